This is an optimization exercise on Yosys and OpenROAD, whose aim is small area, a short achievable clock period and few clock cycles per item, not a production implementation. Where RTL was checked, it was by simulation tests only, not by an equivalence proof against the original. Order is by start time. A run may have started before the one above it ended, and the first run may already hold edits. Some runs may be left out. An edit can pass the tests and still lose a function that they never use. Only the layout flow was run in runs 1 to 3, 5, 6, 11, 14 and 15; the RTL was not checked for function there.

==> design/flow/run.sh <==
#!/bin/bash
# synth_recipe.tcl (not shown) runs the flow's synth.tcl, then flattens the netlist and writes it again
# the make line also repeats each setting of config.mk as NAME=value (left out here)
make -C /OpenROAD-flow-scripts/flow DESIGN_CONFIG=/design/flow/config.mk WORK_HOME=/design/flow/orfs CLKGATE_MAP_FILE= SYNTH_SCRIPT=/design/flow/synth_recipe.tcl finish
==> design/flow/config.mk <==
export PLATFORM = sky130hd
export DESIGN_NAME = magnetometer_heading_unpack
export DESIGN_NICKNAME = magnetometer_heading_unpack
export VERILOG_FILES = /design/flow/design.v
export SDC_FILE = /design/flow/constraint.sdc
export NUM_CORES = 4
export LEC_CHECK = 0
export CAP_MARGIN = 20
export CORE_MARGIN = 2
export CORE_UTILIZATION = 40
export SETUP_SLACK_MARGIN = 2.5
export SLEW_MARGIN = 20
==> design/flow/constraint.sdc <==
create_clock -name core_clock -period 6.0 [get_ports {clk}]
set_input_delay 1.2000 -clock core_clock [delete_from_list [all_inputs] [get_ports {clk}]]
set_output_delay 1.2000 -clock core_clock [all_outputs]
set_load 0.01 [all_outputs]
==> design/flow/design.v <==
`default_nettype none
package mhu_pkg;
    localparam bit PREFIX_ADD = 1'b1;
endpackage
`default_nettype wire
`default_nettype none
module mhu_add
#(
    parameter int W = 8
)
(
    input  wire logic [W-1:0] a,
    input  wire logic [W-1:0] b,
    input  wire logic         cin,
    output logic [W-1:0]      s
);
    localparam int LV = (W > 1) ? $clog2(W) : 1;
    logic [W-1:0] p0;
    logic [LV:0][W-1:0] g;
    logic [LV:0][W-1:0] p;
    always_comb
    begin
        p0 = a ^ b;
        g = '0;
        p = '0;
        s = a + b + W'(cin);
        if (mhu_pkg::PREFIX_ADD)
        begin
        g[0] = a & b;
        g[0][0] = (a[0] & b[0]) | (p0[0] & cin);
        p[0] = p0;
        for (int l = 0; l < LV; l++)
        begin
            for (int i = 0; i < W; i++)
            begin
                if (((i >> l) & 1) != 0)
                begin
                    g[l+1][i] = g[l][i] | (p[l][i] & g[l][((i >> l) << l) - 1]);
                    p[l+1][i] = p[l][i] & p[l][((i >> l) << l) - 1];
                end
                else
                begin
                    g[l+1][i] = g[l][i];
                    p[l+1][i] = p[l][i];
                end
            end
        end
        s[0] = p0[0] ^ cin;
        for (int i = 1; i < W; i++)
            s[i] = p0[i] ^ g[LV][i-1];
        end
    end
endmodule
module mhu_cordic_stage
#(
    parameter int STEP = 0,
    parameter int WXI  = 25,
    parameter int WYI  = 25,
    parameter int WYO  = 25,
    parameter int KE   = 25,
    parameter int SELY = 0
)
(
    input  wire logic [WXI-1:0]        x_in,
    input  wire logic signed [WYI-1:0] y_in,
    output logic                       d,
    output logic [WXI-1:0]             x_out,
    output logic signed [WYO-1:0]      y_out
);
    localparam int W = ((WXI + 1 > WYI) ? WXI + 1 : WYI) + 1;
    logic signed [W-1:0] xs, ys, dx, dy;
    logic neg;
    logic [WYO-1:0] yp, ym;
    always_comb
    begin
        xs  = $signed({{(W-WXI){1'b0}}, x_in});
        ys  = W'(y_in);
        dx  = ys >>> STEP;
        dy  = xs >>> STEP;
        neg = y_in[WYI-1];
        d   = !neg && (y_in != '0);
    end
    mhu_add #(.W(WXI)) u_x (
        .a   (x_in),
        .b   (WXI'(dx[KE-1:0] ^ {KE{neg}})),
        .cin (neg),
        .s   (x_out)
    );
    generate
        if (SELY != 0)
        begin : g_sel
            mhu_add #(.W(WYO)) u_yp (.a(ys[WYO-1:0]), .b(dy[WYO-1:0]), .cin(1'b0), .s(yp));
            mhu_add #(.W(WYO)) u_ym (.a(ys[WYO-1:0]), .b(~dy[WYO-1:0]), .cin(1'b1), .s(ym));
            assign y_out = d ? ym : yp;
        end
        else
        begin : g_xor
            mhu_add #(.W(WYO)) u_y (.a(ys[WYO-1:0]), .b(dy[WYO-1:0] ^ {WYO{d}}), .cin(d), .s(yp));
            assign y_out = yp;
        end
    endgenerate
endmodule
`default_nettype wire
`default_nettype none
module magnetometer_heading_unpack
(
    input  wire logic              clk,
    input  wire logic              rst_n,
    input  wire logic              in_valid,
    output logic                   in_ready,
    input  wire logic [7:0]        x_high_byte,
    input  wire logic [7:0]        x_low_byte,
    input  wire logic [7:0]        y_high_byte,
    input  wire logic [7:0]        y_low_byte,
    input  wire logic [7:0]        z_high_byte,
    input  wire logic [7:0]        z_low_byte,
    output logic                   out_valid,
    input  wire logic              out_ready,
    output logic signed [15:0]     mag_x,
    output logic signed [15:0]     mag_y,
    output logic signed [15:0]     mag_z,
    output logic [16:0]            heading
);
    logic go;             
    logic ov;             
    logic [15:1] v;       
    assign go = !ov || out_ready;
    logic [15:0] in_x, in_y, in_z;
    logic signed [16:0] xe, ye, xa, ya;
    logic [24:0] x_0;
    logic signed [24:0] y_0;
    always_comb begin
        in_x = {x_high_byte, x_low_byte};
        in_y = {y_high_byte, y_low_byte};
        in_z = {z_high_byte, z_low_byte};
        xe = {in_x[15], in_x};
        ye = {in_y[15], in_y};
        xa = in_x[15] ? -xe : xe;
        ya = in_x[15] ? -ye : ye;
        x_0 = 25'({xa, 8'd0});
        y_0 = 25'({ya, 8'd0});
    end
    wire [24:0] c1x_0 = x_0;
    wire signed [24:0] c1y_0 = y_0;
    logic d_0;
    logic [24:0] c1x_1;
    logic signed [24:0] c1y_1;
    mhu_cordic_stage #(.STEP(0), .WXI(25), .WYI(25), .WYO(25), .KE(24), .SELY(1)) u_rot0 (
        .x_in(c1x_0), .y_in(c1y_0), .d(d_0), .x_out(c1x_1), .y_out(c1y_1));
    logic [16:0] r1_x;
    logic signed [16:0] r1_y;
    logic [15:0] r1_mx, r1_my, r1_mz;
    logic [0:0] r1_d;
    always_ff @(posedge clk)
        if (go) begin
            r1_x <= c1x_1[24:8];
            r1_y <= c1y_1[24:8];
            r1_mx <= in_x; r1_my <= in_y; r1_mz <= in_z;
            r1_d <= {d_0};
        end
    wire [24:0] c2x_1 = {r1_x, 8'd0};
    wire signed [24:0] c2y_1 = {r1_y, 8'd0};
    logic d_1;
    logic [24:0] c2x_2;
    logic signed [24:0] c2y_2;
    mhu_cordic_stage #(.STEP(1), .WXI(25), .WYI(25), .WYO(25), .KE(23), .SELY(1)) u_rot1 (
        .x_in(c2x_1), .y_in(c2y_1), .d(d_1), .x_out(c2x_2), .y_out(c2y_2));
    logic [17:0] r2_x;
    logic signed [17:0] r2_y;
    logic [15:0] r2_mx, r2_my, r2_mz;
    logic [1:0] r2_d;
    always_ff @(posedge clk)
        if (go) begin
            r2_x <= c2x_2[24:7];
            r2_y <= c2y_2[24:7];
            r2_mx <= r1_mx; r2_my <= r1_my; r2_mz <= r1_mz;
            r2_d <= {d_1, r1_d};
        end
    wire [24:0] c3x_2 = {r2_x, 7'd0};
    wire signed [24:0] c3y_2 = {r2_y, 7'd0};
    logic d_2;
    logic [24:0] c3x_3;
    logic signed [23:0] c3y_3;
    mhu_cordic_stage #(.STEP(2), .WXI(25), .WYI(25), .WYO(24), .KE(22), .SELY(1)) u_rot2 (
        .x_in(c3x_2), .y_in(c3y_2), .d(d_2), .x_out(c3x_3), .y_out(c3y_3));
    logic [19:0] r3_x;
    logic signed [18:0] r3_y;
    logic [15:0] r3_mx, r3_my, r3_mz;
    logic [2:0] r3_d;
    always_ff @(posedge clk)
        if (go) begin
            r3_x <= c3x_3[24:5];
            r3_y <= c3y_3[23:5];
            r3_mx <= r2_mx; r3_my <= r2_my; r3_mz <= r2_mz;
            r3_d <= {d_2, r2_d};
        end
    wire [24:0] c4x_3 = {r3_x, 5'd0};
    wire signed [23:0] c4y_3 = {r3_y, 5'd0};
    logic d_3;
    logic [24:0] c4x_4;
    logic signed [21:0] c4y_4;
    mhu_cordic_stage #(.STEP(3), .WXI(25), .WYI(24), .WYO(22), .KE(20), .SELY(1)) u_rot3 (
        .x_in(c4x_3), .y_in(c4y_3), .d(d_3), .x_out(c4x_4), .y_out(c4y_4));
    logic [22:0] r4_x;
    logic signed [19:0] r4_y;
    logic [15:0] r4_mx, r4_my, r4_mz;
    logic [3:0] r4_d;
    always_ff @(posedge clk)
        if (go) begin
            r4_x <= c4x_4[24:2];
            r4_y <= c4y_4[21:2];
            r4_mx <= r3_mx; r4_my <= r3_my; r4_mz <= r3_mz;
            r4_d <= {d_3, r3_d};
        end
    wire [24:0] c5x_4 = {r4_x, 2'd0};
    wire signed [21:0] c5y_4 = {r4_y, 2'd0};
    logic d_4;
    logic [24:0] c5x_5;
    logic signed [21:0] c5y_5;
    mhu_cordic_stage #(.STEP(4), .WXI(25), .WYI(22), .WYO(22), .KE(17), .SELY(1)) u_rot4 (
        .x_in(c5x_4), .y_in(c5y_4), .d(d_4), .x_out(c5x_5), .y_out(c5y_5));
    logic [24:0] r5_x;
    logic signed [21:0] r5_y;
    logic [15:0] r5_mx, r5_my, r5_mz;
    logic [4:0] r5_d;
    always_ff @(posedge clk)
        if (go) begin
            r5_x <= c5x_5[24:0];
            r5_y <= c5y_5[21:0];
            r5_mx <= r4_mx; r5_my <= r4_my; r5_mz <= r4_mz;
            r5_d <= {d_4, r4_d};
        end
    wire [24:0] c6x_5 = r5_x;
    wire signed [21:0] c6y_5 = r5_y;
    logic d_5;
    logic [24:0] c6x_6;
    logic signed [20:0] c6y_6;
    mhu_cordic_stage #(.STEP(5), .WXI(25), .WYI(22), .WYO(21), .KE(16), .SELY(1)) u_rot5 (
        .x_in(c6x_5), .y_in(c6y_5), .d(d_5), .x_out(c6x_6), .y_out(c6y_6));
    logic [24:0] r6_x;
    logic signed [20:0] r6_y;
    logic [15:0] r6_mx, r6_my, r6_mz;
    logic [5:0] r6_d;
    always_ff @(posedge clk)
        if (go) begin
            r6_x <= c6x_6[24:0];
            r6_y <= c6y_6[20:0];
            r6_mx <= r5_mx; r6_my <= r5_my; r6_mz <= r5_mz;
            r6_d <= {d_5, r5_d};
        end
    wire [24:0] c7x_6 = r6_x;
    wire signed [20:0] c7y_6 = r6_y;
    logic d_6;
    logic [24:0] c7x_7;
    logic signed [19:0] c7y_7;
    mhu_cordic_stage #(.STEP(6), .WXI(25), .WYI(21), .WYO(20), .KE(14), .SELY(1)) u_rot6 (
        .x_in(c7x_6), .y_in(c7y_6), .d(d_6), .x_out(c7x_7), .y_out(c7y_7));
    logic [24:0] r7_x;
    logic signed [19:0] r7_y;
    logic [15:0] r7_mx, r7_my, r7_mz;
    logic [6:0] r7_d;
    always_ff @(posedge clk)
        if (go) begin
            r7_x <= c7x_7[24:0];
            r7_y <= c7y_7[19:0];
            r7_mx <= r6_mx; r7_my <= r6_my; r7_mz <= r6_mz;
            r7_d <= {d_6, r6_d};
        end
    wire [24:0] c8x_7 = r7_x;
    wire signed [19:0] c8y_7 = r7_y;
    logic d_7;
    logic [24:0] c8x_8;
    logic signed [18:0] c8y_8;
    mhu_cordic_stage #(.STEP(7), .WXI(25), .WYI(20), .WYO(19), .KE(12), .SELY(1)) u_rot7 (
        .x_in(c8x_7), .y_in(c8y_7), .d(d_7), .x_out(c8x_8), .y_out(c8y_8));
    logic [24:0] r8_x;
    logic signed [18:0] r8_y;
    logic [15:0] r8_mx, r8_my, r8_mz;
    logic [7:0] r8_d;
    always_ff @(posedge clk)
        if (go) begin
            r8_x <= c8x_8[24:0];
            r8_y <= c8y_8[18:0];
            r8_mx <= r7_mx; r8_my <= r7_my; r8_mz <= r7_mz;
            r8_d <= {d_7, r7_d};
        end
    wire [24:0] c9x_8 = r8_x;
    wire signed [18:0] c9y_8 = r8_y;
    logic d_8;
    logic [24:0] c9x_9;
    logic signed [17:0] c9y_9;
    mhu_cordic_stage #(.STEP(8), .WXI(25), .WYI(19), .WYO(18), .KE(10), .SELY(1)) u_rot8 (
        .x_in(c9x_8), .y_in(c9y_8), .d(d_8), .x_out(c9x_9), .y_out(c9y_9));
    logic [24:0] r9_x;
    logic signed [17:0] r9_y;
    logic [15:0] r9_mx, r9_my, r9_mz;
    logic [8:0] r9_d;
    always_ff @(posedge clk)
        if (go) begin
            r9_x <= c9x_9[24:0];
            r9_y <= c9y_9[17:0];
            r9_mx <= r8_mx; r9_my <= r8_my; r9_mz <= r8_mz;
            r9_d <= {d_8, r8_d};
        end
    wire [24:0] c10x_9 = r9_x;
    wire signed [17:0] c10y_9 = r9_y;
    logic d_9;
    logic [24:0] c10x_10;
    logic signed [16:0] c10y_10;
    mhu_cordic_stage #(.STEP(9), .WXI(25), .WYI(18), .WYO(17), .KE(8), .SELY(1)) u_rot9 (
        .x_in(c10x_9), .y_in(c10y_9), .d(d_9), .x_out(c10x_10), .y_out(c10y_10));
    logic [24:0] r10_x;
    logic signed [16:0] r10_y;
    logic [15:0] r10_mx, r10_my, r10_mz;
    logic [9:0] r10_d;
    always_ff @(posedge clk)
        if (go) begin
            r10_x <= c10x_10[24:0];
            r10_y <= c10y_10[16:0];
            r10_mx <= r9_mx; r10_my <= r9_my; r10_mz <= r9_mz;
            r10_d <= {d_9, r9_d};
        end
    wire [24:0] c11x_10 = r10_x;
    wire signed [16:0] c11y_10 = r10_y;
    logic d_10;
    logic [24:0] c11x_11;
    logic signed [15:0] c11y_11;
    mhu_cordic_stage #(.STEP(10), .WXI(25), .WYI(17), .WYO(16), .KE(6), .SELY(1)) u_rot10 (
        .x_in(c11x_10), .y_in(c11y_10), .d(d_10), .x_out(c11x_11), .y_out(c11y_11));
    logic [24:0] r11_x;
    logic signed [15:0] r11_y;
    logic [15:0] r11_mx, r11_my, r11_mz;
    logic [10:0] r11_d;
    always_ff @(posedge clk)
        if (go) begin
            r11_x <= c11x_11[24:0];
            r11_y <= c11y_11[15:0];
            r11_mx <= r10_mx; r11_my <= r10_my; r11_mz <= r10_mz;
            r11_d <= {d_10, r10_d};
        end
    wire [24:0] c12x_11 = r11_x;
    wire signed [15:0] c12y_11 = r11_y;
    logic d_11;
    logic [24:0] c12x_12;
    logic signed [14:0] c12y_12;
    mhu_cordic_stage #(.STEP(11), .WXI(25), .WYI(16), .WYO(15), .KE(4), .SELY(1)) u_rot11 (
        .x_in(c12x_11), .y_in(c12y_11), .d(d_11), .x_out(c12x_12), .y_out(c12y_12));
    logic [24:0] r12_x;
    logic signed [14:0] r12_y;
    logic [15:0] r12_mx, r12_my, r12_mz;
    logic [11:0] r12_d;
    always_ff @(posedge clk)
        if (go) begin
            r12_x <= c12x_12[24:0];
            r12_y <= c12y_12[14:0];
            r12_mx <= r11_mx; r12_my <= r11_my; r12_mz <= r11_mz;
            r12_d <= {d_11, r11_d};
        end
    wire [24:0] c13x_12 = r12_x;
    wire signed [14:0] c13y_12 = r12_y;
    logic d_12;
    logic [24:0] c13x_13;
    logic signed [13:0] c13y_13;
    mhu_cordic_stage #(.STEP(12), .WXI(25), .WYI(15), .WYO(14), .KE(2), .SELY(1)) u_rot12 (
        .x_in(c13x_12), .y_in(c13y_12), .d(d_12), .x_out(c13x_13), .y_out(c13y_13));
    logic [24:0] r13_x;
    logic signed [13:0] r13_y;
    logic [15:0] r13_mx, r13_my, r13_mz;
    logic [12:0] r13_d;
    always_ff @(posedge clk)
        if (go) begin
            r13_x <= c13x_13[24:0];
            r13_y <= c13y_13[13:0];
            r13_mx <= r12_mx; r13_my <= r12_my; r13_mz <= r12_mz;
            r13_d <= {d_12, r12_d};
        end
    wire [24:0] c14x_13 = r13_x;
    wire signed [13:0] c14y_13 = r13_y;
    logic d_13;
    logic [24:0] c14x_14;
    logic signed [12:0] c14y_14;
    mhu_cordic_stage #(.STEP(13), .WXI(25), .WYI(14), .WYO(13), .KE(1), .SELY(1)) u_rot13 (
        .x_in(c14x_13), .y_in(c14y_13), .d(d_13), .x_out(c14x_14), .y_out(c14y_14));
    logic [24:0] r14_x;
    logic signed [12:0] r14_y;
    logic [15:0] r14_mx, r14_my, r14_mz;
    logic [13:0] r14_d;
    always_ff @(posedge clk)
        if (go) begin
            r14_x <= c14x_14[24:0];
            r14_y <= c14y_14[12:0];
            r14_mx <= r13_mx; r14_my <= r13_my; r14_mz <= r13_mz;
            r14_d <= {d_13, r13_d};
        end
    wire [24:0] c15x_14 = r14_x;
    wire signed [12:0] c15y_14 = r14_y;
    logic d_14;
    logic [24:0] c15x_15;
    logic signed [11:0] c15y_15;
    mhu_cordic_stage #(.STEP(14), .WXI(25), .WYI(13), .WYO(12), .KE(1), .SELY(1)) u_rot14 (
        .x_in(c15x_14), .y_in(c15y_14), .d(d_14), .x_out(c15x_15), .y_out(c15y_15));
    logic signed [11:0] r15_y;
    logic [15:0] r15_mx, r15_my, r15_mz;
    logic [14:14] r15_d;
    logic signed [25:0] r15_tp;    
    logic [25:8] r15_tq;           
    logic signed [25:0] tp;
    logic signed [25:0] tpg0;
    always_comb
        case ({r14_d[2], r14_d[1], r14_d[0], r14_mx[15]})
            4'd0: tpg0 = -26'sd6545688;
            4'd1: tpg0 = 26'sd5250792;
            4'd2: tpg0 = -26'sd647448;
            4'd3: tpg0 = 26'sd11149032;
            4'd4: tpg0 = -26'sd3063754;
            4'd5: tpg0 = 26'sd8732726;
            4'd6: tpg0 = 26'sd2834486;
            4'd7: tpg0 = 26'sd14630966;
            4'd8: tpg0 = -26'sd4705930;
            4'd9: tpg0 = 26'sd7090550;
            4'd10: tpg0 = 26'sd1192310;
            4'd11: tpg0 = 26'sd12988790;
            4'd12: tpg0 = -26'sd1223996;
            4'd13: tpg0 = 26'sd10572484;
            4'd14: tpg0 = 26'sd4674244;
            default: tpg0 = 26'sd16470724;
        endcase
    logic signed [25:0] tpg1;
    always_comb
        case ({r14_d[6], r14_d[5], r14_d[4], r14_d[3]})
            4'd0: tpg1 = 26'sd0;
            4'd1: tpg1 = 26'sd933890;
            4'd2: tpg1 = 26'sd468758;
            4'd3: tpg1 = 26'sd1402648;
            4'd4: tpg1 = 26'sd234608;
            4'd5: tpg1 = 26'sd1168498;
            4'd6: tpg1 = 26'sd703366;
            4'd7: tpg1 = 26'sd1637256;
            4'd8: tpg1 = 26'sd117332;
            4'd9: tpg1 = 26'sd1051222;
            4'd10: tpg1 = 26'sd586090;
            4'd11: tpg1 = 26'sd1519980;
            4'd12: tpg1 = 26'sd351940;
            4'd13: tpg1 = 26'sd1285830;
            4'd14: tpg1 = 26'sd820698;
            default: tpg1 = 26'sd1754588;
        endcase
    logic signed [25:0] tpg2;
    always_comb
        case ({r14_d[10], r14_d[9], r14_d[8], r14_d[7]})
            4'd0: tpg2 = 26'sd0;
            4'd1: tpg2 = 26'sd58670;
            4'd2: tpg2 = 26'sd29336;
            4'd3: tpg2 = 26'sd88006;
            4'd4: tpg2 = 26'sd14668;
            4'd5: tpg2 = 26'sd73338;
            4'd6: tpg2 = 26'sd44004;
            4'd7: tpg2 = 26'sd102674;
            4'd8: tpg2 = 26'sd7334;
            4'd9: tpg2 = 26'sd66004;
            4'd10: tpg2 = 26'sd36670;
            4'd11: tpg2 = 26'sd95340;
            4'd12: tpg2 = 26'sd22002;
            4'd13: tpg2 = 26'sd80672;
            4'd14: tpg2 = 26'sd51338;
            default: tpg2 = 26'sd110008;
        endcase
    logic signed [25:0] tpg3;
    always_comb
        case ({r14_d[13], r14_d[12], r14_d[11]})
            3'd0: tpg3 = 26'sd0;
            3'd1: tpg3 = 26'sd3666;
            3'd2: tpg3 = 26'sd1834;
            3'd3: tpg3 = 26'sd5500;
            3'd4: tpg3 = 26'sd916;
            3'd5: tpg3 = 26'sd4582;
            3'd6: tpg3 = 26'sd2750;
            default: tpg3 = 26'sd6416;
        endcase
    assign tp = tpg0 + tpg1 + tpg2 + tpg3;
    always_ff @(posedge clk)
        if (go) begin
            r15_y <= c15y_15[11:0];
            r15_mx <= r14_mx; r15_my <= r14_my; r15_mz <= r14_mz;
            r15_d <= {d_14};
            r15_tp <= tp;
            r15_tq <= tp[25:8] + 18'd92160;
        end
    logic d_15, zero;
    assign d_15 = !r15_y[11] && (r15_y != '0);
    assign zero = (r15_mx == '0) && (r15_my == '0);
    logic signed [25:0] t_lo, rest;
    logic [25:8] t_hi;
    logic [16:0] h_next;
    logic signed [25:0] rg0;
    always_comb
        case ({d_15, r15_d[14]})
            2'd0: rg0 = 26'sd0;
            2'd1: rg0 = 26'sd458;
            2'd2: rg0 = 26'sd230;
            default: rg0 = 26'sd688;
        endcase
    assign rest = rg0;
    always_comb begin
        t_lo = r15_tp + rest;
        t_hi = r15_tq + rest[25:8] + 18'(({1'b0, r15_tp[7:0]} + {1'b0, rest[7:0]}) >> 8);
        if (zero) h_next = '0;
        else if (t_lo[25]) h_next = t_hi[24:8];
        else h_next = t_lo[24:8];
    end
    logic [15:0] o_x, o_y, o_z;
    logic [16:0] o_h;
    always_ff @(posedge clk or negedge rst_n)
        if (!rst_n) begin
            v  <= '0;
            ov <= 1'b0;
        end else if (go) begin
            v  <= {v[14:1], in_valid};
            ov <= v[15];
        end
    always_ff @(posedge clk)
        if (go) begin
            o_x <= r15_mx; o_y <= r15_my; o_z <= r15_mz; o_h <= h_next;
        end
    assign in_ready  = go;
    assign out_valid = ov;
    assign mag_x     = $signed(o_x);
    assign mag_y     = $signed(o_y);
    assign mag_z     = $signed(o_z);
    assign heading   = o_h;
endmodule
`default_nettype wire
==> results.cfg, run 1 <==
[logic_synthesis]
synth_top_area_share_pct = 55.66
synth_simple_gate_area_share_pct = 7.627
synthAdderAreaFrac_pct = 15.20
synth_area_um2 = 80710
synth-edff-count = 1496
ys.warnings.count = 29
ys_types = 90
yosysTopAreaCell = edfxtp_1
synth_fp_nets = 7081
syn_area_per_cell_um2 = 13.11
synth-compound-area-share_pct = 7.917
synth_seq_cells = 1564
synth_flop_cell = edfxtp_1
async_flop_share_pct = 1.023
synth_xor_area_share_pct = 6.934
synth_mux_area_share_pct = 1.460
syn_inst = 6157
synth_comb_area_leader = adder cells
ys_top_cells_by_area = edfxtp_1 56%, ha_1 11%, fa_1 4.5%, xnor2_1 4.0%, inv_1 3.0%
yosysSeqAreaShare_pct = 57.44

[setup_path]
critPathKind = flip-flop to flip-flop
setup.worst_path.start = tpg0[2]$_SDFF_PP1_
required_ns = 6.56
cp_max_fo = 2
arrival_ns = 4.60
cp-start-kind = flip-flop
crit_end = r15_tq[15]$_DFFE_PN_
worstReg2RegEnd = r15_tq[15]$_DFFE_PN_
rr_startpoint = tpg0[2]$_SDFF_PP1_
cp-end-kind = flip-flop
r2r_slack_ns = 1.96
rr_worst_depth = 19

[drt]
post-route-drc-count = 0
wl_per_cell_um = 17.15
viasPerCell = 4.970
ant_nets = 0
drt_pre_antenna_iters = 6
drtIter0Drc = 2791
vias = 46760
wl_um = 161300

[floorplan]
die_x_um = 453.2
fp.dieH_um = 453.2
die-area_um2 = 205400
fp.coreArea_um2 = 200100
io_pins = 119
rows = 164
initial_core_util_pct = 40.34

[timing]
clock_skew_ns = 0.04985
setup_tns_ns = 0
fin_crit_sh_pct = 67.30
min_period_ns = 4.038
setup_viol_count_final = 0
hold_viol_final = 0
drv_slew = 0
rsz0062_at_grt = true
fmax_ghz = 0.2477
tightest_slew_ns = 1.013
max-slew-margin-rel_pct = 32.47

[cts]
clk_root_buffer_cell = clkbuf_16
htreeDepth = 4
clockBufferDepth = 3
numCtsBuffers = 172
cts_sinks = 1564
clock_latency_ns = 0.83
cts_tree = built
hold_buffers = 0
clk_pin_slew_worst_paths_ns = 0.06

[outcome]
status = timing/DRC/antenna clean

[finish]
area_growth_pct = 17.52
final_util_pct = 47.41
seqCellArea_um2 = 46370
n_fill_cell = 17500
multi_input_area_um2 = 33690
nets = 7533
drive_gt1_share_pct = 13.69
design_area_um2 = 94850

[hold_path]
hp-start = r7_mz[8]$_DFFE_PN_
hp-class = flip-flop to flip-flop

[global_route]
track_usage_pct = 15.44
grt_pass1_vias = 46940
grt_max_degree = 173
grt-ovfl-total = 0
antenna_found_initial = 1
grt_first_pass_wirelength_um = 253300

[placed_design]
placed_cell_area_um2 = 85470
gp_congestion = 0.8921
post-dp-hpwl_um = 115200
port_buffers = 118

[run]
max_cap_violations = 0
==> cells in the mapped netlist, types with 37 or more instances <==
master and number:
nor3_1 116, o21a_1 49, a21oi_1 256, nor2_1 337, ha_1 692, o21bai_1 55, dfxtp_1 52, xor2_1 272
xnor2_1 367, clkbuf_1 67, inv_1 635, nand2_1 297, nand3_1 75, mux2i_1 93, nor2b_1 75, fa_1 180
a211oi_1 37, a21o_1 58, nand2b_1 63, a31oi_1 40, nor4_1 70, o21ai_0 229, edfxtp_1 1496
==> repair_timing <==
action,in CTS,in global routing
resized for setup,331,234
setup buffers,101,87
pin swaps,136,143
cloned,0,2
setup endpoints to repair,188,132
==> cells by family after synthesis <==
group,count (synthesis)
AOI/OAI and AO/OA,983
xor gates and xnor gates,639
adders and majority gates,873
buffers and inverters,731
DFF,1564
muxes,115
and+or+nand+nor,1252
==> worst max-delay path: stages, from the launching register on <==
cell       delay [ns]
dfxtp_2          0.31
inv_2            0.03
fa_1             0.52
inv_1            0.05
fa_1             0.50
ha_4             0.19
fa_2             0.36
a21oi_4          0.19
o2bb2ai_4        0.08
o22ai_2          0.13
o21a_1           0.20
a211oi_2         0.09
or2_4            0.26
o21a_1           0.17
nor2_2           0.12
xnor2_2          0.10
ha_4             0.18
nor2_2           0.07
nand2_1          0.07
xnor2_1          0.14
==> stage by stage <==
stage / std cells / hold WS, ns / setup WS [ns]
after floorplan: 6157 / 0.4003 / -18.97
after global placement: 8901 / 0.4002 / 0.2899
after detailed placement: 8901 / 0.4045 / 0.2244
after CTS: 9318 / 0.3878 / 1.933
after global routing: 9408 / 0.4006 / 1.767
final: 9408 / 0.3899 / 1.962
==> layer usage <==
layer	share of wire (%)	GRT usage (%)
met3	3.4	2.364
met4	3.2	5.516
met2	50	27.15
met1	43	19.19
met5	0	0
==> state kept, by name (all words and copies together), names as in the netlist, 21 cells and up <==
signal  flops
r15_tp     25
r13_x      25
r12_x      25
r11_x      25
r10_x      25
r5_x       25
r5_y       22
r8_x       25
r6_y       21
r7_x       25
r6_x       25
r4_x       23
r9_x       25
==> layout make-up <==
type	count	share of cell area, %
Antenna cell	1	0.002638
Multi-Input combinational cell	3863	35.52
Sequential cell	1564	48.88
Tap cell	2656	3.503
Inverter	643	2.567
Timing Repair Buffer	365	3.488
Clock inverter	102	1.219
Clock buffer	214	4.813
==> cell usage in the layout, fill, tap and decap left out, types with 173 or more instances in the layout <==
master     netlist  layout
edfxtp_1      1496    1496
ha_1           692     664
inv_1          635     613
xnor2_1        367     346
nor2_1         337     320
nand2_1        297     291
xor2_1         272     259
a21oi_1        256     229
o21ai_0        229     206
buf_4            0     200
clkbuf_16        0     176
fa_1           180     173
==> worst min path at each step <==
stage               depth (start not counted)                  end
floorplan                                   0     o_z[0]$_DFFE_PN_
finish                                      0   r8_mz[8]$_DFFE_PN_
CTS                                         0  r10_mx[6]$_DFFE_PN_
global route                                0   r8_mz[8]$_DFFE_PN_
detailed placement                          0    o_z[11]$_DFFE_PN_
global placement                            0  r10_mz[2]$_DFFE_PN_
Power of run 1 is not shown: default switching activity piles up to over one toggle a cycle in this logic, so the estimate is an artifact.
==> inputs of run 2 (changes only) <==
--- a/design/flow/design.v
+++ b/design/flow/design.v
@@ -385,28 +385,10 @@
     logic signed [12:0] r14_y;
     logic [15:0] r14_mx, r14_my, r14_mz;
-    logic [13:0] r14_d;
-    always_ff @(posedge clk)
-        if (go) begin
-            r14_x <= c14x_14[24:0];
-            r14_y <= c14y_14[12:0];
-            r14_mx <= r13_mx; r14_my <= r13_my; r14_mz <= r13_mz;
-            r14_d <= {d_13, r13_d};
-        end
-    wire [24:0] c15x_14 = r14_x;
-    wire signed [12:0] c15y_14 = r14_y;
-    logic d_14;
-    logic [24:0] c15x_15;
-    logic signed [11:0] c15y_15;
-    mhu_cordic_stage #(.STEP(14), .WXI(25), .WYI(13), .WYO(12), .KE(1), .SELY(1)) u_rot14 (
-        .x_in(c15x_14), .y_in(c15y_14), .d(d_14), .x_out(c15x_15), .y_out(c15y_15));
-    logic signed [11:0] r15_y;
-    logic [15:0] r15_mx, r15_my, r15_mz;
-    logic [14:14] r15_d;
-    logic signed [25:0] r15_tp;    
-    logic [25:8] r15_tq;           
+    logic d13_r14;
+    logic signed [25:0] r14_tp;    
     logic signed [25:0] tp;
     logic signed [25:0] tpg0;
     always_comb
-        case ({r14_d[2], r14_d[1], r14_d[0], r14_mx[15]})
+        case ({r13_d[2], r13_d[1], r13_d[0], r13_mx[15]})
             4'd0: tpg0 = -26'sd6545688;
             4'd1: tpg0 = 26'sd5250792;
@@ -428,5 +410,5 @@
     logic signed [25:0] tpg1;
     always_comb
-        case ({r14_d[6], r14_d[5], r14_d[4], r14_d[3]})
+        case ({r13_d[6], r13_d[5], r13_d[4], r13_d[3]})
             4'd0: tpg1 = 26'sd0;
             4'd1: tpg1 = 26'sd933890;
@@ -448,5 +430,5 @@
     logic signed [25:0] tpg2;
     always_comb
-        case ({r14_d[10], r14_d[9], r14_d[8], r14_d[7]})
+        case ({r13_d[10], r13_d[9], r13_d[8], r13_d[7]})
             4'd0: tpg2 = 26'sd0;
             4'd1: tpg2 = 26'sd58670;
@@ -468,44 +450,61 @@
     logic signed [25:0] tpg3;
     always_comb
-        case ({r14_d[13], r14_d[12], r14_d[11]})
-            3'd0: tpg3 = 26'sd0;
-            3'd1: tpg3 = 26'sd3666;
-            3'd2: tpg3 = 26'sd1834;
-            3'd3: tpg3 = 26'sd5500;
-            3'd4: tpg3 = 26'sd916;
-            3'd5: tpg3 = 26'sd4582;
-            3'd6: tpg3 = 26'sd2750;
-            default: tpg3 = 26'sd6416;
+        case ({r13_d[12], r13_d[11]})
+            2'd0: tpg3 = 26'sd0;
+            2'd1: tpg3 = 26'sd3666;
+            2'd2: tpg3 = 26'sd1834;
+            default: tpg3 = 26'sd5500;
         endcase
     assign tp = tpg0 + tpg1 + tpg2 + tpg3;
     always_ff @(posedge clk)
         if (go) begin
+            r14_x <= c14x_14[24:0];
+            r14_y <= c14y_14[12:0];
+            r14_mx <= r13_mx; r14_my <= r13_my; r14_mz <= r13_mz;
+            d13_r14 <= d_13;
+            r14_tp <= tp;
+        end
+    wire [24:0] c15x_14 = r14_x;
+    wire signed [12:0] c15y_14 = r14_y;
+    logic d_14;
+    logic [24:0] c15x_15;
+    logic signed [11:0] c15y_15;
+    mhu_cordic_stage #(.STEP(14), .WXI(25), .WYI(13), .WYO(12), .KE(1), .SELY(1)) u_rot14 (
+        .x_in(c15x_14), .y_in(c15y_14), .d(d_14), .x_out(c15x_15), .y_out(c15y_15));
+    logic signed [11:0] r15_y;
+    logic [15:0] r15_mx, r15_my, r15_mz;
+    logic signed [25:0] r15_tb;    
+    logic signed [25:0] tb;
+    logic [10:0] tc;
+    always_comb begin
+        case ({d_14, d13_r14})
+            2'd0: tc = 11'd0;
+            2'd1: tc = 11'd916;
+            2'd2: tc = 11'd458;
+            default: tc = 11'd1374;
+        endcase
+        tb = r14_tp + 26'(tc);
+    end
+    always_ff @(posedge clk)
+        if (go) begin
             r15_y <= c15y_15[11:0];
             r15_mx <= r14_mx; r15_my <= r14_my; r15_mz <= r14_mz;
-            r15_d <= {d_14};
-            r15_tp <= tp;
-            r15_tq <= tp[25:8] + 18'd92160;
+            r15_tb <= tb;
         end
-    logic d_15, zero;
-    assign d_15 = !r15_y[11] && (r15_y != '0);
-    assign zero = (r15_mx == '0) && (r15_my == '0);
-    logic signed [25:0] t_lo, rest;
-    logic [25:8] t_hi;
+    logic d_15, zero, up;
+    logic signed [17:0] t0, t1;
+    logic [17:0] f0, f1;
     logic [16:0] h_next;
-    logic signed [25:0] rg0;
-    always_comb
-        case ({d_15, r15_d[14]})
-            2'd0: rg0 = 26'sd0;
-            2'd1: rg0 = 26'sd458;
-            2'd2: rg0 = 26'sd230;
-            default: rg0 = 26'sd688;
-        endcase
-    assign rest = rg0;
     always_comb begin
-        t_lo = r15_tp + rest;
-        t_hi = r15_tq + rest[25:8] + 18'(({1'b0, r15_tp[7:0]} + {1'b0, rest[7:0]}) >> 8);
+        d_15 = !r15_y[11] && (r15_y != '0);
+        zero = (r15_mx == '0) && (r15_my == '0);
+        up   = d_15 && (r15_tb[7:0] >= 8'd26);
+        t0   = r15_tb[25:8];
+        t1   = t0 + 18'sd1;
+        f0   = t0[17] ? 18'(t0 + 18'sd92160) : 18'(t0);
+        f1   = t1[17] ? 18'(t1 + 18'sd92160) : 18'(t1);
         if (zero) h_next = '0;
-        else if (t_lo[25]) h_next = t_hi[24:8];
-        else h_next = t_lo[24:8];
+        else if (up) h_next = f1[16:0];
+        else h_next = f0[16:0];
     end
     logic [15:0] o_x, o_y, o_z;
--- a/design/flow/config.mk
+++ b/design/flow/config.mk
@@ -9,4 +9,4 @@
 export CORE_MARGIN = 2
 export CORE_UTILIZATION = 40
-export SETUP_SLACK_MARGIN = 2.5
+export SETUP_SLACK_MARGIN = 3.0
 export SLEW_MARGIN = 20
==> run 2 against run 1 <==
Still clean on timing, DRC and antenna. Setup slack improved by 0.018 ns. Non-clock buffer count increased by 331. Clock skew increased by 0.040 ns. Largest cell class unchanged.
==> results.cfg, run 2 <==
[timing]
finalWorstSetupSlack_ns = 1.980
rsz0062_at_grt = true
hold_viol_final = 0
max-slew-margin-rel_pct = 32.25
fmax_ghz = 0.2488
fin_crit_sh_pct = 66.99
drv_slew = 0
setup_viol_count_final = 0
min_period_ns = 4.020
setup_tns_ns = 0
tightest_slew_ns = 1.016
clock_skew_ns = 0.08997

[setup_path]
cp_num_buf_inv = 5
cp-end-kind = flip-flop
critPathSlowestCell = or4_4
path_cells = buf_6, or4_4, buf_6, nor4_4, a211oi_2, a21oi_2, xnor2_1, ha_1, buf_6, nand3_4, a211oi_4, o31ai_4, a21oi_4, or2_4, inv_2, fa_2, inv_2
required_ns = 6.59
critPathKind = input pin to flip-flop
arrival_ns = 4.61
rr_worst_depth = 15
r2r_slack_ns = 1.98
worstReg2RegEnd = r14_tp[24]$_DFFE_PN_
cp_top_family = simple AND/OR/NAND/NOR gates
crit_path_frequent_cell = buf_6
slowest_delay_ns = 0.55
cp-start-kind = input pin
cp_max_fo = 4
rr_startpoint = tpg2[2]$_DFF_P_

[cts]
clk_pin_slew_worst_paths_ns = 0.06
hold_buffers = 0
numCtsBuffers = 174
cts_tree = built
clock_latency_ns = 0.84
clockBufferDepth = 3
clk_root_buffer_cell = clkbuf_16
cts_sinks = 1569
htreeDepth = 4

[logic_synthesis]
synth_flop_cell = edfxtp_1
ys.warnings.count = 29
yosysSeqAreaShare_pct = 57.41
synth_fp_nets = 7117
async_flop_share_pct = 1.020
yosysTopAreaCell = edfxtp_1
syn_inst = 6188
synth_seq_cells = 1569
synth.most_common_cell = edfxtp_1
synth_area_um2 = 81020
synth-edff-count = 1501
synth_top_area_share_pct = 55.63
ys_types = 86
syn_area_per_cell_um2 = 13.09
synthTopCellsByCount = 1,501 x edfxtp_1, 699 x ha_1, 658 x inv_1
ys_top_cells_by_area = edfxtp_1 56%, ha_1 11%, fa_1 4.4%, xnor2_1 4.3%, inv_1 3.0%

[placed_design]
port_buffers = 118
placed_cells = 8945
post-dp-hpwl_um = 114800
gp_congestion = 0.8693
dp_slack_ns = 0.2726
placed_cell_area_um2 = 85730

[finish]
final_cells = 9795
layout.cells.most_common = edfxtp_1
layout_common_cells = 1,501 x edfxtp_1, 630 x ha_1, 623 x inv_1
n_fill_cell = 17180
nets = 7908
area_growth_pct = 24.00
design_area_um2 = 100500
drive_gt1_share_pct = 22.03

[floorplan]
io_pins = 119
rows = 165
die_x_um = 454.1
initial_core_util_pct = 40.17
die-area_um2 = 206200
fp.coreArea_um2 = 201700
fp.dieH_um = 454.1

[hold_path]
hp-class = flip-flop to flip-flop
worstHoldPathCells = 0
hp-start = r10_mx[13]$_DFFE_PN_
holdPathEnd = r11_mx[13]$_DFFE_PN_

[drt]
ant_nets = 0
vias = 48840
wl_um = 170800
wl_per_cell_um = 17.44
drt_pre_antenna_iters = 5
viasPerCell = 4.986
drtIter0Drc = 2793
post-route-drc-count = 0

[outcome]
status = timing/DRC/antenna clean

[global_route]
grt_pass1_vias = 49600
grt_max_degree = 191
track_usage_pct = 16.11
grt-ovfl-total = 0
antenna_found_initial = 3
grt_first_pass_wirelength_um = 264000

[run]
max_cap_violations = 0
[run 2: worst max-delay path by stage]
stage | startpoint | end | slack (ns) | depth (start not counted)
detailed placement | y_low_byte[5] | r1_x[16]$_DFFE_PN_ | 0.27 | 15
global route | tpg2[2]$_DFF_P_ | r14_tp[24]$_DFFE_PN_ | 1.81 | 15
floorplan | out_ready | d13_r14$_DFFE_PN_ | -19.04 | 6
finish | y_low_byte[6] | r1_x[8]$_DFFE_PN_ | 1.98 | 17
global placement | y_low_byte[5] | r1_x[8]$_DFFE_PN_ | 0.24 | 15
CTS | y_low_byte[6] | r1_x[16]$_DFFE_PN_ | 2.01 | 15
[run 2: timing repair]
action	4_1_cts	5_1_grt
resized for setup	723	418
cloned	7	4
setup endpoints to repair	1136	607
pin swaps	311	356
setup buffers	333	186
[run 2: cell type report]
class / count / area [um2] / area share (%)
Antenna cell: 2 / 5.005 / 0.004982
Clock buffer: 213 / 4543 / 4.522
Clock inverter: 105 / 1206 / 1.201
Inverter: 663 / 2532 / 2.521
Multi-Input combinational cell: 3874 / 36190 / 36.02
Sequential cell: 1569 / 46520 / 46.31
Tap cell: 2672 / 3343 / 3.328
Timing Repair Buffer: 696 / 6117 / 6.089
Timing Repair inverter: 1 / 7.507 / 0.007473
[run 2: kinds of logic after synthesis]
family	synth area share, %
XOR/XNOR	7.026
AND/OR/NAND/NOR	7.348
buffers and inverters	3.479
flip-flops	57.41
adder cells (fa/ha/maj)	15.19
multiplexers	1.555
AO/OA/AOI/OAI	7.989
[run 2: layer usage]
| layer | part of all wire [%] | GRT usage, % | wire length, um | up-vias |
|---|---|---|---|---|
| li1 | - | - | - | 23820 |
| met1 | 40 | 18.33 | 67810 | 23730 |
| met2 | 51 | 28.63 | 87120 | 850 |
| met3 | 3.5 | 2.878 | 5933 | 439 |
| met4 | 5.8 | 8.700 | 9923 | 0 |
| met5 | 0 | 0 | 0 | - |
[run 2: worst register-to-register path, stage by stage, from the launching register on]
cell and delay, ns:
dfxtp_2 0.32, inv_2 0.04, fa_1 0.48, fa_1 0.49, inv_1 0.04, ha_2 0.17
fa_2 0.37, a21oi_4 0.18, o21ai_2 0.09, nand4_1 0.15, a31oi_2 0.11, or3_4 0.42
a221o_1 0.34, a41o_1 0.29, nand4b_1 0.12, o311ai_2 0.11
[run 2: stage by stage]
stage,hold slack [ns],util (%)
global placement,0.4002,42.51
CTS,0.3998,48.07
floorplan,0.4003,-
detailed placement,0.4045,42.51
global route,0.4051,49.81
finish,0.3982,49.81
Power of run 2 is left out for the same reason.
==> inputs of run 3 (changes only) <==
--- a/design/flow/config.mk
+++ b/design/flow/config.mk
@@ -9,4 +9,4 @@
 export CORE_MARGIN = 2
 export CORE_UTILIZATION = 40
-export SETUP_SLACK_MARGIN = 3.0
+export SETUP_SLACK_MARGIN = 2.5
 export SLEW_MARGIN = 20
==> run 3 against run 2 <==
Still clean on timing, DRC and antenna. Design area is 5.6% lower. Setup slack got worse by 0.051 ns. Cell count down 3.5%. Via count down 3.8%. Critical path type unchanged. Largest cell class unchanged.
==> results.cfg, run 3 <==
[timing]
rsz0062_at_grt = true
clock_skew_ns = 0.08410
hold_viol_final = 0
setup_tns_ns = 0
tightest_slew_ns = 1.070
min_period_ns = 4.071
max-slew-margin-rel_pct = 28.69
fmax_ghz = 0.2457
fin_crit_sh_pct = 67.84
setup_viol_count_final = 0
drv_slew = 0

[hold_path]
hp-class = flip-flop to flip-flop
worstHoldPathCells = 0

[placed_design]
gp_congestion = 0.8693
post-dp-hpwl_um = 114800
port_buffers = 118

[global_route]
grt_pass1_vias = 47440
grt.busiest_layer = met2
grt_max_degree = 191
antenna_found_initial = 4
gr-usage-met3_pct = 2.784
grt_use_met1_pct = 17.94
use_met2_pct = 27.39
grt_first_pass_wirelength_um = 253300
grt-ovfl-total = 0
track_usage_pct = 15.43

[setup_path]
critPathKind = input pin to flip-flop
rr_worst_depth = 13
cp-end-kind = flip-flop
required_ns = 6.58
cp_max_fo = 4
arrival_ns = 4.65
cp-start-kind = input pin

[floorplan]
die_x_um = 454.1
rows = 165
initial_core_util_pct = 40.17
fp.dieH_um = 454.1
fp.coreArea_um2 = 201700
die-area_um2 = 206200
io_pins = 119

[logic_synthesis]
synth_seq_cells = 1569
synth_mux_area_share_pct = 1.555
ys.warnings.count = 29
yosysTopAreaCell = edfxtp_1
syn_area_per_cell_um2 = 13.09
synth_flop_cell = edfxtp_1
synth-edff-count = 1501
synth_fp_nets = 7117
ys_types = 86
synth_simple_gate_area_share_pct = 7.348
synth_comb_area_leader = adder cells
synth_top_area_share_pct = 55.63
synth_xor_area_share_pct = 7.026
synth.most_common_cell = edfxtp_1
synthAdderAreaFrac_pct = 15.19
synth-compound-area-share_pct = 7.989
syn_inst = 6188
ys_top_cells_by_area = edfxtp_1 56%, ha_1 11%, fa_1 4.4%, xnor2_1 4.3%, inv_1 3.0%
yosysSeqAreaShare_pct = 57.41
synthTopCellsByCount = 1,501 x edfxtp_1, 699 x ha_1, 658 x inv_1
async_flop_share_pct = 1.020
synth_area_um2 = 81020

[finish]
area_growth_pct = 17.02
nets = 7565
layout_common_cells = 1,501 x edfxtp_1, 672 x ha_1, 640 x inv_1
layout.cells.most_common = edfxtp_1
drive_gt1_share_pct = 12.30

[drt]
wl_per_cell_um = 16.93
drt_pre_antenna_iters = 7
ant_nets = 0
viasPerCell = 4.968
wl_um = 160000
post-route-drc-count = 0
drtIter0Drc = 2754
vias = 46960

[cts]
cts_sinks = 1569
clk_pin_slew_worst_paths_ns = 0.06
numCtsBuffers = 174
clk_root_buffer_cell = clkbuf_16
htreeDepth = 4
hold_buffers = 0
cts_tree = built
clockBufferDepth = 3
clock_latency_ns = 0.83

[outcome]
status = timing/DRC/antenna clean

[run]
max_cap_violations = 0
-- run 3: what timing repair did --
action                     in CTS  in global routing
pin swaps                      93                153
gates cloned                    1                  0
setup buffers                  97                 89
resized for setup             258                191
setup endpoints to repair     141                144
-- run 3: cell families after synthesis --
kind of cell / count (synthesis)
AOI/OAI and AO/OA: 999
DFF: 1569
and+or+nand+nor: 1222
buffers and inverters: 748
xor gates and xnor gates: 650
adders and majority gates: 877
muxes: 123
-- run 3: area by class of cell --
type | count | area (um2)
well taps | 2672 | 3343
fillers | 17720 | 106900
repair buffers | 356 | 3163
multi-input cells | 3872 | 33530
clock inverters | 105 | 1206
clock buffers | 213 | 4543
inverters | 663 | 2509
diodes | 2 | 5.005
flip-flops and latches | 1569 | 46520
-- run 3: critical path, cell delays in order --
cell and delay (ns):
buf_6 0.09, or4_4 0.54, buf_6 0.14, nor4_4 0.32
a211oi_2 0.13, a21o_1 0.23, buf_6 0.13, xnor2_1 0.12
ha_1 0.34, nand2_2 0.09, a211oi_4 0.24, o31ai_4 0.13
a21oi_4 0.20, or2_4 0.15, inv_2 0.03, fa_2 0.53
inv_2 0.03
-- run 3: final timing paths --
kind | to | from | slack [ns]
hold / removal | r13_mz[13]$_DFFE_PN_ | r12_mz[13]$_DFFE_PN_ | 0.40
setup reg to reg | r14_tp[24]$_DFFE_PN_ | tpg0[11]$_SDFF_PP0_ | 1.97
max in group asynchronous | v[8]$_DFFE_PN0N_ | rst_n | 4.78
setup / recovery | r1_x[8]$_DFFE_PN_ | y_low_byte[4] | 1.93
hold reg to reg | r13_mz[13]$_DFFE_PN_ | r12_mz[13]$_DFFE_PN_ | 0.40
min in group asynchronous | ov$_DFFE_PN0N_ | rst_n | 0.78
-- run 3: metrics by stage --
stage          hold slack [ns]  instance area (um2)  util [%]  setup WS (ns)  std cells
6_report                0.3989                94810     47.01          1.929       9452
5_1_grt                 0.4051                94810     47.01          1.826       9451
4_1_cts                 0.3998                93240     46.23          2.005       9361
3_5_place_dp            0.4045                85730     42.51         0.2726       8945
3_3_place_gp            0.4002                85730     42.51         0.2365       8945
2_1_floorplan           0.4003                81070         -         -19.04       6188
-- run 3: routing by layer --
metal	vias to the layer above	part of all wire, %	wire length, um
met1	22720	41	65610
met3	345	3.3	5328
met2	738	51	81090
met5	-	0.0069	11
li1	23160	-	-
met4	2	5.0	7985
Power of run 3 is left out for the same reason.
==> inputs of run 4 (changes only) <==
--- a/design/flow/design.v
+++ b/design/flow/design.v
@@ -15,5 +15,5 @@
     output logic [W-1:0]      s
 );
-    localparam int LV = (W > 1) ? $clog2(W) : 1;
+    localparam int LV = (W > 32) ? 6 : (W > 16) ? 5 : (W > 8) ? 4 : (W > 4) ? 3 : (W > 2) ? 2 : 1;
     logic [W-1:0] p0;
     logic [LV:0][W-1:0] g;
@@ -349,5 +349,48 @@
     logic signed [14:0] r12_y;
     logic [15:0] r12_mx, r12_my, r12_mz;
-    logic [11:0] r12_d;
+    logic [11:7] r12_d;
+    logic signed [25:0] r12_p;
+    logic signed [25:0] p1;
+    logic signed [25:0] pa0;
+    always_comb
+        case ({r11_d[2], r11_d[1], r11_d[0], r11_mx[15]})
+            4'd0: pa0 = -26'sd6545688;
+            4'd1: pa0 = 26'sd5250792;
+            4'd2: pa0 = -26'sd647448;
+            4'd3: pa0 = 26'sd11149032;
+            4'd4: pa0 = -26'sd3063754;
+            4'd5: pa0 = 26'sd8732726;
+            4'd6: pa0 = 26'sd2834486;
+            4'd7: pa0 = 26'sd14630966;
+            4'd8: pa0 = -26'sd4705930;
+            4'd9: pa0 = 26'sd7090550;
+            4'd10: pa0 = 26'sd1192310;
+            4'd11: pa0 = 26'sd12988790;
+            4'd12: pa0 = -26'sd1223996;
+            4'd13: pa0 = 26'sd10572484;
+            4'd14: pa0 = 26'sd4674244;
+            default: pa0 = 26'sd16470724;
+        endcase
+    logic signed [25:0] pa1;
+    always_comb
+        case ({r11_d[6], r11_d[5], r11_d[4], r11_d[3]})
+            4'd0: pa1 = 26'sd0;
+            4'd1: pa1 = 26'sd933890;
+            4'd2: pa1 = 26'sd468758;
+            4'd3: pa1 = 26'sd1402648;
+            4'd4: pa1 = 26'sd234608;
+            4'd5: pa1 = 26'sd1168498;
+            4'd6: pa1 = 26'sd703366;
+            4'd7: pa1 = 26'sd1637256;
+            4'd8: pa1 = 26'sd117332;
+            4'd9: pa1 = 26'sd1051222;
+            4'd10: pa1 = 26'sd586090;
+            4'd11: pa1 = 26'sd1519980;
+            4'd12: pa1 = 26'sd351940;
+            4'd13: pa1 = 26'sd1285830;
+            4'd14: pa1 = 26'sd820698;
+            default: pa1 = 26'sd1754588;
+        endcase
+    assign p1 = pa0 + pa1;
     always_ff @(posedge clk)
         if (go) begin
@@ -355,5 +398,6 @@
             r12_y <= c12y_12[14:0];
             r12_mx <= r11_mx; r12_my <= r11_my; r12_mz <= r11_mz;
-            r12_d <= {d_11, r11_d};
+            r12_p <= p1;
+            r12_d <= {d_11, r11_d[10:7]};
         end
     wire [24:0] c13x_12 = r12_x;
@@ -367,5 +411,28 @@
     logic signed [13:0] r13_y;
     logic [15:0] r13_mx, r13_my, r13_mz;
-    logic [12:0] r13_d;
+    logic [12:11] r13_d;
+    logic signed [25:0] r13_p;
+    logic signed [25:0] p2;
+    logic signed [25:0] pb0;
+    always_comb
+        case ({r12_d[10], r12_d[9], r12_d[8], r12_d[7]})
+            4'd0: pb0 = 26'sd0;
+            4'd1: pb0 = 26'sd58670;
+            4'd2: pb0 = 26'sd29336;
+            4'd3: pb0 = 26'sd88006;
+            4'd4: pb0 = 26'sd14668;
+            4'd5: pb0 = 26'sd73338;
+            4'd6: pb0 = 26'sd44004;
+            4'd7: pb0 = 26'sd102674;
+            4'd8: pb0 = 26'sd7334;
+            4'd9: pb0 = 26'sd66004;
+            4'd10: pb0 = 26'sd36670;
+            4'd11: pb0 = 26'sd95340;
+            4'd12: pb0 = 26'sd22002;
+            4'd13: pb0 = 26'sd80672;
+            4'd14: pb0 = 26'sd51338;
+            default: pb0 = 26'sd110008;
+        endcase
+    assign p2 = r12_p + pb0;
     always_ff @(posedge clk)
         if (go) begin
@@ -373,5 +440,6 @@
             r13_y <= c13y_13[13:0];
             r13_mx <= r12_mx; r13_my <= r12_my; r13_mz <= r12_mz;
-            r13_d <= {d_12, r12_d};
+            r13_p <= p2;
+            r13_d <= {d_12, r12_d[11]};
         end
     wire [24:0] c14x_13 = r13_x;
@@ -388,73 +456,13 @@
     logic signed [25:0] r14_tp;    
     logic signed [25:0] tp;
-    logic signed [25:0] tpg0;
-    always_comb
-        case ({r13_d[2], r13_d[1], r13_d[0], r13_mx[15]})
-            4'd0: tpg0 = -26'sd6545688;
-            4'd1: tpg0 = 26'sd5250792;
-            4'd2: tpg0 = -26'sd647448;
-            4'd3: tpg0 = 26'sd11149032;
-            4'd4: tpg0 = -26'sd3063754;
-            4'd5: tpg0 = 26'sd8732726;
-            4'd6: tpg0 = 26'sd2834486;
-            4'd7: tpg0 = 26'sd14630966;
-            4'd8: tpg0 = -26'sd4705930;
-            4'd9: tpg0 = 26'sd7090550;
-            4'd10: tpg0 = 26'sd1192310;
-            4'd11: tpg0 = 26'sd12988790;
-            4'd12: tpg0 = -26'sd1223996;
-            4'd13: tpg0 = 26'sd10572484;
-            4'd14: tpg0 = 26'sd4674244;
-            default: tpg0 = 26'sd16470724;
-        endcase
-    logic signed [25:0] tpg1;
-    always_comb
-        case ({r13_d[6], r13_d[5], r13_d[4], r13_d[3]})
-            4'd0: tpg1 = 26'sd0;
-            4'd1: tpg1 = 26'sd933890;
-            4'd2: tpg1 = 26'sd468758;
-            4'd3: tpg1 = 26'sd1402648;
-            4'd4: tpg1 = 26'sd234608;
-            4'd5: tpg1 = 26'sd1168498;
-            4'd6: tpg1 = 26'sd703366;
-            4'd7: tpg1 = 26'sd1637256;
-            4'd8: tpg1 = 26'sd117332;
-            4'd9: tpg1 = 26'sd1051222;
-            4'd10: tpg1 = 26'sd586090;
-            4'd11: tpg1 = 26'sd1519980;
-            4'd12: tpg1 = 26'sd351940;
-            4'd13: tpg1 = 26'sd1285830;
-            4'd14: tpg1 = 26'sd820698;
-            default: tpg1 = 26'sd1754588;
-        endcase
-    logic signed [25:0] tpg2;
-    always_comb
-        case ({r13_d[10], r13_d[9], r13_d[8], r13_d[7]})
-            4'd0: tpg2 = 26'sd0;
-            4'd1: tpg2 = 26'sd58670;
-            4'd2: tpg2 = 26'sd29336;
-            4'd3: tpg2 = 26'sd88006;
-            4'd4: tpg2 = 26'sd14668;
-            4'd5: tpg2 = 26'sd73338;
-            4'd6: tpg2 = 26'sd44004;
-            4'd7: tpg2 = 26'sd102674;
-            4'd8: tpg2 = 26'sd7334;
-            4'd9: tpg2 = 26'sd66004;
-            4'd10: tpg2 = 26'sd36670;
-            4'd11: tpg2 = 26'sd95340;
-            4'd12: tpg2 = 26'sd22002;
-            4'd13: tpg2 = 26'sd80672;
-            4'd14: tpg2 = 26'sd51338;
-            default: tpg2 = 26'sd110008;
-        endcase
-    logic signed [25:0] tpg3;
+    logic signed [25:0] pc0;
     always_comb
         case ({r13_d[12], r13_d[11]})
-            2'd0: tpg3 = 26'sd0;
-            2'd1: tpg3 = 26'sd3666;
-            2'd2: tpg3 = 26'sd1834;
-            default: tpg3 = 26'sd5500;
+            2'd0: pc0 = 26'sd0;
+            2'd1: pc0 = 26'sd3666;
+            2'd2: pc0 = 26'sd1834;
+            default: pc0 = 26'sd5500;
         endcase
-    assign tp = tpg0 + tpg1 + tpg2 + tpg3;
+    assign tp = r13_p + pc0;
     always_ff @(posedge clk)
         if (go) begin
--- a/design/flow/config.mk
+++ b/design/flow/config.mk
@@ -9,4 +9,4 @@
 export CORE_MARGIN = 2
 export CORE_UTILIZATION = 40
-export SETUP_SLACK_MARGIN = 2.5
+export SETUP_SLACK_MARGIN = 3.0
 export SLEW_MARGIN = 20
==> run 4 against run 3 <==
Register-to-register slack improved by 0.34 ns. First-iteration DRC count down 6.5%. Synthesized area up 1.1%. Setup slack improved by 0.36 ns. Via count increased by 4.6%. Critical path type unchanged. Global-route usage grew 0.40 points. Highest routed layer is now met4. Critical path depth rose by 2. Sequential share of layout area fell by 2.4 points. Fmax grew 9.6%.
==> results.cfg, run 4 <==
[cts]
hold_buffers = 0
clock_latency_ns = 0.86
cts_tree = built
htreeDepth = 4
clockBufferDepth = 3
cts_sinks = 1601
clk_pin_slew_worst_paths_ns = 0.06
numCtsBuffers = 175
clk_root_buffer_cell = clkbuf_16

[floorplan]
rows = 166
die-area_um2 = 208500
fp.coreArea_um2 = 204200
fp.dieH_um = 456.6
die_x_um = 456.6
io_pins = 119
initial_core_util_pct = 40.14

[logic_synthesis]
syn_inst = 6194
syn_area_per_cell_um2 = 13.23
synth-edff-count = 1533
synth_top_area_share_pct = 56.18
synth_fp_nets = 7109
yosysSeqAreaShare_pct = 57.94
synth_area_um2 = 81940
synth_flop_cell = edfxtp_1
async_flop_share_pct = 0.9994
synth_seq_cells = 1601
ys_types = 93
synthTopCellsByCount = 1,533 x edfxtp_1, 708 x ha_1, 600 x inv_1
ys.warnings.count = 29
yosysTopAreaCell = edfxtp_1
synth.most_common_cell = edfxtp_1
ys_top_cells_by_area = edfxtp_1 56%, ha_1 11%, xnor2_1 4.4%, fa_1 3.8%, xor2_1 3.0%

[global_route]
grt-ovfl-total = 0
grt_max_degree = 205
antenna_found_initial = 3
grt_first_pass_wirelength_um = 265300
grt_pass1_vias = 50240
track_usage_pct = 15.83

[timing]
min_period_ns = 3.714
drv_slew = 0
rsz0062_at_grt = true
clock_skew_ns = 0.06519
hold_viol_final = 0
setup_viol_count_final = 0
setup_tns_ns = 0
hold_ws_ns = 0.3883
max-slew-margin-rel_pct = 24.62
tightest_slew_ns = 1.131
fmax_ghz = 0.2693
fin_crit_sh_pct = 61.90

[finish]
nets = 7932
layout_common_cells = 1,533 x edfxtp_1, 630 x ha_1, 564 x inv_1
area_growth_pct = 24.23
drive_gt1_share_pct = 22.87
n_fill_cell = 17330
layout.cells.most_common = edfxtp_1

[setup_path]
crit_end = r1_x[15]$_DFFE_PN_
rr_startpoint = r14_y[1]$_DFFE_PN_
cp-start-kind = input pin
rr_worst_depth = 15
critPathKind = input pin to flip-flop
r2r_slack_ns = 2.31
worstReg2RegEnd = r15_tb[11]$_DFFE_PN_
cp_max_fo = 2
cp-end-kind = flip-flop
setup.worst_path.start = y_low_byte[0]
required_ns = 6.60
arrival_ns = 4.31

[placed_design]
port_buffers = 118
gp_congestion = 0.8538
post-dp-hpwl_um = 113700

[drt]
drtIter0Drc = 2574
vias = 49100
viasPerCell = 4.980
drt_pre_antenna_iters = 7
wl_per_cell_um = 17.26
wl_um = 170200
post-route-drc-count = 0
ant_nets = 0

[outcome]
status = timing/DRC/antenna clean

[run]
max_cap_violations = 0

[hold_path]
hp-class = flip-flop to flip-flop
-- run 4: cell types whose count changed after synthesis, sizes merged, moves of 13 or more --
cell    previous run  this run
edfxtp          1501      1533
xnor2            396       416
nor3              95       122
nor2b             55        68
nand2b            72        59
xor2             254       283
fa               178       155
a21o              70        57
inv              661       604
-- run 4: per-stage QoR --
step	util, %	instance area [um2]	cells	setup slack (ns)
floorplan	-	81990	6194	-19.53
global placement	42.39	86560	8958	0.2997
detailed placement	42.39	86560	8958	0.2821
CTS	48.00	98000	9668	2.347
global route	49.86	101800	9856	2.120
finish	49.86	101800	9859	2.286
-- run 4: repair_timing --
| item | CTS | global route |
|---|---|---|
| setup buffers | 381 | 185 |
| pin swaps | 316 | 375 |
| gates resized for setup | 721 | 483 |
| setup endpoints to repair | 380 | 307 |
| cloned | 3 | 1 |
-- run 4: cell type report --
| cell class | count | area [um2] | share of cell area [%] |
|---|---|---|---|
| diodes | 5 | 12.51 | 0.01229 |
| clock buffers | 217 | 4651 | 4.569 |
| clock inverters | 109 | 1140 | 1.120 |
| inverters | 609 | 2338 | 2.297 |
| multi-input cells | 3907 | 36470 | 35.83 |
| flip-flops and latches | 1601 | 47480 | 46.64 |
| well taps | 2688 | 3363 | 3.304 |
| repair buffers | 722 | 6340 | 6.228 |
| repair inverters | 1 | 7.507 | 0.007375 |
-- run 4: worst min-delay path by stage --
stage,from,end,slack (ns),depth (start not counted)
floorplan,r15_mz[0]$_DFFE_PN_,o_z[0]$_DFFE_PN_,0.40,0
global placement,r9_mz[14]$_DFFE_PN_,r10_mz[14]$_DFFE_PN_,0.40,0
detailed placement,r15_mz[11]$_DFFE_PN_,o_z[11]$_DFFE_PN_,0.40,0
CTS,r3_mx[10]$_DFFE_PN_,r4_mx[10]$_DFFE_PN_,0.39,0
global route,r5_mx[9]$_DFFE_PN_,r6_mx[9]$_DFFE_PN_,0.39,0
finish,r5_mx[9]$_DFFE_PN_,r6_mx[9]$_DFFE_PN_,0.39,0
-- run 4: routing by layer --
layer  wire [um]  GRT usage [%]  vias up
li1            -              -    23940
met1       67510          18.06    24060
met2       90840          29.46      753
met3        4950          2.331      353
met4        6855          6.425        0
met5           0              0        -
-- run 4: logic make-up (layout without fill, tap and decap cells) --
logic type | Yosys count | count (layout) | synth area share (%)
AND/OR/NAND/NOR | 1245 | 1246 | 7.399
flip-flops | 1601 | 1601 | 57.94
adder cells (fa/ha/maj) | 863 | 863 | 14.60
other | 0 | 5 | 0
AO/OA/AOI/OAI | 968 | 968 | 7.761
buffers and inverters | 687 | 1658 | 3.200
multiplexers | 131 | 131 | 1.635
XOR/XNOR | 699 | 699 | 7.471
-- run 4: critical path, stage by stage --
cell       delay, ns
buf_8           0.11
inv_6           0.05
ha_4            0.12
nor4b_4         0.23
buf_4           0.16
buf_6           0.09
buf_4           0.11
a21oi_2         0.06
xnor2_2         0.22
inv_2           0.10
xnor2_2         0.25
ha_1            0.27
or2_2           0.31
a21oi_4         0.23
nor3_4          0.07
a2111oi_4       0.23
o21bai_2        0.13
a21o_1          0.19
xor2_1          0.17
Testbench counts for the RTL of run 4, summed over its fixed seeds: cycles 16,128, items 16,000.
Power of run 4 is not shown: the default activity estimate is doubtful for this run.
==> inputs of run 5 (changes only) <==
--- a/design/flow/design.v
+++ b/design/flow/design.v
@@ -59,5 +59,6 @@
     parameter int WYO  = 25,
     parameter int KE   = 25,
-    parameter int SELY = 0
+    parameter int SELY = 0,
+    parameter int SELX = 0
 )
 (
@@ -81,10 +82,25 @@
         d   = !neg && (y_in != '0);
     end
-    mhu_add #(.W(WXI)) u_x (
-        .a   (x_in),
-        .b   (WXI'(dx[KE-1:0] ^ {KE{neg}})),
-        .cin (neg),
-        .s   (x_out)
-    );
+    generate
+        if (SELX != 0)
+        begin : g_xsel
+            logic [WXI-1:0] xp, xm;
+            logic [KE-1:0] ep, en;
+            assign ep = dx[KE-1:0];
+            assign en = ~dx[KE-1:0];
+            mhu_add #(.W(WXI)) u_xp (.a(x_in), .b(WXI'(ep)), .cin(1'b0), .s(xp));
+            mhu_add #(.W(WXI)) u_xm (.a(x_in), .b(WXI'(en)), .cin(1'b1), .s(xm));
+            assign x_out = neg ? xm : xp;
+        end
+        else
+        begin : g_xone
+            mhu_add #(.W(WXI)) u_x (
+                .a   (x_in),
+                .b   (WXI'(dx[KE-1:0] ^ {KE{neg}})),
+                .cin (neg),
+                .s   (x_out)
+            );
+        end
+    endgenerate
     generate
         if (SELY != 0)
@@ -146,5 +162,5 @@
     logic [24:0] c1x_1;
     logic signed [24:0] c1y_1;
-    mhu_cordic_stage #(.STEP(0), .WXI(25), .WYI(25), .WYO(25), .KE(24), .SELY(1)) u_rot0 (
+    mhu_cordic_stage #(.STEP(0), .WXI(25), .WYI(25), .WYO(25), .KE(24), .SELY(1), .SELX(1)) u_rot0 (
         .x_in(c1x_0), .y_in(c1y_0), .d(d_0), .x_out(c1x_1), .y_out(c1y_1));
     logic [16:0] r1_x;
@@ -164,5 +180,5 @@
     logic [24:0] c2x_2;
     logic signed [24:0] c2y_2;
-    mhu_cordic_stage #(.STEP(1), .WXI(25), .WYI(25), .WYO(25), .KE(23), .SELY(1)) u_rot1 (
+    mhu_cordic_stage #(.STEP(1), .WXI(25), .WYI(25), .WYO(25), .KE(23), .SELY(1), .SELX(1)) u_rot1 (
         .x_in(c2x_1), .y_in(c2y_1), .d(d_1), .x_out(c2x_2), .y_out(c2y_2));
     logic [17:0] r2_x;
@@ -182,5 +198,5 @@
     logic [24:0] c3x_3;
     logic signed [23:0] c3y_3;
-    mhu_cordic_stage #(.STEP(2), .WXI(25), .WYI(25), .WYO(24), .KE(22), .SELY(1)) u_rot2 (
+    mhu_cordic_stage #(.STEP(2), .WXI(25), .WYI(25), .WYO(24), .KE(22), .SELY(1), .SELX(1)) u_rot2 (
         .x_in(c3x_2), .y_in(c3y_2), .d(d_2), .x_out(c3x_3), .y_out(c3y_3));
     logic [19:0] r3_x;
@@ -200,5 +216,5 @@
     logic [24:0] c4x_4;
     logic signed [21:0] c4y_4;
-    mhu_cordic_stage #(.STEP(3), .WXI(25), .WYI(24), .WYO(22), .KE(20), .SELY(1)) u_rot3 (
+    mhu_cordic_stage #(.STEP(3), .WXI(25), .WYI(24), .WYO(22), .KE(20), .SELY(1), .SELX(1)) u_rot3 (
         .x_in(c4x_3), .y_in(c4y_3), .d(d_3), .x_out(c4x_4), .y_out(c4y_4));
     logic [22:0] r4_x;
@@ -218,5 +234,5 @@
     logic [24:0] c5x_5;
     logic signed [21:0] c5y_5;
-    mhu_cordic_stage #(.STEP(4), .WXI(25), .WYI(22), .WYO(22), .KE(17), .SELY(1)) u_rot4 (
+    mhu_cordic_stage #(.STEP(4), .WXI(25), .WYI(22), .WYO(22), .KE(17), .SELY(1), .SELX(1)) u_rot4 (
         .x_in(c5x_4), .y_in(c5y_4), .d(d_4), .x_out(c5x_5), .y_out(c5y_5));
     logic [24:0] r5_x;
@@ -236,5 +252,5 @@
     logic [24:0] c6x_6;
     logic signed [20:0] c6y_6;
-    mhu_cordic_stage #(.STEP(5), .WXI(25), .WYI(22), .WYO(21), .KE(16), .SELY(1)) u_rot5 (
+    mhu_cordic_stage #(.STEP(5), .WXI(25), .WYI(22), .WYO(21), .KE(16), .SELY(1), .SELX(1)) u_rot5 (
         .x_in(c6x_5), .y_in(c6y_5), .d(d_5), .x_out(c6x_6), .y_out(c6y_6));
     logic [24:0] r6_x;
@@ -254,5 +270,5 @@
     logic [24:0] c7x_7;
     logic signed [19:0] c7y_7;
-    mhu_cordic_stage #(.STEP(6), .WXI(25), .WYI(21), .WYO(20), .KE(14), .SELY(1)) u_rot6 (
+    mhu_cordic_stage #(.STEP(6), .WXI(25), .WYI(21), .WYO(20), .KE(14), .SELY(1), .SELX(1)) u_rot6 (
         .x_in(c7x_6), .y_in(c7y_6), .d(d_6), .x_out(c7x_7), .y_out(c7y_7));
     logic [24:0] r7_x;
@@ -272,5 +288,5 @@
     logic [24:0] c8x_8;
     logic signed [18:0] c8y_8;
-    mhu_cordic_stage #(.STEP(7), .WXI(25), .WYI(20), .WYO(19), .KE(12), .SELY(1)) u_rot7 (
+    mhu_cordic_stage #(.STEP(7), .WXI(25), .WYI(20), .WYO(19), .KE(12), .SELY(1), .SELX(1)) u_rot7 (
         .x_in(c8x_7), .y_in(c8y_7), .d(d_7), .x_out(c8x_8), .y_out(c8y_8));
     logic [24:0] r8_x;
@@ -290,5 +306,5 @@
     logic [24:0] c9x_9;
     logic signed [17:0] c9y_9;
-    mhu_cordic_stage #(.STEP(8), .WXI(25), .WYI(19), .WYO(18), .KE(10), .SELY(1)) u_rot8 (
+    mhu_cordic_stage #(.STEP(8), .WXI(25), .WYI(19), .WYO(18), .KE(10), .SELY(1), .SELX(1)) u_rot8 (
         .x_in(c9x_8), .y_in(c9y_8), .d(d_8), .x_out(c9x_9), .y_out(c9y_9));
     logic [24:0] r9_x;
@@ -308,5 +324,5 @@
     logic [24:0] c10x_10;
     logic signed [16:0] c10y_10;
-    mhu_cordic_stage #(.STEP(9), .WXI(25), .WYI(18), .WYO(17), .KE(8), .SELY(1)) u_rot9 (
+    mhu_cordic_stage #(.STEP(9), .WXI(25), .WYI(18), .WYO(17), .KE(8), .SELY(1), .SELX(1)) u_rot9 (
         .x_in(c10x_9), .y_in(c10y_9), .d(d_9), .x_out(c10x_10), .y_out(c10y_10));
     logic [24:0] r10_x;
@@ -326,5 +342,5 @@
     logic [24:0] c11x_11;
     logic signed [15:0] c11y_11;
-    mhu_cordic_stage #(.STEP(10), .WXI(25), .WYI(17), .WYO(16), .KE(6), .SELY(1)) u_rot10 (
+    mhu_cordic_stage #(.STEP(10), .WXI(25), .WYI(17), .WYO(16), .KE(6), .SELY(1), .SELX(1)) u_rot10 (
         .x_in(c11x_10), .y_in(c11y_10), .d(d_10), .x_out(c11x_11), .y_out(c11y_11));
     logic [24:0] r11_x;
@@ -344,5 +360,5 @@
     logic [24:0] c12x_12;
     logic signed [14:0] c12y_12;
-    mhu_cordic_stage #(.STEP(11), .WXI(25), .WYI(16), .WYO(15), .KE(4), .SELY(1)) u_rot11 (
+    mhu_cordic_stage #(.STEP(11), .WXI(25), .WYI(16), .WYO(15), .KE(4), .SELY(1), .SELX(1)) u_rot11 (
         .x_in(c12x_11), .y_in(c12y_11), .d(d_11), .x_out(c12x_12), .y_out(c12y_12));
     logic [24:0] r12_x;
@@ -406,5 +422,5 @@
     logic [24:0] c13x_13;
     logic signed [13:0] c13y_13;
-    mhu_cordic_stage #(.STEP(12), .WXI(25), .WYI(15), .WYO(14), .KE(2), .SELY(1)) u_rot12 (
+    mhu_cordic_stage #(.STEP(12), .WXI(25), .WYI(15), .WYO(14), .KE(2), .SELY(1), .SELX(1)) u_rot12 (
         .x_in(c13x_12), .y_in(c13y_12), .d(d_12), .x_out(c13x_13), .y_out(c13y_13));
     logic [24:0] r13_x;
@@ -448,5 +464,5 @@
     logic [24:0] c14x_14;
     logic signed [12:0] c14y_14;
-    mhu_cordic_stage #(.STEP(13), .WXI(25), .WYI(14), .WYO(13), .KE(1), .SELY(1)) u_rot13 (
+    mhu_cordic_stage #(.STEP(13), .WXI(25), .WYI(14), .WYO(13), .KE(1), .SELY(1), .SELX(1)) u_rot13 (
         .x_in(c14x_13), .y_in(c14y_13), .d(d_13), .x_out(c14x_14), .y_out(c14y_14));
     logic [24:0] r14_x;
@@ -478,5 +494,5 @@
     logic [24:0] c15x_15;
     logic signed [11:0] c15y_15;
-    mhu_cordic_stage #(.STEP(14), .WXI(25), .WYI(13), .WYO(12), .KE(1), .SELY(1)) u_rot14 (
+    mhu_cordic_stage #(.STEP(14), .WXI(25), .WYI(13), .WYO(12), .KE(1), .SELY(1), .SELX(1)) u_rot14 (
         .x_in(c15x_14), .y_in(c15y_14), .d(d_14), .x_out(c15x_15), .y_out(c15y_15));
     logic signed [11:0] r15_y;
==> run 5 against run 4 <==
Still clean on timing, DRC and antenna. Fmax grew 4.7%. Sequential share of layout area shrank 2.4 points. Sequential cell count shrank 3. Utilization shrank 0.077 points.
==> results.cfg, run 5 <==
[outcome]
status = timing/DRC/antenna clean

[drt]
post-route-drc-count = 0
vias = 54320
drtIter0Drc = 3022
wl_um = 189600
ant_nets = 0
wl_per_cell_um = 17.77
drt_pre_antenna_iters = 7
viasPerCell = 5.092

[finish]
multi_input_area_um2 = 40840
layout_common_cells = 1,530 x edfxtp_1, 725 x ha_1, 711 x inv_1
design_area_um2 = 107100
seqCellArea_um2 = 47390
area_growth_pct = 23.56
n_fill_cell = 18380
nets = 8752
final_cells = 10670
layout.cells.most_common = edfxtp_1
drive_gt1_share_pct = 21.43

[setup_path]
r2r_slack_ns = 2.46
critPathSlowestCell = o31a_1
cp_max_fo = 4
rr_worst_depth = 16
cp-end-kind = flip-flop
cp_num_buf_inv = 2
cp_top_family = simple AND/OR/NAND/NOR gates
rr_startpoint = r14_y[1]$_DFFE_PN_
cp-start-kind = input pin
arrival_ns = 4.17
worstReg2RegEnd = r15_tb[19]$_DFFE_PN_
slowest_delay_ns = 0.34
path_cells = buf_8, nor4_4, nand2_2, o31a_1, xor2_1, buf_4, ha_4, nand2b_4, or3_1, a211o_1, nand4_1, a41oi_2, o21bai_2, o21ai_1, xnor2_1
required_ns = 6.63
critPathKind = input pin to flip-flop

[global_route]
track_usage_pct = 16.52
antenna_found_initial = 2
grt-ovfl-total = 0
grt_max_degree = 189
grt_pass1_vias = 54650
grt_first_pass_wirelength_um = 293200

[logic_synthesis]
synth_fp_nets = 7974
synthTopCellsByCount = 1,530 x edfxtp_1, 828 x ha_1, 763 x inv_1
syn_area_per_cell_um2 = 12.56
synth_top_area_share_pct = 53.03
ys.warnings.count = 29
synth_area_um2 = 86640
syn_inst = 6900
yosysTopAreaCell = edfxtp_1
synth.most_common_cell = edfxtp_1
async_flop_share_pct = 1.001
synth_flop_cell = edfxtp_1
synth-edff-count = 1530
ys_types = 94
ys_top_cells_by_area = edfxtp_1 53%, ha_1 12%, fa_1 4.5%, xnor2_1 4.2%, inv_1 3.3%
yosysSeqAreaShare_pct = 54.69
synth_seq_cells = 1598

[timing]
drv_slew = 0
setup_viol_count_final = 0
fmax_ghz = 0.2819
clock_skew_ns = 0.06078
min_period_ns = 3.547
tightest_slew_ns = 1.081
hold_viol_final = 0
setup_tns_ns = 0
fin_crit_sh_pct = 59.11
rsz0062_at_grt = true
max-slew-margin-rel_pct = 27.94

[hold_path]
holdPathEnd = r10_mz[9]$_DFFE_PN_
hp-start = r9_mz[9]$_DFFE_PN_
worstHoldPathCells = 0
hp-class = flip-flop to flip-flop

[cts]
clk_root_buffer_cell = clkbuf_16
numCtsBuffers = 177
clk_pin_slew_worst_paths_ns = 0.06
clockBufferDepth = 3
htreeDepth = 4
cts_tree = built
cts_sinks = 1598
hold_buffers = 0
clock_latency_ns = 0.88

[floorplan]
die_x_um = 469.4
rows = 170
die-area_um2 = 220300
initial_core_util_pct = 40.29
io_pins = 119
fp.dieH_um = 469.4
fp.coreArea_um2 = 215000

[placed_design]
placed_cell_area_um2 = 91360
placed_cells = 9783
gp_congestion = 0.8597
post-dp-hpwl_um = 129500
port_buffers = 118

[run]
max_cap_violations = 0
-- run 5: logic make-up (layout without fill, tap and decap cells) --
logic type / Yosys count / in the layout / synth area share [%]
flops: 1598 / 1598 / 54.69
mux: 182 / 182 / 2.136
fa+ha+maj: 1022 / 1022 / 16.44
xor+xnor: 558 / 558 / 5.641
other cells: 0 / 3 / 0
simple gates: 1413 / 1414 / 8.098
compound gates: 1244 / 1245 / 9.145
buf+inv: 883 / 1808 / 3.850
-- run 5: worst max-delay path by stage --
stage / startpoint / end / slack, ns / depth (start not counted)
floorplan: out_ready / d13_r14$_DFFE_PN_ / -19.48 / 6
detailed placement: y_low_byte[2] / r1_y[16]$_DFFE_PN_ / 0.59 / 15
CTS: r14_y[3]$_DFFE_PN_ / r15_tb[19]$_DFFE_PN_ / 2.46 / 16
finish: x_low_byte[3] / r1_x[15]$_DFFE_PN_ / 2.45 / 15
global route: r14_y[1]$_DFFE_PN_ / r15_tb[19]$_DFFE_PN_ / 2.30 / 16
global placement: y_low_byte[2] / r1_y[16]$_DFFE_PN_ / 0.64 / 15
-- run 5: worst register-to-register path, cell delays in order, from the launching register on --
cell      delay (ns)
edfxtp_1        0.44
nor4_4          0.39
a31o_4          0.23
inv_4           0.05
ha_4            0.15
or2_4           0.27
ha_4            0.17
fa_2            0.37
a21oi_4         0.17
o21bai_4        0.08
a31oi_4         0.19
o21bai_1        0.10
a21oi_2         0.20
o21ai_2         0.12
nand3_4         0.14
nor2_2          0.05
xor2_1          0.14
-- run 5: final cells by class --
cell class | count | area share, %
diodes | 3 | 0.007013
well taps | 2838 | 3.317
clock inverters | 115 | 1.442
clock buffers | 213 | 4.284
inverters | 771 | 2.762
repair buffers | 707 | 5.757
flip-flops and latches | 1598 | 44.26
repair inverters | 2 | 0.01519
multi-input cells | 4421 | 38.15
-- run 5: timing repair --
item	4_1_cts	5_1_grt
cloned	4	2
endpoints found under the setup margin	598	336
setup buffers	328	220
resized for setup	749	536
endpoints found under the hold margin	0	0
pin swaps	292	406
-- run 5: layer usage --
layer	part of all wire, %	track usage (%)	routed length [um]	up-vias
met5	0.11	0	201	-
met4	4.0	6.902	7501	2
met3	3.1	2.207	5854	403
met2	51	29.67	97340	908
met1	41	19.84	78670	26660
li1	-	-	-	26350
-- run 5: metrics by stage --
step / hold slack (ns) / utilization, % / setup WS (ns)
final: 0.3975 / 49.78 / 2.453
after global routing: 0.4017 / 49.78 / 2.298
after CTS: 0.3944 / 47.77 / 2.455
after detailed placement: 0.4045 / 42.48 / 0.5929
after global placement: 0.4001 / 42.48 / 0.6424
after floorplan: 0.4003 / - / -19.48
Power of run 5 is not shown: the default activity estimate is doubtful for this run.
==> inputs of run 6 (changes only) <==
--- a/design/flow/design.v
+++ b/design/flow/design.v
@@ -162,5 +162,5 @@
     logic [24:0] c1x_1;
     logic signed [24:0] c1y_1;
-    mhu_cordic_stage #(.STEP(0), .WXI(25), .WYI(25), .WYO(25), .KE(24), .SELY(1), .SELX(1)) u_rot0 (
+    mhu_cordic_stage #(.STEP(0), .WXI(25), .WYI(25), .WYO(25), .KE(24), .SELY(1), .SELX(0)) u_rot0 (
         .x_in(c1x_0), .y_in(c1y_0), .d(d_0), .x_out(c1x_1), .y_out(c1y_1));
     logic [16:0] r1_x;
@@ -180,5 +180,5 @@
     logic [24:0] c2x_2;
     logic signed [24:0] c2y_2;
-    mhu_cordic_stage #(.STEP(1), .WXI(25), .WYI(25), .WYO(25), .KE(23), .SELY(1), .SELX(1)) u_rot1 (
+    mhu_cordic_stage #(.STEP(1), .WXI(25), .WYI(25), .WYO(25), .KE(23), .SELY(1), .SELX(0)) u_rot1 (
         .x_in(c2x_1), .y_in(c2y_1), .d(d_1), .x_out(c2x_2), .y_out(c2y_2));
     logic [17:0] r2_x;
@@ -198,5 +198,5 @@
     logic [24:0] c3x_3;
     logic signed [23:0] c3y_3;
-    mhu_cordic_stage #(.STEP(2), .WXI(25), .WYI(25), .WYO(24), .KE(22), .SELY(1), .SELX(1)) u_rot2 (
+    mhu_cordic_stage #(.STEP(2), .WXI(25), .WYI(25), .WYO(24), .KE(22), .SELY(1), .SELX(0)) u_rot2 (
         .x_in(c3x_2), .y_in(c3y_2), .d(d_2), .x_out(c3x_3), .y_out(c3y_3));
     logic [19:0] r3_x;
@@ -216,5 +216,5 @@
     logic [24:0] c4x_4;
     logic signed [21:0] c4y_4;
-    mhu_cordic_stage #(.STEP(3), .WXI(25), .WYI(24), .WYO(22), .KE(20), .SELY(1), .SELX(1)) u_rot3 (
+    mhu_cordic_stage #(.STEP(3), .WXI(25), .WYI(24), .WYO(22), .KE(20), .SELY(1), .SELX(0)) u_rot3 (
         .x_in(c4x_3), .y_in(c4y_3), .d(d_3), .x_out(c4x_4), .y_out(c4y_4));
     logic [22:0] r4_x;
@@ -234,5 +234,5 @@
     logic [24:0] c5x_5;
     logic signed [21:0] c5y_5;
-    mhu_cordic_stage #(.STEP(4), .WXI(25), .WYI(22), .WYO(22), .KE(17), .SELY(1), .SELX(1)) u_rot4 (
+    mhu_cordic_stage #(.STEP(4), .WXI(25), .WYI(22), .WYO(22), .KE(17), .SELY(1), .SELX(0)) u_rot4 (
         .x_in(c5x_4), .y_in(c5y_4), .d(d_4), .x_out(c5x_5), .y_out(c5y_5));
     logic [24:0] r5_x;
@@ -252,5 +252,5 @@
     logic [24:0] c6x_6;
     logic signed [20:0] c6y_6;
-    mhu_cordic_stage #(.STEP(5), .WXI(25), .WYI(22), .WYO(21), .KE(16), .SELY(1), .SELX(1)) u_rot5 (
+    mhu_cordic_stage #(.STEP(5), .WXI(25), .WYI(22), .WYO(21), .KE(16), .SELY(1), .SELX(0)) u_rot5 (
         .x_in(c6x_5), .y_in(c6y_5), .d(d_5), .x_out(c6x_6), .y_out(c6y_6));
     logic [24:0] r6_x;
@@ -270,5 +270,5 @@
     logic [24:0] c7x_7;
     logic signed [19:0] c7y_7;
-    mhu_cordic_stage #(.STEP(6), .WXI(25), .WYI(21), .WYO(20), .KE(14), .SELY(1), .SELX(1)) u_rot6 (
+    mhu_cordic_stage #(.STEP(6), .WXI(25), .WYI(21), .WYO(20), .KE(14), .SELY(1), .SELX(0)) u_rot6 (
         .x_in(c7x_6), .y_in(c7y_6), .d(d_6), .x_out(c7x_7), .y_out(c7y_7));
     logic [24:0] r7_x;
@@ -288,5 +288,5 @@
     logic [24:0] c8x_8;
     logic signed [18:0] c8y_8;
-    mhu_cordic_stage #(.STEP(7), .WXI(25), .WYI(20), .WYO(19), .KE(12), .SELY(1), .SELX(1)) u_rot7 (
+    mhu_cordic_stage #(.STEP(7), .WXI(25), .WYI(20), .WYO(19), .KE(12), .SELY(1), .SELX(0)) u_rot7 (
         .x_in(c8x_7), .y_in(c8y_7), .d(d_7), .x_out(c8x_8), .y_out(c8y_8));
     logic [24:0] r8_x;
@@ -306,5 +306,5 @@
     logic [24:0] c9x_9;
     logic signed [17:0] c9y_9;
-    mhu_cordic_stage #(.STEP(8), .WXI(25), .WYI(19), .WYO(18), .KE(10), .SELY(1), .SELX(1)) u_rot8 (
+    mhu_cordic_stage #(.STEP(8), .WXI(25), .WYI(19), .WYO(18), .KE(10), .SELY(1), .SELX(0)) u_rot8 (
         .x_in(c9x_8), .y_in(c9y_8), .d(d_8), .x_out(c9x_9), .y_out(c9y_9));
     logic [24:0] r9_x;
@@ -324,5 +324,5 @@
     logic [24:0] c10x_10;
     logic signed [16:0] c10y_10;
-    mhu_cordic_stage #(.STEP(9), .WXI(25), .WYI(18), .WYO(17), .KE(8), .SELY(1), .SELX(1)) u_rot9 (
+    mhu_cordic_stage #(.STEP(9), .WXI(25), .WYI(18), .WYO(17), .KE(8), .SELY(1), .SELX(0)) u_rot9 (
         .x_in(c10x_9), .y_in(c10y_9), .d(d_9), .x_out(c10x_10), .y_out(c10y_10));
     logic [24:0] r10_x;
@@ -342,5 +342,5 @@
     logic [24:0] c11x_11;
     logic signed [15:0] c11y_11;
-    mhu_cordic_stage #(.STEP(10), .WXI(25), .WYI(17), .WYO(16), .KE(6), .SELY(1), .SELX(1)) u_rot10 (
+    mhu_cordic_stage #(.STEP(10), .WXI(25), .WYI(17), .WYO(16), .KE(6), .SELY(1), .SELX(0)) u_rot10 (
         .x_in(c11x_10), .y_in(c11y_10), .d(d_10), .x_out(c11x_11), .y_out(c11y_11));
     logic [24:0] r11_x;
@@ -360,5 +360,5 @@
     logic [24:0] c12x_12;
     logic signed [14:0] c12y_12;
-    mhu_cordic_stage #(.STEP(11), .WXI(25), .WYI(16), .WYO(15), .KE(4), .SELY(1), .SELX(1)) u_rot11 (
+    mhu_cordic_stage #(.STEP(11), .WXI(25), .WYI(16), .WYO(15), .KE(4), .SELY(1), .SELX(0)) u_rot11 (
         .x_in(c12x_11), .y_in(c12y_11), .d(d_11), .x_out(c12x_12), .y_out(c12y_12));
     logic [24:0] r12_x;
@@ -422,5 +422,5 @@
     logic [24:0] c13x_13;
     logic signed [13:0] c13y_13;
-    mhu_cordic_stage #(.STEP(12), .WXI(25), .WYI(15), .WYO(14), .KE(2), .SELY(1), .SELX(1)) u_rot12 (
+    mhu_cordic_stage #(.STEP(12), .WXI(25), .WYI(15), .WYO(14), .KE(2), .SELY(1), .SELX(0)) u_rot12 (
         .x_in(c13x_12), .y_in(c13y_12), .d(d_12), .x_out(c13x_13), .y_out(c13y_13));
     logic [24:0] r13_x;
@@ -464,5 +464,5 @@
     logic [24:0] c14x_14;
     logic signed [12:0] c14y_14;
-    mhu_cordic_stage #(.STEP(13), .WXI(25), .WYI(14), .WYO(13), .KE(1), .SELY(1), .SELX(1)) u_rot13 (
+    mhu_cordic_stage #(.STEP(13), .WXI(25), .WYI(14), .WYO(13), .KE(1), .SELY(1), .SELX(0)) u_rot13 (
         .x_in(c14x_13), .y_in(c14y_13), .d(d_13), .x_out(c14x_14), .y_out(c14y_14));
     logic [24:0] r14_x;
@@ -494,10 +494,10 @@
     logic [24:0] c15x_15;
     logic signed [11:0] c15y_15;
-    mhu_cordic_stage #(.STEP(14), .WXI(25), .WYI(13), .WYO(12), .KE(1), .SELY(1), .SELX(1)) u_rot14 (
+    mhu_cordic_stage #(.STEP(14), .WXI(25), .WYI(13), .WYO(12), .KE(1), .SELY(1), .SELX(0)) u_rot14 (
         .x_in(c15x_14), .y_in(c15y_14), .d(d_14), .x_out(c15x_15), .y_out(c15y_15));
     logic signed [11:0] r15_y;
     logic [15:0] r15_mx, r15_my, r15_mz;
     logic signed [25:0] r15_tb;    
-    logic signed [25:0] tb;
+    logic signed [25:0] tb, tb0, tb1;
     logic [10:0] tc;
     always_comb begin
@@ -508,5 +508,7 @@
             default: tc = 11'd1374;
         endcase
-        tb = r14_tp + 26'(tc);
+        tb0 = r14_tp + (d13_r14 ? 26'sd916 : 26'sd0);
+        tb1 = r14_tp + (d13_r14 ? 26'sd1374 : 26'sd458);
+        tb  = d_14 ? tb1 : tb0;
     end
     always_ff @(posedge clk)
--- a/design/flow/config.mk
+++ b/design/flow/config.mk
@@ -8,5 +8,5 @@
 export CAP_MARGIN = 20
 export CORE_MARGIN = 2
-export CORE_UTILIZATION = 40
+export CORE_UTILIZATION = 60
 export SETUP_SLACK_MARGIN = 3.0
 export SLEW_MARGIN = 20
==> run 6 against run 5 <==
Fmax shrank 13%. Cell count shrank 16%. Non-clock buffer count shrank 67. Sequential share of layout area grew 3.0 points. Critical path type unchanged. Clock skew grew 0.013 ns. Die area shrank 36%. Design area shrank 6.2%. Critical endpoint is now r1_x[16]$_DFFE_PN_. Sequential cell count grew 3.
==> results.cfg, run 6 <==
[cts]
clk_root_buffer_cell = clkbuf_16
clock_latency_ns = 0.80
cts_tree = built
cts_sinks = 1601
htreeDepth = 4
clockBufferDepth = 3
hold_buffers = 0
numCtsBuffers = 165
clk_pin_slew_worst_paths_ns = 0.06

[drt]
drt_pre_antenna_iters = 5
post-route-drc-count = 0
ant_nets = 0
met1_length_um = 70930
viasPerCell = 5.545
wl_um = 170500
top_layer = met4
met3_length_um = 5298
drtIter0Drc = 3096
met2WireLength_um = 86420
wl_per_cell_um = 18.95
vias = 49910

[timing]
drv_slew = 0
setup_viol_count_final = 0
setup_tns_ns = 0
min_period_ns = 4.083
fin_crit_sh_pct = 68.05
max-slew-margin-rel_pct = 27.79
rsz0062_at_grt = true
hold_viol_final = 0
tightest_slew_ns = 1.053
clock_skew_ns = 0.07357
fmax_ghz = 0.2449

[setup_path]
cp-start-kind = input pin
arrival_ns = 4.55
rr_startpoint = r14_y[1]$_DFFE_PN_
cp_max_fo = 5
cp_top_family = compound AO/OA/AOI/OAI gates
cp_num_buf_inv = 1
r2r_slack_ns = 2.50
slowest_delay_ns = 0.52
critPathKind = input pin to flip-flop
worstReg2RegEnd = r15_tb[19]$_DFFE_PN_
required_ns = 6.47
cp-end-kind = flip-flop
rr_worst_depth = 15
path_cells = buf_8, or4_4, or4_4, nor3_4, o21ai_4, xnor2_1, ha_1, a21oi_2, nor2b_1, a211oi_2, a21oi_2, a221o_2, a31o_4, nor3_4, o21bai_1
critPathSlowestCell = or4_4

[logic_synthesis]
ys.warnings.count = 29
async_flop_share_pct = 0.9994
synthTopCellsByCount = 1,533 x edfxtp_1, 707 x ha_1, 623 x inv_1
synth_fp_nets = 7261
syn_inst = 6347
ys_types = 86
yosysSeqAreaShare_pct = 57.44
synth-edff-count = 1533
yosysTopAreaCell = edfxtp_1
synth_seq_cells = 1601
synth_area_um2 = 82650
syn_area_per_cell_um2 = 13.02
synth_top_area_share_pct = 55.70
ys_top_cells_by_area = edfxtp_1 56%, ha_1 11%, xnor2_1 4.3%, fa_1 3.8%, xor2_1 3.1%
synth.most_common_cell = edfxtp_1
synth_flop_cell = edfxtp_1

[floorplan]
io_pins = 119
initial_core_util_pct = 60.26
rows = 136
fp.coreArea_um2 = 137200
die_x_um = 375.2
fp.dieH_um = 375.2
die-area_um2 = 140700

[global_route]
grt_max_degree = 210
grt_first_pass_wirelength_um = 263600
track_usage_pct = 23.69
antenna_found_initial = 3
grt-ovfl-total = 0
grt_pass1_vias = 49530

[placed_design]
gp_congestion = 0.8747
post-dp-hpwl_um = 115800
port_buffers = 118

[hold_path]
hp-class = flip-flop to flip-flop
holdPathEnd = r4_d[0]$_DFFE_PN_
hp-start = r3_d[0]$_DFFE_PN_
worstHoldPathCells = 0

[finish]
nets = 7983
layout_common_cells = 1,533 x edfxtp_1, 638 x ha_1, 584 x inv_1
drive_gt1_share_pct = 21.06
area_growth_pct = 21.50
layout.cells.most_common = edfxtp_1
final_util_pct = 73.22

[outcome]
status = timing/DRC/antenna clean

[run]
max_cap_violations = 0
run 6: cells by family (layout without fill, tap and decap cells):
group,count (synthesis),in the layout,synth area share (%)
compound gates,1043,1044,8.179
xor+xnor,694,694,7.354
buf+inv,719,1574,3.277
other cells,0,3,0
fa+ha+maj,862,862,14.46
mux,119,119,1.473
simple gates,1309,1309,7.818
flops,1601,1601,57.44
run 6: worst max-delay path by stage:
stage                    from                 end  cells past startpoint
2_1_floorplan       out_ready   d13_r14$_DFFE_PN_                      6
3_3_place_gp    y_low_byte[0]  r1_y[16]$_DFFE_PN_                     15
3_5_place_dp    y_low_byte[0]  r1_y[16]$_DFFE_PN_                     15
4_1_cts        y_high_byte[2]  r1_x[16]$_DFFE_PN_                     15
5_1_grt        y_high_byte[2]  r1_x[16]$_DFFE_PN_                     15
6_report       y_high_byte[2]  r1_x[16]$_DFFE_PN_                     15
run 6: per-stage QoR:
stage / hold WS, ns / std cells / instance area [um2] / worst slack (ns)
CTS: 0.3442 / 8791 / 96670 / 1.815
global route: 0.3499 / 8998 / 100400 / 1.792
global placement: 0.4000 / 8216 / 86200 / 0.2294
detailed placement: 0.4045 / 8216 / 86200 / 0.2494
finish: 0.3468 / 9000 / 100400 / 1.917
floorplan: 0.4003 / 6347 / 82690 / -19.50
run 6: worst reg2reg max path: stages, from the launching register on:
cell	delay [ns]
edfxtp_1	0.43
nor4_4	0.38
a31oi_4	0.13
buf_6	0.16
ha_4	0.17
fa_2	0.35
a21o_1	0.17
a21oi_2	0.16
nor2_1	0.07
o21a_1	0.18
o21a_1	0.21
o21ai_2	0.16
a211o_1	0.20
buf_6	0.16
nor2_2	0.06
xor2_2	0.30
run 6: repair_timing:
item | 4_1_cts | 5_1_grt
setup buffers | 272 | 204
endpoints found under the setup margin | 1461 | 288
cloned | 2 | 2
gates resized for setup | 730 | 448
pin swaps | 265 | 376
hold endpoints to repair | 0 | 0
run 6: layer usage:
| metal | global-route usage [%] | vias to the layer above |
|---|---|---|
| li1 | - | 24320 |
| met1 | 29.68 | 24320 |
| met2 | 40.99 | 895 |
| met3 | 3.114 | 372 |
| met4 | 10.99 | 0 |
| met5 | 0 | - |
run 6: final cells by class:
type	instances	area, um2
multi-input combinational	4028	37160
tap	1794	2245
sequential	1601	47480
timing repair inverter	2	15.01
clock buffer	216	4414
inverter	631	2434
clock inverter	85	1002
antenna	3	7.507
fill	9025	36730
timing repair buffer	640	5665
Power of run 6 is left out: the tool's default activity adds up to more than one toggle a clock period on the data nets, which glitch-free logic cannot reach.
==> inputs of run 7 (changes only) <==
--- a/design/flow/design.v
+++ b/design/flow/design.v
@@ -52,4 +52,25 @@
     end
 endmodule
+module mhu_add2c
+#(
+    parameter int W = 8
+)
+(
+    input  wire logic [W-1:0] a,
+    input  wire logic [W-1:0] b,
+    input  wire logic         c1,
+    input  wire logic         c2,
+    output logic [W-1:0]      s
+);
+    logic [W-1:0] ps, pc;
+    always_comb
+    begin
+        ps    = a ^ b;
+        ps[0] = a[0] ^ b[0] ^ c2;
+        pc    = {a[W-2:0] & b[W-2:0], 1'b0};
+        pc[1] = (a[0] & b[0]) | (a[0] & c2) | (b[0] & c2);
+    end
+    mhu_add #(.W(W)) u_add (.a(ps), .b(pc), .cin(c1), .s(s));
+endmodule
 module mhu_cordic_stage
 #(
@@ -142,26 +163,22 @@
     logic [15:1] v;       
     assign go = !ov || out_ready;
-    logic [15:0] in_x, in_y, in_z;
-    logic signed [16:0] xe, ye, xa, ya;
-    logic [24:0] x_0;
-    logic signed [24:0] y_0;
+    logic [15:0] in_x, in_y, in_z, ax, ay;
+    logic sx, sy, d_0;
+    logic [16:0] x1s, y1p, y1n;
     always_comb begin
         in_x = {x_high_byte, x_low_byte};
         in_y = {y_high_byte, y_low_byte};
         in_z = {z_high_byte, z_low_byte};
-        xe = {in_x[15], in_x};
-        ye = {in_y[15], in_y};
-        xa = in_x[15] ? -xe : xe;
-        ya = in_x[15] ? -ye : ye;
-        x_0 = 25'({xa, 8'd0});
-        y_0 = 25'({ya, 8'd0});
+        sx = in_x[15];
+        sy = in_y[15];
+        ax = in_x ^ {16{sx}};    
+        ay = in_y ^ {16{sy}};    
+        d_0 = sx ? sy : (!sy && (in_y != '0));
     end
-    wire [24:0] c1x_0 = x_0;
-    wire signed [24:0] c1y_0 = y_0;
-    logic d_0;
-    logic [24:0] c1x_1;
-    logic signed [24:0] c1y_1;
-    mhu_cordic_stage #(.STEP(0), .WXI(25), .WYI(25), .WYO(25), .KE(24), .SELY(1), .SELX(0)) u_rot0 (
-        .x_in(c1x_0), .y_in(c1y_0), .d(d_0), .x_out(c1x_1), .y_out(c1y_1));
+    mhu_add2c #(.W(17)) u_x1 (.a({1'b0, ax}), .b({1'b0, ay}), .c1(sx), .c2(sy), .s(x1s));
+    mhu_add2c #(.W(17)) u_yp (.a({1'b0, ay}), .b({1'b1, ~ax}), .c1(!sx), .c2(sy), .s(y1p));
+    mhu_add2c #(.W(17)) u_yn (.a({1'b0, ax}), .b({1'b1, ~ay}), .c1(!sy), .c2(sx), .s(y1n));
+    wire [24:0] c1x_1 = 25'({x1s, 8'd0});
+    wire signed [24:0] c1y_1 = 25'({(d_0 ? y1p : y1n), 8'd0});
     logic [16:0] r1_x;
     logic signed [16:0] r1_y;
==> run 7 against run 6 <==
Still clean on timing, DRC and antenna. Global-route usage shrank 0.20 points. Register-to-register slack gained 0.19 ns. First-iteration DRC count shrank 8.3%. Synthesized area is essentially flat. Worst hold slack gained 0.048 ns. Synthesized cell count shrank 1.9%. Non-clock buffer count grew 8. Setup slack gained 0.58 ns. Critical endpoint is now r1_y[16]$_DFFE_PN_.
==> results.cfg, run 7 <==
[drt]
wl_um = 168700
wl_per_cell_um = 18.97
post-route-drc-count = 0
vias = 49420
ant_nets = 0
drt_pre_antenna_iters = 6
viasPerCell = 5.556
drtIter0Drc = 2838

[cts]
hold_buffers = 0
clock_latency_ns = 0.82
cts_tree = built
cts_sinks = 1602
clockBufferDepth = 3
numCtsBuffers = 167
clk_root_buffer_cell = clkbuf_16
clk_pin_slew_worst_paths_ns = 0.06
htreeDepth = 4

[logic_synthesis]
synth_flop_cell = edfxtp_1
syn_area_per_cell_um2 = 13.26
ys.warnings.count = 29
synth_top_area_share_pct = 55.78
synthTopCellsByCount = 1,534 x edfxtp_1, 739 x ha_1, 593 x inv_1
synth.most_common_cell = edfxtp_1
ys_types = 109
synth_area_um2 = 82590
synth-edff-count = 1534
async_flop_share_pct = 0.9988
synth_seq_cells = 1602
yosysTopAreaCell = edfxtp_1
yosysSeqAreaShare_pct = 57.52
ys_top_cells_by_area = edfxtp_1 56%, ha_1 11%, xnor2_1 4.2%, fa_1 4.0%, xor2_1 3.1%
syn_inst = 6227
synth_fp_nets = 7182

[floorplan]
rows = 136
initial_core_util_pct = 60.29
fp.coreArea_um2 = 137000
die_x_um = 375.0
fp.dieH_um = 375.0
die-area_um2 = 140600
io_pins = 119

[timing]
clock_skew_ns = 0.04769
max-slew-margin-rel_pct = 29.85
rsz0062_at_grt = true
drv_slew = 0
tightest_slew_ns = 1.052
fin_crit_sh_pct = 58.36
fmax_ghz = 0.2856
min_period_ns = 3.502
setup_tns_ns = 0
hold_viol_final = 0
setup_viol_count_final = 0

[finish]
drive_gt1_share_pct = 20.25
area_growth_pct = 20.89
n_fill_cell = 8959
nets = 7918
layout.cells.most_common = edfxtp_1
layout_common_cells = 1,534 x edfxtp_1, 678 x ha_1, 567 x inv_1

[global_route]
grt_pass1_vias = 48920
grt_first_pass_wirelength_um = 260500
track_usage_pct = 23.49
antenna_found_initial = 0
grt_max_degree = 171
grt-ovfl-total = 0

[setup_path]
critPathSlowestCell = clkdlybuf4s50_1
slowest_delay_ns = 0.55
arrival_ns = 4.11
required_ns = 6.61
setup.worst_path.start = y_high_byte[3]
cp_max_fo = 4
critPathKind = input pin to flip-flop
cp-end-kind = flip-flop
path_cells = clkdlybuf4s50_1, xor2_1, ha_1, ha_1, or3_1, o221a_4, o21ai_2, nand2b_1, a311o_1, o31ai_1
cp-start-kind = input pin
rr_startpoint = r7_y[0]$_DFFE_PN_
crit_path_frequent_cell = ha_1

[hold_path]
hp-class = flip-flop to flip-flop
hp-start = r5_mz[15]$_DFFE_PN_

[run]
max_cap_violations = 0

[placed_design]
post-dp-hpwl_um = 115400
gp_congestion = 0.8688
port_buffers = 118

[outcome]
status = timing/DRC/antenna clean
[run 7: cell count changes in the layout (fill, tap and decap cells not counted), sizes merged, moves of 20 or more]
| cell | before | now |
|---|---|---|
| a21o | 70 | 90 |
| ha | 707 | 739 |
| inv | 630 | 598 |
| nand2 | 312 | 272 |
| nor2 | 330 | 375 |
| nor3 | 124 | 103 |
| o21a | 37 | 60 |
| o21ai | 231 | 202 |
| o21bai | 74 | 47 |
[run 7: cells by family after synthesis]
logic type | share of synthesized area [%]
flops | 57.52
simple gates | 7.195
compound gates | 8.293
fa+ha+maj | 15.17
xor+xnor | 7.275
buf+inv | 3.138
mux | 1.407
[run 7: final cells by class]
type	instances	area (um2)	area share (%)
clock inverter	94	1105	1.107
multi-input combinational	3943	36450	36.51
timing repair buffer	648	5827	5.836
tap	1794	2245	2.248
antenna	1	2.502	0.002506
clock buffer	212	4402	4.409
sequential	1602	47510	47.58
inverter	601	2302	2.306
[run 7: worst max-delay path: cells and delay by family]
family	cells	cell delay, ns
and+or+nand+nor	2	0.44
buffers and inverters	1	0.55
xor gates and xnor gates	1	0.45
AOI/OAI and AO/OA	4	0.82
adders and majority gates	2	0.64
[run 7: metrics by stage]
step	hold slack [ns]	cell area (um2)	setup WS, ns	std cells	utilization [%]
floorplan	0.4003	82630	-19.52	6227	-
global placement	0.4003	86070	0.7185	8088	62.83
detailed placement	0.4045	86070	0.7351	8088	62.83
CTS	0.3911	96270	2.504	8699	70.28
global route	0.4004	99840	2.452	8894	72.89
finish	0.3945	99840	2.498	8895	72.89
[run 7: timing repair]
| action | CTS | global route |
|---|---|---|
| setup buffers | 301 | 192 |
| resized for setup | 559 | 420 |
| gates cloned | 4 | 3 |
| pin swaps | 263 | 297 |
| setup endpoints to repair | 583 | 264 |
| endpoints found under the hold margin | 0 | 0 |
[run 7: final timing paths]
| kind | endpoint | slack (ns) | cells after the start |
|---|---|---|---|
| setup / recovery | r1_y[16]$_DFFE_PN_ | 2.50 | 10 |
| hold / removal | r6_mz[15]$_DFFE_PN_ | 0.39 | 0 |
| setup reg to reg | r8_y[17]$_DFFE_PN_ | 2.69 | 13 |
| hold reg to reg | r6_mz[15]$_DFFE_PN_ | 0.39 | 0 |
| max in group asynchronous | v[14]$_DFFE_PN0N_ | 4.72 | 1 |
| min in group asynchronous | v[12]$_DFFE_PN0N_ | 0.82 | 1 |
[run 7: layer usage]
layer | global-route usage, % | vias up | part of all wire (%)
met4 | 9.259 | 0 | 3.8
met3 | 3.380 | 329 | 3.6
met2 | 41.82 | 948 | 52
li1 | - | 23950 | -
met1 | 28.84 | 24200 | 40
met5 | 0 | - | 0
Testbench counts for the RTL of run 7, summed over its fixed seeds: cycles 16,128, items 16,000.
Power of run 7 is left out for the same reason.
==> inputs of run 8 (changes only) <==
--- a/design/flow/config.mk
+++ b/design/flow/config.mk
@@ -9,4 +9,4 @@
 export CORE_MARGIN = 2
 export CORE_UTILIZATION = 60
-export SETUP_SLACK_MARGIN = 3.0
+export SETUP_SLACK_MARGIN = 2.5
 export SLEW_MARGIN = 20
==> run 8 against run 7 <==
Utilization fell by 4.7 points. Non-clock buffer count fell by 376. First-iteration DRC count fell by 3.1%. Via count fell by 4.4%. Worst hold slack barely moved. Highest routed layer unchanged.
==> results.cfg, run 8 <==
[global_route]
grt_pass1_vias = 46870
antenna_found_initial = 0
grt-ovfl-total = 0
track_usage_pct = 22.62
grt_max_degree = 171
grt_first_pass_wirelength_um = 250700

[floorplan]
rows = 136
die_x_um = 375.0
die-area_um2 = 140600
fp.coreArea_um2 = 137000
fp.dieH_um = 375.0
io_pins = 119
initial_core_util_pct = 60.29

[finish]
nets = 7540
layout_common_cells = 1,534 x edfxtp_1, 731 x ha_1, 587 x inv_1
drive_gt1_share_pct = 9.179
design_area_um2 = 93440
area_growth_pct = 13.14
multi_input_area_um2 = 33410
final_cells = 8517
seqCellArea_um2 = 47510
layout.cells.most_common = edfxtp_1
n_fill_cell = 9733

[drt]
viasPerCell = 5.549
post-route-drc-count = 0
drtIter0Drc = 2751
vias = 47260
wl_per_cell_um = 18.62
drt_pre_antenna_iters = 6
wl_um = 158600
ant_nets = 0

[cts]
clock_latency_ns = 0.82
htreeDepth = 4
hold_buffers = 0
cts_sinks = 1602
clk_root_buffer_cell = clkbuf_16
clk_pin_slew_worst_paths_ns = 0.06
cts_tree = built
clockBufferDepth = 3
numCtsBuffers = 167

[logic_synthesis]
ys_top_cells_by_area = edfxtp_1 56%, ha_1 11%, xnor2_1 4.2%, fa_1 4.0%, xor2_1 3.1%
ys.warnings.count = 29
synth-edff-count = 1534
ys_types = 109
synth_seq_cells = 1602
syn_inst = 6227
yosysSeqAreaShare_pct = 57.52
synth_top_area_share_pct = 55.78
synth.most_common_cell = edfxtp_1
syn_area_per_cell_um2 = 13.26
synthTopCellsByCount = 1,534 x edfxtp_1, 739 x ha_1, 593 x inv_1
synth_area_um2 = 82590
synth_fp_nets = 7182
async_flop_share_pct = 0.9988
synth_flop_cell = edfxtp_1
yosysTopAreaCell = edfxtp_1

[timing]
setup_viol_count_final = 0
min_period_ns = 3.521
clock_skew_ns = 0.05452
finalWorstSetupSlack_ns = 2.479
drv_slew = 0
tightest_slew_ns = 1.018
hold_viol_final = 0
fmax_ghz = 0.2840
max-slew-margin-rel_pct = 30.22
setup_tns_ns = 0
fin_crit_sh_pct = 58.68
rsz0062_at_grt = true

[run]
max_cap_violations = 0

[hold_path]
holdPathEnd = r6_mz[15]$_DFFE_PN_
worstHoldPathCells = 0
hp-start = r5_mz[15]$_DFFE_PN_
hp-class = flip-flop to flip-flop

[setup_path]
setup.worst_path.start = y_high_byte[3]
r2r_slack_ns = 2.53
cp_max_fo = 4
required_ns = 6.61
cp-start-kind = input pin
arrival_ns = 4.13
cp-end-kind = flip-flop
critPathKind = input pin to flip-flop
rr_worst_depth = 11
worstReg2RegEnd = r8_y[17]$_DFFE_PN_
rr_startpoint = r7_y[0]$_DFFE_PN_

[placed_design]
placed_cell_area_um2 = 86070
placed_cells = 8088
gp_congestion = 0.8688
post-dp-hpwl_um = 115400
dp_slack_ns = 0.7351
port_buffers = 118

[outcome]
status = timing/DRC/antenna clean
run 8: per-layer routing:
layer	global-route usage, %	vias up	wire, um	share of wire (%)
met1	28.08	23060	66270	42
li1	-	23180	-	-
met5	0	-	0	0
met2	40.43	741	81980	52
met4	7.730	0	5180	3.3
met3	3.325	277	5147	3.2
run 8: area by class of cell:
class	instances	share of cell area (%)
Sequential cell	1602	50.84
Multi-Input combinational cell	3941	35.75
Clock buffer	212	4.711
Timing Repair Buffer	272	2.687
Inverter	601	2.422
Tap cell	1794	2.402
Clock inverter	94	1.182
Antenna cell	1	0.002678
run 8: worst max-delay path by stage:
stage | endpoint | slack (ns) | cells after the start
2_1_floorplan | d13_r14$_DFFE_PN_ | -19.52 | 6
3_3_place_gp | r1_x[14]$_DFFE_PN_ | 0.72 | 15
3_5_place_dp | r1_y[16]$_DFFE_PN_ | 0.74 | 14
4_1_cts | r1_y[16]$_DFFE_PN_ | 2.48 | 12
5_1_grt | r1_y[16]$_DFFE_PN_ | 2.41 | 14
6_report | r1_y[16]$_DFFE_PN_ | 2.48 | 10
run 8: kinds of logic (layout without fill, tap and decap cells):
| kind of cell | after synthesis | after routing | share of synthesized area, % |
|---|---|---|---|
| buf+inv | 686 | 1179 | 3.138 |
| simple gates | 1221 | 1222 | 7.195 |
| fa+ha+maj | 903 | 903 | 15.17 |
| mux | 113 | 113 | 1.407 |
| flops | 1602 | 1602 | 57.52 |
| other cells | 0 | 1 | 0 |
| compound gates | 1016 | 1017 | 8.293 |
| xor+xnor | 686 | 686 | 7.275 |
run 8: metrics by stage:
step / utilization [%] / hold slack (ns)
after floorplan: - / 0.4003
after global placement: 62.83 / 0.4003
after detailed placement: 62.83 / 0.4045
after CTS: 67.53 / 0.3911
after global routing: 68.21 / 0.4005
final: 68.22 / 0.3940
run 8: worst max-delay path: stages:
cell and delay [ns]:
clkdlybuf4s50_1 0.55, xor2_1 0.46, ha_1 0.37, ha_1 0.26
or3_1 0.34, o221a_4 0.28, o21ai_2 0.16, nand2b_1 0.10
a311o_1 0.32, o31ai_1 0.07
run 8: repair_timing:
item | CTS | global route
pin swaps | 43 | 56
setup endpoints to repair | 140 | 115
gates resized for setup | 136 | 87
setup buffers | 54 | 65
cloned | 2 | 1
Power of run 8 is not shown: the default activity estimate is doubtful for this run.
==> inputs of run 9 (changes only) <==
--- a/design/flow/config.mk
+++ b/design/flow/config.mk
@@ -9,4 +9,4 @@
 export CORE_MARGIN = 2
 export CORE_UTILIZATION = 60
-export SETUP_SLACK_MARGIN = 2.5
+export SETUP_SLACK_MARGIN = 2.0
 export SLEW_MARGIN = 20
==> run 9 against run 8 <==
Wire length down 1.6%. Highest routed layer unchanged. Setup slack worse by 0.43 ns. Register-to-register slack worse by 0.34 ns. Fmax down 11%. Via count down 1.1%. Count of clock-buffer cells in the layout unchanged. Still clean. Synthesized area unchanged.
==> results.cfg, run 9 <==
[outcome]
status = timing/DRC/antenna clean

[finish]
layout.cells.most_common = edfxtp_1
layout_common_cells = 1,534 x edfxtp_1, 738 x ha_1, 592 x inv_1
n_fill_cell = 9848
nets = 7444
area_growth_pct = 11.40
drive_gt1_share_pct = 6.444

[logic_synthesis]
ys.warnings.count = 29
ys_top_cells_by_area = edfxtp_1 56%, ha_1 11%, xnor2_1 4.2%, fa_1 4.0%, xor2_1 3.1%
synth_fp_nets = 7182
synth_top_area_share_pct = 55.78
syn_inst = 6227
synth.most_common_cell = edfxtp_1
ys_types = 109
async_flop_share_pct = 0.9988
yosysTopAreaCell = edfxtp_1
synth_flop_cell = edfxtp_1
yosysSeqAreaShare_pct = 57.52
synth_area_um2 = 82590
synthTopCellsByCount = 1,534 x edfxtp_1, 739 x ha_1, 593 x inv_1
synth-edff-count = 1534
synth_seq_cells = 1602
syn_area_per_cell_um2 = 13.26

[setup_path]
critPathSlowestCell = clkdlybuf4s50_1
setup.worst_path.start = x_low_byte[1]
required_ns = 6.61
rr_startpoint = r14_y[8]$_DFFE_PN_
path_cells = clkdlybuf4s50_1, xor2_2, buf_4, inv_1, ha_1, ha_1, a21o_1, a21o_1, a2111oi_4, o21ai_2, o221a_4, o21ai_2, nand2b_1, a311o_1, o31ai_1
critPathKind = input pin to flip-flop
arrival_ns = 4.56
cp_max_fo = 4
slowest_delay_ns = 0.51
cp-start-kind = input pin
cp_num_buf_inv = 3
cp_top_family = compound AO/OA/AOI/OAI gates
cp-end-kind = flip-flop

[timing]
tightest_slew_ns = 1.052
rsz0062_at_grt = true
clock_skew_ns = 0.05520
drv_slew = 0
setup_viol_count_final = 0
hold_viol_final = 0
fin_crit_sh_pct = 65.83
max-slew-margin-rel_pct = 29.88
setup_tns_ns = 0
min_period_ns = 3.950
fmax_ghz = 0.2532

[cts]
numCtsBuffers = 167
htreeDepth = 4
clk_root_buffer_cell = clkbuf_16
cts_sinks = 1602
clockBufferDepth = 3
cts_tree = built
clk_pin_slew_worst_paths_ns = 0.06
clock_latency_ns = 0.82

[placed_design]
post-dp-hpwl_um = 115400
port_buffers = 118
gp_congestion = 0.8688

[drt]
drtIter0Drc = 2695
wl_um = 156000
drt_pre_antenna_iters = 7
viasPerCell = 5.549
post-route-drc-count = 0
vias = 46730
wl_per_cell_um = 18.52
ant_nets = 0

[global_route]
grt_pass1_vias = 46590
antenna_found_initial = 1
grt_max_degree = 171
track_usage_pct = 22.44
grt-ovfl-total = 0
grt_first_pass_wirelength_um = 249000

[hold_path]
hp-class = flip-flop to flip-flop
hp-start = r5_mz[15]$_DFFE_PN_

[floorplan]
die-area_um2 = 140600
io_pins = 119
fp.coreArea_um2 = 137000
initial_core_util_pct = 60.29
die_x_um = 375.0
fp.dieH_um = 375.0
rows = 136

[run]
max_cap_violations = 0
==> run 9: cell count changes in the layout (fill, tap and decap cells not counted), sizes merged <==
| cell | delta |
|---|---|
| buf | -102 |
| clkdlybuf4s50 | +9 |
| dlygate4sd2 | +4 |
| clkdlybuf4s15 | -3 |
| dlymetal6s2s | -2 |
| bufbuf | -1 |
| clkinvlp | -1 |
| diode | +1 |
| inv | +1 |
| or2 | -1 |
==> run 9: worst register-to-register path: stages (launching register included) <==
cell and delay [ns]:
edfxtp_1 0.51, nor4_4 0.39, a31o_4 0.33, inv_1 0.16, ha_1 0.24, fa_1 0.41, a21o_1 0.19, a21oi_1 0.23
nor2_1 0.09, o21a_1 0.18, o21a_1 0.19, o21ai_1 0.22, nand2b_1 0.09, a211oi_1 0.26, nor2_1 0.06
==> run 9: area by class of cell <==
cell class	instances	area, um2	area share, %
Antenna cell	2	5.005	0.005440
Clock buffer	212	4402	4.784
Clock inverter	94	1105	1.201
Inverter	601	2260	2.456
Multi-Input combinational cell	3940	32750	35.59
Sequential cell	1602	47510	51.64
Tap cell	1794	2245	2.440
Timing Repair Buffer	177	1733	1.884
==> run 9: timing repair <==
item	in CTS	in global routing
setup buffers	9	16
gates cloned	1	0
resized for setup	30	16
setup endpoints to repair	43	58
hold endpoints to repair	0	0
pin swaps	9	7
hold buffers	0	0
==> run 9: cells by family after synthesis <==
family          Yosys count  share of synthesized area, %
simple gates           1221                         7.195
mux                     113                         1.407
buf+inv                 686                         3.138
compound gates         1016                         8.293
xor+xnor                686                         7.275
fa+ha+maj               903                         15.17
flops                  1602                         57.52
==> run 9: path summary, 6_finish.rpt <==
kind | end | slack [ns] | cells past startpoint
worst min register to register | r6_mz[15]$_DFFE_PN_ | 0.40 | 0
min in group asynchronous | v[12]$_DFFE_PN0N_ | 0.83 | 1
max in group asynchronous | v[14]$_DFFE_PN0N_ | 4.72 | 1
worst min-delay path | r6_mz[15]$_DFFE_PN_ | 0.40 | 0
worst max register to register | r15_tb[11]$_DFFE_PN_ | 2.19 | 14
worst max-delay path | r1_y[16]$_DFFE_PN_ | 2.05 | 15
==> run 9: routing by layer <==
layer / vias to the layer above / track usage, % / share of wire [%]
met2: 773 / 40.15 / 52
met1: 22700 / 27.95 / 42
met3: 259 / 3.302 / 3.4
met4: 0 / 7.380 / 2.9
met5: - / 0 / 0
li1: 23000 / - / -
==> run 9: through the flow <==
step | instances | hold slack [ns] | worst slack, ns | util, % | area, um2
floorplan | 6227 | 0.4003 | -19.52 | - | 82630
global placement | 8088 | 0.4003 | 0.7185 | 62.83 | 86070
detailed placement | 8088 | 0.4045 | 0.7351 | 62.83 | 86070
CTS | 8404 | 0.3911 | 1.917 | 67.00 | 91780
global route | 8420 | 0.4004 | 1.932 | 67.16 | 92000
finish | 8422 | 0.3952 | 2.050 | 67.16 | 92000
Power of run 9 is not shown: the default activity estimate is doubtful for this run.
==> inputs of run 10 (changes only) <==
--- a/design/flow/config.mk
+++ b/design/flow/config.mk
@@ -9,4 +9,7 @@
 export CORE_MARGIN = 2
 export CORE_UTILIZATION = 60
-export SETUP_SLACK_MARGIN = 2.0
+export CTS_BUF_LIST = sky130_fd_sc_hd__clkbuf_16
+export CTS_CLUSTER_DIAMETER = 100
+export CTS_CLUSTER_SIZE = 30
+export SETUP_SLACK_MARGIN = 2.5
 export SLEW_MARGIN = 20
==> run 10 against run 9 <==
Critical path type unchanged. Sequential share of layout area up 1.1 points. Cell count down 1.4%. Non-clock buffer count up 92. Still clean on timing, DRC and antenna. Worst hold slack better by 0.021 ns.
==> results.cfg, run 10 <==
[outcome]
status = timing/DRC/antenna clean

[logic_synthesis]
async_flop_share_pct = 0.9988
ys_types = 109
synth_area_um2 = 82590
ys.warnings.count = 29
yosysTopAreaCell = edfxtp_1
synth_seq_cells = 1602
synthTopCellsByCount = 1,534 x edfxtp_1, 739 x ha_1, 593 x inv_1
syn_inst = 6227
yosysSeqAreaShare_pct = 57.52
ys_top_cells_by_area = edfxtp_1 56%, ha_1 11%, xnor2_1 4.2%, fa_1 4.0%, xor2_1 3.1%
synth_top_area_share_pct = 55.78
syn_area_per_cell_um2 = 13.26
synth_flop_cell = edfxtp_1
synth-edff-count = 1534
synth.most_common_cell = edfxtp_1
synth_fp_nets = 7182

[floorplan]
initial_core_util_pct = 60.29
die-area_um2 = 140600
rows = 136
fp.coreArea_um2 = 137000
die_x_um = 375.0
fp.dieH_um = 375.0
io_pins = 119

[cts]
cts_tree = built
clk_root_buffer_cell = clkbuf_16
cts_sinks = 1602
clock_latency_ns = 0.72
clockBufferDepth = 3
htreeDepth = 3
numCtsBuffers = 68
clk_pin_slew_worst_paths_ns = 0.11

[timing]
rsz0062_at_grt = true
hold_viol_final = 0
min_period_ns = 3.580
fin_crit_sh_pct = 59.67
max-slew-margin-rel_pct = 30.69
setup_viol_count_final = 0
setup_tns_ns = 0
tightest_slew_ns = 1.011
clock_skew_ns = 0.03519
fmax_ghz = 0.2793
drv_slew = 0

[setup_path]
critPathSlowestCell = clkdlybuf4s50_1
arrival_ns = 4.11
cp-start-kind = input pin
required_ns = 6.53
slowest_delay_ns = 0.55
path_cells = clkdlybuf4s50_1, xor2_1, ha_1, ha_1, or3_1, o221a_4, o21ai_2, nand2b_1, a311o_1, o31ai_1
critPathKind = input pin to flip-flop
r2r_slack_ns = 2.55
cp-end-kind = flip-flop
crit_path_frequent_cell = ha_1
cp_max_fo = 4

[drt]
wl_um = 155800
ant_nets = 0
viasPerCell = 5.589
post-route-drc-count = 0
vias = 46430
drtIter0Drc = 2913
wl_per_cell_um = 18.75
drt_pre_antenna_iters = 5

[finish]
nets = 7438
n_fill_cell = 10040
drive_gt1_share_pct = 7.339
diodes = 0
final_util_pct = 65.73
layout.cells.most_common = edfxtp_1
layout_common_cells = 1,534 x edfxtp_1, 730 x ha_1, 594 x inv_1
area_growth_pct = 9.016

[run]
max_cap_violations = 0

[placed_design]
post-dp-hpwl_um = 115400
port_buffers = 118
gp_congestion = 0.8688

[global_route]
grt-ovfl-total = 0
grt_max_degree = 171
track_usage_pct = 22.08
antenna_found_initial = 0
grt_first_pass_wirelength_um = 245700
grt_pass1_vias = 45660

[hold_path]
hp-class = flip-flop to flip-flop
-- run 10: changes by cell type in the layout (fill, tap and decap cells not counted), moves of 10 or more --
cell and change:
clkbuf_1 -39, a21oi_2 +12, clkinv_16 -11, xor2_1 -10
o21ai_0 -11, clkdlybuf4s50_1 -10, clkinv_2 -20, buf_4 +92
a21oi_1 -14, clkinv_1 -28, bufinv_16 -10, clkbuf_16 -99
-- run 10: cell type report --
type / instances / area, um2 / share of cell area, %
Clock buffer: 69 / 1727 / 1.918
Clock inverter: 31 / 366.6 / 0.4072
Inverter: 601 / 2260 / 2.510
Multi-Input combinational cell: 3941 / 33450 / 37.15
Sequential cell: 1602 / 47510 / 52.76
Tap cell: 1794 / 2245 / 2.493
Timing Repair Buffer: 269 / 2485 / 2.760
-- run 10: metrics by stage --
step | setup slack [ns] | cell area, um2 | std cells | hold WS [ns]
6_report | 2.420 | 90030 | 8307 | 0.4160
5_1_grt | 2.346 | 90030 | 8307 | 0.4199
4_1_cts | 2.430 | 89090 | 8244 | 0.4163
3_5_place_dp | 0.7351 | 86070 | 8088 | 0.4045
3_3_place_gp | 0.7185 | 86070 | 8088 | 0.4003
2_1_floorplan | -19.52 | 82630 | 6227 | 0.4003
-- run 10: cells by family (layout without fill, tap and decap cells) --
family	after synthesis	count (layout)	synth area share [%]
AOI/OAI and AO/OA	1016	1017	8.293
xor gates and xnor gates	686	686	7.275
adders and majority gates	903	903	15.17
buffers and inverters	686	970	3.138
DFF	1602	1602	57.52
muxes	113	113	1.407
and+or+nand+nor	1221	1222	7.195
-- run 10: worst max-delay path, delay by kind of cell --
kind                     cells  cell delay [ns]
buffers and inverters        1             0.55
AND/OR/NAND/NOR              2             0.44
XOR/XNOR                     1             0.46
AO/OA/AOI/OAI                4             0.81
adder cells (fa/ha/maj)      2             0.63
-- run 10: metal layers --
layer / track usage (%) / routed length (um) / vias up
li1: - / - / 22860
met1: 27.71 / 65410 / 22720
met2: 40.32 / 81250 / 656
met3: 2.481 / 4426 / 202
met4: 6.216 / 4693 / 0
met5: 0 / 0 / -
-- run 10: what timing repair did --
action | in CTS | in global routing
cloned | 2 | 1
setup endpoints to repair | 145 | 123
pin swaps | 43 | 52
gates resized for setup | 135 | 103
hold buffers | 0 | 0
setup buffers | 54 | 62
-- run 10: final timing paths --
path	startpoint	endpoint	depth (start not counted)
max	y_high_byte[3]	r1_y[16]$_DFFE_PN_	10
min	r5_mx[1]$_DFFE_PN_	r6_mx[1]$_DFFE_PN_	0
max reg2reg	r7_y[0]$_DFFE_PN_	r8_y[17]$_DFFE_PN_	11
min reg2reg	r5_mx[1]$_DFFE_PN_	r6_mx[1]$_DFFE_PN_	0
max in group asynchronous	rst_n	v[8]$_DFFE_PN0N_	1
min in group asynchronous	rst_n	v[2]$_DFFE_PN0N_	1
Power of run 10 is left out: the tool's default activity adds up to more than one toggle a clock period on the data nets, which glitch-free logic cannot reach.
==> inputs of run 11 (changes only) <==
==> design/flow/design.v (replaced) <==
`default_nettype none
package mhu_pkg;
    localparam bit PREFIX_ADD = 1'b1;
endpackage
`default_nettype wire
`default_nettype none
module mhu_add
#(
    parameter int W = 8
)
(
    input  wire logic [W-1:0] a,
    input  wire logic [W-1:0] b,
    input  wire logic         cin,
    output logic [W-1:0]      s,
    output logic              z
);
    localparam int LV = (W > 32) ? 6 : (W > 16) ? 5 : (W > 8) ? 4 : (W > 4) ? 3 : (W > 2) ? 2 : 1;
    logic [W-1:0] p0;
    logic [LV:0][W-1:0] g;
    logic [LV:0][W-1:0] p;
    always_comb
    begin
        p0 = a ^ b;
        z = (p0[0] == cin);
        for (int i = 1; i < W; i++)
            z = z & (p0[i] == (a[i-1] | b[i-1]));
        g = '0;
        p = '0;
        s = a + b + W'(cin);
        if (mhu_pkg::PREFIX_ADD)
        begin
        g[0] = a & b;
        g[0][0] = (a[0] & b[0]) | (p0[0] & cin);
        p[0] = p0;
        for (int l = 0; l < LV; l++)
        begin
            for (int i = 0; i < W; i++)
            begin
                if (((i >> l) & 1) != 0)
                begin
                    g[l+1][i] = g[l][i] | (p[l][i] & g[l][((i >> l) << l) - 1]);
                    p[l+1][i] = p[l][i] & p[l][((i >> l) << l) - 1];
                end
                else
                begin
                    g[l+1][i] = g[l][i];
                    p[l+1][i] = p[l][i];
                end
            end
        end
        s[0] = p0[0] ^ cin;
        for (int i = 1; i < W; i++)
            s[i] = p0[i] ^ g[LV][i-1];
        end
    end
endmodule
module mhu_add2c
#(
    parameter int W = 8
)
(
    input  wire logic [W-1:0] a,
    input  wire logic [W-1:0] b,
    input  wire logic         c1,
    input  wire logic         c2,
    output logic [W-1:0]      s,
    output logic              z
);
    logic [W-1:0] ps, pc;
    always_comb
    begin
        ps    = a ^ b;
        ps[0] = a[0] ^ b[0] ^ c2;
        pc    = {a[W-2:0] & b[W-2:0], 1'b0};
        pc[1] = (a[0] & b[0]) | (a[0] & c2) | (b[0] & c2);
    end
    mhu_add #(.W(W)) u_add (.a(ps), .b(pc), .cin(c1), .s(s), .z(z));
endmodule
module mhu_cordic_stage
#(
    parameter int STEP = 0,
    parameter int WXI  = 25,
    parameter int WYI  = 25,
    parameter int WYO  = 25,
    parameter int KE   = 25
)
(
    input  wire logic [WXI-1:0]        x_in,
    input  wire logic signed [WYI-1:0] y_in,
    input  wire logic                  d,
    output logic                       d_out,
    output logic [WXI-1:0]             x_out,
    output logic signed [WYO-1:0]      y_out
);
    localparam int W = ((WXI + 1 > WYI) ? WXI + 1 : WYI) + 1;
    logic signed [W-1:0] xs, ys, dx, dy;
    logic neg, yz;
    logic [KE-1:0] ek;
    logic [WYO-1:0] yb;
    always_comb
    begin
        xs  = $signed({{(W-WXI){1'b0}}, x_in});
        ys  = W'(y_in);
        dx  = ys >>> STEP;
        dy  = xs >>> STEP;
        neg = y_in[WYI-1];
        ek  = dx[KE-1:0] ^ {KE{neg}};
        yb  = dy[WYO-1:0] ^ {WYO{d}};
    end
    mhu_add #(.W(WXI)) u_x (.a(x_in), .b(WXI'(ek)), .cin(neg), .s(x_out), .z());
    mhu_add #(.W(WYO)) u_y (.a(ys[WYO-1:0]), .b(yb), .cin(d), .s(y_out), .z(yz));
    assign d_out = !y_out[WYO-1] && !yz;
endmodule
`default_nettype wire
`default_nettype none
module magnetometer_heading_unpack
(
    input  wire logic              clk,
    input  wire logic              rst_n,
    input  wire logic              in_valid,
    output logic                   in_ready,
    input  wire logic [7:0]        x_high_byte,
    input  wire logic [7:0]        x_low_byte,
    input  wire logic [7:0]        y_high_byte,
    input  wire logic [7:0]        y_low_byte,
    input  wire logic [7:0]        z_high_byte,
    input  wire logic [7:0]        z_low_byte,
    output logic                   out_valid,
    input  wire logic              out_ready,
    output logic signed [15:0]     mag_x,
    output logic signed [15:0]     mag_y,
    output logic signed [15:0]     mag_z,
    output logic [16:0]            heading
);
    logic go;             
    logic ov;             
    logic [14:1] v;       
    assign go = !ov || out_ready;
    logic [15:0] in_x, in_y, in_z, ax, ay;
    logic sx, sy, d_0;
    logic [16:0] x1s, y1p, y1n;
    always_comb begin
        in_x = {x_high_byte, x_low_byte};
        in_y = {y_high_byte, y_low_byte};
        in_z = {z_high_byte, z_low_byte};
        sx = in_x[15];
        sy = in_y[15];
        ax = in_x ^ {16{sx}};    
        ay = in_y ^ {16{sy}};    
        d_0 = sx ? sy : (!sy && (in_y != '0));
    end
    logic y1z;
    mhu_add2c #(.W(17)) u_x1 (.a({1'b0, ax}), .b({1'b0, ay}), .c1(sx), .c2(sy), .s(x1s), .z());
    mhu_add2c #(.W(17)) u_yp (.a({1'b0, ay}), .b({1'b1, ~ax}), .c1(!sx), .c2(sy), .s(y1p), .z(y1z));
    mhu_add2c #(.W(17)) u_yn (.a({1'b0, ax}), .b({1'b1, ~ay}), .c1(!sy), .c2(sx), .s(y1n), .z());
    wire [24:0] c1x_1 = 25'({x1s, 8'd0});
    wire signed [24:0] c1y_1 = 25'({(d_0 ? y1p : y1n), 8'd0});
    wire dn_1 = !c1y_1[24] && !y1z;    
    logic [16:0] r1_x;
    logic signed [16:0] r1_y;
    logic [15:0] r1_mx, r1_my, r1_mz;
    logic r1_dn;    
    logic [0:0] r1_d;
    always_ff @(posedge clk)
        if (go) begin
            r1_x <= c1x_1[24:8];
            r1_y <= c1y_1[24:8];
            r1_dn <= dn_1;
            r1_mx <= in_x; r1_my <= in_y; r1_mz <= in_z;
            r1_d <= {d_0};
        end
    wire [24:0] c2x_1 = {r1_x, 8'd0};
    wire signed [24:0] c2y_1 = {r1_y, 8'd0};
    wire d_1 = r1_dn;
    logic dn_2;
    logic [24:0] c2x_2;
    logic signed [24:0] c2y_2;
    mhu_cordic_stage #(.STEP(1), .WXI(25), .WYI(25), .WYO(25), .KE(23)) u_rot1 (
        .x_in(c2x_1), .y_in(c2y_1), .d(d_1), .d_out(dn_2), .x_out(c2x_2), .y_out(c2y_2));
    logic [17:0] r2_x;
    logic signed [17:0] r2_y;
    logic [15:0] r2_mx, r2_my, r2_mz;
    logic r2_dn;    
    logic [1:0] r2_d;
    always_ff @(posedge clk)
        if (go) begin
            r2_x <= c2x_2[24:7];
            r2_y <= c2y_2[24:7];
            r2_dn <= dn_2;
            r2_mx <= r1_mx; r2_my <= r1_my; r2_mz <= r1_mz;
            r2_d <= {d_1, r1_d};
        end
    wire [24:0] c3x_2 = {r2_x, 7'd0};
    wire signed [24:0] c3y_2 = {r2_y, 7'd0};
    wire d_2 = r2_dn;
    logic dn_3;
    logic [24:0] c3x_3;
    logic signed [23:0] c3y_3;
    mhu_cordic_stage #(.STEP(2), .WXI(25), .WYI(25), .WYO(24), .KE(22)) u_rot2 (
        .x_in(c3x_2), .y_in(c3y_2), .d(d_2), .d_out(dn_3), .x_out(c3x_3), .y_out(c3y_3));
    logic [19:0] r3_x;
    logic signed [18:0] r3_y;
    logic [15:0] r3_mx, r3_my, r3_mz;
    logic r3_dn;    
    logic [2:0] r3_d;
    always_ff @(posedge clk)
        if (go) begin
            r3_x <= c3x_3[24:5];
            r3_y <= c3y_3[23:5];
            r3_dn <= dn_3;
            r3_mx <= r2_mx; r3_my <= r2_my; r3_mz <= r2_mz;
            r3_d <= {d_2, r2_d};
        end
    wire [24:0] c4x_3 = {r3_x, 5'd0};
    wire signed [23:0] c4y_3 = {r3_y, 5'd0};
    wire d_3 = r3_dn;
    logic dn_4;
    logic [24:0] c4x_4;
    logic signed [21:0] c4y_4;
    mhu_cordic_stage #(.STEP(3), .WXI(25), .WYI(24), .WYO(22), .KE(20)) u_rot3 (
        .x_in(c4x_3), .y_in(c4y_3), .d(d_3), .d_out(dn_4), .x_out(c4x_4), .y_out(c4y_4));
    logic [22:0] r4_x;
    logic signed [19:0] r4_y;
    logic [15:0] r4_mx, r4_my, r4_mz;
    logic r4_dn;    
    logic [3:0] r4_d;
    always_ff @(posedge clk)
        if (go) begin
            r4_x <= c4x_4[24:2];
            r4_y <= c4y_4[21:2];
            r4_dn <= dn_4;
            r4_mx <= r3_mx; r4_my <= r3_my; r4_mz <= r3_mz;
            r4_d <= {d_3, r3_d};
        end
    wire [24:0] c5x_4 = {r4_x, 2'd0};
    wire signed [21:0] c5y_4 = {r4_y, 2'd0};
    wire d_4 = r4_dn;
    logic dn_5;
    logic [24:0] c5x_5;
    logic signed [21:0] c5y_5;
    mhu_cordic_stage #(.STEP(4), .WXI(25), .WYI(22), .WYO(22), .KE(17)) u_rot4 (
        .x_in(c5x_4), .y_in(c5y_4), .d(d_4), .d_out(dn_5), .x_out(c5x_5), .y_out(c5y_5));
    logic [24:0] r5_x;
    logic signed [21:0] r5_y;
    logic [15:0] r5_mx, r5_my, r5_mz;
    logic r5_dn;    
    logic [4:0] r5_d;
    always_ff @(posedge clk)
        if (go) begin
            r5_x <= c5x_5[24:0];
            r5_y <= c5y_5[21:0];
            r5_dn <= dn_5;
            r5_mx <= r4_mx; r5_my <= r4_my; r5_mz <= r4_mz;
            r5_d <= {d_4, r4_d};
        end
    wire [24:0] c6x_5 = r5_x;
    wire signed [21:0] c6y_5 = r5_y;
    wire d_5 = r5_dn;
    logic dn_6;
    logic [24:0] c6x_6;
    logic signed [20:0] c6y_6;
    mhu_cordic_stage #(.STEP(5), .WXI(25), .WYI(22), .WYO(21), .KE(16)) u_rot5 (
        .x_in(c6x_5), .y_in(c6y_5), .d(d_5), .d_out(dn_6), .x_out(c6x_6), .y_out(c6y_6));
    logic [24:0] r6_x;
    logic signed [20:0] r6_y;
    logic [15:0] r6_mx, r6_my, r6_mz;
    logic r6_dn;    
    logic [5:0] r6_d;
    always_ff @(posedge clk)
        if (go) begin
            r6_x <= c6x_6[24:0];
            r6_y <= c6y_6[20:0];
            r6_dn <= dn_6;
            r6_mx <= r5_mx; r6_my <= r5_my; r6_mz <= r5_mz;
            r6_d <= {d_5, r5_d};
        end
    wire [24:0] c7x_6 = r6_x;
    wire signed [20:0] c7y_6 = r6_y;
    wire d_6 = r6_dn;
    logic dn_7;
    logic [24:0] c7x_7;
    logic signed [19:0] c7y_7;
    mhu_cordic_stage #(.STEP(6), .WXI(25), .WYI(21), .WYO(20), .KE(14)) u_rot6 (
        .x_in(c7x_6), .y_in(c7y_6), .d(d_6), .d_out(dn_7), .x_out(c7x_7), .y_out(c7y_7));
    logic [24:0] r7_x;
    logic signed [19:0] r7_y;
    logic [15:0] r7_mx, r7_my, r7_mz;
    logic r7_dn;    
    logic [6:0] r7_d;
    always_ff @(posedge clk)
        if (go) begin
            r7_x <= c7x_7[24:0];
            r7_y <= c7y_7[19:0];
            r7_dn <= dn_7;
            r7_mx <= r6_mx; r7_my <= r6_my; r7_mz <= r6_mz;
            r7_d <= {d_6, r6_d};
        end
    wire [24:0] c8x_7 = r7_x;
    wire signed [19:0] c8y_7 = r7_y;
    wire d_7 = r7_dn;
    logic dn_8;
    logic [24:0] c8x_8;
    logic signed [18:0] c8y_8;
    mhu_cordic_stage #(.STEP(7), .WXI(25), .WYI(20), .WYO(19), .KE(12)) u_rot7 (
        .x_in(c8x_7), .y_in(c8y_7), .d(d_7), .d_out(dn_8), .x_out(c8x_8), .y_out(c8y_8));
    logic [24:0] r8_x;
    logic signed [18:0] r8_y;
    logic [15:0] r8_mx, r8_my, r8_mz;
    logic r8_dn;    
    logic [7:0] r8_d;
    always_ff @(posedge clk)
        if (go) begin
            r8_x <= c8x_8[24:0];
            r8_y <= c8y_8[18:0];
            r8_dn <= dn_8;
            r8_mx <= r7_mx; r8_my <= r7_my; r8_mz <= r7_mz;
            r8_d <= {d_7, r7_d};
        end
    wire [24:0] c9x_8 = r8_x;
    wire signed [18:0] c9y_8 = r8_y;
    wire d_8 = r8_dn;
    logic dn_9;
    logic [24:0] c9x_9;
    logic signed [17:0] c9y_9;
    mhu_cordic_stage #(.STEP(8), .WXI(25), .WYI(19), .WYO(18), .KE(10)) u_rot8 (
        .x_in(c9x_8), .y_in(c9y_8), .d(d_8), .d_out(dn_9), .x_out(c9x_9), .y_out(c9y_9));
    logic [24:0] r9_x;
    logic signed [17:0] r9_y;
    logic [15:0] r9_mx, r9_my, r9_mz;
    logic r9_dn;    
    logic [8:0] r9_d;
    always_ff @(posedge clk)
        if (go) begin
            r9_x <= c9x_9[24:0];
            r9_y <= c9y_9[17:0];
            r9_dn <= dn_9;
            r9_mx <= r8_mx; r9_my <= r8_my; r9_mz <= r8_mz;
            r9_d <= {d_8, r8_d};
        end
    wire [24:0] c10x_9 = r9_x;
    wire signed [17:0] c10y_9 = r9_y;
    wire d_9 = r9_dn;
    logic dn_10;
    logic [24:0] c10x_10;
    logic signed [16:0] c10y_10;
    mhu_cordic_stage #(.STEP(9), .WXI(25), .WYI(18), .WYO(17), .KE(8)) u_rot9 (
        .x_in(c10x_9), .y_in(c10y_9), .d(d_9), .d_out(dn_10), .x_out(c10x_10), .y_out(c10y_10));
    logic [24:0] r10_x;
    logic signed [16:0] r10_y;
    logic [15:0] r10_mx, r10_my, r10_mz;
    logic r10_dn;    
    logic [9:0] r10_d;
    always_ff @(posedge clk)
        if (go) begin
            r10_x <= c10x_10[24:0];
            r10_y <= c10y_10[16:0];
            r10_dn <= dn_10;
            r10_mx <= r9_mx; r10_my <= r9_my; r10_mz <= r9_mz;
            r10_d <= {d_9, r9_d};
        end
    wire [24:0] c11x_10 = r10_x;
    wire signed [16:0] c11y_10 = r10_y;
    wire d_10 = r10_dn;
    logic dn_11;
    logic [24:0] c11x_11;
    logic signed [15:0] c11y_11;
    mhu_cordic_stage #(.STEP(10), .WXI(25), .WYI(17), .WYO(16), .KE(6)) u_rot10 (
        .x_in(c11x_10), .y_in(c11y_10), .d(d_10), .d_out(dn_11), .x_out(c11x_11), .y_out(c11y_11));
    logic [24:0] r11_x;
    logic signed [15:0] r11_y;
    logic [15:0] r11_mx, r11_my, r11_mz;
    logic r11_dn;    
    logic [10:0] r11_d;
    always_ff @(posedge clk)
        if (go) begin
            r11_x <= c11x_11[24:0];
            r11_y <= c11y_11[15:0];
            r11_dn <= dn_11;
            r11_mx <= r10_mx; r11_my <= r10_my; r11_mz <= r10_mz;
            r11_d <= {d_10, r10_d};
        end
    wire [24:0] c12x_11 = r11_x;
    wire signed [15:0] c12y_11 = r11_y;
    wire d_11 = r11_dn;
    logic dn_12;
    logic [24:0] c12x_12;
    logic signed [14:0] c12y_12;
    mhu_cordic_stage #(.STEP(11), .WXI(25), .WYI(16), .WYO(15), .KE(4)) u_rot11 (
        .x_in(c12x_11), .y_in(c12y_11), .d(d_11), .d_out(dn_12), .x_out(c12x_12), .y_out(c12y_12));
    logic [24:0] r12_x;
    logic signed [14:0] r12_y;
    logic [15:0] r12_mx, r12_my, r12_mz;
    logic r12_dn;    
    logic [11:7] r12_d;
    logic signed [25:0] r12_p;
    logic signed [25:0] p1;
    logic [3:0] pa0_s;
    logic signed [25:0] pa0;
    assign pa0_s = {r11_d[2], r11_d[1], r11_d[0], r11_mx[15]};
    assign pa0 = ({26{pa0_s == 4'd0}} & -26'sd6545688)
        | ({26{pa0_s == 4'd1}} & 26'sd5250792)
        | ({26{pa0_s == 4'd2}} & -26'sd647448)
        | ({26{pa0_s == 4'd3}} & 26'sd11149032)
        | ({26{pa0_s == 4'd4}} & -26'sd3063754)
        | ({26{pa0_s == 4'd5}} & 26'sd8732726)
        | ({26{pa0_s == 4'd6}} & 26'sd2834486)
        | ({26{pa0_s == 4'd7}} & 26'sd14630966)
        | ({26{pa0_s == 4'd8}} & -26'sd4705930)
        | ({26{pa0_s == 4'd9}} & 26'sd7090550)
        | ({26{pa0_s == 4'd10}} & 26'sd1192310)
        | ({26{pa0_s == 4'd11}} & 26'sd12988790)
        | ({26{pa0_s == 4'd12}} & -26'sd1223996)
        | ({26{pa0_s == 4'd13}} & 26'sd10572484)
        | ({26{pa0_s == 4'd14}} & 26'sd4674244)
        | ({26{pa0_s == 4'd15}} & 26'sd16470724);
    logic [3:0] pa1_s;
    logic signed [25:0] pa1;
    assign pa1_s = {r11_d[6], r11_d[5], r11_d[4], r11_d[3]};
    assign pa1 = ({26{pa1_s == 4'd1}} & 26'sd933890)
        | ({26{pa1_s == 4'd2}} & 26'sd468758)
        | ({26{pa1_s == 4'd3}} & 26'sd1402648)
        | ({26{pa1_s == 4'd4}} & 26'sd234608)
        | ({26{pa1_s == 4'd5}} & 26'sd1168498)
        | ({26{pa1_s == 4'd6}} & 26'sd703366)
        | ({26{pa1_s == 4'd7}} & 26'sd1637256)
        | ({26{pa1_s == 4'd8}} & 26'sd117332)
        | ({26{pa1_s == 4'd9}} & 26'sd1051222)
        | ({26{pa1_s == 4'd10}} & 26'sd586090)
        | ({26{pa1_s == 4'd11}} & 26'sd1519980)
        | ({26{pa1_s == 4'd12}} & 26'sd351940)
        | ({26{pa1_s == 4'd13}} & 26'sd1285830)
        | ({26{pa1_s == 4'd14}} & 26'sd820698)
        | ({26{pa1_s == 4'd15}} & 26'sd1754588);
    assign p1 = pa0 + pa1;
    always_ff @(posedge clk)
        if (go) begin
            r12_x <= c12x_12[24:0];
            r12_y <= c12y_12[14:0];
            r12_dn <= dn_12;
            r12_mx <= r11_mx; r12_my <= r11_my; r12_mz <= r11_mz;
            r12_p <= p1;
            r12_d <= {d_11, r11_d[10:7]};
        end
    wire [24:0] c13x_12 = r12_x;
    wire signed [14:0] c13y_12 = r12_y;
    wire d_12 = r12_dn;
    logic dn_13;
    logic [24:0] c13x_13;
    logic signed [13:0] c13y_13;
    mhu_cordic_stage #(.STEP(12), .WXI(25), .WYI(15), .WYO(14), .KE(2)) u_rot12 (
        .x_in(c13x_12), .y_in(c13y_12), .d(d_12), .d_out(dn_13), .x_out(c13x_13), .y_out(c13y_13));
    logic [24:0] r13_x;
    logic signed [13:0] r13_y;
    logic [15:0] r13_mx, r13_my, r13_mz;
    logic r13_dn;    
    logic [12:11] r13_d;
    logic signed [25:0] r13_p;
    logic signed [25:0] p2;
    logic [3:0] pb0_s;
    logic signed [25:0] pb0;
    assign pb0_s = {r12_d[10], r12_d[9], r12_d[8], r12_d[7]};
    assign pb0 = ({26{pb0_s == 4'd1}} & 26'sd58670)
        | ({26{pb0_s == 4'd2}} & 26'sd29336)
        | ({26{pb0_s == 4'd3}} & 26'sd88006)
        | ({26{pb0_s == 4'd4}} & 26'sd14668)
        | ({26{pb0_s == 4'd5}} & 26'sd73338)
        | ({26{pb0_s == 4'd6}} & 26'sd44004)
        | ({26{pb0_s == 4'd7}} & 26'sd102674)
        | ({26{pb0_s == 4'd8}} & 26'sd7334)
        | ({26{pb0_s == 4'd9}} & 26'sd66004)
        | ({26{pb0_s == 4'd10}} & 26'sd36670)
        | ({26{pb0_s == 4'd11}} & 26'sd95340)
        | ({26{pb0_s == 4'd12}} & 26'sd22002)
        | ({26{pb0_s == 4'd13}} & 26'sd80672)
        | ({26{pb0_s == 4'd14}} & 26'sd51338)
        | ({26{pb0_s == 4'd15}} & 26'sd110008);
    assign p2 = r12_p + pb0;
    always_ff @(posedge clk)
        if (go) begin
            r13_x <= c13x_13[24:0];
            r13_y <= c13y_13[13:0];
            r13_dn <= dn_13;
            r13_mx <= r12_mx; r13_my <= r12_my; r13_mz <= r12_mz;
            r13_p <= p2;
            r13_d <= {d_12, r12_d[11]};
        end
    wire [24:0] c14x_13 = r13_x;
    wire signed [13:0] c14y_13 = r13_y;
    wire d_13 = r13_dn;
    logic dn_14;
    logic [24:0] c14x_14;
    logic signed [12:0] c14y_14;
    mhu_cordic_stage #(.STEP(13), .WXI(25), .WYI(14), .WYO(13), .KE(1)) u_rot13 (
        .x_in(c14x_13), .y_in(c14y_13), .d(d_13), .d_out(dn_14), .x_out(c14x_14), .y_out(c14y_14));
    logic [24:0] r14_x;
    logic signed [12:0] r14_y;
    logic [15:0] r14_mx, r14_my, r14_mz;
    logic r14_dn;    
    logic d13_r14;
    logic signed [25:0] r14_tp;    
    logic signed [25:0] tp;
    logic [2:0] pc0_s;
    logic signed [25:0] pc0;
    assign pc0_s = {d_13, r13_d[12], r13_d[11]};
    assign pc0 = ({26{pc0_s == 3'd1}} & 26'sd3666)
        | ({26{pc0_s == 3'd2}} & 26'sd1834)
        | ({26{pc0_s == 3'd3}} & 26'sd5500)
        | ({26{pc0_s == 3'd4}} & 26'sd916)
        | ({26{pc0_s == 3'd5}} & 26'sd4582)
        | ({26{pc0_s == 3'd6}} & 26'sd2750)
        | ({26{pc0_s == 3'd7}} & 26'sd6416);
    assign tp = r13_p + pc0;
    always_ff @(posedge clk)
        if (go) begin
            r14_x <= c14x_14[24:0];
            r14_y <= c14y_14[12:0];
            r14_dn <= dn_14;
            r14_mx <= r13_mx; r14_my <= r13_my; r14_mz <= r13_mz;
            d13_r14 <= d_13;
            r14_tp <= tp;
        end
    wire [24:0] c15x_14 = r14_x;
    wire signed [12:0] c15y_14 = r14_y;
    wire d_14 = r14_dn;
    logic dn_15;
    logic [24:0] c15x_15;
    logic signed [11:0] c15y_15;
    mhu_cordic_stage #(.STEP(14), .WXI(25), .WYI(13), .WYO(12), .KE(1)) u_rot14 (
        .x_in(c15x_14), .y_in(c15y_14), .d(d_14), .d_out(dn_15), .x_out(c15x_15), .y_out(c15y_15));
    logic signed [25:0] tc0, tc1, tc2, tc3;
    logic signed [17:0] s0, s1;
    logic [16:0] h_next;
    logic zero, up;
    always_comb begin
        tc0 = r14_tp + (d_14 ? 26'sd458 : 26'sd0);
        tc1 = r14_tp + (d_14 ? 26'sd714 : 26'sd256);
        tc2 = r14_tp + (d_14 ? 26'sd23593418 : 26'sd23592960);
        tc3 = r14_tp + (d_14 ? 26'sd23593674 : 26'sd23593216);
        s0 = tc0[25:8];
        s1 = tc1[25:8];
        zero = (r14_mx == '0) && (r14_my == '0);
        up = dn_15 && (tc0[7:0] >= 8'd26);
        if (zero) h_next = '0;
        else if (up) h_next = s1[17] ? tc3[24:8] : tc1[24:8];
        else h_next = s0[17] ? tc2[24:8] : tc0[24:8];
    end
    logic [15:0] o_x, o_y, o_z;
    logic [16:0] o_h;
    always_ff @(posedge clk or negedge rst_n)
        if (!rst_n) begin
            v  <= '0;
            ov <= 1'b0;
        end else if (go) begin
            v  <= {v[13:1], in_valid};
            ov <= v[14];
        end
    always_ff @(posedge clk)
        if (go) begin
            o_x <= r14_mx; o_y <= r14_my; o_z <= r14_mz; o_h <= h_next;
        end
    assign in_ready  = go;
    assign out_valid = ov;
    assign mag_x     = $signed(o_x);
    assign mag_y     = $signed(o_y);
    assign mag_z     = $signed(o_z);
    assign heading   = o_h;
endmodule
`default_nettype wire
--- a/design/flow/config.mk
+++ b/design/flow/config.mk
@@ -9,7 +9,4 @@
 export CORE_MARGIN = 2
 export CORE_UTILIZATION = 60
-export CTS_BUF_LIST = sky130_fd_sc_hd__clkbuf_16
-export CTS_CLUSTER_DIAMETER = 100
-export CTS_CLUSTER_SIZE = 30
 export SETUP_SLACK_MARGIN = 2.5
 export SLEW_MARGIN = 20
==> run 11 against run 10 <==
Synthesized cell count shrank 5.0%. Count of clock-buffer cells in the layout grew 120. Highest routed layer unchanged. Cell count shrank 0.85%. Largest cell class unchanged. Critical path type is now flip-flop to flip-flop. Wire length shrank 1.5%. Design area grew 1.3%. Non-clock buffer count grew 115.
==> results.cfg, run 11 <==
[logic_synthesis]
synth_seq_cells = 1476
yosysTopAreaCell = edfxtp_1
synth_area_um2 = 78340
synth.most_common_cell = edfxtp_1
synth_fp_nets = 6801
synth_top_area_share_pct = 56.00
synthTopCellsByCount = 1,461 x edfxtp_1, 729 x ha_1, 710 x inv_1
async_flop_share_pct = 1.016
yosysSeqAreaShare_pct = 56.48
syn_inst = 5918
ys_types = 87
synth_flop_cell = edfxtp_1
ys.warnings.count = 29
syn_area_per_cell_um2 = 13.24
synth-edff-count = 1461
ys_top_cells_by_area = edfxtp_1 56%, ha_1 12%, xor2_1 7.4%, xnor2_1 5.3%, inv_1 3.4%

[finish]
multi_input_area_um2 = 33280
area_growth_pct = 16.39
final_cells = 8236
drive_gt1_share_pct = 13.20
layout_common_cells = 1,461 x edfxtp_1, 697 x inv_1, 691 x ha_1
n_fill_cell = 9033
nets = 7249
layout.cells.most_common = edfxtp_1
seqCellArea_um2 = 44250
diodes = 0

[global_route]
grt-ovfl-total = 0
grt_pass1_vias = 43390
grt_first_pass_wirelength_um = 234400
track_usage_pct = 22.81
grt_max_degree = 173
antenna_found_initial = 0

[timing]
setup_viol_count_final = 0
drv_slew = 0
rsz0062_at_grt = true
max-slew-margin-rel_pct = 33.03
min_period_ns = 3.781
hold_viol_final = 0
tightest_slew_ns = 1.005
fmax_ghz = 0.2645
fin_crit_sh_pct = 63.02
clock_skew_ns = 0.05215

[floorplan]
fp.coreArea_um2 = 129500
initial_core_util_pct = 60.50
fp.dieH_um = 365.4
die-area_um2 = 133500
rows = 132
die_x_um = 365.4
io_pins = 119

[placed_design]
gp_congestion = 0.8696
placed_cells = 7723
port_buffers = 118
post-dp-hpwl_um = 109900

[drt]
viasPerCell = 5.323
wl_um = 153400
wl_per_cell_um = 18.63
drt_pre_antenna_iters = 5
ant_nets = 0
post-route-drc-count = 0
vias = 43840
drtIter0Drc = 2503

[setup_path]
slowest_delay_ns = 0.49
cp-start-kind = flip-flop
required_ns = 6.51
crit_path_frequent_cell = fa_2
cp-end-kind = flip-flop
critPathSlowestCell = a2111o_1
cp_max_fo = 6
arrival_ns = 4.29
path_cells = buf_12, xnor2_4, fa_2, nor2b_1, o21ai_1, nand2b_1, a2111o_1, a31oi_4, o21ai_2, o41a_1, a311o_1, a21oi_2, fa_2, xnor2_2, a21oi_1
critPathKind = flip-flop to flip-flop

[hold_path]
hp-class = flip-flop to flip-flop

[cts]
hold_buffers = 0
clk_root_buffer_cell = clkbuf_16
clk_pin_slew_worst_paths_ns = 0.06
htreeDepth = 4
cts_tree = built
clock_latency_ns = 0.80
clockBufferDepth = 3
cts_sinks = 1476
numCtsBuffers = 155

[outcome]
status = timing/DRC/antenna clean

[run]
max_cap_violations = 0
-- run 11: cell count changes after synthesis, sizes merged, moves of 67 or more --
cell / delta
xnor2: +79
nand2: -94
a21oi: -91
edfxtp: -73
xor2: +367
o21ai: -67
inv: +111
nor2: -180
-- run 11: per-layer routing --
| metal | track usage (%) | routed length (um) | vias to the layer above |
|---|---|---|---|
| met1 | 28.97 | 65110 | 21310 |
| met3 | 3.225 | 4886 | 275 |
| met5 | 0 | 0 | - |
| met4 | 8.658 | 5462 | 0 |
| li1 | - | - | 21590 |
| met2 | 39.69 | 77990 | 661 |
-- run 11: logic make-up after synthesis --
logic type	count (synthesis)	synth area share, %
xor+xnor	1132	12.66
fa+ha+maj	833	14.27
flops	1476	56.48
buf+inv	804	3.870
simple gates	907	5.914
compound gates	707	6.018
mux	59	0.7906
-- run 11: worst max-delay path, delay by kind of cell (launching register included) --
kind                       cells  cell delay, ns
AOI/OAI and AO/OA              8            1.88
DFF                            1            0.48
adders and majority gates      2            0.48
xor gates and xnor gates       2            0.32
buffers and inverters          1            0.20
and+or+nand+nor                2            0.16
-- run 11: cell type report --
type | count | share of cell area [%]
Timing Repair Buffer | 384 | 3.978
Inverter | 711 | 2.931
Multi-Input combinational cell | 3638 | 36.50
Sequential cell | 1476 | 48.52
Tap cell | 1742 | 2.390
Clock buffer | 189 | 4.417
Clock inverter | 96 | 1.261
-- run 11: worst paths after layout --
check / cells past startpoint / slack, ns / endpoint / start
min in group asynchronous: 1 / 0.80 / v[1]$_DFFE_PN0P_ / rst_n
min: 0 / 0.39 / r10_d[0]$_DFFE_PP_ / r9_d[0]$_DFFE_PP_
min reg2reg: 0 / 0.39 / r10_d[0]$_DFFE_PP_ / r9_d[0]$_DFFE_PP_
max reg2reg: 15 / 2.22 / r9_dn$_DFFE_PP_ / r8_dn$_DFFE_PP_
max: 15 / 2.22 / r9_dn$_DFFE_PP_ / r8_dn$_DFFE_PP_
max in group asynchronous: 1 / 4.79 / v[9]$_DFFE_PN0P_ / rst_n
-- run 11: metrics by stage --
step	setup WS [ns]	hold WS [ns]	utilization, %	area (um2)	setup TNS (ns)
after global placement	0.5311	0.4001	63.13	81740	0
final	2.219	0.3856	70.42	91190	0
after detailed placement	0.4588	0.4045	63.13	81740	0
after CTS	2.343	0.3811	68.64	88880	0
after global routing	2.114	0.3975	70.42	91190	0
after floorplan	-0.1507	0.4003	-	78380	-0.1507
-- run 11: timing repair --
item | in CTS | in global routing
setup buffers | 117 | 105
endpoints found under the hold margin | 0 | 0
cloned | 2 | 4
pin swaps | 67 | 119
endpoints found under the setup margin | 214 | 147
resized for setup | 215 | 276
Power of run 11 is left out for the same reason.
==> inputs of run 12 (changes only) <==
--- a/design/flow/design.v
+++ b/design/flow/design.v
@@ -396,41 +396,44 @@
     logic signed [25:0] r12_p;
     logic signed [25:0] p1;
-    logic [3:0] pa0_s;
     logic signed [25:0] pa0;
-    assign pa0_s = {r11_d[2], r11_d[1], r11_d[0], r11_mx[15]};
-    assign pa0 = ({26{pa0_s == 4'd0}} & -26'sd6545688)
-        | ({26{pa0_s == 4'd1}} & 26'sd5250792)
-        | ({26{pa0_s == 4'd2}} & -26'sd647448)
-        | ({26{pa0_s == 4'd3}} & 26'sd11149032)
-        | ({26{pa0_s == 4'd4}} & -26'sd3063754)
-        | ({26{pa0_s == 4'd5}} & 26'sd8732726)
-        | ({26{pa0_s == 4'd6}} & 26'sd2834486)
-        | ({26{pa0_s == 4'd7}} & 26'sd14630966)
-        | ({26{pa0_s == 4'd8}} & -26'sd4705930)
-        | ({26{pa0_s == 4'd9}} & 26'sd7090550)
-        | ({26{pa0_s == 4'd10}} & 26'sd1192310)
-        | ({26{pa0_s == 4'd11}} & 26'sd12988790)
-        | ({26{pa0_s == 4'd12}} & -26'sd1223996)
-        | ({26{pa0_s == 4'd13}} & 26'sd10572484)
-        | ({26{pa0_s == 4'd14}} & 26'sd4674244)
-        | ({26{pa0_s == 4'd15}} & 26'sd16470724);
-    logic [3:0] pa1_s;
+    always_comb
+        case ({r11_d[2], r11_d[1], r11_d[0], r11_mx[15]})
+            4'd0: pa0 = -26'sd6545688;
+            4'd1: pa0 = 26'sd5250792;
+            4'd2: pa0 = -26'sd647448;
+            4'd3: pa0 = 26'sd11149032;
+            4'd4: pa0 = -26'sd3063754;
+            4'd5: pa0 = 26'sd8732726;
+            4'd6: pa0 = 26'sd2834486;
+            4'd7: pa0 = 26'sd14630966;
+            4'd8: pa0 = -26'sd4705930;
+            4'd9: pa0 = 26'sd7090550;
+            4'd10: pa0 = 26'sd1192310;
+            4'd11: pa0 = 26'sd12988790;
+            4'd12: pa0 = -26'sd1223996;
+            4'd13: pa0 = 26'sd10572484;
+            4'd14: pa0 = 26'sd4674244;
+            default: pa0 = 26'sd16470724;
+        endcase
     logic signed [25:0] pa1;
-    assign pa1_s = {r11_d[6], r11_d[5], r11_d[4], r11_d[3]};
-    assign pa1 = ({26{pa1_s == 4'd1}} & 26'sd933890)
-        | ({26{pa1_s == 4'd2}} & 26'sd468758)
-        | ({26{pa1_s == 4'd3}} & 26'sd1402648)
-        | ({26{pa1_s == 4'd4}} & 26'sd234608)
-        | ({26{pa1_s == 4'd5}} & 26'sd1168498)
-        | ({26{pa1_s == 4'd6}} & 26'sd703366)
-        | ({26{pa1_s == 4'd7}} & 26'sd1637256)
-        | ({26{pa1_s == 4'd8}} & 26'sd117332)
-        | ({26{pa1_s == 4'd9}} & 26'sd1051222)
-        | ({26{pa1_s == 4'd10}} & 26'sd586090)
-        | ({26{pa1_s == 4'd11}} & 26'sd1519980)
-        | ({26{pa1_s == 4'd12}} & 26'sd351940)
-        | ({26{pa1_s == 4'd13}} & 26'sd1285830)
-        | ({26{pa1_s == 4'd14}} & 26'sd820698)
-        | ({26{pa1_s == 4'd15}} & 26'sd1754588);
+    always_comb
+        case ({r11_d[6], r11_d[5], r11_d[4], r11_d[3]})
+            4'd0: pa1 = 26'sd0;
+            4'd1: pa1 = 26'sd933890;
+            4'd2: pa1 = 26'sd468758;
+            4'd3: pa1 = 26'sd1402648;
+            4'd4: pa1 = 26'sd234608;
+            4'd5: pa1 = 26'sd1168498;
+            4'd6: pa1 = 26'sd703366;
+            4'd7: pa1 = 26'sd1637256;
+            4'd8: pa1 = 26'sd117332;
+            4'd9: pa1 = 26'sd1051222;
+            4'd10: pa1 = 26'sd586090;
+            4'd11: pa1 = 26'sd1519980;
+            4'd12: pa1 = 26'sd351940;
+            4'd13: pa1 = 26'sd1285830;
+            4'd14: pa1 = 26'sd820698;
+            default: pa1 = 26'sd1754588;
+        endcase
     assign p1 = pa0 + pa1;
     always_ff @(posedge clk)
@@ -458,22 +461,24 @@
     logic signed [25:0] r13_p;
     logic signed [25:0] p2;
-    logic [3:0] pb0_s;
     logic signed [25:0] pb0;
-    assign pb0_s = {r12_d[10], r12_d[9], r12_d[8], r12_d[7]};
-    assign pb0 = ({26{pb0_s == 4'd1}} & 26'sd58670)
-        | ({26{pb0_s == 4'd2}} & 26'sd29336)
-        | ({26{pb0_s == 4'd3}} & 26'sd88006)
-        | ({26{pb0_s == 4'd4}} & 26'sd14668)
-        | ({26{pb0_s == 4'd5}} & 26'sd73338)
-        | ({26{pb0_s == 4'd6}} & 26'sd44004)
-        | ({26{pb0_s == 4'd7}} & 26'sd102674)
-        | ({26{pb0_s == 4'd8}} & 26'sd7334)
-        | ({26{pb0_s == 4'd9}} & 26'sd66004)
-        | ({26{pb0_s == 4'd10}} & 26'sd36670)
-        | ({26{pb0_s == 4'd11}} & 26'sd95340)
-        | ({26{pb0_s == 4'd12}} & 26'sd22002)
-        | ({26{pb0_s == 4'd13}} & 26'sd80672)
-        | ({26{pb0_s == 4'd14}} & 26'sd51338)
-        | ({26{pb0_s == 4'd15}} & 26'sd110008);
+    always_comb
+        case ({r12_d[10], r12_d[9], r12_d[8], r12_d[7]})
+            4'd0: pb0 = 26'sd0;
+            4'd1: pb0 = 26'sd58670;
+            4'd2: pb0 = 26'sd29336;
+            4'd3: pb0 = 26'sd88006;
+            4'd4: pb0 = 26'sd14668;
+            4'd5: pb0 = 26'sd73338;
+            4'd6: pb0 = 26'sd44004;
+            4'd7: pb0 = 26'sd102674;
+            4'd8: pb0 = 26'sd7334;
+            4'd9: pb0 = 26'sd66004;
+            4'd10: pb0 = 26'sd36670;
+            4'd11: pb0 = 26'sd95340;
+            4'd12: pb0 = 26'sd22002;
+            4'd13: pb0 = 26'sd80672;
+            4'd14: pb0 = 26'sd51338;
+            default: pb0 = 26'sd110008;
+        endcase
     assign p2 = r12_p + pb0;
     always_ff @(posedge clk)
@@ -501,14 +506,16 @@
     logic signed [25:0] r14_tp;    
     logic signed [25:0] tp;
-    logic [2:0] pc0_s;
     logic signed [25:0] pc0;
-    assign pc0_s = {d_13, r13_d[12], r13_d[11]};
-    assign pc0 = ({26{pc0_s == 3'd1}} & 26'sd3666)
-        | ({26{pc0_s == 3'd2}} & 26'sd1834)
-        | ({26{pc0_s == 3'd3}} & 26'sd5500)
-        | ({26{pc0_s == 3'd4}} & 26'sd916)
-        | ({26{pc0_s == 3'd5}} & 26'sd4582)
-        | ({26{pc0_s == 3'd6}} & 26'sd2750)
-        | ({26{pc0_s == 3'd7}} & 26'sd6416);
+    always_comb
+        case ({d_13, r13_d[12], r13_d[11]})
+            3'd0: pc0 = 26'sd0;
+            3'd1: pc0 = 26'sd3666;
+            3'd2: pc0 = 26'sd1834;
+            3'd3: pc0 = 26'sd5500;
+            3'd4: pc0 = 26'sd916;
+            3'd5: pc0 = 26'sd4582;
+            3'd6: pc0 = 26'sd2750;
+            default: pc0 = 26'sd6416;
+        endcase
     assign tp = r13_p + pc0;
     always_ff @(posedge clk)
==> run 12 against run 11 <==
Utilization shrank 1.6 points. Sequential share of layout area grew 0.90 points. Count of clock-buffer cells in the layout shrank 1.
==> results.cfg, run 12 <==
[setup_path]
arrival_ns = 4.14
critPathKind = flip-flop to flip-flop
rr_startpoint = r14_dn$_DFFE_PN_
cp-start-kind = flip-flop
critPathSlowestCell = or4_4
required_ns = 6.66
path_cells = buf_6, buf_12, xor2_4, inv_2, ha_4, a2111o_1, a31oi_2, o21ai_2, and4_4, o21a_4, or4_4, a2111o_1, o21ai_2
cp_max_fo = 10
slowest_delay_ns = 0.48
cp-end-kind = flip-flop
setup.worst_path.start = r14_dn$_DFFE_PN_

[floorplan]
die_x_um = 369.9
fp.coreArea_um2 = 133100
rows = 134
io_pins = 119
fp.dieH_um = 369.9
die-area_um2 = 136800
initial_core_util_pct = 60.34

[logic_synthesis]
synth_top_area_share_pct = 54.62
synth_flop_cell = edfxtp_1
synth.most_common_cell = edfxtp_1
async_flop_share_pct = 0.9817
synth_xor_area_share_pct = 12.22
yosysTopAreaCell = edfxtp_1
synth_fp_nets = 7061
synth-edff-count = 1461
synth_simple_gate_area_share_pct = 6.436
ys_top_cells_by_area = edfxtp_1 55%, ha_1 12%, xor2_1 7.0%, xnor2_1 5.2%, inv_1 3.4%
yosysSeqAreaShare_pct = 56.38
synth_seq_cells = 1528
syn_inst = 6159
synth-compound-area-share_pct = 6.037
synthAdderAreaFrac_pct = 14.22
synth_comb_area_leader = adder cells
synth_area_um2 = 80330
syn_area_per_cell_um2 = 13.04
synthTopCellsByCount = 1,461 x edfxtp_1, 748 x ha_1, 722 x inv_1
ys_types = 84
ys.warnings.count = 29
synth_mux_area_share_pct = 0.9050

[finish]
n_fill_cell = 9427
layout.cells.most_common = edfxtp_1
layout_common_cells = 1,461 x edfxtp_1, 730 x ha_1, 719 x inv_1
nets = 7396
diodes = 0
drive_gt1_share_pct = 9.680
area_growth_pct = 14.07

[global_route]
grt_max_degree = 211
grt_first_pass_wirelength_um = 245800
grt_pass1_vias = 45080
antenna_found_initial = 1
grt-ovfl-total = 0
track_usage_pct = 23.06

[run]
max_cap_violations = 0

[drt]
wl_um = 156900
ant_nets = 0
wl_per_cell_um = 18.70
post-route-drc-count = 0
drtIter0Drc = 2695
drt_pre_antenna_iters = 5
vias = 45040
viasPerCell = 5.369

[timing]
tightest_slew_ns = 1.084
max-slew-margin-rel_pct = 25.69
setup_tns_ns = 0
setup_viol_count_final = 0
min_period_ns = 3.489
fmax_ghz = 0.2866
drv_slew = 0
clock_skew_ns = 0.05116
hold_viol_final = 0
rsz0062_at_grt = true
fin_crit_sh_pct = 58.14

[cts]
clk_pin_slew_worst_paths_ns = 0.06
htreeDepth = 4
clock_latency_ns = 0.82
clk_root_buffer_cell = clkbuf_16
hold_buffers = 0
clockBufferDepth = 3
cts_sinks = 1528
cts_tree = built
numCtsBuffers = 160

[placed_design]
gp_congestion = 0.8595
post-dp-hpwl_um = 114600
port_buffers = 118

[hold_path]
hp-class = flip-flop to flip-flop
hp-start = r6_mx[15]$_DFFE_PN_

[outcome]
status = timing/DRC/antenna clean
-- run 12: cell types whose count changed after synthesis, sizes merged, moves of 11 or more --
cell | before | now
nand2 | 178 | 210
or3 | 28 | 15
and2 | 43 | 28
nor3 | 64 | 86
dfxtp | 0 | 52
xor2 | 660 | 642
nor2 | 195 | 262
inv | 711 | 722
o21ai | 135 | 157
ha | 729 | 748
mux2i | 36 | 49
nand3 | 84 | 104
-- run 12: worst paths after layout --
kind	slack, ns	depth (start not counted)	to
worst max register to register	2.51	13	o_h[10]$_SDFFCE_PP0N_
worst min register to register	0.37	0	r7_mx[15]$_DFFE_PN_
worst min-delay path	0.37	0	r7_mx[15]$_DFFE_PN_
min in group asynchronous	0.80	1	v[7]$_DFFE_PN0N_
worst max-delay path	2.51	13	o_h[10]$_SDFFCE_PP0N_
max in group asynchronous	4.78	1	v[10]$_DFFE_PN0N_
-- run 12: cell families after synthesis --
group | Yosys count
fa+ha+maj | 852
xor+xnor | 1120
simple gates | 1037
compound gates | 742
buf+inv | 810
mux | 70
flops | 1528
-- run 12: area by class of cell --
cell class	instances	area [um2]	area share (%)
clock inverters	102	1274	1.390
flip-flops and latches	1528	45290	49.42
repair buffers	260	2551	2.784
inverters	723	2718	2.966
multi-input cells	3821	33450	36.51
well taps	1768	2212	2.414
clock buffers	188	4139	4.517
-- run 12: layer usage --
metal  up-vias  global-route usage (%)  share of wire, %
met5         -                       0                 0
met4         0                   6.215               2.3
met3       248                   3.264               3.5
met2       734                   39.05                49
met1     21860                   31.31                45
li1      22200                       -                 -
-- run 12: repair_timing --
action / 4_1_cts / 5_1_grt
resized for setup: 162 / 175
cloned: 0 / 2
pin swaps: 32 / 59
setup buffers: 68 / 32
endpoints found under the setup margin: 179 / 126
-- run 12: through the flow --
stage	setup slack [ns]	instance area [um2]	util, %	hold slack (ns)	cells
finish	2.511	91630	68.83	0.3736	8390
global route	2.386	91630	68.83	0.3825	8390
CTS	2.429	90450	67.94	0.3759	8355
detailed placement	0.7794	83770	62.93	0.4045	7997
global placement	0.6853	83770	62.92	0.4004	7997
floorplan	-18.43	80360	-	0.4003	6159
-- run 12: critical path, delay by kind of cell (launching register included) --
kind                       cells  cell delay, ns
adders and majority gates      1            0.22
AOI/OAI and AO/OA              6            1.49
and+or+nand+nor                2            0.70
xor gates and xnor gates       1            0.17
DFF                            1            0.40
buffers and inverters          3            0.35
Testbench counts for the RTL of run 12, summed over its fixed seeds: cycles 16,120, items 16,000.
Power of run 12 is left out for the same reason.
==> inputs of run 13 (changes only) <==
--- a/design/flow/config.mk
+++ b/design/flow/config.mk
@@ -8,5 +8,5 @@
 export CAP_MARGIN = 20
 export CORE_MARGIN = 2
-export CORE_UTILIZATION = 60
+export CORE_UTILIZATION = 70
 export SETUP_SLACK_MARGIN = 2.5
 export SLEW_MARGIN = 20
==> run 13 against run 12 <==
Utilization increased by 11 points. Count of clock-buffer cells in the layout did not move. Synthesized cell count is the same. Cell count shrank 2.8%. Sequential share of layout area grew 0.18 points. Via count increased by 4.9%. Non-clock buffer count increased by 31. Fmax shrank 1.8%. Setup slack worse by 0.065 ns. Wire length grew 11%. Design area shrank 0.36%. Synthesized area is the same.
==> results.cfg, run 13 <==
[outcome]
status = timing/DRC/antenna clean

[logic_synthesis]
syn_area_per_cell_um2 = 13.04
synth.most_common_cell = edfxtp_1
ys_top_cells_by_area = edfxtp_1 55%, ha_1 12%, xor2_1 7.0%, xnor2_1 5.2%, inv_1 3.4%
yosysTopAreaCell = edfxtp_1
synth_seq_cells = 1528
synth_fp_nets = 7061
synth-edff-count = 1461
synth_area_um2 = 80330
ys.warnings.count = 29
async_flop_share_pct = 0.9817
synth_top_area_share_pct = 54.62
ys_types = 84
synth_flop_cell = edfxtp_1
synthTopCellsByCount = 1,461 x edfxtp_1, 748 x ha_1, 722 x inv_1
yosysSeqAreaShare_pct = 56.38
syn_inst = 6159

[hold_path]
hp-start = r8_mx[3]$_DFFE_PN_
hp-class = flip-flop to flip-flop
holdPathEnd = r9_mx[3]$_DFFE_PN_
worstHoldPathCells = 0

[setup_path]
arrival_ns = 4.06
rr_worst_depth = 12
cp-end-kind = flip-flop
critPathKind = input pin to flip-flop
path_cells = buf_6, buf_6, buf_6, xnor2_4, xor2_1, ha_2, fa_2, a211oi_4, o21ai_2, a31oi_4, o211ai_1, a21oi_2, or3_1, a32o_2
cp_num_buf_inv = 3
cp-start-kind = input pin
critPathSlowestCell = or3_1
cp_max_fo = 4
crit_path_frequent_cell = buf_6
cp_top_family = compound AO/OA/AOI/OAI gates
slowest_delay_ns = 0.39
worstReg2RegEnd = r12_y[12]$_DFFE_PN_
r2r_slack_ns = 2.51
rr_startpoint = r11_dn$_DFFE_PN_
required_ns = 6.50

[finish]
final_util_pct = 80.06
area_growth_pct = 13.66
nets = 7420
layout.cells.most_common = edfxtp_1
final_cells = 8153
layout_common_cells = 1,461 x edfxtp_1, 722 x ha_1, 718 x inv_1
drive_gt1_share_pct = 9.866

[global_route]
grt_first_pass_wirelength_um = 264500
grt_max_degree = 189
antenna_found_initial = 1
track_usage_pct = 29.34
grt-ovfl-total = 0
grt_pass1_vias = 48160

[cts]
htreeDepth = 4
numCtsBuffers = 153
cts_tree = built
clockBufferDepth = 3
clk_pin_slew_worst_paths_ns = 0.07
clk_root_buffer_cell = clkbuf_16
clock_latency_ns = 0.77
cts_sinks = 1528

[placed_design]
placed_cells = 7744
gp_congestion = 0.9161
post-dp-hpwl_um = 117000
port_buffers = 118

[floorplan]
initial_core_util_pct = 70.44
die-area_um2 = 117500
fp.dieH_um = 342.8
die_x_um = 342.8
rows = 124
io_pins = 119
fp.coreArea_um2 = 114000

[drt]
drt_pre_antenna_iters = 6
wl_per_cell_um = 21.30
ant_nets = 0
viasPerCell = 5.797
vias = 47260
post-route-drc-count = 0
wl_um = 173600
drtIter0Drc = 3253

[timing]
fmax_ghz = 0.2814
min_period_ns = 3.554
setup_viol_count_final = 0
setup_tns_ns = 0
max-slew-margin-rel_pct = 27.29
clock_skew_ns = 0.05360
rsz0062_at_grt = true
hold_viol_final = 0
drv_slew = 0
tightest_slew_ns = 1.091
fin_crit_sh_pct = 59.23

[run]
max_cap_violations = 0
run 13: worst max path at each step:
stage	start	to	slack, ns	depth (start not counted)
finish	y_high_byte[7]	r1_y[16]$_DFFE_PN_	2.45	14
global route	y_high_byte[7]	r1_y[16]$_DFFE_PN_	2.35	14
CTS	r14_dn$_DFFE_PN_	o_h[15]$_SDFFCE_PP0N_	2.44	12
detailed placement	x_high_byte[7]	r1_x[15]$_DFFE_PN_	0.65	12
global placement	x_high_byte[7]	r1_x[15]$_DFFE_PN_	0.65	12
floorplan	out_ready	o_h[0]$_SDFFCE_PP0N_	-18.43	6
run 13: kinds of logic (layout without fill, tap and decap cells):
family	after synthesis	count (layout)	synth area share, %
DFF	1528	1528	56.38
xor gates and xnor gates	1120	1120	12.22
and+or+nand+nor	1037	1037	6.436
adders and majority gates	852	852	14.22
buffers and inverters	810	1290	3.802
AOI/OAI and AO/OA	742	742	6.037
muxes	70	70	0.9050
other	0	2	0
run 13: timing repair:
item,4_1_cts,5_1_grt
gates cloned,1,2
hold buffers,0,0
resized for setup,184,177
setup buffers,65,63
pin swaps,51,74
setup endpoints to repair,192,143
run 13: area by class of cell:
| class | count | area (um2) |
|---|---|---|
| sequential | 1528 | 45290 |
| multi-input combinational | 3821 | 33560 |
| fill | 6460 | 22730 |
| clock buffer | 188 | 4085 |
| timing repair buffer | 291 | 2793 |
| inverter | 723 | 2718 |
| tap | 1512 | 1892 |
| clock inverter | 88 | 955.9 |
| antenna | 2 | 5.005 |
run 13: routing by layer:
layer / track usage (%) / share of wire [%] / vias up
li1: - / - / 22250
met1: 35.16 / 39 / 23080
met2: 52.74 / 52 / 1466
met3: 3.624 / 4.4 / 462
met4: 13.76 / 5.2 / 0
met5: 0 / 0 / -
run 13: metrics by stage:
step	hold slack (ns)	worst slack, ns	cell area (um2)
6_report	0.4044	2.446	91300
5_1_grt	0.4176	2.347	91300
4_1_cts	0.4056	2.435	89940
3_5_place_dp	0.4045	0.6530	83510
3_3_place_gp	0.4001	0.6519	83510
2_1_floorplan	0.4003	-18.43	80360
run 13: worst reg2reg max path: cells and delay by family, from the launching register on:
| family | cells | cell delay [ns] |
|---|---|---|
| flops | 1 | 0.43 |
| xor+xnor | 2 | 0.42 |
| buf+inv | 4 | 0.60 |
| fa+ha+maj | 1 | 0.36 |
| compound gates | 5 | 1.42 |
Power of run 13 is left out for the same reason.
==> inputs of run 14 (changes only) <==
--- a/design/flow/design.v
+++ b/design/flow/design.v
@@ -396,44 +396,42 @@
     logic signed [25:0] r12_p;
     logic signed [25:0] p1;
+    wire d0_re = r11_mx[15] ? r11_my[15] : (!r11_my[15] && (r11_my != '0));
+    logic [3:0] pa0_s;
     logic signed [25:0] pa0;
-    always_comb
-        case ({r11_d[2], r11_d[1], r11_d[0], r11_mx[15]})
-            4'd0: pa0 = -26'sd6545688;
-            4'd1: pa0 = 26'sd5250792;
-            4'd2: pa0 = -26'sd647448;
-            4'd3: pa0 = 26'sd11149032;
-            4'd4: pa0 = -26'sd3063754;
-            4'd5: pa0 = 26'sd8732726;
-            4'd6: pa0 = 26'sd2834486;
-            4'd7: pa0 = 26'sd14630966;
-            4'd8: pa0 = -26'sd4705930;
-            4'd9: pa0 = 26'sd7090550;
-            4'd10: pa0 = 26'sd1192310;
-            4'd11: pa0 = 26'sd12988790;
-            4'd12: pa0 = -26'sd1223996;
-            4'd13: pa0 = 26'sd10572484;
-            4'd14: pa0 = 26'sd4674244;
-            default: pa0 = 26'sd16470724;
-        endcase
+    assign pa0_s = {r11_d[2], r11_d[1], d0_re, r11_mx[15]};
+    assign pa0 = ({26{pa0_s == 4'd0}} & -26'sd6545688)
+        | ({26{pa0_s == 4'd1}} & 26'sd5250792)
+        | ({26{pa0_s == 4'd2}} & -26'sd647448)
+        | ({26{pa0_s == 4'd3}} & 26'sd11149032)
+        | ({26{pa0_s == 4'd4}} & -26'sd3063754)
+        | ({26{pa0_s == 4'd5}} & 26'sd8732726)
+        | ({26{pa0_s == 4'd6}} & 26'sd2834486)
+        | ({26{pa0_s == 4'd7}} & 26'sd14630966)
+        | ({26{pa0_s == 4'd8}} & -26'sd4705930)
+        | ({26{pa0_s == 4'd9}} & 26'sd7090550)
+        | ({26{pa0_s == 4'd10}} & 26'sd1192310)
+        | ({26{pa0_s == 4'd11}} & 26'sd12988790)
+        | ({26{pa0_s == 4'd12}} & -26'sd1223996)
+        | ({26{pa0_s == 4'd13}} & 26'sd10572484)
+        | ({26{pa0_s == 4'd14}} & 26'sd4674244)
+        | ({26{pa0_s == 4'd15}} & 26'sd16470724);
+    logic [3:0] pa1_s;
     logic signed [25:0] pa1;
-    always_comb
-        case ({r11_d[6], r11_d[5], r11_d[4], r11_d[3]})
-            4'd0: pa1 = 26'sd0;
-            4'd1: pa1 = 26'sd933890;
-            4'd2: pa1 = 26'sd468758;
-            4'd3: pa1 = 26'sd1402648;
-            4'd4: pa1 = 26'sd234608;
-            4'd5: pa1 = 26'sd1168498;
-            4'd6: pa1 = 26'sd703366;
-            4'd7: pa1 = 26'sd1637256;
-            4'd8: pa1 = 26'sd117332;
-            4'd9: pa1 = 26'sd1051222;
-            4'd10: pa1 = 26'sd586090;
-            4'd11: pa1 = 26'sd1519980;
-            4'd12: pa1 = 26'sd351940;
-            4'd13: pa1 = 26'sd1285830;
-            4'd14: pa1 = 26'sd820698;
-            default: pa1 = 26'sd1754588;
-        endcase
+    assign pa1_s = {r11_d[6], r11_d[5], r11_d[4], r11_d[3]};
+    assign pa1 = ({26{pa1_s == 4'd1}} & 26'sd933890)
+        | ({26{pa1_s == 4'd2}} & 26'sd468758)
+        | ({26{pa1_s == 4'd3}} & 26'sd1402648)
+        | ({26{pa1_s == 4'd4}} & 26'sd234608)
+        | ({26{pa1_s == 4'd5}} & 26'sd1168498)
+        | ({26{pa1_s == 4'd6}} & 26'sd703366)
+        | ({26{pa1_s == 4'd7}} & 26'sd1637256)
+        | ({26{pa1_s == 4'd8}} & 26'sd117332)
+        | ({26{pa1_s == 4'd9}} & 26'sd1051222)
+        | ({26{pa1_s == 4'd10}} & 26'sd586090)
+        | ({26{pa1_s == 4'd11}} & 26'sd1519980)
+        | ({26{pa1_s == 4'd12}} & 26'sd351940)
+        | ({26{pa1_s == 4'd13}} & 26'sd1285830)
+        | ({26{pa1_s == 4'd14}} & 26'sd820698)
+        | ({26{pa1_s == 4'd15}} & 26'sd1754588);
     assign p1 = pa0 + pa1;
     always_ff @(posedge clk)
@@ -461,24 +459,22 @@
     logic signed [25:0] r13_p;
     logic signed [25:0] p2;
+    logic [3:0] pb0_s;
     logic signed [25:0] pb0;
-    always_comb
-        case ({r12_d[10], r12_d[9], r12_d[8], r12_d[7]})
-            4'd0: pb0 = 26'sd0;
-            4'd1: pb0 = 26'sd58670;
-            4'd2: pb0 = 26'sd29336;
-            4'd3: pb0 = 26'sd88006;
-            4'd4: pb0 = 26'sd14668;
-            4'd5: pb0 = 26'sd73338;
-            4'd6: pb0 = 26'sd44004;
-            4'd7: pb0 = 26'sd102674;
-            4'd8: pb0 = 26'sd7334;
-            4'd9: pb0 = 26'sd66004;
-            4'd10: pb0 = 26'sd36670;
-            4'd11: pb0 = 26'sd95340;
-            4'd12: pb0 = 26'sd22002;
-            4'd13: pb0 = 26'sd80672;
-            4'd14: pb0 = 26'sd51338;
-            default: pb0 = 26'sd110008;
-        endcase
+    assign pb0_s = {r12_d[10], r12_d[9], r12_d[8], r12_d[7]};
+    assign pb0 = ({26{pb0_s == 4'd1}} & 26'sd58670)
+        | ({26{pb0_s == 4'd2}} & 26'sd29336)
+        | ({26{pb0_s == 4'd3}} & 26'sd88006)
+        | ({26{pb0_s == 4'd4}} & 26'sd14668)
+        | ({26{pb0_s == 4'd5}} & 26'sd73338)
+        | ({26{pb0_s == 4'd6}} & 26'sd44004)
+        | ({26{pb0_s == 4'd7}} & 26'sd102674)
+        | ({26{pb0_s == 4'd8}} & 26'sd7334)
+        | ({26{pb0_s == 4'd9}} & 26'sd66004)
+        | ({26{pb0_s == 4'd10}} & 26'sd36670)
+        | ({26{pb0_s == 4'd11}} & 26'sd95340)
+        | ({26{pb0_s == 4'd12}} & 26'sd22002)
+        | ({26{pb0_s == 4'd13}} & 26'sd80672)
+        | ({26{pb0_s == 4'd14}} & 26'sd51338)
+        | ({26{pb0_s == 4'd15}} & 26'sd110008);
     assign p2 = r12_p + pb0;
     always_ff @(posedge clk)
@@ -506,16 +502,14 @@
     logic signed [25:0] r14_tp;    
     logic signed [25:0] tp;
+    logic [2:0] pc0_s;
     logic signed [25:0] pc0;
-    always_comb
-        case ({d_13, r13_d[12], r13_d[11]})
-            3'd0: pc0 = 26'sd0;
-            3'd1: pc0 = 26'sd3666;
-            3'd2: pc0 = 26'sd1834;
-            3'd3: pc0 = 26'sd5500;
-            3'd4: pc0 = 26'sd916;
-            3'd5: pc0 = 26'sd4582;
-            3'd6: pc0 = 26'sd2750;
-            default: pc0 = 26'sd6416;
-        endcase
+    assign pc0_s = {d_13, r13_d[12], r13_d[11]};
+    assign pc0 = ({26{pc0_s == 3'd1}} & 26'sd3666)
+        | ({26{pc0_s == 3'd2}} & 26'sd1834)
+        | ({26{pc0_s == 3'd3}} & 26'sd5500)
+        | ({26{pc0_s == 3'd4}} & 26'sd916)
+        | ({26{pc0_s == 3'd5}} & 26'sd4582)
+        | ({26{pc0_s == 3'd6}} & 26'sd2750)
+        | ({26{pc0_s == 3'd7}} & 26'sd6416);
     assign tp = r13_p + pc0;
     always_ff @(posedge clk)
--- a/design/flow/config.mk
+++ b/design/flow/config.mk
@@ -8,5 +8,8 @@
 export CAP_MARGIN = 20
 export CORE_MARGIN = 2
-export CORE_UTILIZATION = 70
+export CORE_UTILIZATION = 60
+export CTS_BUF_LIST = sky130_fd_sc_hd__clkbuf_16
+export CTS_CLUSTER_DIAMETER = 80
+export CTS_CLUSTER_SIZE = 25
 export SETUP_SLACK_MARGIN = 2.5
 export SLEW_MARGIN = 20
==> run 14 against run 13 <==
Critical path depth grew 1. Critical path type is now flip-flop to flip-flop. Cell count is 0.54% lower. Non-clock buffer count rose by 88. Register-to-register slack worse by 0.22 ns. Sequential share of layout area down 0.091 points. Utilization decreased by 12 points. Sequential cell count fell by 63.
==> results.cfg, run 14 <==
[cts]
clk_pin_slew_worst_paths_ns = 0.09
htreeDepth = 3
cts_sinks = 1465
numCtsBuffers = 82
clk_root_buffer_cell = clkbuf_16
clock_latency_ns = 0.73
cts_tree = built
clockBufferDepth = 3

[logic_synthesis]
yosysTopAreaCell = edfxtp_1
ys_types = 88
async_flop_share_pct = 1.024
synth_top_area_share_pct = 55.68
synth_area_um2 = 78200
yosysSeqAreaShare_pct = 56.16
ys_top_cells_by_area = edfxtp_1 56%, ha_1 12%, xor2_1 7.2%, xnor2_1 5.5%, inv_1 3.4%
synth-edff-count = 1450
synth_fp_nets = 6825
synth_flop_cell = edfxtp_1
synthTopCellsByCount = 1,450 x edfxtp_1, 730 x ha_1, 707 x inv_1
ys.warnings.count = 29
synth_seq_cells = 1465
syn_inst = 5941
synth.most_common_cell = edfxtp_1
syn_area_per_cell_um2 = 13.16

[drt]
post-route-drc-count = 0
drtIter0Drc = 2781
vias = 43630
drt_pre_antenna_iters = 5
wl_um = 154300
wl_per_cell_um = 19.02
viasPerCell = 5.380
ant_nets = 0

[global_route]
grt_first_pass_wirelength_um = 236200
antenna_found_initial = 1
grt_pass1_vias = 43620
grt_max_degree = 177
track_usage_pct = 22.87
grt-ovfl-total = 0

[finish]
nets = 7197
area_growth_pct = 13.43
drive_gt1_share_pct = 11.91
design_area_um2 = 88700
diodes = 0
layout_common_cells = 1,450 x edfxtp_1, 706 x inv_1, 696 x ha_1
n_fill_cell = 9401
layout.cells.most_common = edfxtp_1

[placed_design]
post-dp-hpwl_um = 112300
placed_cell_area_um2 = 81610
gp_congestion = 0.8616
port_buffers = 118

[timing]
setup_tns_ns = 0
tightest_slew_ns = 1.139
rsz0062_at_grt = true
min_period_ns = 3.711
max-slew-margin-rel_pct = 23.08
fmax_ghz = 0.2694
setup_viol_count_final = 0
drv_slew = 0
fin_crit_sh_pct = 61.86
hold_viol_final = 0
clock_skew_ns = 0.03694

[setup_path]
arrival_ns = 4.19
critPathKind = flip-flop to flip-flop
cp_top_family = compound AO/OA/AOI/OAI gates
path_cells = buf_8, xnor2_4, fa_2, nor2b_2, o21ai_1, nand2b_1, a2111o_1, a31oi_4, o21ai_4, o41a_1, a311oi_2, o21ba_2, fa_2, xnor2_2, a21oi_1
slowest_delay_ns = 0.50
cp-end-kind = flip-flop
required_ns = 6.48
crit_path_frequent_cell = fa_2
cp-start-kind = flip-flop
critPathSlowestCell = edfxtp_1
cp_max_fo = 6
cp_num_buf_inv = 1

[floorplan]
fp.coreArea_um2 = 129500
fp.dieH_um = 365.0
die-area_um2 = 133200
initial_core_util_pct = 60.39
die_x_um = 365.0
io_pins = 119
rows = 132

[run]
max_cap_violations = 0

[hold_path]
hp-class = flip-flop to flip-flop

[outcome]
status = timing/DRC/antenna clean
-- run 14: stage by stage --
step / utilization (%) / setup slack [ns] / hold slack (ns) / cells
final: 68.50 / 2.289 / 0.4139 / 8109
after floorplan: - / -0.09140 / 0.4003 / 5941
after CTS: 66.91 / 2.342 / 0.4037 / 8035
after global placement: 63.03 / 0.5368 / 0.4002 / 7749
after detailed placement: 63.03 / 0.5239 / 0.4045 / 7749
after global routing: 68.50 / 2.087 / 0.4152 / 8109
-- run 14: logic make-up after synthesis --
| kind of cell | Yosys count | share of synthesized area, % |
|---|---|---|
| flops | 1465 | 56.16 |
| mux | 66 | 0.8784 |
| fa+ha+maj | 834 | 14.32 |
| xor+xnor | 1135 | 12.74 |
| buf+inv | 798 | 3.848 |
| compound gates | 691 | 5.869 |
| simple gates | 952 | 6.187 |
-- run 14: path summary, 6_finish.rpt --
kind	startpoint	to	slack, ns	cells past startpoint
max	r8_dn$_DFFE_PP_	r9_dn$_DFFE_PP_	2.29	15
min	r10_d[9]$_DFFE_PP_	r11_d[9]$_DFFE_PP_	0.41	0
max reg2reg	r8_dn$_DFFE_PP_	r9_dn$_DFFE_PP_	2.29	15
min reg2reg	r10_d[9]$_DFFE_PP_	r11_d[9]$_DFFE_PP_	0.41	0
max in group asynchronous	rst_n	v[5]$_DFFE_PN0P_	4.70	1
min in group asynchronous	rst_n	v[10]$_DFFE_PN0P_	0.88	1
-- run 14: layer usage --
metal	global-route usage (%)	vias up	part of all wire (%)
met1	30.52	21280	44
met4	7.585	0	3.3
met5	0	-	0
met2	38.99	676	49
met3	2.898	231	3.8
li1	-	21440	-
-- run 14: area by class of cell --
class	count	area, um2	share of cell area, %
Multi-Input combinational cell	3678	33570	37.85
Clock buffer	83	2077	2.342
Sequential cell	1465	43920	49.51
Clock inverter	55	705.7	0.7956
Inverter	707	2664	3.003
Tap cell	1742	2180	2.457
Timing Repair Buffer	379	3585	4.041
-- run 14: what timing repair did --
action                                  in CTS  in global routing
endpoints found under the setup margin     234                164
cloned                                       1                  4
setup buffers                              147                 70
endpoints found under the hold margin        0                  0
pin swaps                                   75                142
gates resized for setup                    261                273
hold buffers                                 0                  0
Power of run 14 is left out for the same reason.
==> inputs of run 15 (changes only) <==
--- a/design/flow/design.v
+++ b/design/flow/design.v
@@ -397,41 +397,44 @@
     logic signed [25:0] p1;
     wire d0_re = r11_mx[15] ? r11_my[15] : (!r11_my[15] && (r11_my != '0));
-    logic [3:0] pa0_s;
     logic signed [25:0] pa0;
-    assign pa0_s = {r11_d[2], r11_d[1], d0_re, r11_mx[15]};
-    assign pa0 = ({26{pa0_s == 4'd0}} & -26'sd6545688)
-        | ({26{pa0_s == 4'd1}} & 26'sd5250792)
-        | ({26{pa0_s == 4'd2}} & -26'sd647448)
-        | ({26{pa0_s == 4'd3}} & 26'sd11149032)
-        | ({26{pa0_s == 4'd4}} & -26'sd3063754)
-        | ({26{pa0_s == 4'd5}} & 26'sd8732726)
-        | ({26{pa0_s == 4'd6}} & 26'sd2834486)
-        | ({26{pa0_s == 4'd7}} & 26'sd14630966)
-        | ({26{pa0_s == 4'd8}} & -26'sd4705930)
-        | ({26{pa0_s == 4'd9}} & 26'sd7090550)
-        | ({26{pa0_s == 4'd10}} & 26'sd1192310)
-        | ({26{pa0_s == 4'd11}} & 26'sd12988790)
-        | ({26{pa0_s == 4'd12}} & -26'sd1223996)
-        | ({26{pa0_s == 4'd13}} & 26'sd10572484)
-        | ({26{pa0_s == 4'd14}} & 26'sd4674244)
-        | ({26{pa0_s == 4'd15}} & 26'sd16470724);
-    logic [3:0] pa1_s;
+    always_comb
+        case ({r11_d[2], r11_d[1], d0_re, r11_mx[15]})
+            4'd0: pa0 = -26'sd6545688;
+            4'd1: pa0 = 26'sd5250792;
+            4'd2: pa0 = -26'sd647448;
+            4'd3: pa0 = 26'sd11149032;
+            4'd4: pa0 = -26'sd3063754;
+            4'd5: pa0 = 26'sd8732726;
+            4'd6: pa0 = 26'sd2834486;
+            4'd7: pa0 = 26'sd14630966;
+            4'd8: pa0 = -26'sd4705930;
+            4'd9: pa0 = 26'sd7090550;
+            4'd10: pa0 = 26'sd1192310;
+            4'd11: pa0 = 26'sd12988790;
+            4'd12: pa0 = -26'sd1223996;
+            4'd13: pa0 = 26'sd10572484;
+            4'd14: pa0 = 26'sd4674244;
+            default: pa0 = 26'sd16470724;
+        endcase
     logic signed [25:0] pa1;
-    assign pa1_s = {r11_d[6], r11_d[5], r11_d[4], r11_d[3]};
-    assign pa1 = ({26{pa1_s == 4'd1}} & 26'sd933890)
-        | ({26{pa1_s == 4'd2}} & 26'sd468758)
-        | ({26{pa1_s == 4'd3}} & 26'sd1402648)
-        | ({26{pa1_s == 4'd4}} & 26'sd234608)
-        | ({26{pa1_s == 4'd5}} & 26'sd1168498)
-        | ({26{pa1_s == 4'd6}} & 26'sd703366)
-        | ({26{pa1_s == 4'd7}} & 26'sd1637256)
-        | ({26{pa1_s == 4'd8}} & 26'sd117332)
-        | ({26{pa1_s == 4'd9}} & 26'sd1051222)
-        | ({26{pa1_s == 4'd10}} & 26'sd586090)
-        | ({26{pa1_s == 4'd11}} & 26'sd1519980)
-        | ({26{pa1_s == 4'd12}} & 26'sd351940)
-        | ({26{pa1_s == 4'd13}} & 26'sd1285830)
-        | ({26{pa1_s == 4'd14}} & 26'sd820698)
-        | ({26{pa1_s == 4'd15}} & 26'sd1754588);
+    always_comb
+        case ({r11_d[6], r11_d[5], r11_d[4], r11_d[3]})
+            4'd0: pa1 = 26'sd0;
+            4'd1: pa1 = 26'sd933890;
+            4'd2: pa1 = 26'sd468758;
+            4'd3: pa1 = 26'sd1402648;
+            4'd4: pa1 = 26'sd234608;
+            4'd5: pa1 = 26'sd1168498;
+            4'd6: pa1 = 26'sd703366;
+            4'd7: pa1 = 26'sd1637256;
+            4'd8: pa1 = 26'sd117332;
+            4'd9: pa1 = 26'sd1051222;
+            4'd10: pa1 = 26'sd586090;
+            4'd11: pa1 = 26'sd1519980;
+            4'd12: pa1 = 26'sd351940;
+            4'd13: pa1 = 26'sd1285830;
+            4'd14: pa1 = 26'sd820698;
+            default: pa1 = 26'sd1754588;
+        endcase
     assign p1 = pa0 + pa1;
     always_ff @(posedge clk)
@@ -459,22 +462,24 @@
     logic signed [25:0] r13_p;
     logic signed [25:0] p2;
-    logic [3:0] pb0_s;
     logic signed [25:0] pb0;
-    assign pb0_s = {r12_d[10], r12_d[9], r12_d[8], r12_d[7]};
-    assign pb0 = ({26{pb0_s == 4'd1}} & 26'sd58670)
-        | ({26{pb0_s == 4'd2}} & 26'sd29336)
-        | ({26{pb0_s == 4'd3}} & 26'sd88006)
-        | ({26{pb0_s == 4'd4}} & 26'sd14668)
-        | ({26{pb0_s == 4'd5}} & 26'sd73338)
-        | ({26{pb0_s == 4'd6}} & 26'sd44004)
-        | ({26{pb0_s == 4'd7}} & 26'sd102674)
-        | ({26{pb0_s == 4'd8}} & 26'sd7334)
-        | ({26{pb0_s == 4'd9}} & 26'sd66004)
-        | ({26{pb0_s == 4'd10}} & 26'sd36670)
-        | ({26{pb0_s == 4'd11}} & 26'sd95340)
-        | ({26{pb0_s == 4'd12}} & 26'sd22002)
-        | ({26{pb0_s == 4'd13}} & 26'sd80672)
-        | ({26{pb0_s == 4'd14}} & 26'sd51338)
-        | ({26{pb0_s == 4'd15}} & 26'sd110008);
+    always_comb
+        case ({r12_d[10], r12_d[9], r12_d[8], r12_d[7]})
+            4'd0: pb0 = 26'sd0;
+            4'd1: pb0 = 26'sd58670;
+            4'd2: pb0 = 26'sd29336;
+            4'd3: pb0 = 26'sd88006;
+            4'd4: pb0 = 26'sd14668;
+            4'd5: pb0 = 26'sd73338;
+            4'd6: pb0 = 26'sd44004;
+            4'd7: pb0 = 26'sd102674;
+            4'd8: pb0 = 26'sd7334;
+            4'd9: pb0 = 26'sd66004;
+            4'd10: pb0 = 26'sd36670;
+            4'd11: pb0 = 26'sd95340;
+            4'd12: pb0 = 26'sd22002;
+            4'd13: pb0 = 26'sd80672;
+            4'd14: pb0 = 26'sd51338;
+            default: pb0 = 26'sd110008;
+        endcase
     assign p2 = r12_p + pb0;
     always_ff @(posedge clk)
@@ -502,14 +507,16 @@
     logic signed [25:0] r14_tp;    
     logic signed [25:0] tp;
-    logic [2:0] pc0_s;
     logic signed [25:0] pc0;
-    assign pc0_s = {d_13, r13_d[12], r13_d[11]};
-    assign pc0 = ({26{pc0_s == 3'd1}} & 26'sd3666)
-        | ({26{pc0_s == 3'd2}} & 26'sd1834)
-        | ({26{pc0_s == 3'd3}} & 26'sd5500)
-        | ({26{pc0_s == 3'd4}} & 26'sd916)
-        | ({26{pc0_s == 3'd5}} & 26'sd4582)
-        | ({26{pc0_s == 3'd6}} & 26'sd2750)
-        | ({26{pc0_s == 3'd7}} & 26'sd6416);
+    always_comb
+        case ({d_13, r13_d[12], r13_d[11]})
+            3'd0: pc0 = 26'sd0;
+            3'd1: pc0 = 26'sd3666;
+            3'd2: pc0 = 26'sd1834;
+            3'd3: pc0 = 26'sd5500;
+            3'd4: pc0 = 26'sd916;
+            3'd5: pc0 = 26'sd4582;
+            3'd6: pc0 = 26'sd2750;
+            default: pc0 = 26'sd6416;
+        endcase
     assign tp = r13_p + pc0;
     always_ff @(posedge clk)
==> run 15 against run 14 <==
Synthesized cell count is 0.86% higher. Sequential share of layout area increased by 0.60 points. Non-clock buffer count fell by 54. Synthesized area is 0.97% higher. Wire length shrank 0.85%. Sequential cell count grew 36. Count of clock-buffer cells in the layout rose by 4. Critical path depth unchanged. Register-to-register slack gained 0.11 ns. Global-route usage shrank 0.37 points. Largest cell class unchanged. Highest routed layer unchanged.
==> results.cfg, run 15 <==
[setup_path]
arrival_ns = 4.10
path_cells = buf_8, buf_8, xnor2_4, xor2_2, ha_2, fa_2, a21o_1, a21o_1, a2111oi_4, o311a_1, a21oi_2, a211o_1, a31oi_1, xnor2_1, mux2i_1
slowest_delay_ns = 0.39
critPathKind = input pin to flip-flop
cp-end-kind = flip-flop
cp-start-kind = input pin
cp_max_fo = 4
required_ns = 6.44
critPathSlowestCell = fa_2

[finish]
nets = 7227
layout_common_cells = 1,450 x edfxtp_1, 711 x inv_1, 704 x ha_1
layout.cells.most_common = edfxtp_1
drive_gt1_share_pct = 10.98
final_util_pct = 68.01
diodes = 0
area_growth_pct = 12.81

[cts]
htreeDepth = 3
clock_latency_ns = 0.73
clockBufferDepth = 3
hold_buffers = 0
clk_root_buffer_cell = clkbuf_16
clk_pin_slew_worst_paths_ns = 0.09
numCtsBuffers = 86
cts_tree = built
cts_sinks = 1501

[timing]
min_period_ns = 3.658
drv_slew = 0
fmax_ghz = 0.2734
setup_viol_count_final = 0
tightest_slew_ns = 1.086
max-slew-margin-rel_pct = 27.31
finalWorstSetupSlack_ns = 2.342
fin_crit_sh_pct = 60.97
clock_skew_ns = 0.05190
setup_tns_ns = 0
hold_ws_ns = 0.4138
rsz0062_at_grt = true
hold_viol_final = 0

[drt]
drtIter0Drc = 2458
ant_nets = 0
vias = 43630
viasPerCell = 5.365
wl_per_cell_um = 18.81
drt_pre_antenna_iters = 5
post-route-drc-count = 0
wl_um = 153000

[logic_synthesis]
synth_fp_nets = 6895
synth_area_um2 = 78960
ys_top_cells_by_area = edfxtp_1 55%, ha_1 12%, xor2_1 7.1%, xnor2_1 5.4%, inv_1 3.4%
ys_types = 84
synth_flop_cell = edfxtp_1
synthTopCellsByCount = 1,450 x edfxtp_1, 749 x ha_1, 719 x inv_1
synth.most_common_cell = edfxtp_1
ys.warnings.count = 29
yosysSeqAreaShare_pct = 56.53
synth-edff-count = 1450
async_flop_share_pct = 0.9993
syn_inst = 5992
synth_seq_cells = 1501
synth_top_area_share_pct = 55.15
yosysTopAreaCell = edfxtp_1
syn_area_per_cell_um2 = 13.18

[hold_path]
hp-class = flip-flop to flip-flop

[global_route]
track_usage_pct = 22.51
grt_first_pass_wirelength_um = 237600
grt_pass1_vias = 43500
antenna_found_initial = 1
grt-ovfl-total = 0
grt_max_degree = 188

[placed_design]
post-dp-hpwl_um = 111800
port_buffers = 118
gp_congestion = 0.8657
dp_slack_ns = 0.4742

[floorplan]
fp.dieH_um = 366.8
rows = 133
die-area_um2 = 134500
die_x_um = 366.8
io_pins = 119
fp.coreArea_um2 = 131000
initial_core_util_pct = 60.29

[run]
max_cap_violations = 0

[outcome]
status = timing/DRC/antenna clean
[run 15: cell types whose count changed after synthesis, moves of 11 or more]
cell      change
a211oi_1     -12
a21oi_1      +12
dfxtp_1      +36
ha_1         +19
inv_1        +12
nand2_1      +25
nand3_1      -11
nand4_1      +13
nor2_1       -13
nor3_1       -14
o21ai_0      +14
[run 15: final cells by class]
| type | instances | area [um2] |
|---|---|---|
| Clock buffer | 87 | 2177 |
| Timing Repair Buffer | 325 | 3144 |
| Multi-Input combinational cell | 3691 | 33510 |
| Clock inverter | 53 | 694.4 |
| Tap cell | 1755 | 2196 |
| Inverter | 719 | 2708 |
| Sequential cell | 1501 | 44640 |
| Fill cell | 9399 | 41890 |
[run 15: logic make-up after synthesis]
kind of cell,share of synthesized area [%]
flip-flops,56.53
multiplexers,0.8795
AND/OR/NAND/NOR,6.223
buffers and inverters,3.824
XOR/XNOR,12.53
AO/OA/AOI/OAI,5.526
adder cells (fa/ha/maj),14.48
[run 15: worst max-delay path, delay by kind of cell]
family                     cells  cell delay [ns]
xor gates and xnor gates       3             0.42
muxes                          1             0.07
AOI/OAI and AO/OA              7             1.58
adders and majority gates      2             0.60
buffers and inverters          2             0.22
[run 15: final timing paths]
check | startpoint | to | slack, ns | cells after the start
worst min-delay path | r12_mz[5]$_DFFE_PN_ | r13_mz[5]$_DFFE_PN_ | 0.41 | 0
worst max-delay path | x_high_byte[7] | r1_y[15]$_DFFE_PN_ | 2.34 | 15
min in group asynchronous | rst_n | ov$_DFFE_PN0N_ | 0.99 | 1
max in group asynchronous | rst_n | v[6]$_DFFE_PN0N_ | 4.42 | 1
worst min register to register | r12_mz[5]$_DFFE_PN_ | r13_mz[5]$_DFFE_PN_ | 0.41 | 0
worst max register to register | r14_dn$_DFFE_PN_ | o_h[8]$_SDFFCE_PP0N_ | 2.40 | 11
[run 15: routing by layer]
metal  track usage [%]  vias to the layer above  share of wire [%]
li1                  -                    21440                  -
met1             29.87                    21370                 44
met2             39.16                      604                 50
met3             2.277                      208                3.1
met4             6.964                        0                2.9
met5                 0                        -                  0
[run 15: metrics by stage]
stage / instance area (um2) / instances
after CTS: 87590 / 8082
after global routing: 89070 / 8131
after detailed placement: 82430 / 7824
after global placement: 82430 / 7824
after floorplan: 79010 / 5992
final: 89070 / 8131
[run 15: timing repair]
action | CTS | global route
hold endpoints to repair | 0 | 0
setup buffers | 115 | 48
resized for setup | 275 | 209
pin swaps | 103 | 96
gates cloned | 3 | 1
setup endpoints to repair | 199 | 123
Power of run 15 is left out for the same reason.
==> inputs of run 16 (changes only) <==
--- a/design/flow/design.v
+++ b/design/flow/design.v
@@ -396,8 +396,7 @@
     logic signed [25:0] r12_p;
     logic signed [25:0] p1;
-    wire d0_re = r11_mx[15] ? r11_my[15] : (!r11_my[15] && (r11_my != '0));
     logic signed [25:0] pa0;
     always_comb
-        case ({r11_d[2], r11_d[1], d0_re, r11_mx[15]})
+        case ({r11_d[2], r11_d[1], r11_d[0], r11_mx[15]})
             4'd0: pa0 = -26'sd6545688;
             4'd1: pa0 = 26'sd5250792;
--- a/design/flow/config.mk
+++ b/design/flow/config.mk
@@ -12,4 +12,4 @@
 export CTS_CLUSTER_DIAMETER = 80
 export CTS_CLUSTER_SIZE = 25
-export SETUP_SLACK_MARGIN = 2.5
+export SETUP_SLACK_MARGIN = 2.8
 export SLEW_MARGIN = 20
==> run 16 against run 15 <==
Non-clock buffer count up 123. First-iteration DRC count up 18%. Wire length increased by 5.0%. Utilization grew 2.2 points. Design area up 5.0%. Synthesized cell count grew 2.8%. Fmax increased by 5.7%. Global-route usage increased by 0.58 points. Count of clock-buffer cells in the layout down 2. Critical endpoint is now o_h[10]$_SDFFCE_PP0N_. Largest cell class unchanged. Highest routed layer unchanged.
==> results.cfg, run 16 <==
[floorplan]
die-area_um2 = 136800
fp.coreArea_um2 = 133100
initial_core_util_pct = 60.34
die_x_um = 369.9
fp.dieH_um = 369.9
rows = 134
io_pins = 119

[cts]
hold_buffers = 0
cts_tree = built
numCtsBuffers = 85
clk_pin_slew_worst_paths_ns = 0.09
clockBufferDepth = 3
clock_latency_ns = 0.74
htreeDepth = 3
clk_root_buffer_cell = clkbuf_16
cts_sinks = 1528

[logic_synthesis]
yosysTopAreaCell = edfxtp_1
ys_top_cells_by_area = edfxtp_1 55%, ha_1 12%, xor2_1 7.0%, xnor2_1 5.2%, inv_1 3.4%
syn_area_per_cell_um2 = 13.04
synth_top_area_share_pct = 54.62
async_flop_share_pct = 0.9817
syn_inst = 6159
synth_area_um2 = 80330
synth_flop_cell = edfxtp_1
synth_seq_cells = 1528
synthTopCellsByCount = 1,461 x edfxtp_1, 748 x ha_1, 722 x inv_1
ys_types = 84
synth-edff-count = 1461
yosysSeqAreaShare_pct = 56.38
ys.warnings.count = 29
synth_fp_nets = 7061
synth.most_common_cell = edfxtp_1

[hold_path]
worstHoldPathCells = 0
holdPathEnd = r8_d[1]$_DFFE_PN_
hp-class = flip-flop to flip-flop
hp-start = r7_d[1]$_DFFE_PN_

[timing]
setup_viol_count_final = 0
hold_viol_final = 0
max-slew-margin-rel_pct = 28.87
hold_ws_ns = 0.4010
fmax_ghz = 0.2891
tightest_slew_ns = 1.067
fin_crit_sh_pct = 57.65
clock_skew_ns = 0.04051
min_period_ns = 3.459
drv_slew = 0
rsz0062_at_grt = true
setup_tns_ns = 0

[placed_design]
port_buffers = 118
post-dp-hpwl_um = 114600
placed_cells = 7997
gp_congestion = 0.8595

[drt]
wl_per_cell_um = 19.03
drt_pre_antenna_iters = 5
drtIter0Drc = 2889
vias = 45650
post-route-drc-count = 0
wl_um = 160600
viasPerCell = 5.409
ant_nets = 0

[global_route]
track_usage_pct = 23.09
grt-ovfl-total = 0
grt_first_pass_wirelength_um = 247600
grt_pass1_vias = 45290
antenna_found_initial = 1
grt_max_degree = 211

[run]
max_cap_violations = 0

[setup_path]
path_cells = buf_6, xor2_4, inv_2, ha_4, a2111o_1, a31oi_2, o21ai_2, a311o_1, o22ai_4, buf_6, o211ai_1, buf_4, a21oi_4, o21ai_2
arrival_ns = 3.95
cp-start-kind = flip-flop
cp-end-kind = flip-flop
rr_worst_depth = 14
slowest_delay_ns = 0.45
required_ns = 6.49
r2r_slack_ns = 2.54
worstReg2RegEnd = o_h[10]$_SDFFCE_PP0N_
rr_startpoint = r14_dn$_DFFE_PN_
critPathSlowestCell = a311o_1
cp_max_fo = 5
critPathKind = flip-flop to flip-flop

[finish]
diodes = 0
layout_common_cells = 1,461 x edfxtp_1, 721 x inv_1, 643 x ha_1
nets = 7510
n_fill_cell = 9201
area_growth_pct = 16.38
layout.cells.most_common = edfxtp_1
final_cells = 8440
drive_gt1_share_pct = 15.90

[outcome]
status = timing/DRC/antenna clean
run 16: cell count changes after synthesis, moves of 16 or more:
cell     before  now
dfxtp_1      36   52
nand3_1      86  104
nand2_1     185  210
nor2b_1      66   50
nor3_1       61   86
o21ai_0     124  151
nor2_1      231  262
run 16: cells by family after synthesis:
logic type	synth area share, %
AOI/OAI and AO/OA	6.037
buffers and inverters	3.802
adders and majority gates	14.22
xor gates and xnor gates	12.22
muxes	0.9050
and+or+nand+nor	6.436
DFF	56.38
run 16: worst max-delay path: cells and delay by family (launching register included):
kind / cells / cell delay [ns]
AOI/OAI and AO/OA: 8 / 1.79
buffers and inverters: 4 / 0.61
DFF: 1 / 0.43
adders and majority gates: 1 / 0.23
xor gates and xnor gates: 1 / 0.15
run 16: worst max path at each step:
stage | from | end | slack, ns | depth (start not counted)
floorplan | out_ready | o_h[0]$_SDFFCE_PP0N_ | -18.43 | 6
global placement | x_high_byte[7] | r1_y[15]$_DFFE_PN_ | 0.69 | 13
detailed placement | x_high_byte[7] | r1_y[15]$_DFFE_PN_ | 0.78 | 13
CTS | x_high_byte[7] | r1_y[15]$_DFFE_PN_ | 2.65 | 14
global route | x_high_byte[7] | r1_y[15]$_DFFE_PN_ | 2.46 | 14
finish | r14_dn$_DFFE_PN_ | o_h[10]$_SDFFCE_PP0N_ | 2.54 | 14
run 16: metal layers:
layer	up-vias	share of wire [%]	global-route usage, %
met4	0	1.9	5.238
met3	180	3.4	2.463
met1	22480	45	31.62
met2	671	50	39.86
met5	-	0	0
li1	22320	-	-
run 16: repair_timing:
item | CTS | global route
setup buffers | 197 | 89
pin swaps | 156 | 178
resized for setup | 545 | 366
endpoints found under the setup margin | 490 | 480
cloned | 3 | 2
run 16: cell type report:
cell class | count | area, um2 | share of cell area (%)
Clock buffer | 85 | 2127 | 2.275
Multi-Input combinational cell | 3822 | 36070 | 38.58
Sequential cell | 1528 | 45290 | 48.45
Timing Repair Buffer | 448 | 4265 | 4.563
Clock inverter | 66 | 800.8 | 0.8566
Tap cell | 1768 | 2212 | 2.366
Inverter | 723 | 2721 | 2.911
run 16: through the flow:
step / cell area, um2 / worst slack (ns) / utilization [%]
2_1_floorplan: 80360 / -18.43 / -
3_3_place_gp: 83770 / 0.6853 / 62.92
3_5_place_dp: 83770 / 0.7794 / 62.93
4_1_cts: 90850 / 2.651 / 68.24
5_1_grt: 93480 / 2.462 / 70.22
6_report: 93480 / 2.541 / 70.22
Testbench counts for the RTL of run 16, summed over its fixed seeds: cycles 16,120, items 16,000.
Power of run 16 is left out for the same reason.
==> inputs of run 17 (changes only) <==
--- a/design/flow/config.mk
+++ b/design/flow/config.mk
@@ -12,4 +12,4 @@
 export CTS_CLUSTER_DIAMETER = 80
 export CTS_CLUSTER_SIZE = 25
-export SETUP_SLACK_MARGIN = 2.8
+export SETUP_SLACK_MARGIN = 2.5
 export SLEW_MARGIN = 20
==> run 17 against run 16 <==
Design area shrank 4.4%. Synthesized area is the same. Via count shrank 2.5%. Count of clock-buffer cells in the layout is the same. Sequential cell count is the same. Critical endpoint is now r3_dn$_DFFE_PN_. Wire length shrank 4.1%.
==> results.cfg, run 17 <==
[timing]
min_period_ns = 3.523
clock_skew_ns = 0.04046
fmax_ghz = 0.2839
fin_crit_sh_pct = 58.71
tightest_slew_ns = 1.070
max-slew-margin-rel_pct = 28.65
finalWorstSetupSlack_ns = 2.477
setup_tns_ns = 0
rsz0062_at_grt = true
drv_slew = 0
setup_viol_count_final = 0
hold_viol_final = 0

[drt]
post-route-drc-count = 0
viasPerCell = 5.385
drtIter0Drc = 2723
vias = 44490
wl_um = 154000
wl_per_cell_um = 18.64
drt_pre_antenna_iters = 6
ant_nets = 0

[hold_path]
hp-start = r7_d[1]$_DFFE_PN_
worstHoldPathCells = 0
holdPathEnd = r8_d[1]$_DFFE_PN_
hp-class = flip-flop to flip-flop

[finish]
area_growth_pct = 11.26
diodes = 0
final_util_pct = 67.14
nets = 7331
layout.cells.most_common = edfxtp_1
final_cells = 8261
n_fill_cell = 9692
drive_gt1_share_pct = 8.655
layout_common_cells = 1,461 x edfxtp_1, 737 x inv_1, 717 x ha_1

[logic_synthesis]
synth-edff-count = 1461
yosysTopAreaCell = edfxtp_1
ys_top_cells_by_area = edfxtp_1 55%, ha_1 12%, xor2_1 7.0%, xnor2_1 5.2%, inv_1 3.4%
syn_inst = 6159
synth_area_um2 = 80330
ys.warnings.count = 29
synth_seq_cells = 1528
syn_area_per_cell_um2 = 13.04
async_flop_share_pct = 0.9817
synth.most_common_cell = edfxtp_1
ys_types = 84
synth_fp_nets = 7061
yosysSeqAreaShare_pct = 56.38
synth_top_area_share_pct = 54.62
synthTopCellsByCount = 1,461 x edfxtp_1, 748 x ha_1, 722 x inv_1
synth_flop_cell = edfxtp_1

[setup_path]
r2r_slack_ns = 2.48
cp-start-kind = flip-flop
cp-end-kind = flip-flop
rr_startpoint = r2_dn$_DFFE_PN_
required_ns = 6.46
rr_worst_depth = 12
worstReg2RegEnd = r3_dn$_DFFE_PN_
critPathKind = flip-flop to flip-flop
cp_max_fo = 4
arrival_ns = 3.99

[floorplan]
fp.dieH_um = 369.9
die-area_um2 = 136800
initial_core_util_pct = 60.34
io_pins = 119
rows = 134
die_x_um = 369.9
fp.coreArea_um2 = 133100

[placed_design]
port_buffers = 118
gp_congestion = 0.8595
dp_slack_ns = 0.7794
post-dp-hpwl_um = 114600
placed_cells = 7997

[global_route]
track_usage_pct = 22.42
grt_first_pass_wirelength_um = 240400
grt-ovfl-total = 0
grt_pass1_vias = 43840
grt_max_degree = 211
antenna_found_initial = 1

[outcome]
status = timing/DRC/antenna clean

[cts]
numCtsBuffers = 85
cts_sinks = 1528
cts_tree = built
clk_root_buffer_cell = clkbuf_16
clock_latency_ns = 0.73
htreeDepth = 3
clk_pin_slew_worst_paths_ns = 0.10
clockBufferDepth = 3

[run]
max_cap_violations = 0
run 17: cell types whose count changed in the layout (fill, tap and decap cells not counted), moves of 26 or more:
| cell | before | now |
|---|---|---|
| ha_2 | 36 | 10 |
| a21oi_1 | 159 | 191 |
| o21ai_0 | 98 | 124 |
| buf_4 | 250 | 124 |
| a21oi_2 | 39 | 13 |
| xor2_1 | 558 | 606 |
| ha_1 | 643 | 717 |
| buf_6 | 49 | 13 |
| ha_4 | 69 | 21 |
| xor2_2 | 54 | 24 |
run 17: logic make-up (layout without fill, tap and decap cells):
kind of cell,Yosys count,in the layout,synth area share [%]
flops,1528,1528,56.38
xor+xnor,1120,1120,12.22
simple gates,1037,1037,6.436
fa+ha+maj,852,852,14.22
buf+inv,810,1144,3.802
compound gates,742,742,6.037
mux,70,70,0.9050
run 17: worst max path at each step:
stage                       startpoint  cells after the start  slack (ns)              endpoint
floorplan                    out_ready                      6      -18.43  o_h[0]$_SDFFCE_PP0N_
global placement        x_high_byte[7]                     13        0.69    r1_y[15]$_DFFE_PN_
detailed placement      x_high_byte[7]                     13        0.78    r1_y[15]$_DFFE_PN_
CTS                 r7_y[19]$_DFFE_PN_                     13        2.50    r8_x[17]$_DFFE_PN_
global route           r2_dn$_DFFE_PN_                     12        2.37       r3_dn$_DFFE_PN_
finish                 r2_dn$_DFFE_PN_                     12        2.48       r3_dn$_DFFE_PN_
run 17: routing by layer:
layer	GRT usage (%)	share of wire [%]	vias to the layer above	wire (um)
met3	2.264	3.1	155	4743
met1	31.10	46	21740	70600
li1	-	-	22000	-
met2	38.35	49	589	75890
met5	0	0	-	0
met4	5.105	1.8	0	2776
run 17: area by class of cell:
cell class                 count  area, um2  share of cell area, %
sequential                  1528      45290                  50.67
clock inverter                66      800.8                 0.8960
clock buffer                  85       2127                  2.380
timing repair buffer         270       2562                  2.867
multi-input combinational   3821      33660                  37.66
inverter                     723       2721                  3.045
tap                         1768       2212                  2.475
run 17: timing repair:
action	CTS	global route
hold buffers	0	0
setup endpoints to repair	181	219
setup buffers	71	40
resized for setup	174	198
pin swaps	43	66
gates cloned	0	1
run 17: stage by stage:
| step | hold WS, ns | area, um2 |
|---|---|---|
| floorplan | 0.4003 | 80360 |
| global placement | 0.4004 | 83770 |
| detailed placement | 0.4045 | 83770 |
| CTS | 0.3913 | 88000 |
| global route | 0.4089 | 89370 |
| finish | 0.4027 | 89370 |
run 17: worst max-delay path, cell delays in order, from the launching register on:
cell and delay [ns]:
edfxtp_1 0.56, xor2_1 0.27, inv_1 0.11, ha_4 0.26, ha_4 0.15, a31o_4 0.23, a21oi_4 0.19, o21ai_4 0.09
or4_4 0.53, a41o_4 0.26, o41ai_4 0.33, xnor2_2 0.19, a31oi_1 0.08
Power of run 17 is left out for the same reason.
==> inputs of run 18 (changes only) <==
--- a/design/flow/config.mk
+++ b/design/flow/config.mk
@@ -8,5 +8,5 @@
 export CAP_MARGIN = 20
 export CORE_MARGIN = 2
-export CORE_UTILIZATION = 60
+export CORE_UTILIZATION = 50
 export CTS_BUF_LIST = sky130_fd_sc_hd__clkbuf_16
 export CTS_CLUSTER_DIAMETER = 80
==> run 18 against run 17 <==
Cell count rose by 4.3%. Fmax barely moved. Global-route usage fell by 3.2 points. Wire length rose by 2.4%. Die area rose by 20%. Design area rose by 0.94%. Synthesized cell count did not move.
==> results.cfg, run 18 <==
[setup_path]
cp-end-kind = flip-flop
critPathKind = input pin to flip-flop
rr_worst_depth = 14
worstReg2RegEnd = o_h[10]$_SDFFCE_PP0N_
cp_max_fo = 5
arrival_ns = 3.95
critPathSlowestCell = fa_2
cp-start-kind = input pin
crit_path_frequent_cell = a21o_1
path_cells = buf_12, xnor2_4, xor2_2, ha_2, fa_2, a21o_1, a21o_1, a2111oi_4, buf_4, o211ai_1, a31o_2, a21oi_2, xnor2_1, mux2i_1
slowest_delay_ns = 0.39
r2r_slack_ns = 2.54
required_ns = 6.43
rr_startpoint = r14_dn$_DFFE_PN_

[logic_synthesis]
yosysSeqAreaShare_pct = 56.38
synth_area_um2 = 80330
synth_fp_nets = 7061
syn_inst = 6159
ys_types = 84
synth_flop_cell = edfxtp_1
synth_xor_area_share_pct = 12.22
synth_top_area_share_pct = 54.62
ys.warnings.count = 29
synth_mux_area_share_pct = 0.9050
synth-edff-count = 1461
yosysTopAreaCell = edfxtp_1
async_flop_share_pct = 0.9817
ys_top_cells_by_area = edfxtp_1 55%, ha_1 12%, xor2_1 7.0%, xnor2_1 5.2%, inv_1 3.4%
synth.most_common_cell = edfxtp_1
synthTopCellsByCount = 1,461 x edfxtp_1, 748 x ha_1, 722 x inv_1
synthAdderAreaFrac_pct = 14.22
syn_area_per_cell_um2 = 13.04
synth_seq_cells = 1528
synth_simple_gate_area_share_pct = 6.436
synth_comb_area_leader = adder cells
synth-compound-area-share_pct = 6.037

[floorplan]
die_x_um = 404.8
fp.coreArea_um2 = 160000
initial_core_util_pct = 50.20
fp.dieH_um = 404.8
io_pins = 119
rows = 147
die-area_um2 = 163900

[drt]
post-route-drc-count = 0
wl_um = 157700
vias = 44150
viasPerCell = 5.126
drt_pre_antenna_iters = 5
ant_nets = 0
drtIter0Drc = 2547
wl_per_cell_um = 18.31

[timing]
setup_tns_ns = 0
setup_viol_count_final = 0
max-slew-margin-rel_pct = 20.12
hold_viol_final = 0
min_period_ns = 3.519
fmax_ghz = 0.2841
clock_skew_ns = 0.06741
rsz0062_at_grt = true
drv_slew = 0
tightest_slew_ns = 1.198
fin_crit_sh_pct = 58.66

[global_route]
grt_max_degree = 207
grt_first_pass_wirelength_um = 244900
antenna_found_initial = 3
grt_pass1_vias = 43610
grt-ovfl-total = 0
track_usage_pct = 19.19

[hold_path]
hp-start = r2_mx[15]$_DFFE_PN_
holdPathEnd = r3_mx[15]$_DFFE_PN_
hp-class = flip-flop to flip-flop
worstHoldPathCells = 0

[cts]
numCtsBuffers = 92
cts_tree = built
clk_root_buffer_cell = clkbuf_16
htreeDepth = 3
cts_sinks = 1528
clock_latency_ns = 0.75
clockBufferDepth = 3
clk_pin_slew_worst_paths_ns = 0.09

[placed_design]
gp_congestion = 0.8631
port_buffers = 118
post-dp-hpwl_um = 116500

[outcome]
status = timing/DRC/antenna clean

[finish]
layout.cells.most_common = edfxtp_1
drive_gt1_share_pct = 9.379
nets = 7363
area_growth_pct = 12.31
layout_common_cells = 1,461 x edfxtp_1, 724 x inv_1, 721 x ha_1

[run]
max_cap_violations = 0
-- run 18: timing repair --
item | CTS | global route
setup buffers | 81 | 48
hold buffers | 0 | 0
cloned | 3 | 1
gates resized for setup | 199 | 193
setup endpoints to repair | 1051 | 150
pin swaps | 39 | 87
hold endpoints to repair | 0 | 0
-- run 18: routing by layer --
metal / track usage, % / share of wire, % / up-vias
met5: 0 / 0 / -
met4: 6.245 / 3.5 / 0
met3: 2.226 / 2.7 / 214
met2: 32.92 / 49 / 489
met1: 25.42 / 45 / 21400
li1: - / - / 22050
-- run 18: per-stage QoR --
step	util [%]	hold slack [ns]	instance area [um2]	cells	setup WS [ns]
floorplan	-	0.4003	80360	6159	-18.43
global placement	52.61	0.4002	84180	8320	0.5883
detailed placement	52.61	0.4045	84180	8320	0.5659
CTS	55.55	0.3716	88890	8562	2.336
global route	56.38	0.3884	90210	8612	2.431
finish	56.38	0.3790	90220	8613	2.481
-- run 18: kinds of logic (layout without fill, tap and decap cells) --
kind of cell,after synthesis,after routing
xor+xnor,1120,1120
simple gates,1037,1037
mux,70,70
flops,1528,1528
fa+ha+maj,852,852
compound gates,742,742
buf+inv,810,1176
other cells,0,2
-- run 18: critical path: cells and delay by family --
| family | cells | cell delay, ns |
|---|---|---|
| compound gates | 6 | 1.33 |
| xor+xnor | 3 | 0.42 |
| fa+ha+maj | 2 | 0.59 |
| buf+inv | 2 | 0.32 |
| mux | 1 | 0.09 |
-- run 18: worst max-delay path by stage --
stage / from / endpoint / depth (start not counted)
after global placement: x_high_byte[7] / r1_x[15]$_DFFE_PN_ / 14
after detailed placement: x_high_byte[7] / r1_x[15]$_DFFE_PN_ / 14
after global routing: r14_dn$_DFFE_PN_ / o_h[10]$_SDFFCE_PP0N_ / 13
after CTS: out_ready / in_ready / 5
final: x_high_byte[7] / r1_y[15]$_DFFE_PN_ / 14
after floorplan: out_ready / o_h[0]$_SDFFCE_PP0N_ / 6
-- run 18: layout make-up --
class,count,area [um2]
antenna,2,5.005
clock buffer,92,2302
clock inverter,66,750.7
fill,13160,69800
inverter,723,2721
multi-input combinational,3821,33680
sequential,1528,45290
tap,2086,2610
timing repair buffer,294,2856
timing repair inverter,1,5.005
Power of run 18 is left out for the same reason.
==> inputs of run 19 (changes only) <==
--- a/design/flow/config.mk
+++ b/design/flow/config.mk
@@ -8,8 +8,9 @@
 export CAP_MARGIN = 20
 export CORE_MARGIN = 2
-export CORE_UTILIZATION = 50
+export CORE_UTILIZATION = 60
 export CTS_BUF_LIST = sky130_fd_sc_hd__clkbuf_16
 export CTS_CLUSTER_DIAMETER = 80
 export CTS_CLUSTER_SIZE = 25
+export PLACE_DENSITY = 0.75
 export SETUP_SLACK_MARGIN = 2.5
 export SLEW_MARGIN = 20
==> run 19 against run 18 <==
Count of clock-buffer cells in the layout shrank 5. Wire length shrank 2.6%. Sequential share of layout area grew 0.53 points. Die area shrank 17%. Design area shrank 1.0%. Register-to-register slack lost 0.06 ns. Synthesized cell count is the same. Largest cell class unchanged. Synthesized area is the same. Critical path type unchanged.
==> results.cfg, run 19 <==
[outcome]
status = timing/DRC/antenna clean

[logic_synthesis]
syn_area_per_cell_um2 = 13.04
synth_seq_cells = 1528
ys.warnings.count = 29
yosysSeqAreaShare_pct = 56.38
synthAdderAreaFrac_pct = 14.22
synth_xor_area_share_pct = 12.22
ys_top_cells_by_area = edfxtp_1 55%, ha_1 12%, xor2_1 7.0%, xnor2_1 5.2%, inv_1 3.4%
synth_area_um2 = 80330
ys_types = 84
syn_inst = 6159
synth-compound-area-share_pct = 6.037
synthTopCellsByCount = 1,461 x edfxtp_1, 748 x ha_1, 722 x inv_1
synth_fp_nets = 7061
async_flop_share_pct = 0.9817
synth-edff-count = 1461
synth_flop_cell = edfxtp_1
synth_top_area_share_pct = 54.62
synth.most_common_cell = edfxtp_1
synth_comb_area_leader = adder cells
synth_simple_gate_area_share_pct = 6.436
yosysTopAreaCell = edfxtp_1
synth_mux_area_share_pct = 0.9050

[placed_design]
gp_congestion = 0.8999
post-dp-hpwl_um = 112800
port_buffers = 118
placed_cell_area_um2 = 83760

[cts]
clock_latency_ns = 0.76
hold_buffers = 0
clk_pin_slew_worst_paths_ns = 0.09
clockBufferDepth = 3
clk_root_buffer_cell = clkbuf_16
cts_tree = built
cts_sinks = 1528
numCtsBuffers = 86
htreeDepth = 3

[finish]
layout.cells.most_common = edfxtp_1
area_growth_pct = 11.14
layout_common_cells = 1,461 x edfxtp_1, 721 x inv_1, 718 x ha_1
multi_input_area_um2 = 33550
nets = 7333
drive_gt1_share_pct = 8.716
diodes = 0
design_area_um2 = 89280
n_fill_cell = 9600
seqCellArea_um2 = 45290

[floorplan]
io_pins = 119
fp.coreArea_um2 = 133100
fp.dieH_um = 369.9
initial_core_util_pct = 60.34
die_x_um = 369.9
die-area_um2 = 136800
rows = 134

[setup_path]
cp_max_fo = 3
worstReg2RegEnd = o_h[10]$_SDFFCE_PP0N_
cp-end-kind = flip-flop
critPathKind = input pin to flip-flop
r2r_slack_ns = 2.48
cp-start-kind = input pin
required_ns = 6.47
rr_worst_depth = 13
arrival_ns = 4.01
rr_startpoint = r14_dn$_DFFE_PN_

[timing]
max-slew-margin-rel_pct = 25.37
setup_viol_count_final = 0
drv_slew = 0
hold_viol_final = 0
fmax_ghz = 0.2822
tightest_slew_ns = 1.088
clock_skew_ns = 0.06016
setup_tns_ns = 0
min_period_ns = 3.543
rsz0062_at_grt = true
fin_crit_sh_pct = 59.06

[hold_path]
holdPathEnd = r5_mx[13]$_DFFE_PN_
hp-start = r4_mx[13]$_DFFE_PN_
hp-class = flip-flop to flip-flop
worstHoldPathCells = 0

[global_route]
track_usage_pct = 22.34
grt_pass1_vias = 44650
antenna_found_initial = 0
grt_first_pass_wirelength_um = 239500
grt-ovfl-total = 0
grt_max_degree = 225

[drt]
drtIter0Drc = 3067
wl_per_cell_um = 18.62
post-route-drc-count = 0
vias = 44860
wl_um = 153600
drt_pre_antenna_iters = 5
viasPerCell = 5.438
ant_nets = 0

[run]
max_cap_violations = 0
-- run 19: cell counts after synthesis --
Identical to the previous run, type by type.
-- run 19: worst max-delay path, cell delays in order --
cell and delay (ns):
clkdlybuf4s15_2 0.26, xor2_4 0.20, ha_4 0.23, fa_2 0.35
a21o_1 0.19, a21o_1 0.22, a2111oi_4 0.38, buf_4 0.19
o211ai_1 0.13, a31o_2 0.31, a21oi_2 0.14, xnor2_1 0.13
mux2i_1 0.08
-- run 19: through the flow --
stage / hold slack (ns) / util, % / std cells / setup slack, ns
after floorplan: 0.4003 / - / 6159 / -18.43
after global placement: 0.4002 / 62.92 / 7996 / 0.5628
after global routing: 0.3897 / 67.07 / 8250 / 2.340
after detailed placement: 0.4045 / 62.92 / 7996 / 0.5873
final: 0.3866 / 67.07 / 8250 / 2.457
after CTS: 0.3774 / 66.02 / 8202 / 2.424
-- run 19: kinds of logic (layout without fill, tap and decap cells) --
family | count (synthesis) | after routing
DFF | 1528 | 1528
xor gates and xnor gates | 1120 | 1120
muxes | 70 | 70
adders and majority gates | 852 | 852
and+or+nand+nor | 1037 | 1037
AOI/OAI and AO/OA | 742 | 742
buffers and inverters | 810 | 1133
-- run 19: timing repair --
| item | 4_1_cts | 5_1_grt |
|---|---|---|
| setup buffers | 66 | 47 |
| setup endpoints to repair | 353 | 293 |
| endpoints found under the hold margin | 0 | 0 |
| resized for setup | 167 | 191 |
| cloned | 1 | 0 |
| pin swaps | 38 | 82 |
-- run 19: final cells by class --
cell class / count / area share [%]
Sequential cell: 1528 / 50.73
Multi-Input combinational cell: 3821 / 37.58
Inverter: 723 / 3.044
Timing Repair Buffer: 271 / 2.947
Tap cell: 1768 / 2.478
Clock buffer: 87 / 2.439
Clock inverter: 52 / 0.7862
-- run 19: how the worst max path moves through the flow --
| stage | startpoint | endpoint | slack [ns] | cells after the start |
|---|---|---|---|---|
| 2_1_floorplan | out_ready | o_h[0]$_SDFFCE_PP0N_ | -18.43 | 6 |
| 3_3_place_gp | x_high_byte[7] | r1_y[15]$_DFFE_PN_ | 0.56 | 13 |
| 3_5_place_dp | x_high_byte[7] | r1_y[15]$_DFFE_PN_ | 0.59 | 13 |
| 4_1_cts | x_low_byte[1] | r1_y[15]$_DFFE_PN_ | 2.42 | 13 |
| 5_1_grt | r14_dn$_DFFE_PN_ | o_h[13]$_SDFFCE_PP0N_ | 2.34 | 14 |
| 6_report | y_low_byte[1] | r1_y[15]$_DFFE_PN_ | 2.46 | 13 |
-- run 19: per-layer routing --
layer	track usage (%)	part of all wire [%]	vias to the layer above	routed length, um
li1	-	-	22010	-
met1	29.50	44	21920	67150
met2	38.72	50	730	76670
met3	2.420	3.5	208	5334
met4	7.317	2.9	0	4459
met5	0	0	-	0
Power of run 19 is left out for the same reason.
==> inputs of run 20 (changes only) <==
--- a/design/flow/config.mk
+++ b/design/flow/config.mk
@@ -12,5 +12,4 @@
 export CTS_CLUSTER_DIAMETER = 80
 export CTS_CLUSTER_SIZE = 25
-export PLACE_DENSITY = 0.75
-export SETUP_SLACK_MARGIN = 2.5
+export SETUP_SLACK_MARGIN = 2.35
 export SLEW_MARGIN = 20
==> run 20 against run 19 <==
Count of clock-buffer cells in the layout fell by 2. Still clean. Fmax shrank 1.5%. Sequential share of layout area rose by 0.59 points. Die area stayed put. Synthesized cell count did not move. Sequential cell count unchanged.
==> results.cfg, run 20 <==
[outcome]
status = timing/DRC/antenna clean

[placed_design]
port_buffers = 118
gp_congestion = 0.8595
placed_cell_area_um2 = 83770
post-dp-hpwl_um = 114600

[drt]
ant_nets = 0
wl_per_cell_um = 18.57
viasPerCell = 5.384
drtIter0Drc = 2833
wl_um = 152900
post-route-drc-count = 0
vias = 44320
drt_pre_antenna_iters = 5

[finish]
layout.cells.most_common = edfxtp_1
multi_input_area_um2 = 32810
layout_common_cells = 1,461 x edfxtp_1, 740 x inv_1, 738 x ha_1
final_util_pct = 66.30
design_area_um2 = 88260
n_fill_cell = 9828
area_growth_pct = 9.872
seqCellArea_um2 = 45290
diodes = 0
drive_gt1_share_pct = 6.776
nets = 7302

[logic_synthesis]
synth_comb_area_leader = adder cells
synth_fp_nets = 7061
synth_flop_cell = edfxtp_1
synth_seq_cells = 1528
synth.most_common_cell = edfxtp_1
syn_area_per_cell_um2 = 13.04
synthTopCellsByCount = 1,461 x edfxtp_1, 748 x ha_1, 722 x inv_1
synth-edff-count = 1461
synth_xor_area_share_pct = 12.22
ys.warnings.count = 29
async_flop_share_pct = 0.9817
synth_mux_area_share_pct = 0.9050
yosysSeqAreaShare_pct = 56.38
ys_top_cells_by_area = edfxtp_1 55%, ha_1 12%, xor2_1 7.0%, xnor2_1 5.2%, inv_1 3.4%
synth-compound-area-share_pct = 6.037
yosysTopAreaCell = edfxtp_1
synth_simple_gate_area_share_pct = 6.436
ys_types = 84
synthAdderAreaFrac_pct = 14.22
syn_inst = 6159
synth_top_area_share_pct = 54.62
synth_area_um2 = 80330

[cts]
cts_tree = built
clock_latency_ns = 0.73
clockBufferDepth = 3
numCtsBuffers = 85
clk_pin_slew_worst_paths_ns = 0.09
hold_buffers = 0
clk_root_buffer_cell = clkbuf_16
htreeDepth = 3
cts_sinks = 1528

[setup_path]
rr_worst_depth = 12
critPathKind = input pin to flip-flop
cp-start-kind = input pin
cp_max_fo = 4
required_ns = 6.46
cp-end-kind = flip-flop
arrival_ns = 4.06

[floorplan]
fp.coreArea_um2 = 133100
die-area_um2 = 136800
rows = 134
fp.dieH_um = 369.9
io_pins = 119
die_x_um = 369.9
initial_core_util_pct = 60.34

[timing]
min_period_ns = 3.596
drv_slew = 0
fmax_ghz = 0.2781
hold_viol_final = 0
max-slew-margin-rel_pct = 27.57
clock_skew_ns = 0.03662
rsz0062_at_grt = true
setup_viol_count_final = 0
fin_crit_sh_pct = 59.94
tightest_slew_ns = 1.082
hold_ws_ns = 0.4069
setup_tns_ns = 0

[run]
max_cap_violations = 0

[hold_path]
hp-class = flip-flop to flip-flop
worstHoldPathCells = 0

[global_route]
grt_max_degree = 211
grt_first_pass_wirelength_um = 239500
grt_pass1_vias = 43670
grt-ovfl-total = 0
antenna_found_initial = 1
track_usage_pct = 22.34
-- run 20: worst max-delay path: stages --
cell and delay, ns:
clkdlybuf4s50_1 0.58, xnor2_2 0.16, ha_2 0.35, ha_1 0.34, and3_1 0.21, a31oi_4 0.13, o211ai_1 0.35, a21oi_2 0.12
or3_1 0.32, a32o_2 0.29
-- run 20: layout make-up --
type / count / area share [%]
sequential: 1528 / 51.31
multi-input combinational: 3821 / 37.18
inverter: 723 / 3.079
timing repair buffer: 241 / 2.606
tap: 1768 / 2.506
clock buffer: 85 / 2.410
clock inverter: 66 / 0.9073
-- run 20: worst paths after layout --
| path | startpoint | to | slack, ns |
|---|---|---|---|
| min in group asynchronous | rst_n | v[10]$_DFFE_PN0N_ | 0.88 |
| min reg2reg | r7_d[1]$_DFFE_PN_ | r8_d[1]$_DFFE_PN_ | 0.41 |
| min | r7_d[1]$_DFFE_PN_ | r8_d[1]$_DFFE_PN_ | 0.41 |
| max reg2reg | r14_dn$_DFFE_PN_ | o_h[10]$_SDFFCE_PP0N_ | 2.42 |
| max in group asynchronous | rst_n | v[11]$_DFFE_PN0N_ | 4.70 |
| max | x_high_byte[0] | r1_y[16]$_DFFE_PN_ | 2.40 |
-- run 20: routing by layer --
layer,up-vias,share of wire (%),GRT usage (%)
li1,21960,-,-
met5,-,0,0
met1,21560,46,30.97
met4,0,1.9,5.128
met3,163,3.4,2.345
met2,642,49,38.16
-- run 20: cells by family after synthesis --
kind of cell,Yosys count
buf+inv,810
flops,1528
mux,70
fa+ha+maj,852
simple gates,1037
compound gates,742
xor+xnor,1120
-- run 20: stage by stage --
step | std cells | worst slack (ns)
after global placement | 7997 | 0.6853
after detailed placement | 7997 | 0.7794
after global routing | 8232 | 2.316
final | 8232 | 2.404
after floorplan | 6159 | -18.43
after CTS | 8193 | 2.328
-- run 20: what timing repair did --
action                                  in CTS  in global routing
pin swaps                                   19                 34
cloned                                       0                  1
endpoints found under the setup margin     123                106
setup buffers                               45                 37
resized for setup                           94                118
Power of run 20 is left out for the same reason.
==> inputs of run 21 (changes only) <==
--- a/design/flow/config.mk
+++ b/design/flow/config.mk
@@ -12,4 +12,4 @@
 export CTS_CLUSTER_DIAMETER = 80
 export CTS_CLUSTER_SIZE = 25
-export SETUP_SLACK_MARGIN = 2.35
+export SETUP_SLACK_MARGIN = 2.2
 export SLEW_MARGIN = 20
==> run 21 against run 20 <==
Still clean. Setup slack worse by 0.15 ns. Via count is 0.21% lower. Count of clock-buffer cells in the layout stayed put. Fmax is 4.1% lower. Design area is 0.44% lower. Wire length is 0.52% lower. Global-route usage is 0.10 points lower. Non-clock buffer count is 20 lower. Highest routed layer unchanged.
==> results.cfg, run 21 <==
[timing]
hold_viol_final = 0
tightest_slew_ns = 1.094
fmax_ghz = 0.2667
fin_crit_sh_pct = 62.50
max-slew-margin-rel_pct = 24.99
min_period_ns = 3.750
setup_tns_ns = 0
rsz0062_at_grt = true
clock_skew_ns = 0.03998
hold_ws_ns = 0.4049
drv_slew = 0
setup_viol_count_final = 0

[global_route]
grt_max_degree = 211
grt-ovfl-total = 0
antenna_found_initial = 1
track_usage_pct = 22.24
grt_pass1_vias = 43510
grt_first_pass_wirelength_um = 238500

[floorplan]
die_x_um = 369.9
fp.dieH_um = 369.9
die-area_um2 = 136800
initial_core_util_pct = 60.34
io_pins = 119
fp.coreArea_um2 = 133100
rows = 134

[setup_path]
setup.worst_path.start = r14_dn$_DFFE_PN_
crit_end = o_h[10]$_SDFFCE_PP0N_
required_ns = 6.55
cp_max_fo = 10
path_cells = buf_6, xor2_2, inv_1, ha_1, a2111o_1, a31oi_1, o21ai_1, and4_4, o21a_4, or4_4, a2111o_1, o21ai_1
rr_worst_depth = 12
slowest_delay_ns = 0.59
worstReg2RegEnd = o_h[10]$_SDFFCE_PP0N_
critPathSlowestCell = or4_4
critPathKind = flip-flop to flip-flop
rr_startpoint = r14_dn$_DFFE_PN_
r2r_slack_ns = 2.25
cp-start-kind = flip-flop
arrival_ns = 4.30
cp-end-kind = flip-flop

[finish]
layout.cells.most_common = edfxtp_1
diodes = 0
nets = 7282
layout_common_cells = 1,461 x edfxtp_1, 740 x inv_1, 740 x ha_1
design_area_um2 = 87870
drive_gt1_share_pct = 5.804
area_growth_pct = 9.389
final_cells = 8212

[logic_synthesis]
synthTopCellsByCount = 1,461 x edfxtp_1, 748 x ha_1, 722 x inv_1
ys_top_cells_by_area = edfxtp_1 55%, ha_1 12%, xor2_1 7.0%, xnor2_1 5.2%, inv_1 3.4%
syn_area_per_cell_um2 = 13.04
synth.most_common_cell = edfxtp_1
synth_flop_cell = edfxtp_1
yosysTopAreaCell = edfxtp_1
synth_top_area_share_pct = 54.62
synth_seq_cells = 1528
async_flop_share_pct = 0.9817
synth_fp_nets = 7061
synth-edff-count = 1461
synth_area_um2 = 80330
ys.warnings.count = 29
ys_types = 84
yosysSeqAreaShare_pct = 56.38
syn_inst = 6159

[cts]
clk_root_buffer_cell = clkbuf_16
htreeDepth = 3
cts_tree = built
cts_sinks = 1528
clk_pin_slew_worst_paths_ns = 0.09
clock_latency_ns = 0.73
numCtsBuffers = 85
clockBufferDepth = 3

[drt]
top_layer = met4
drt_pre_antenna_iters = 5
met3_length_um = 4574
met1_length_um = 70190
wl_per_cell_um = 18.52
viasPerCell = 5.386
post-route-drc-count = 0
drtIter0Drc = 2783
vias = 44230
ant_nets = 0
met2WireLength_um = 74600
wl_um = 152100

[placed_design]
gp_congestion = 0.8595
placed_cells = 7997
post-dp-hpwl_um = 114600
port_buffers = 118
placed_cell_area_um2 = 83770

[hold_path]
hp-start = r7_d[1]$_DFFE_PN_
hp-class = flip-flop to flip-flop

[outcome]
status = timing/DRC/antenna clean

[run]
max_cap_violations = 0
==> run 21: cell counts after synthesis <==
No cell type changed its count.
==> run 21: worst min path at each step <==
| stage | end | slack (ns) | depth (start not counted) |
|---|---|---|---|
| after global routing | r4_d[2]$_DFFE_PN_ | 0.41 | 0 |
| after floorplan | o_z[0]$_DFFE_PN_ | 0.40 | 0 |
| after CTS | r8_d[1]$_DFFE_PN_ | 0.39 | 0 |
| after global placement | r5_mz[0]$_DFFE_PN_ | 0.40 | 0 |
| after detailed placement | o_z[15]$_DFFE_PN_ | 0.40 | 0 |
| final | r8_d[1]$_DFFE_PN_ | 0.40 | 0 |
==> run 21: final cells by class <==
| cell class | count | area, um2 |
|---|---|---|
| Clock inverter | 66 | 800.8 |
| Inverter | 723 | 2718 |
| Clock buffer | 85 | 2127 |
| Timing Repair Buffer | 221 | 2192 |
| Sequential cell | 1528 | 45290 |
| Multi-Input combinational cell | 3821 | 32530 |
| Tap cell | 1768 | 2212 |
| Fill cell | 9842 | 45250 |
==> run 21: cell families after synthesis <==
kind of cell	count (synthesis)	synth area share [%]
adder cells (fa/ha/maj)	852	14.22
AND/OR/NAND/NOR	1037	6.436
flip-flops	1528	56.38
XOR/XNOR	1120	12.22
multiplexers	70	0.9050
AO/OA/AOI/OAI	742	6.037
buffers and inverters	810	3.802
==> run 21: metal layers <==
layer / track usage [%] / up-vias
met3: 2.245 / 158
li1: - / 21920
met4: 5.245 / 0
met1: 30.90 / 21540
met2: 37.89 / 614
met5: 0 / -
==> run 21: critical path: cells and delay by family (launching register included) <==
| kind | cells | cell delay (ns) |
|---|---|---|
| compound gates | 6 | 1.60 |
| simple gates | 2 | 0.82 |
| flops | 1 | 0.41 |
| fa+ha+maj | 1 | 0.32 |
| buf+inv | 2 | 0.23 |
| xor+xnor | 1 | 0.17 |
==> run 21: what timing repair did <==
| action | in CTS | in global routing |
|---|---|---|
| setup buffers | 25 | 38 |
| pin swaps | 8 | 18 |
| setup endpoints to repair | 87 | 94 |
| resized for setup | 54 | 78 |
| hold buffers | 0 | 0 |
==> run 21: stage by stage <==
stage / util [%] / setup slack, ns
3_5_place_dp: 62.93 / 0.7794
5_1_grt: 66.01 / 2.122
6_report: 66.01 / 2.250
3_3_place_gp: 62.92 / 0.6853
2_1_floorplan: - / -18.43
4_1_cts: 65.43 / 2.126
Power of run 21 is left out for the same reason.

static timing again, ports no longer ideal:
The flow's constraints put no driver on any port. The routed layouts listed below were extracted and timed again, unchanged, in two steps.
Step 1: set_driving_cell puts a clkbuf_16 on clk and a buf_2 on each other input, an assumption about the parent block.
Step 2 also shifts input and output timing later by t, the mid clock arrival at the registers, as if the neighbouring blocks saw the same clock.
Three values: ideal, step 1, step 2; two values: the first two.
run | t (ns) | slack for setup (ns) | worst setup path at the end | pins driven straight from the clock port
run 1 | 0.889 | 1.962 / 1.962 / 1.178 | input to register | 1
run 2 | 0.881 | 1.980 / 1.981 / 1.145 | input to register | 1
run 3 | 0.881 | 1.929 / 1.973 / 1.095 | input to register | 1
run 4 | 0.901 | 2.286 / 2.296 / 1.394 | input to register | 1
run 5 | 0.915 | 2.453 / 2.464 / 1.576 | input to register | 1
run 6 | 0.855 | 1.917 / 1.962 / 1.108 | input to register | 1
run 7 | 0.877 | 2.498 / 2.554 / 1.677 | input to register | 1
run 8 | 0.871 | 2.479 / 2.505 / 1.661 | input to register | 1
run 9 | 0.867 | 2.050 / 2.100 / 1.233 | input to register | 1
run 10 | 0.782 | 2.420 / 2.461 / 1.679 | input to register | 1
run 11 | 0.861 | 2.219 / 2.219 / 1.721 | input to register | 1
run 12 | 0.871 | 2.511 / 2.511 / 1.767 | input to register | 1
run 13 | 0.831 | 2.446 / 2.486 / 1.656 | input to register | 1
run 14 | 0.792 | 2.289 / 2.289 / 1.773 | input to register | 1
run 15 | 0.782 | 2.342 / 2.379 / 1.597 | input to register | 1
run 16 | 0.794 | 2.541 / 2.541 / 1.781 | input to register | 1
run 17 | 0.790 | 2.477 / 2.477 / 1.797 | input to register | 1
run 18 | 0.795 | 2.481 / 2.507 / 1.712 | input to register | 1
run 19 | 0.816 | 2.457 / 2.482 / 1.673 | input to register | 1
run 20 | 0.791 | 2.404 / 2.407 / 1.644 | input to register | 1
run 21 | 0.789 | 2.250 / 2.242 / 1.543 | input to register | 1
After both steps every run listed still meets setup and hold. For run 4, which loses most, drivers alone change the setup slack by +0.010 ns; drivers and shift together by -0.892 ns.
